What follows belongs to an exercise in optimizing a design on an open flow for small area and a short achievable clock period; a production flow would make more cautious choices.
Where RTL was checked, it was by simulation tests only, not by an equivalence proof against the original.
The runs stand in the order in which they began. Some may have run side by side, so a run need not build on the results above it, and the first need not be the original design.
Not every run is shown, and edits may drop behaviour that the tests do not exercise.
Only the layout flow was run in runs 1 to 5, 8, 9, 19 and 24; the RTL was not checked for function there.

==> flow/design.v <==
package alu_pkg;
  localparam int ALU_DATA_WIDTH = 32;
  localparam logic [7:0] OP_ALU_ADD = 8'h00;
  localparam logic [7:0] OP_ALU_SUB = 8'h01;
  localparam logic [7:0] OP_ALU_AND = 8'h02;
  localparam logic [7:0] OP_ALU_OR  = 8'h03;
  localparam logic [7:0] OP_ALU_XOR = 8'h04;
  localparam logic [7:0] OP_ALU_INV = 8'h05;
  localparam logic [7:0] OP_ALU_SLT = 8'h06;
  localparam logic [7:0] OP_ALU_SLL = 8'h07;
  localparam logic [7:0] OP_ALU_SRL = 8'h08;
  localparam logic [7:0] OP_ALU_SRA = 8'h09;
  localparam logic [7:0] OP_ALU_MUL = 8'h0A;
  localparam logic [7:0] OP_ALU_DIV = 8'h0B;
  localparam logic [7:0] OP_ALU_MOD = 8'h0C;
endpackage
module alu_prefix_add #(
  parameter int W = 8
) (
  input  logic [W-1:0] x,
  input  logic [W-1:0] y,
  input  logic         cin,
  output logic [W-1:0] s,
  output logic         cout
);
  localparam int L = (W > 1) ? $clog2(W) : 1;
  logic [W-1:0] p0, g0;
  logic [W-1:0] gg [0:L];
  logic [W-1:0] pp [0:L];
  always_comb begin
    p0 = x ^ y;
    g0 = x & y;
    gg[0] = g0;
    pp[0] = p0;
    gg[0][0] = g0[0] | (p0[0] & cin);
    for (int l = 0; l < L; l++) begin
      for (int i = 0; i < W; i++) begin
        if ((i >> l) & 1) begin
          gg[l+1][i] = gg[l][i] | (pp[l][i] & gg[l][((i >> l) << l) - 1]);
          pp[l+1][i] = pp[l][i] & pp[l][((i >> l) << l) - 1];
        end else begin
          gg[l+1][i] = gg[l][i];
          pp[l+1][i] = pp[l][i];
        end
      end
    end
    s[0] = p0[0] ^ cin;
    for (int i = 1; i < W; i++) s[i] = p0[i] ^ gg[L][i-1];
    cout = gg[L][W-1];
  end
endmodule
module alu_divider (
  input  logic        i_div,     
  input  logic [31:0] i_y,       
  input  logic [31:0] i_lsb,     
  input  logic [31:0] i_msel,    
  input  logic [31:0] i_hb,      
  output logic [31:0] o_sel,     
  output logic [31:0] o_f        
);
  logic [31:0] rout [0:31];
  for (genvar j = 31; j >= 0; j--) begin : g_row
    localparam int W = 32 - j;
    logic [W-1:0] x, s;
    logic         co;
    if (j == 31) begin : g_top
      assign x = i_lsb[j];
    end else begin : g_mid
      assign x = {rout[j+1][W-2:0], i_lsb[j]};
    end
    alu_prefix_add #(.W(W)) u_add (.x(x), .y(i_y[W-1:0]), .cin(i_div), .s(s), .cout(co));
    assign o_sel[j] = i_div ? (co & ~i_hb[j]) : i_msel[j];
    if (W < 32) begin : g_pad
      assign rout[j] = {{(32-W){1'b0}}, (o_sel[j] ? s : x)};
    end else begin : g_full
      assign rout[j] = o_sel[j] ? s : x;
    end
  end
  assign o_f = rout[0];
endmodule
module alu_core
#(
  parameter int DATA_WIDTH = alu_pkg::ALU_DATA_WIDTH
) (
  input  logic                  clk,
  input  logic                  rst_n,
  input  logic [7:0]            i_alu_op,
  input  logic [DATA_WIDTH-1:0] i_a,
  input  logic [DATA_WIDTH-1:0] i_b,
  output logic [DATA_WIDTH-1:0] o_c,
  output logic                  o_zero,
  output logic                  o_div0,
  output logic [DATA_WIDTH-1:0] o_c_q,
  output logic                  o_zero_q
);
  function automatic logic [31:0] cneg(input logic [31:0] x, input logic inv, input logic inc);
    logic [31:0] r;
    logic        any;
    any = 1'b0;
    for (int k = 0; k < 32; k++) begin
      r[k] = x[k] ^ (inv & ~(inc & ~any));
      any  = any | x[k];
    end
    cneg = r;
  endfunction
  logic [7:0]  op;
  logic [31:0] a, b;
  assign op = i_alu_op;
  assign a  = i_a;
  assign b  = i_b;
  logic valid;
  logic is_add, is_sub, is_and, is_or, is_xor, is_inv, is_slt;
  logic is_sll, is_srl, is_sra, is_mul, is_div, is_rem;
  assign valid  = (op[7:4] == 4'd0);
  assign is_add = valid & (op[3:0] == 4'h0);
  assign is_sub = valid & (op[3:0] == 4'h1);
  assign is_and = valid & (op[3:0] == 4'h2);
  assign is_or  = valid & (op[3:0] == 4'h3);
  assign is_xor = valid & (op[3:0] == 4'h4);
  assign is_inv = valid & (op[3:0] == 4'h5);
  assign is_slt = valid & (op[3:0] == 4'h6);
  assign is_sll = valid & (op[3:0] == 4'h7);
  assign is_srl = valid & (op[3:0] == 4'h8);
  assign is_sra = valid & (op[3:0] == 4'h9);
  assign is_mul = valid & (op[3:0] == 4'hA);
  assign is_div = valid & (op[3:0] == 4'hB);
  assign is_rem = valid & (op[3:0] == 4'hC);
  logic        dm, divrem, b_zero;
  logic [31:0] onehot, abs_b, bd, dvd, y, lsb, msel, hb;
  assign divrem = (op[3:0] == 4'hB) | (op[3:0] == 4'hC);
  assign dm     = divrem | (op[3:0] == 4'h8) | (op[3:0] == 4'h9);
  assign b_zero = (b == 32'd0);
  always_comb begin
    for (int k = 0; k < 32; k++) onehot[k] = (b[4:0] == k[4:0]);
  end
  assign abs_b = cneg(b, b[31], b[31]);
  assign bd    = divrem ? abs_b : onehot;
  assign dvd   = cneg(a, a[31] & (divrem | (op[3:0] == 4'h9)), a[31] & divrem);
  assign y     = dm ? ~bd : a;
  assign lsb   = dm ? dvd : 32'd0;
  assign msel  = (op[3:0] == 4'hA) ? b : onehot;
  always_comb begin
    hb[0] = 1'b0;
    for (int j = 1; j < 32; j++) hb[j] = |(bd >> (32 - j));
  end
  logic [31:0] qsel, f;
  alu_divider u_divider (
    .i_div (dm),
    .i_y   (y),
    .i_lsb (lsb),
    .i_msel(msel),
    .i_hb  (hb),
    .o_sel (qsel),
    .o_f   (f)
  );
  logic        negq, n_inv, n_inc;
  logic [31:0] n_x, arr_res;
  assign negq    = (a[31] ^ b[31]) & ~b_zero;
  assign n_x     = (is_div | is_srl | is_sra) ? qsel : f;
  assign n_inc   = (is_div & negq) | (is_rem & a[31]);
  assign n_inv   = n_inc | (is_sra & a[31]);
  assign arr_res = cneg(n_x, n_inv, n_inc);
  logic        sub;
  logic [31:0] sum;
  logic        slt;
  assign sub = ~is_add;
  assign sum = a + (b ^ {32{sub}}) + {31'd0, sub};
  assign slt = (a[31] ^ b[31]) ? a[31] : sum[31];
  logic [31:0] c_d;
  logic        zero_d;
  always_comb begin
    c_d = ({32{is_add | is_sub}} & sum)
        | ({32{is_and}} & (a & b))
        | ({32{is_or}}  & (a | b))
        | ({32{is_xor}} & (a ^ b))
        | ({32{is_inv}} & ~a)
        | {31'd0, is_slt & slt}
        | ({32{is_sll | is_srl | is_sra | is_mul | is_div | is_rem}} & arr_res);
    zero_d = (c_d == 32'd0);
  end
  assign o_c    = c_d;
  assign o_zero = zero_d;
  assign o_div0 = (is_div | is_rem) & b_zero;
  always_ff @(posedge clk or negedge rst_n) begin
    if (!rst_n) begin
      o_c_q    <= {DATA_WIDTH{1'b0}};
      o_zero_q <= 1'b0;
    end else begin
      o_c_q    <= c_d;
      o_zero_q <= zero_d;
    end
  end
endmodule
==> flow/run.sh <==
#!/bin/bash
# synth_recipe.tcl (not shown) runs the flow's synth.tcl, then flattens the netlist and writes it again
# the make line also repeats each setting of config.mk as NAME=value (left out here)
make -C /OpenROAD-flow-scripts/flow DESIGN_CONFIG=/design/flow/config.mk WORK_HOME=/design/flow/orfs CLKGATE_MAP_FILE= SYNTH_SCRIPT=/design/flow/synth_recipe.tcl finish
==> flow/config.mk <==
export PLATFORM = sky130hd
export DESIGN_NAME = alu_core
export DESIGN_NICKNAME = alu_core
export VERILOG_FILES = /design/flow/design.v
export SDC_FILE = /design/flow/constraint.sdc
export NUM_CORES = 4
export LEC_CHECK = 0
export CAP_MARGIN = 20
export CORE_MARGIN = 2
export CORE_UTILIZATION = 40
export SLEW_MARGIN = 20
==> flow/constraint.sdc <==
create_clock -name core_clock -period 200.0 [get_ports {clk}]
set_input_delay 40.0000 -clock core_clock [delete_from_list [all_inputs] [get_ports {clk}]]
set_output_delay 40.0000 -clock core_clock [all_outputs]
set_load 0.01 [all_outputs]
==> results of run 1 <==
==> state kept, by name, indices dropped and copies added, names as in the netlist <==
register	count
o_c_q	32
o_zero_q	1
==> kinds of logic after synthesis <==
group                    count (synthesis)  synth area share (%)
buffers and inverters                  551                 5.355
AO/OA/AOI/OAI                         1903                 32.23
multiplexers                            67                 1.767
XOR/XNOR                               446                 9.834
adder cells (fa/ha/maj)                717                 25.65
flip-flops                              33                 2.079
AND/OR/NAND/NOR                       1934                 23.09
==> path summary, 6_finish.rpt <==
path                         start                  end  slack [ns]  cells after the start
max                         i_b[1]               o_zero       13.56                    355
min                          rst_n   o_c_q[2]$_DFF_PN0_       40.12                      2
min in group core_clock    i_a[30]  o_c_q[30]$_DFF_PN0_       40.77                      4
max in group asynchronous    rst_n  o_c_q[15]$_DFF_PN0_      159.58                      2
==> final cells by class <==
class	instances	area [um^2]	area share, %
Timing Repair Buffer	288	2525	5.809
Tap cell	1287	1610	3.705
Clock inverter	3	22.52	0.05182
Antenna cell	2	5.005	0.01151
Multi-Input combinational cell	5067	37180	85.55
Sequential cell	33	825.8	1.900
Inverter	311	1167	2.686
Clock buffer	5	125.1	0.2879
==> per-layer routing <==
metal | vias up | part of all wire (%)
li1 | 20890 | -
met1 | 22580 | 40
met2 | 3084 | 41
met3 | 642 | 11
met4 | 12 | 8.0
met5 | - | 0.036
==> cell usage in the layout, fill, tap and decap left out, types with 53 or more instances in the layout <==
master / netlist / routed
nor2b_1: 53 / 53
inv_1: 307 / 302
nand2b_1: 74 / 74
fa_1: 162 / 162
nand4_1: 53 / 53
buf_4: 5 / 147
xor2_1: 152 / 152
a211oi_1: 64 / 61
a21oi_1: 466 / 462
o21ai_0: 372 / 348
a21o_1: 150 / 150
nand3_1: 98 / 97
ha_1: 555 / 555
o211ai_1: 57 / 57
nor3_1: 168 / 165
xnor2_1: 294 / 294
a31oi_1: 81 / 77
nand2_1: 609 / 608
clkdlybuf4s50_1: 0 / 140
o21a_1: 108 / 108
or3_1: 68 / 68
nor2_1: 533 / 530
==> stage by stage <==
stage / utilization (%) / worst slack [ns]
after floorplan: - / 30.77
after global placement: 43.96 / 18.05
after detailed placement: 44.00 / 17.68
after CTS: 44.15 / 17.33
after global routing: 44.16 / 9.398
final: 44.16 / 13.56
==> run notes, run 1 <==
Final WL: 214100 um
Critical path class: in2out
Top cell type's share of synthesized area: 17.48%
Syn Inst Count: 5651
Clk root buf: clkbuf_16
First-pass GRT wire length: 307100 um
Hold_buf cts: 0
Initial DRC count: 6306
Routed Antenna Nets: 0
Pin count of the biggest net entering global routing: 67
Crit path buf inv count: 33
Ranking of synthesized cells by area: ha_1 17%, fa_1 8.2%, xnor2_1 6.5%, a21oi_1 5.9%, nand2_1 5.8%
Rel. slew slack: 11.71%
Count leader, synth: nand2_1
Post-synth EDFFs: 0
Initial antenna violation count: 12
Placed cell count: 6986
Final #Nets: 6497
CTS tree: built
Final Hold Vio Count: 0
TritonCTS buffer count: 5
Final Instance Count excl. Fillers: 6996
Max Clock Freq: 5.364 MHz
WHS: 40.12 ns
Yosys warnings: 99
Clk slew on worst S/H paths: 0.06 ns
Post-CTS Repair Setup Buffers: 0
CP peak stage delay: 1.00 ns
Met1 usage: 52.48%
Post-cts sizing count: 0
Layout area overhead: 9.425%
Slew Limit Fails: 0
Ys flop type: dfrtp_1
Crit end category: primary output
Setup TNS: 0 ns
Busiest layer in global routing: met2
Slowest cell on the critical path: a2111oi_0
Min-delay worst type: in2async
Final setup fails: 0
Total core area: 98420 um^2
Number of global-route vias before repair: 43870
Drt first pass iters: 8
RSZ-0062 raised after global routing: false
CP dominant cell by count: o21ai_0
Synth unique cells: 112
Sequential area share after synthesis: 2.079%
Drt wl/cell: 30.60 um
Post-synth top cells: 609 x nand2_1, 555 x ha_1, 533 x nor2_1
Die width: 319.1 um
Fin crit period: 186.44 ns
Post-synthesis cell area: 39720 um^2
CP Max Fanout: 42
Die H: 319.1 um
Worst Tran Pin Value: 1.316 ns
Crit start category: primary input
Tcrit/Tclk final: 93.22%
DP Area: 43300 um^2
Clk sink count: 33
Worst Path Arrival: 146.44 ns
# port buffers: 140
Yosys top cell by area: ha_1
DRC: 0
Full die area: 101800 um^2
Grt met3 use: 8.421%
RD Place Congestion: 1.102
# rows: 115
DR vias: 47210
Global routing usage on met2: 60.58%
Synth Register Bits: 33
GRT Overall Usage: 40.39%
Ys async rst share: 100.0%
Initial Util: 40.36%
Status: no timing/DRC/antenna violations
Fillers: 10320
Req. time, crit path: 160.00 ns
Vias per cell: 6.748
Dpl hpwl: 174300 um
Design Area, Final: 43460 um^2
Share of layout cells above drive strength 1: 6.588%
Syn_nets: 6442
Mean Syn Cell Area: 7.029 um^2
Clock Tree Buf Depth: 2
CTS HTree Levels: 2
Family with the most delay on the worst path: compound AO/OA/AOI/OAI gates
I/O pin cnt: 141
Max Cap Viol: 0
GRT overflow: 0
Power of run 1 is not shown: default switching activity piles up to over one toggle a cycle in this logic, so the estimate is an artifact.
==> run 2: changes to the inputs <==
--- a/flow/design.v
+++ b/flow/design.v
@@ -15,7 +15,8 @@
   localparam logic [7:0] OP_ALU_MOD = 8'h0C;
 endpackage
 module alu_prefix_add #(
-  parameter int W = 8
+  parameter int W  = 8,
+  parameter int PT = 0    
 ) (
   input  logic [W-1:0] x,
   input  logic [W-1:0] y,
@@ -24,32 +25,46 @@
   output logic         cout
 );
   localparam int L = (W > 1) ? $clog2(W) : 1;
-  logic [W-1:0] p0, g0;
-  logic [W-1:0] gg [0:L];
-  logic [W-1:0] pp [0:L];
+  logic [W-1:0] p0, g0, gg, pp;
   always_comb begin
     p0 = x ^ y;
     g0 = x & y;
-    gg[0] = g0;
-    pp[0] = p0;
-    gg[0][0] = g0[0] | (p0[0] & cin);
-    for (int l = 0; l < L; l++) begin
-      for (int i = 0; i < W; i++) begin
-        if ((i >> l) & 1) begin
-          gg[l+1][i] = gg[l][i] | (pp[l][i] & gg[l][((i >> l) << l) - 1]);
-          pp[l+1][i] = pp[l][i] & pp[l][((i >> l) << l) - 1];
-        end else begin
-          gg[l+1][i] = gg[l][i];
-          pp[l+1][i] = pp[l][i];
+    gg = g0;
+    pp = p0;
+    gg[0] = g0[0] | (p0[0] & cin);
+    if (PT == 0) begin
+      for (int l = 0; l < L; l++) begin
+        for (int i = W - 1; i >= 0; i--) begin
+          if ((i >> l) & 1) begin
+            gg[i] = gg[i] | (pp[i] & gg[((i >> l) << l) - 1]);
+            pp[i] = pp[i] & pp[((i >> l) << l) - 1];
+          end
         end
       end
+    end else if (PT == 1) begin
+      for (int l = 0; l < L; l++) begin
+        for (int i = (1 << (l + 1)) - 1; i < W; i += (1 << (l + 1))) begin
+          gg[i] = gg[i] | (pp[i] & gg[i - (1 << l)]);
+          pp[i] = pp[i] & pp[i - (1 << l)];
+        end
+      end
+      for (int l = L - 2; l >= 0; l--) begin
+        for (int i = 3 * (1 << l) - 1; i < W; i += (1 << (l + 1))) begin
+          gg[i] = gg[i] | (pp[i] & gg[i - (1 << l)]);
+          pp[i] = pp[i] & pp[i - (1 << l)];
+        end
+      end
+    end else begin
+      for (int i = 1; i < W; i++) gg[i] = gg[i] | (pp[i] & gg[i-1]);
     end
     s[0] = p0[0] ^ cin;
-    for (int i = 1; i < W; i++) s[i] = p0[i] ^ gg[L][i-1];
-    cout = gg[L][W-1];
+    for (int i = 1; i < W; i++) s[i] = p0[i] ^ gg[i-1];
+    cout = gg[W-1];
   end
 endmodule
-module alu_divider (
+module alu_divider #(
+  parameter int PT = 0
+) (
   input  logic        i_div,     
   input  logic [31:0] i_y,       
   input  logic [31:0] i_lsb,     
@@ -68,7 +83,7 @@
     end else begin : g_mid
       assign x = {rout[j+1][W-2:0], i_lsb[j]};
     end
-    alu_prefix_add #(.W(W)) u_add (.x(x), .y(i_y[W-1:0]), .cin(i_div), .s(s), .cout(co));
+    alu_prefix_add #(.W(W), .PT(PT)) u_add (.x(x), .y(i_y[W-1:0]), .cin(i_div), .s(s), .cout(co));
     assign o_sel[j] = i_div ? (co & ~i_hb[j]) : i_msel[j];
     if (W < 32) begin : g_pad
       assign rout[j] = {{(32-W){1'b0}}, (o_sel[j] ? s : x)};
==> flow/flow/run.sh (new file) <==
#!/bin/bash
set -o pipefail
bash standard.sh SETUP_SLACK_MARGIN=50 finish > standard_flow.log 2>&1
==> flow/standard.sh (new file) <==
#!/bin/bash
# synth_recipe.tcl (not shown) runs the flow's synth.tcl, then flattens the netlist and writes it again
# the make line also repeats each setting of config.mk as NAME=value (left out here)
make -C /OpenROAD-flow-scripts/flow DESIGN_CONFIG=/design/flow/config.mk WORK_HOME=/design/flow/orfs CLKGATE_MAP_FILE= SYNTH_SCRIPT=/design/flow/synth_recipe.tcl "${@:-finish}"
--- a/flow/config.mk
+++ b/flow/config.mk
@@ -5,6 +5,7 @@
 export SDC_FILE = /design/flow/constraint.sdc
 export NUM_CORES = 4
 export LEC_CHECK = 0
+export ABC_AREA = 1
 export CAP_MARGIN = 20
 export CORE_MARGIN = 2
 export CORE_UTILIZATION = 40
removed: flow/run.sh
==> run 2 against run 1 <==
- still clean on timing, DRC and antenna
- clock-buffer cell count increased by 2
- non-clock buffer count is 231 higher
- via count down 9.4%
- die area is 5.9% lower
- worst setup slack improved by 40 ns
- design area rose by 5.3%
- flip-flop and latch count is the same
- maximum frequency increased by 27%
- sequential share of layout area is 0.095 points lower
- area after synthesis fell by 5.9%
- critical path depth rose by 145
- largest cell class unchanged
==> run notes, run 2 <==
Status: no timing/DRC/antenna violations
DRC: 0 (unchanged)
Clk sink count: 33 (unchanged)
Clk slew on worst S/H paths: 0.05 ns (about the same)
Post-synthesis compound-gate area fraction: 13.96% (-18 points)
Max reg flops: 32 (unchanged)
GRT Overall Usage: 32.19% (-8.2 points)
# rows: 112 (-2.6%)
Ys async rst share: 100.0% (unchanged)
XOR/XNOR Fraction of Synth Area: 6.868% (-3.0 points)
Yosys top cell by area: ha_1
CP dominant cell by count: nand2_1
Worst Setup SP: i_b[1]
Ys flop type: dfrtp_1
Initial Util: 40.22% (-0.14 points)
TritonCTS buffer count: 5 (unchanged)
Post-synthesis cell area: 37370 um^2 (-5.9%)
Clock Tree Buf Depth: 2 (unchanged)
CTS tree: built
Share of layout cells above drive strength 1: 20.80% (+14 points)
Pin count of the biggest net entering global routing: 51 (-24%)
Adder-cell share of the synthesized area: 27.26% (+1.6 points)
Total core area: 92910 um^2 (-5.6%)
CP peak stage delay: 0.56 ns (-0.44 ns)
First-pass GRT wire length: 236900 um (-23%)
Ant. Diodes: 0 (-2)
Full die area: 95880 um^2 (-5.9%)
Max Cap Viol: 0 (unchanged)
Setup TNS: 0 ns (unchanged)
Dpl hpwl: 124300 um (-29%)
Post-synth EDFFs: 0 (unchanged)
RD Place Congestion: 1.054 (-4.3%)
Biggest register: o_c_q
Crit end category: primary output
Slew Limit Fails: 0 (unchanged)
# port buffers: 140 (unchanged)
Min-delay worst type: in2async
CP Max Fanout: 19 (-55%)
Critical path depth: 500 (+41%)
Count leader, synth: nand2_1
Simple-gate share of the synthesized area: 39.47% (+16 points)
Top cell type's share of synthesized area: 18.58% (+1.1 points)
Post-synth top cells: 1612 x nand2_1, 761 x nand3_1, 645 x inv_1
Worst Tran Pin Value: 1.297 ns (-0.01985 ns)
Routed Antenna Nets: 0 (unchanged)
Rel. slew slack: 13.18% (+1.5 points)
Clk root buf: clkbuf_16
Vias per cell: 5.595 (-17%)
Fillers: 9633 (-6.6%)
CTS HTree Levels: 2 (unchanged)
Drt wl/cell: 21.32 um (-30%)
Mux cell area share after synthesis: 0.02679% (-1.7 points)
Syn Inst Count: 6004 (+6.2%)
Most common cell after layout, fill and taps aside: nand2_1
Initial DRC count: 4108 (-35%)
Final WL: 163000 um (-24%)
Initial antenna violation count: 1 (-11)
Crit path buf inv count: 51 (+55%)
Synth unique cells: 69 (-38%)
Yosys warnings: 35 (-65%)
Final Hold Vio Count: 0 (unchanged)
Critical path class: in2out
I/O pin cnt: 141 (unchanged)
Layout area overhead: 22.43%
Synth Register Bits: 33 (unchanged)
Worst Path Arrival: 106.61 ns (-39.83 ns)
Largest family of logic cells by synthesized area: simple AND/OR/NAND/NOR gates
Family with the most delay on the worst path: simple AND/OR/NAND/NOR gates
GRT overflow: 0 (unchanged)
Commonest cells after routing, fill and taps aside: 1460 x nand2_1, 708 x nand3_1, 612 x inv_1, 523 x ha_1, 336 x buf_4
Die width: 309.6 um (-3.0%)
Number of global-route vias before repair: 39260 (-10%)
Final setup fails: 0 (unchanged)
Ranking of synthesized cells by area: ha_1 19%, nand2_1 16%, nand3_1 10%, fa_1 8.7%, inv_1 6.5%
Tcrit/Tclk final: 73.31% (-20 points)
Max Clock Freq: 6.821 MHz (+27%)
Die H: 309.6 um (-3.0%)
Syn_nets: 6795 (+5.5%)
Mean Syn Cell Area: 6.224 um^2 (-11%)
Top Registers: o_c_q x32, o_zero_q x1
RSZ-0062 raised after global routing: false
Fin crit period: 146.61 ns (-39.82 ns)
DR vias: 42770 (-9.4%)
Slowest cell on the critical path: clkdlybuf4s50_1
Req. time, crit path: 160.00 ns (about the same)
Drt first pass iters: 6 (-2)
Crit start category: primary input
Sequential area share after synthesis: 2.210% (+0.13 points)
Final #Nets: 7181 (+11%)
## run 2: what timing repair did
item | 4_1_cts | 5_1_grt
setup endpoints to repair | 33 | 33
setup buffers | 86 | 214
resized for setup | 243 | 593
endpoints found under the hold margin | 0 | 0
cloned | 22 | 12
hold buffers | 0 | 0
pin swaps | 33 | 276
## run 2: logic make-up after synthesis
kind of cell	count (synthesis)
flip-flops	33
buffers and inverters	850
multiplexers	1
AO/OA/AOI/OAI	900
AND/OR/NAND/NOR	3210
XOR/XNOR	293
adder cells (fa/ha/maj)	717
## run 2: final timing paths
path / endpoint
min: o_c_q[15]$_DFF_PN0_
min in group core_clock: o_c_q[1]$_DFF_PN0_
max in group asynchronous: o_c_q[2]$_DFF_PN0_
max: o_c[29]
## run 2: layer usage
| layer | GRT usage (%) | vias up | part of all wire [%] |
|---|---|---|---|
| met1 | 43.47 | 19820 | 43 |
| li1 | - | 20750 | - |
| met5 | 0 | - | 0.0080 |
| met3 | 3.901 | 440 | 7.9 |
| met2 | 50.22 | 1758 | 43 |
| met4 | 16.56 | 2 | 6.4 |
## run 2: cell type report
type / count / area (um^2) / share of cell area [%]
Inverter: 686 / 2816 / 6.156
Timing Repair inverter: 11 / 81.33 / 0.1778
Timing Repair Buffer: 519 / 4793 / 10.48
Clock buffer: 7 / 142.6 / 0.3118
Sequential cell: 33 / 825.8 / 1.805
Tap cell: 1254 / 1569 / 3.430
Multi-Input combinational cell: 5134 / 35520 / 77.64
## run 2: metrics by stage
| step | hold slack, ns | std cells | utilization (%) | area [um^2] | setup WS, ns |
|---|---|---|---|---|---|
| after floorplan | 39.70 | 6004 | - | 37370 | 52.10 |
| after global placement | 40.44 | 7299 | 42.83 | 39790 | 38.62 |
| after detailed placement | 40.43 | 7299 | 42.83 | 39800 | 35.92 |
| after CTS | 40.13 | 7414 | 45.03 | 41840 | 49.97 |
| after global routing | 40.16 | 7644 | 49.24 | 45750 | 49.01 |
| final | 40.12 | 7644 | 49.24 | 45750 | 53.39 |
Power of run 2 is not shown: the default activity estimate is doubtful for this run.
==> run 3: changes to the inputs <==
--- a/flow/design.v
+++ b/flow/design.v
@@ -66,6 +66,7 @@
   parameter int PT = 0
 ) (
   input  logic        i_div,     
+  input  logic        i_cin,     
   input  logic [31:0] i_y,       
   input  logic [31:0] i_lsb,     
   input  logic [31:0] i_msel,    
@@ -83,7 +84,7 @@
     end else begin : g_mid
       assign x = {rout[j+1][W-2:0], i_lsb[j]};
     end
-    alu_prefix_add #(.W(W), .PT(PT)) u_add (.x(x), .y(i_y[W-1:0]), .cin(i_div), .s(s), .cout(co));
+    alu_prefix_add #(.W(W), .PT(PT)) u_add (.x(x), .y(i_y[W-1:0]), .cin(i_cin), .s(s), .cout(co));
     assign o_sel[j] = i_div ? (co & ~i_hb[j]) : i_msel[j];
     if (W < 32) begin : g_pad
       assign rout[j] = {{(32-W){1'b0}}, (o_sel[j] ? s : x)};
@@ -118,42 +119,46 @@
     end
     cneg = r;
   endfunction
-  logic [7:0]  op;
+  logic [3:0]  op;
   logic [31:0] a, b;
-  assign op = i_alu_op;
+  assign op = i_alu_op[3:0];
   assign a  = i_a;
   assign b  = i_b;
   logic valid;
   logic is_add, is_sub, is_and, is_or, is_xor, is_inv, is_slt;
   logic is_sll, is_srl, is_sra, is_mul, is_div, is_rem;
-  assign valid  = (op[7:4] == 4'd0);
-  assign is_add = valid & (op[3:0] == 4'h0);
-  assign is_sub = valid & (op[3:0] == 4'h1);
-  assign is_and = valid & (op[3:0] == 4'h2);
-  assign is_or  = valid & (op[3:0] == 4'h3);
-  assign is_xor = valid & (op[3:0] == 4'h4);
-  assign is_inv = valid & (op[3:0] == 4'h5);
-  assign is_slt = valid & (op[3:0] == 4'h6);
-  assign is_sll = valid & (op[3:0] == 4'h7);
-  assign is_srl = valid & (op[3:0] == 4'h8);
-  assign is_sra = valid & (op[3:0] == 4'h9);
-  assign is_mul = valid & (op[3:0] == 4'hA);
-  assign is_div = valid & (op[3:0] == 4'hB);
-  assign is_rem = valid & (op[3:0] == 4'hC);
-  logic        dm, divrem, b_zero;
+  assign valid  = (i_alu_op[7:4] == 4'd0);
+  assign is_add = valid & (op == 4'h0);
+  assign is_sub = valid & (op == 4'h1);
+  assign is_and = valid & (op == 4'h2);
+  assign is_or  = valid & (op == 4'h3);
+  assign is_xor = valid & (op == 4'h4);
+  assign is_inv = valid & (op == 4'h5);
+  assign is_slt = valid & (op == 4'h6);
+  assign is_sll = valid & (op == 4'h7);
+  assign is_srl = valid & (op == 4'h8);
+  assign is_sra = valid & (op == 4'h9);
+  assign is_mul = valid & (op == 4'hA);
+  assign is_div = valid & (op == 4'hB);
+  assign is_rem = valid & (op == 4'hC);
+  logic        dm, divrem, addsub, subm, b_zero;
+  logic [4:0]  sh;
   logic [31:0] onehot, abs_b, bd, dvd, y, lsb, msel, hb;
-  assign divrem = (op[3:0] == 4'hB) | (op[3:0] == 4'hC);
-  assign dm     = divrem | (op[3:0] == 4'h8) | (op[3:0] == 4'h9);
+  assign divrem = (op == 4'hB) | (op == 4'hC);
+  assign dm     = divrem | (op == 4'h8) | (op == 4'h9);
+  assign addsub = (op == 4'h0) | (op == 4'h1) | (op == 4'h6);
+  assign subm   = (op == 4'h1) | (op == 4'h6);
   assign b_zero = (b == 32'd0);
-  always_comb begin
-    for (int k = 0; k < 32; k++) onehot[k] = (b[4:0] == k[4:0]);
+  assign sh     = addsub ? 5'd0 : b[4:0];
+  always_comb begin
+    for (int k = 0; k < 32; k++) onehot[k] = (sh == k[4:0]);
   end
   assign abs_b = cneg(b, b[31], b[31]);
   assign bd    = divrem ? abs_b : onehot;
-  assign dvd   = cneg(a, a[31] & (divrem | (op[3:0] == 4'h9)), a[31] & divrem);
-  assign y     = dm ? ~bd : a;
-  assign lsb   = dm ? dvd : 32'd0;
-  assign msel  = (op[3:0] == 4'hA) ? b : onehot;
+  assign dvd   = cneg(a, a[31] & (divrem | (op == 4'h9)), a[31] & divrem);
+  assign y     = dm ? ~bd : (addsub ? (b ^ {32{subm}}) : a);
+  assign lsb   = (dm | addsub) ? dvd : 32'd0;
+  assign msel  = (op == 4'hA) ? b : onehot;
   always_comb begin
     hb[0] = 1'b0;
     for (int j = 1; j < 32; j++) hb[j] = |(bd >> (32 - j));
@@ -161,6 +166,7 @@
   logic [31:0] qsel, f;
   alu_divider u_divider (
     .i_div (dm),
+    .i_cin (dm | subm),
     .i_y   (y),
     .i_lsb (lsb),
     .i_msel(msel),
@@ -175,22 +181,20 @@
   assign n_inc   = (is_div & negq) | (is_rem & a[31]);
   assign n_inv   = n_inc | (is_sra & a[31]);
   assign arr_res = cneg(n_x, n_inv, n_inc);
-  logic        sub;
-  logic [31:0] sum;
-  logic        slt;
-  assign sub = ~is_add;
-  assign sum = a + (b ^ {32{sub}}) + {31'd0, sub};
-  assign slt = (a[31] ^ b[31]) ? a[31] : sum[31];
+  logic slt;
+  assign slt = (a[31] ^ b[31]) ? a[31] : f[31];
+  logic [3:0]  tt;
+  logic [31:0] lg;
+  assign tt = {is_and | is_or, is_or | is_xor, is_or | is_xor | is_inv, is_inv};
+  always_comb begin
+    for (int k = 0; k < 32; k++) lg[k] = tt[{a[k], b[k]}];
+  end
   logic [31:0] c_d;
   logic        zero_d;
   always_comb begin
-    c_d = ({32{is_add | is_sub}} & sum)
-        | ({32{is_and}} & (a & b))
-        | ({32{is_or}}  & (a | b))
-        | ({32{is_xor}} & (a ^ b))
-        | ({32{is_inv}} & ~a)
+    c_d = lg
         | {31'd0, is_slt & slt}
-        | ({32{is_sll | is_srl | is_sra | is_mul | is_div | is_rem}} & arr_res);
+        | ({32{is_add | is_sub | is_sll | is_srl | is_sra | is_mul | is_div | is_rem}} & arr_res);
     zero_d = (c_d == 32'd0);
   end
   assign o_c    = c_d;
==> run 3 against run 2 <==
- the layout now fails its checks (capacitance limit, slew limit)
- maximum frequency fell by 0.15%
- clock-buffer cell count fell by 2
- die area down 4.7%
- critical path type unchanged
- critical endpoint is now o_zero
==> run notes, run 3 <==
Status: complete, but fails checks
Layout Check Fails: capacitance limit, slew limit
CP Max Fanout: 21 (+2)
Yosys warnings: 35 (unchanged)
Initial antenna violation count: 1 (unchanged)
Syn_nets: 6571 (-3.3%)
Total core area: 88240 um^2 (-5.0%)
Post-synth EDFFs: 0 (unchanged)
Critical path class: in2out
Max reg flops: 32 (unchanged)
DRC: 0 (unchanged)
Layout area overhead: 25.99%
Syn Inst Count: 5875 (-2.1%)
Post-route setup slack: 53.17 ns (-0.2131 ns)
Clk sink count: 33 (unchanged)
Sequential Area: 825.8 um^2 (unchanged)
Area of the multi-input gates: 34930 um^2 (-1.7%)
Design Area, Final: 44840 um^2 (-2.0%)
Top Registers: o_c_q x32, o_zero_q x1
RD Place Congestion: 1.027 (-2.6%)
Mean Syn Cell Area: 6.058 um^2 (-2.7%)
Final setup fails: 0 (unchanged)
Setup TNS: 0 ns (unchanged)
Share of layout cells above drive strength 1: 22.93% (+2.1 points)
Final Hold Vio Count: 0 (unchanged)
Slowest cell on the critical path: or4_4
CP peak stage delay: 0.55 ns (about the same)
CP dominant cell by count: nand2_1
# port buffers: 140 (unchanged)
Final WL: 168700 um (+3.5%)
Synth Register Bits: 33 (unchanged)
Crit start category: primary input
Worst Path Arrival: 106.83 ns (+0.22 ns)
CTS tree: built
Clk slew on worst S/H paths: 0.10 ns (+0.05 ns)
Synth unique cells: 69 (unchanged)
Dpl hpwl: 125600 um (+1.1%)
Req. time, crit path: 160.00 ns (about the same)
Yosys top cell by area: nand2_1
TritonCTS buffer count: 5 (unchanged)
Most common cell after layout, fill and taps aside: nand2_1
Die H: 302.3 um (-2.4%)
Slew Limit Fails: 4 (+4)
GRT overflow: 0 (unchanged)
Initial Util: 40.33% (+0.12 points)
Sequential area share after synthesis: 2.320% (+0.11 points)
Crit end category: primary output
Placed cell count: 7076 (-3.1%)
Number of global-route vias before repair: 38490 (-2.0%)
DR vias: 42620 (-0.35%)
First-pass GRT wire length: 239500 um (+1.1%)
Worst slack at placement: 34.89 ns (-1.026 ns)
Rel. slew slack: -6.628% (-20 points)
GRT Overall Usage: 34.65% (+2.5 points)
Drt wl/cell: 22.73 um (+6.6%)
Ranking of synthesized cells by area: nand2_1 17%, ha_1 16%, nand3_1 11%, fa_1 9.1%, inv_1 6.6%
Ys flop type: dfrtp_1
Fin crit period: 146.83 ns (+0.2131 ns)
Initial DRC count: 4227 (+2.9%)
Pin count of the biggest net entering global routing: 61 (+20%)
Worst Tran Pin Value: 1.586 ns (+0.2892 ns)
Biggest register: o_c_q
Full die area: 91380 um^2 (-4.7%)
Ys async rst share: 100.0% (unchanged)
Max Clock Freq: 6.811 MHz (-0.15%)
RSZ-0062 raised after global routing: true
Max Cap Viol: 1 (+1)
Clk root buf: clkbuf_16
Top cell type's share of synthesized area: 17.32% (-1.3 points)
Vias per cell: 5.744 (+2.7%)
# rows: 109 (-2.7%)
Commonest cells after routing, fill and taps aside: 1454 x nand2_1, 758 x nand3_1, 596 x inv_1, 396 x ha_1, 325 x buf_4
Die width: 302.3 um (-2.4%)
Fillers: 9097 (-5.6%)
Final #Nets: 6949 (-3.2%)
DP Area: 38000 um^2 (-4.5%)
CTS HTree Levels: 2 (unchanged)
Routed Antenna Nets: 0 (unchanged)
Final Instance Count excl. Fillers: 7420 (-2.9%)
Clock Tree Buf Depth: 2 (unchanged)
I/O pin cnt: 141 (unchanged)
Tcrit/Tclk final: 73.41% (+0.11 points)
Count leader, synth: nand2_1
Min-delay worst type: in2async
Post-synth top cells: 1642 x nand2_1, 814 x nand3_1, 622 x inv_1
Drt first pass iters: 7 (+1)
Post-synthesis cell area: 35590 um^2 (-4.8%)
## run 3: cell count changes after synthesis, moves of 12 or more
| cell | delta |
|---|---|
| nor2_1 | -45 |
| xor2_1 | -27 |
| clkbuf_1 | +21 |
| nand3_1 | +53 |
| nand2_1 | +30 |
| nand2_2 | +13 |
| a211oi_1 | -12 |
| nor3_1 | -14 |
| nand3_2 | -35 |
| ha_1 | -94 |
| inv_1 | -23 |
| buf_2 | +17 |
| nand4_1 | +12 |
| a221oi_1 | -13 |
## run 3: cell families after synthesis
family | Yosys count | synth area share, %
AO/OA/AOI/OAI | 882 | 14.10
XOR/XNOR | 256 | 6.300
adder cells (fa/ha/maj) | 622 | 25.26
buffers and inverters | 840 | 10.21
flip-flops | 33 | 2.320
AND/OR/NAND/NOR | 3242 | 41.81
## run 3: layout make-up
| type | count | area share (%) |
|---|---|---|
| inverter | 669 | 6.080 |
| clock buffer | 5 | 0.2790 |
| timing repair inverter | 9 | 0.1535 |
| sequential | 33 | 1.842 |
| timing repair buffer | 511 | 10.39 |
| clock inverter | 3 | 0.1032 |
| tap | 1165 | 3.251 |
| antenna | 1 | 0.005581 |
| multi-input combinational | 5024 | 77.89 |
## run 3: stage by stage
stage | utilization (%) | hold slack [ns]
6_report | 50.82 | 39.67
2_1_floorplan | - | 39.70
3_3_place_gp | 43.07 | 40.25
5_1_grt | 50.81 | 39.68
4_1_cts | 45.48 | 39.87
3_5_place_dp | 43.07 | 40.26
## run 3: repair_timing
action                                  4_1_cts  5_1_grt
gates resized for setup                     259      707
pin swaps                                    38      326
hold buffers                                  0        0
setup buffers                                98      194
hold endpoints to repair                      0        0
endpoints found under the setup margin       33       33
gates cloned                                 22       17
## run 3: worst max-delay path by stage
stage,from,endpoint,cells past startpoint
detailed placement,i_alu_op[1],o_zero,549
global placement,i_alu_op[1],o_zero,547
finish,i_alu_op[2],o_zero,514
CTS,i_alu_op[1],o_c[31],532
floorplan,i_alu_op[1],o_zero,509
global route,i_a[1],o_zero,536
## run 3: worst max-delay path: cells and delay by family
family,cells,cell delay (ns)
AO/OA/AOI/OAI,92,13.95
adder cells (fa/ha/maj),35,9.75
XOR/XNOR,2,0.33
AND/OR/NAND/NOR,345,38.03
buffers and inverters,40,4.51
## run 3: routing by layer
layer	GRT usage [%]	routed length, um	up-vias
li1	-	-	20260
met1	47.15	70500	19900
met2	55.17	73880	2017
met3	5.207	15070	445
met4	13.02	9197	2
met5	0	14	-
Power of run 3 is not shown: the default activity estimate is doubtful for this run.
==> run 4: changes to the inputs <==
--- a/flow/design.v
+++ b/flow/design.v
@@ -14,57 +14,32 @@
   localparam logic [7:0] OP_ALU_DIV = 8'h0B;
   localparam logic [7:0] OP_ALU_MOD = 8'h0C;
 endpackage
-module alu_prefix_add #(
-  parameter int W  = 8,
-  parameter int PT = 0    
+module alu_carry #(
+  parameter int W = 8
 ) (
-  input  logic [W-1:0] x,
-  input  logic [W-1:0] y,
+  input  logic [W-1:0] p,
+  input  logic [W-1:0] g,
   input  logic         cin,
-  output logic [W-1:0] s,
-  output logic         cout
+  output logic [W:0]   c
 );
   localparam int L = (W > 1) ? $clog2(W) : 1;
-  logic [W-1:0] p0, g0, gg, pp;
+  logic [W-1:0] gg, pp;
   always_comb begin
-    p0 = x ^ y;
-    g0 = x & y;
-    gg = g0;
-    pp = p0;
-    gg[0] = g0[0] | (p0[0] & cin);
-    if (PT == 0) begin
-      for (int l = 0; l < L; l++) begin
-        for (int i = W - 1; i >= 0; i--) begin
-          if ((i >> l) & 1) begin
-            gg[i] = gg[i] | (pp[i] & gg[((i >> l) << l) - 1]);
-            pp[i] = pp[i] & pp[((i >> l) << l) - 1];
-          end
+    gg = g;
+    pp = p;
+    gg[0] = g[0] | (p[0] & cin);
+    for (int l = 0; l < L; l++) begin
+      for (int i = W - 1; i >= 0; i--) begin
+        if ((i >> l) & 1) begin
+          gg[i] = gg[i] | (pp[i] & gg[((i >> l) << l) - 1]);
+          pp[i] = pp[i] & pp[((i >> l) << l) - 1];
         end
       end
-    end else if (PT == 1) begin
-      for (int l = 0; l < L; l++) begin
-        for (int i = (1 << (l + 1)) - 1; i < W; i += (1 << (l + 1))) begin
-          gg[i] = gg[i] | (pp[i] & gg[i - (1 << l)]);
-          pp[i] = pp[i] & pp[i - (1 << l)];
-        end
-      end
-      for (int l = L - 2; l >= 0; l--) begin
-        for (int i = 3 * (1 << l) - 1; i < W; i += (1 << (l + 1))) begin
-          gg[i] = gg[i] | (pp[i] & gg[i - (1 << l)]);
-          pp[i] = pp[i] & pp[i - (1 << l)];
-        end
-      end
-    end else begin
-      for (int i = 1; i < W; i++) gg[i] = gg[i] | (pp[i] & gg[i-1]);
     end
-    s[0] = p0[0] ^ cin;
-    for (int i = 1; i < W; i++) s[i] = p0[i] ^ gg[i-1];
-    cout = gg[W-1];
+    c = {gg, cin};
   end
 endmodule
-module alu_divider #(
-  parameter int PT = 0
-) (
+module alu_divider (
   input  logic        i_div,     
   input  logic        i_cin,     
   input  logic [31:0] i_y,       
@@ -74,25 +49,30 @@
   output logic [31:0] o_sel,     
   output logic [31:0] o_f        
 );
-  logic [31:0] rout [0:31];
+  logic [31:0] pin [0:31];       
+  logic [31:0] d;                
+  assign d = i_y ^ {1'b0, i_y[31:1]};
   for (genvar j = 31; j >= 0; j--) begin : g_row
     localparam int W = 32 - j;
-    logic [W-1:0] x, s;
-    logic         co;
+    logic [W-1:0] p, g, e;
+    logic [W:0]   c;
     if (j == 31) begin : g_top
-      assign x = i_lsb[j];
+      assign p = i_lsb[j] ^ i_y[0];
     end else begin : g_mid
-      assign x = {rout[j+1][W-2:0], i_lsb[j]};
+      assign p = {pin[j+1][W-2:0], i_lsb[j] ^ i_y[0]};
     end
-    alu_prefix_add #(.W(W), .PT(PT)) u_add (.x(x), .y(i_y[W-1:0]), .cin(i_cin), .s(s), .cout(co));
-    assign o_sel[j] = i_div ? (co & ~i_hb[j]) : i_msel[j];
-    if (W < 32) begin : g_pad
-      assign rout[j] = {{(32-W){1'b0}}, (o_sel[j] ? s : x)};
-    end else begin : g_full
-      assign rout[j] = o_sel[j] ? s : x;
+    assign g = ~p & i_y[W-1:0];
+    alu_carry #(.W(W)) u_c (.p(p), .g(g), .cin(i_cin), .c(c));
+    assign o_sel[j] = i_div ? (c[W] & ~i_hb[j]) : i_msel[j];
+    if (j > 0) begin : g_next
+      assign e = p ^ d[W-1:0];
+      assign pin[j] = {{(32-W){1'b0}}, e ^ ({W{o_sel[j]}} & (i_y[W-1:0] ^ c[W-1:0]))};
+    end else begin : g_last
+      assign e = 32'd0;
+      assign pin[j] = 32'd0;
+      assign o_f = (p ^ i_y) ^ ({32{o_sel[j]}} & (i_y ^ c[31:0]));
     end
   end
-  assign o_f = rout[0];
 endmodule
 module alu_core
 #(
==> flow/flow/run.sh (replaced) <==
#!/bin/bash
set -o pipefail
bash standard.sh SETUP_SLACK_MARGIN=60 RECOVER_POWER=100 finish > standard_flow.log 2>&1
==> run 4 against run 3 <==
- still fails the layout checks on capacitance limit, slew limit
- sequential share of layout area is 0.33 points lower
- global-route usage fell by 4.0 points
- flip-flop and latch count stayed put
- routed wire length rose by 30%
- non-clock buffer count down 246
- design area increased by 22%
- critical path type unchanged
- worst setup slack got worse by 13 ns
- maximum frequency shrank 7.9%
==> run notes, run 4 <==
Status: complete, but fails checks
Layout Check Fails: capacitance limit, slew limit
Commonest cells after routing, fill and taps aside: 2899 x nand2_1, 1098 x inv_1, 978 x nand3_1, 858 x xor2_1, 749 x nand2_2
Tcrit/Tclk final: 79.75% (+6.3 points)
Mean Syn Cell Area: 5.897 um^2 (-2.7%)
Pin count of the biggest net entering global routing: 60 (-1.6%)
Synth Register Bits: 33 (unchanged)
Yosys top cell by area: nand2_1
Max Clock Freq: 6.270 MHz (-7.9%)
Slew Limit Fails: 577 (+573)
Setup TNS: 0 ns (unchanged)
Clk sink count: 33 (unchanged)
Most common cell after layout, fill and taps aside: nand2_1
Top cell type's share of synthesized area: 19.83% (+2.5 points)
Die width: 372.1 um (+23%)
DR vias: 57140 (+34%)
Final Hold Vio Count: 0 (unchanged)
Max Cap Viol: 15 (+14)
Synth unique cells: 90 (+30%)
Fin crit period: 159.49 ns (+12.67 ns)
DRC: 0 (unchanged)
Final #Nets: 9222 (+33%)
Final WL: 218600 um (+30%)
GRT overflow: 0 (unchanged)
GRT Overall Usage: 30.67% (-4.0 points)
Req. time, crit path: 160.00 ns (about the same)
Worst Path Arrival: 119.49 ns (+12.66 ns)
Worst Setup SP: i_b[0]
Clock Tree Buf Depth: 2 (unchanged)
CTS tree: built
Syn_nets: 9282 (+41%)
Final setup fails: 0 (unchanged)
Post-synth EDFFs: 0 (unchanged)
RD Place Congestion: 1.080 (+5.2%)
Sequential area share after synthesis: 1.523% (-0.80 points)
Share of layout cells above drive strength 1: 20.46% (-2.5 points)
Initial Util: 40.17% (-0.17 points)
# rows: 135 (+24%)
Number of global-route vias before repair: 51650 (+34%)
Post-synthesis cell area: 54210 um^2 (+52%)
Full die area: 138500 um^2 (+52%)
Crit start category: primary input
Crit end category: primary output
Slowest cell on the critical path: clkbuf_1
Drt first pass iters: 9 (+2)
Ys async rst share: 100.0% (unchanged)
Post-synth top cells: 2864 x nand2_1, 1101 x inv_1, 979 x nand3_1
CP dominant cell by count: nand2_1
Min-delay worst type: in2async
Max reg flops: 32 (unchanged)
Total core area: 135000 um^2 (+53%)
Count leader, synth: nand2_1
Routed Antenna Nets: 0 (unchanged)
# port buffers: 140 (unchanged)
Clk root buf: clkbuf_16
Die H: 372.1 um (+23%)
DP Area: 54780 um^2 (+44%)
Biggest register: o_c_q
Drt wl/cell: 20.03 um (-12%)
Initial DRC count: 5174 (+22%)
Syn Inst Count: 9193 (+56%)
Top Registers: o_c_q x32, o_zero_q x1
Design Area, Final: 54680 um^2 (+22%)
Yosys warnings: 35 (unchanged)
Ranking of synthesized cells by area: nand2_1 20%, xor2_1 14%, nand3_1 9.0%, nand2_2 8.8%, inv_1 7.6%
CP Max Fanout: 59 (+180%)
Worst Tran Pin Value: 2.945 ns (+1.360 ns)
CTS HTree Levels: 2 (unchanged)
First-pass GRT wire length: 322900 um (+35%)
I/O pin cnt: 141 (unchanged)
Vias per cell: 5.234 (-8.9%)
RSZ-0062 raised after global routing: false
Rel. slew slack: -96.36% (-90 points)
Layout area overhead: 0.8655%
Initial antenna violation count: 15 (+14)
Hold_buf cts: 0 (unchanged)
Clk slew on worst S/H paths: 0.07 ns (-0.03 ns)
Post-cts sizing count: 0 (-100%)
Dpl hpwl: 173400 um (+38%)
CP peak stage delay: 2.09 ns (+1.54 ns)
Critical path class: in2out
Post-CTS Repair Setup Buffers: 0 (-100%)
TritonCTS buffer count: 5 (unchanged)
Ys flop type: dfrtp_1
## run 4: metal layers
| layer | part of all wire (%) | GRT usage (%) | up-vias |
|---|---|---|---|
| met5 | 0.023 | 0 | - |
| met4 | 5.3 | 13.62 | 8 |
| met3 | 6.4 | 3.003 | 428 |
| met2 | 45 | 50.79 | 1919 |
| met1 | 43 | 40.08 | 26500 |
| li1 | - | - | 28280 |
## run 4: worst max-delay path: cells and delay by family
kind                       cells  cell delay (ns)
AOI/OAI and AO/OA              9             3.51
xor gates and xnor gates       2             0.87
adders and majority gates      1             0.19
buffers and inverters         13             6.93
and+or+nand+nor              363            67.32
## run 4: cell type report
type | instances | area, um^2
timing repair buffer | 265 | 2326
antenna | 1 | 2.502
multi-input combinational | 7452 | 43010
sequential | 33 | 825.8
tap | 1781 | 2228
fill | 15070 | 80280
clock buffer | 7 | 142.6
clock inverter | 1 | 30.03
inverter | 1376 | 6118
## run 4: kinds of logic (layout without fill, tap and decap cells)
group	Yosys count	in the layout	share of synthesized area, %
AO/OA/AOI/OAI	662	662	7.577
AND/OR/NAND/NOR	5856	5856	56.01
other	0	1	0
XOR/XNOR	911	911	15.28
flip-flops	33	33	1.523
buffers and inverters	1708	1649	19.09
adder cells (fa/ha/maj)	15	15	0.3462
multiplexers	8	8	0.1662
## run 4: through the flow
stage	hold WS (ns)	util (%)	std cells	setup WS, ns
2_1_floorplan	39.70	-	9193	83.70
3_3_place_gp	40.16	40.58	10910	67.49
3_5_place_dp	40.16	40.59	10910	66.23
4_1_cts	39.81	40.71	10910	66.10
5_1_grt	40.43	40.51	10920	32.15
6_report	40.28	40.51	10920	40.51
## run 4: path summary, 6_finish.rpt
path	end	depth (start not counted)
min	o_c_q[30]$_DFF_PN0_	1
min in group core_clock	o_c_q[30]$_DFF_PN0_	4
max	o_zero	388
max in group asynchronous	o_c_q[10]$_DFF_PN0_	1
Power of run 4 is left out: the tool's default activity adds up to more than one toggle a clock period on the data nets, which glitch-free logic cannot reach.
==> run 5: changes to the inputs <==
--- a/flow/design.v
+++ b/flow/design.v
@@ -14,32 +14,57 @@
   localparam logic [7:0] OP_ALU_DIV = 8'h0B;
   localparam logic [7:0] OP_ALU_MOD = 8'h0C;
 endpackage
-module alu_carry #(
-  parameter int W = 8
+module alu_prefix_add #(
+  parameter int W  = 8,
+  parameter int PT = 0    
 ) (
-  input  logic [W-1:0] p,
-  input  logic [W-1:0] g,
+  input  logic [W-1:0] x,
+  input  logic [W-1:0] y,
   input  logic         cin,
-  output logic [W:0]   c
+  output logic [W-1:0] s,
+  output logic         cout
 );
   localparam int L = (W > 1) ? $clog2(W) : 1;
-  logic [W-1:0] gg, pp;
-  always_comb begin
-    gg = g;
-    pp = p;
-    gg[0] = g[0] | (p[0] & cin);
-    for (int l = 0; l < L; l++) begin
-      for (int i = W - 1; i >= 0; i--) begin
-        if ((i >> l) & 1) begin
-          gg[i] = gg[i] | (pp[i] & gg[((i >> l) << l) - 1]);
-          pp[i] = pp[i] & pp[((i >> l) << l) - 1];
+  logic [W-1:0] p0, g0, gg, pp;
+  always_comb begin
+    p0 = x ^ y;
+    g0 = x & y;
+    gg = g0;
+    pp = p0;
+    gg[0] = g0[0] | (p0[0] & cin);
+    if (PT == 0) begin
+      for (int l = 0; l < L; l++) begin
+        for (int i = W - 1; i >= 0; i--) begin
+          if ((i >> l) & 1) begin
+            gg[i] = gg[i] | (pp[i] & gg[((i >> l) << l) - 1]);
+            pp[i] = pp[i] & pp[((i >> l) << l) - 1];
+          end
         end
       end
-    end
-    c = {gg, cin};
+    end else if (PT == 1) begin
+      for (int l = 0; l < L; l++) begin
+        for (int i = (1 << (l + 1)) - 1; i < W; i += (1 << (l + 1))) begin
+          gg[i] = gg[i] | (pp[i] & gg[i - (1 << l)]);
+          pp[i] = pp[i] & pp[i - (1 << l)];
+        end
+      end
+      for (int l = L - 2; l >= 0; l--) begin
+        for (int i = 3 * (1 << l) - 1; i < W; i += (1 << (l + 1))) begin
+          gg[i] = gg[i] | (pp[i] & gg[i - (1 << l)]);
+          pp[i] = pp[i] & pp[i - (1 << l)];
+        end
+      end
+    end else begin
+      for (int i = 1; i < W; i++) gg[i] = gg[i] | (pp[i] & gg[i-1]);
+    end
+    s[0] = p0[0] ^ cin;
+    for (int i = 1; i < W; i++) s[i] = p0[i] ^ gg[i-1];
+    cout = gg[W-1];
   end
 endmodule
-module alu_divider (
+module alu_divider #(
+  parameter int PT = 2
+) (
   input  logic        i_div,     
   input  logic        i_cin,     
   input  logic [31:0] i_y,       
@@ -49,30 +74,25 @@
   output logic [31:0] o_sel,     
   output logic [31:0] o_f        
 );
-  logic [31:0] pin [0:31];       
-  logic [31:0] d;                
-  assign d = i_y ^ {1'b0, i_y[31:1]};
+  logic [31:0] rout [0:31];
   for (genvar j = 31; j >= 0; j--) begin : g_row
     localparam int W = 32 - j;
-    logic [W-1:0] p, g, e;
-    logic [W:0]   c;
+    logic [W-1:0] x, s;
+    logic         co;
     if (j == 31) begin : g_top
-      assign p = i_lsb[j] ^ i_y[0];
+      assign x = i_lsb[j];
     end else begin : g_mid
-      assign p = {pin[j+1][W-2:0], i_lsb[j] ^ i_y[0]};
-    end
-    assign g = ~p & i_y[W-1:0];
-    alu_carry #(.W(W)) u_c (.p(p), .g(g), .cin(i_cin), .c(c));
-    assign o_sel[j] = i_div ? (c[W] & ~i_hb[j]) : i_msel[j];
-    if (j > 0) begin : g_next
-      assign e = p ^ d[W-1:0];
-      assign pin[j] = {{(32-W){1'b0}}, e ^ ({W{o_sel[j]}} & (i_y[W-1:0] ^ c[W-1:0]))};
-    end else begin : g_last
-      assign e = 32'd0;
-      assign pin[j] = 32'd0;
-      assign o_f = (p ^ i_y) ^ ({32{o_sel[j]}} & (i_y ^ c[31:0]));
-    end
-  end
+      assign x = {rout[j+1][W-2:0], i_lsb[j]};
+    end
+    alu_prefix_add #(.W(W), .PT(PT)) u_add (.x(x), .y(i_y[W-1:0]), .cin(i_cin), .s(s), .cout(co));
+    assign o_sel[j] = i_div ? (co & ~i_hb[j]) : i_msel[j];
+    if (W < 32) begin : g_pad
+      assign rout[j] = {{(32-W){1'b0}}, (o_sel[j] ? s : x)};
+    end else begin : g_full
+      assign rout[j] = o_sel[j] ? s : x;
+    end
+  end
+  assign o_f = rout[0];
 endmodule
 module alu_core
 #(
@@ -121,13 +141,15 @@
   assign is_mul = valid & (op == 4'hA);
   assign is_div = valid & (op == 4'hB);
   assign is_rem = valid & (op == 4'hC);
-  logic        dm, divrem, addsub, subm, b_zero;
+  logic        dm, divrem, addsub, subm, mulm, sgn, b_zero;
   logic [4:0]  sh;
   logic [31:0] onehot, abs_b, bd, dvd, y, lsb, msel, hb;
-  assign divrem = (op == 4'hB) | (op == 4'hC);
-  assign dm     = divrem | (op == 4'h8) | (op == 4'h9);
-  assign addsub = (op == 4'h0) | (op == 4'h1) | (op == 4'h6);
-  assign subm   = (op == 4'h1) | (op == 4'h6);
+  assign dm     = op[3] & (op[2] | op[0] | ~op[1]);
+  assign divrem = op[3] & (op[2] | (op[1] & op[0]));
+  assign addsub = ~op[3] & ~(op[1] & op[0]);
+  assign subm   = ~op[3] & (op[1] ^ op[0]);
+  assign mulm   = op[3];
+  assign sgn    = op[3] & (op[2] | op[0]);
   assign b_zero = (b == 32'd0);
   assign sh     = addsub ? 5'd0 : b[4:0];
   always_comb begin
@@ -135,10 +157,10 @@
   end
   assign abs_b = cneg(b, b[31], b[31]);
   assign bd    = divrem ? abs_b : onehot;
-  assign dvd   = cneg(a, a[31] & (divrem | (op == 4'h9)), a[31] & divrem);
+  assign dvd   = cneg(a, a[31] & sgn, a[31] & divrem);
   assign y     = dm ? ~bd : (addsub ? (b ^ {32{subm}}) : a);
   assign lsb   = (dm | addsub) ? dvd : 32'd0;
-  assign msel  = (op == 4'hA) ? b : onehot;
+  assign msel  = mulm ? b : onehot;
   always_comb begin
     hb[0] = 1'b0;
     for (int j = 1; j < 32; j++) hb[j] = |(bd >> (32 - j));
==> flow/flow/run.sh (replaced) <==
#!/bin/bash
# The standard layout, with two changes:
#  - synthesis runs flow/synth.tcl: the standard synthesis followed by a second ABC
#    mapping pass (flow/abc.script) over the logic, keeping the flip-flops as they are;
#  - up to and including clock-tree synthesis, repair_timing is asked to keep a setup
#    margin of 45 ns beyond the constraint.
# Each make run's output goes to its own log here; ORFS keeps each tool's log under orfs/logs.
set -o pipefail
S="SYNTH_SCRIPT=$PWD/flow/synth.tcl"
bash standard.sh "$S" synth > flow_synth.log 2>&1
bash standard.sh "$S" SETUP_SLACK_MARGIN=45 cts > flow_to_cts.log 2>&1
bash standard.sh "$S" finish > flow_finish.log 2>&1
==> flow/flow/abc.script (new file) <==
strash
dc2
dc2
dch
map -B 0.9
topo
stime -c
buffer -c
dnsize -c
==> flow/flow/synth.tcl (new file) <==
# The standard synthesis (synth_recipe.tcl), followed by a second mapping pass:
# every standard cell except the flip-flops (and tie cells) is dissolved back into
# logic and ABC maps it again with this flow's abc.script, which restructures the
# logic for area (dc2) and maps it without upsizing gates.
# The flip-flops keep the standard synthesis's names and cells.
set flow_dir [file dirname [file normalize [info script]]]
proc synth {args} { yosys synth -nofsm -noshare {*}$args }
source $::env(SCRIPTS_DIR)/synth.tcl
# left out here: clear keep_hierarchy, flatten, clean up

set flow_lib [lindex $::env(LIB_FILES) 0]
read_liberty -overwrite -ignore_miss_func $flow_lib
blackbox sky130_fd_sc_hd__df* sky130_fd_sc_hd__sdf* sky130_fd_sc_hd__dl* sky130_fd_sc_hd__ed* sky130_fd_sc_hd__conb*
hierarchy -top $::env(DESIGN_NAME)
flatten
opt_clean
log_cmd abc -script $flow_dir/abc.script {*}[lrange $abc_args 2 end]
setundef -zero
splitnets
opt_clean -purge
hilomap -singleton -hicell {*}$::env(TIEHI_CELL_AND_PORT) -locell {*}$::env(TIELO_CELL_AND_PORT)
if { $::env(SYNTH_INSBUF) } {
  insbuf -buf {*}$::env(MIN_BUF_CELL_AND_PORTS)
}
opt_clean -purge
tee -o $::env(REPORTS_DIR)/synth_stat_pass2.txt stat {*}$lib_args
# left out here: hide names made inside functions, write 1_2_yosys.v
==> run 5 against run 4 <==
- the run now finishes clean
- design area shrank 35%
- die area is 41% lower
- utilization up 4.6 points
- area after synthesis is 41% lower
- worst setup slack improved by 0.38 ns
- critical path depth grew 305
- highest routed layer unchanged
==> run notes, run 5 <==
Tcrit/Tclk final: 79.56% (-0.19 points)
# port buffers: 140 (unchanged)
Slowest cell on the critical path: clkdlybuf4s50_1
Vias per cell: 5.599 (+7.0%)
Pin count of the biggest net entering global routing: 69 (+15%)
Biggest register: o_c_q
Hold_buf cts: 0 (unchanged)
Total core area: 78870 um^2 (-42%)
Die H: 285.8 um (-23%)
Initial antenna violation count: 7 (-8)
CP dominant cell by count: nand3_1
Dpl hpwl: 115900 um (-33%)
Crit end category: primary output
Drt first pass iters: 8 (-1)
Min-delay worst type: in2async
Fin crit period: 159.12 ns (-0.3787 ns)
Worst Setup EP: o_zero
CTS tree: built
Yosys warnings: 35 (unchanged)
I/O pin cnt: 141 (unchanged)
First-pass GRT wire length: 232200 um (-28%)
Setup TNS: 0 ns (unchanged)
# rows: 103 (-24%)
Layout area overhead: 12.02%
Worst Tran Pin Value: 1.234 ns (-1.712 ns)
Drt wl/cell: 19.18 um (-4.3%)
Rel. slew slack: 17.12% (+110 points)
CTS HTree Levels: 2 (unchanged)
Design Area, Final: 35590 um^2 (-35%)
Initial Util: 40.28% (+0.12 points)
Die width: 285.8 um (-23%)
DRC: 0 (unchanged)
DR vias: 44750 (-22%)
GRT Overall Usage: 36.28% (+5.6 points)
Family with the most delay on the worst path: simple AND/OR/NAND/NOR gates
Final WL: 153300 um (-30%)
Slew Limit Fails: 0 (-100%)
CP peak stage delay: 0.56 ns (-1.53 ns)
Worst Setup SP: i_b[3]
Post-synthesis cell area: 31770 um^2 (-41%)
Crit start category: primary input
Syn_nets: 6929 (-25%)
Syn Inst Count: 6855 (-25%)
Crit path buf inv count: 31 (+18)
GRT overflow: 0 (unchanged)
Most common cell after layout, fill and taps aside: nand2_1
Max reg flops: 32 (unchanged)
Clk root buf: clkbuf_16
DP Area: 34150 um^2 (-38%)
Full die area: 81700 um^2 (-41%)
Share of layout cells above drive strength 1: 5.807% (-15 points)
TritonCTS buffer count: 5 (unchanged)
Mean Syn Cell Area: 4.635 um^2 (-21%)
Clock Tree Buf Depth: 2 (unchanged)
RSZ-0062 raised after global routing: false
Fillers: 9036 (-40%)
CP Max Fanout: 32 (-46%)
Max Clock Freq: 6.285 MHz (+0.24%)
Req. time, crit path: 160.00 ns (about the same)
Top Registers: o_c_q x32, o_zero_q x1
Critical path class: in2out
Clk sink count: 33 (unchanged)
Max Cap Viol: 0 (-15)
Routed Antenna Nets: 0 (unchanged)
Number of global-route vias before repair: 40080 (-22%)
Final setup fails: 0 (unchanged)
Initial DRC count: 5016 (-3.1%)
Critical path depth: 693 (+79%)
Worst Path Arrival: 119.12 ns (-0.37 ns)
Status: no timing/DRC/antenna violations
Commonest cells after routing, fill and taps aside: 2443 x nand2_1, 927 x nand3_1, 856 x inv_1, 726 x nor2_1, 313 x a21oi_1
RD Place Congestion: 1.094 (+1.2%)
Final #Nets: 7013 (-24%)
Clk slew on worst S/H paths: 0.05 ns (-0.02 ns)
Final Hold Vio Count: 0 (unchanged)
run 5: layer usage:
layer	part of all wire (%)	vias to the layer above	wire length, um	GRT usage (%)
met4	7.6	8	11590	22.76
met1	39	19850	60280	44.86
li1	-	21990	-	-
met2	42	2359	64580	58.07
met3	11	548	16760	6.675
met5	0.033	-	51	0
run 5: area by class of cell:
type	instances	area, um^2	share of cell area, %
flip-flops and latches	33	825.8	2.320
well taps	1050	1314	3.691
diodes	2	5.005	0.01406
clock buffers	6	138.9	0.3902
clock inverters	2	37.54	0.1055
repair inverters	9	51.30	0.1441
inverters	901	3490	9.805
repair buffers	295	2615	7.347
multi-input cells	5694	27110	76.18
run 5: repair_timing:
action | in CTS | in global routing
setup buffers | 69 | 0
setup endpoints to repair | 33 | 0
resized for setup | 184 | 0
run 5: per-stage QoR:
step / hold WS [ns] / instances / setup slack, ns / utilization, %
global placement: 40.43 / 7893 / 31.37 / 43.29
floorplan: 39.70 / 6855 / 56.02 / -
CTS: 40.13 / 7988 / 42.52 / 45.09
global route: 40.16 / 7991 / 28.60 / 45.12
finish: 40.12 / 7992 / 40.88 / 45.13
detailed placement: 40.42 / 7893 / 28.58 / 43.29
Power of run 5 is not shown: the default activity estimate is doubtful for this run.
==> run 6: changes to the inputs <==
--- a/flow/design.v
+++ b/flow/design.v
@@ -63,7 +63,7 @@
   end
 endmodule
 module alu_divider #(
-  parameter int PT = 2
+  parameter int PT = 0
 ) (
   input  logic        i_div,     
   input  logic        i_cin,     
==> flow/flow/run.sh (replaced) <==
#!/bin/bash
set -o pipefail
bash standard.sh SETUP_SLACK_MARGIN=50 cts > standard_flow_to_cts.log 2>&1
bash standard.sh finish > standard_flow_finish.log 2>&1
removed: flow/flow/abc.script
removed: flow/flow/synth.tcl
==> run 6 against run 5 <==
- first-iteration DRC count decreased by 28%
- sequential share of layout area decreased by 0.24 points
- area after synthesis increased by 11%
- non-clock buffer count decreased by 24
- still clean on timing, DRC and antenna
- critical path type unchanged
- synthesized cell count decreased by 15%
- via count decreased by 9.4%
- clock-buffer cell count decreased by 1
==> run notes, run 6 <==
Adder-cell share of the synthesized area: 25.57%
Mux cell area share after synthesis: 0%
GRT Overall Usage: 32.75% (-3.5 points)
Syn Inst Count: 5834 (-15%)
Final setup fails: 0 (unchanged)
Clock Tree Buf Depth: 2 (unchanged)
Worst Tran Pin Value: 1.181 ns (-0.05314 ns)
Drt wl/cell: 21.25 um (+11%)
Worst slack at placement: 36.16 ns (+7.577 ns)
Fillers: 9478 (+4.9%)
Req. time, crit path: 160.00 ns (about the same)
Layout area overhead: 12.43%
Count leader, synth: nand2_1
Setup TNS: 0 ns (unchanged)
Slew Limit Fails: 0 (unchanged)
Area of the multi-input gates: 32330 um^2 (+19%)
Worst Setup EP: o_zero
RD Place Congestion: 1.033 (-5.6%)
Clk slew on worst S/H paths: 0.06 ns (about the same)
Max Clock Freq: 6.623 MHz (+5.4%)
Dpl hpwl: 119900 um (+3.4%)
Worst Setup SP: i_b[10]
First-pass GRT wire length: 228700 um (-1.5%)
Top Registers: o_c_q x32, o_zero_q x1
Final WL: 151500 um (-1.1%)
Initial antenna violation count: 7 (unchanged)
Full die area: 90790 um^2 (+11%)
# rows: 109 (+5.8%)
Vias per cell: 5.685 (+1.5%)
Post-synthesis compound-gate area fraction: 14.20%
Critical path class: in2out
Tcrit/Tclk final: 75.50% (-4.1 points)
Simple-gate share of the synthesized area: 42.36%
Syn_nets: 6534 (-5.7%)
Synth Register Bits: 33
Clk sink count: 33 (unchanged)
Die width: 301.3 um (+5.4%)
GRT overflow: 0 (unchanged)
Most common cell after layout, fill and taps aside: nand2_1
XOR/XNOR Fraction of Synth Area: 6.415%
CP peak stage delay: 0.72 ns (+0.16 ns)
Top cell type's share of synthesized area: 17.43%
TritonCTS buffer count: 5 (unchanged)
Crit end category: primary output
Biggest register: o_c_q
Sequential Area: 825.8 um^2 (unchanged)
Worst Path Arrival: 110.99 ns (-8.13 ns)
Mean Syn Cell Area: 6.061 um^2 (+31%)
Max reg flops: 32 (unchanged)
Initial DRC count: 3588 (-28%)
Ys async rst share: 100.0%
Routed Antenna Nets: 0 (unchanged)
Crit start category: primary input
Min-delay worst type: in2async
CP dominant cell by count: nand2_1
CTS HTree Levels: 2 (unchanged)
RSZ-0062 raised after global routing: false
Drt first pass iters: 9 (+1)
Total core area: 87970 um^2 (+12%)
Final #Nets: 6665 (-5.0%)
Post-synthesis cell area: 35360 um^2 (+11%)
# port buffers: 140 (unchanged)
Share of layout cells above drive strength 1: 11.65% (+5.8 points)
Sequential area share after synthesis: 2.335%
Clk root buf: clkbuf_16
Yosys top cell by area: nand2_1
Status: no timing/DRC/antenna violations
Post-route setup slack: 49.01 ns (+8.124 ns)
Yosys warnings: 35 (unchanged)
Slowest cell on the critical path: clkdlybuf4s50_1
CP Max Fanout: 27 (-16%)
Synth unique cells: 71
I/O pin cnt: 141 (unchanged)
Commonest cells after routing, fill and taps aside: 1618 x nand2_1, 761 x nand3_1, 573 x inv_1, 464 x ha_1, 392 x a21oi_1
Post-synth EDFFs: 0
Fin crit period: 150.99 ns (-8.124 ns)
Max Cap Viol: 0 (unchanged)
Die H: 301.3 um (+5.4%)
Ranking of synthesized cells by area: nand2_1 17%, ha_1 16%, nand3_1 11%, fa_1 9.1%, inv_1 6.2%
Post-synth top cells: 1642 x nand2_1, 761 x nand3_1, 585 x inv_1
DR vias: 40530 (-9.4%)
DRC: 0 (unchanged)
CTS tree: built
Pin count of the biggest net entering global routing: 46 (-33%)
Initial Util: 40.20% (-0.087 points)
Number of global-route vias before repair: 38230 (-4.6%)
Final Hold Vio Count: 0 (unchanged)
Ys flop type: dfrtp_1
Largest family of logic cells by synthesized area: simple AND/OR/NAND/NOR gates
Rel. slew slack: 21.30% (+4.2 points)
==> run 6: worst min-delay path by stage <==
stage                                     end  slack, ns
after floorplan            o_c_q[0]$_DFF_PN0_      39.70
after CTS                  o_c_q[2]$_DFF_PN0_      39.82
after global placement    o_c_q[26]$_DFF_PN0_      40.13
after detailed placement  o_c_q[26]$_DFF_PN0_      40.12
final                      o_c_q[2]$_DFF_PN0_      39.80
after global routing      o_c_q[23]$_DFF_PN0_      39.86
==> run 6: logic make-up after synthesis <==
| family | Yosys count |
|---|---|
| and+or+nand+nor | 3241 |
| AOI/OAI and AO/OA | 882 |
| buffers and inverters | 793 |
| adders and majority gates | 626 |
| xor gates and xnor gates | 259 |
| DFF | 33 |
==> run 6: stage by stage <==
step                      hold WS, ns  cell area (um^2)  std cells  utilization [%]
after floorplan                 39.70             35360       5834                -
after global placement          40.13             38030       7033            43.23
after detailed placement        40.12             38030       7033            43.23
after CTS                       39.82             39720       7126            45.16
after global routing            39.86             39750       7129            45.19
final                           39.80             39750       7130            45.19
==> run 6: final cells by class <==
type	instances	share of cell area (%)
clock inverters	1	0.01259
repair inverters	2	0.03462
clock buffers	5	0.3147
diodes	1	0.006295
inverters	625	6.257
well taps	1165	3.667
multi-input cells	5027	81.34
flip-flops and latches	33	2.077
repair buffers	271	6.295
==> run 6: critical path: cells and delay by family <==
kind	cells	cell delay, ns
AO/OA/AOI/OAI	110	17.44
XOR/XNOR	3	0.56
adder cells (fa/ha/maj)	35	11.95
buffers and inverters	27	4.09
AND/OR/NAND/NOR	340	36.81
==> run 6: layer usage <==
metal	wire, um	up-vias	part of all wire [%]	track usage (%)
li1	-	19660	-	-
met1	63830	18820	42	42.81
met2	67220	1660	44	53.28
met3	12790	386	8.4	5.223
met4	7661	6	5.1	13.80
met5	38	-	0.025	0
==> run 6: repair_timing <==
item / 4_1_cts / 5_1_grt
setup buffers: 64 / 0
hold buffers: 0 / 0
setup endpoints to repair: 33 / 0
gates resized for setup: 223 / 0
Power of run 6 is left out: the tool's default activity adds up to more than one toggle a clock period on the data nets, which glitch-free logic cannot reach.
==> run 7: changes to the inputs <==
==> flow/flow/run.sh (replaced) <==
#!/bin/bash
# The standard layout, with two changes:
#  - synthesis runs flow/synth.tcl: the standard synthesis followed by a second ABC
#    mapping pass (flow/abc.script) over the logic, keeping the flip-flops as they are;
#  - up to and including clock-tree synthesis, repair_timing is asked to keep a setup
#    margin of 52 ns beyond the constraint.
# Each make run's output goes to its own log here; ORFS keeps each tool's log under orfs/logs.
set -o pipefail
S="SYNTH_SCRIPT=$PWD/flow/synth.tcl"
bash standard.sh "$S" synth > flow_synth.log 2>&1
bash standard.sh "$S" SETUP_SLACK_MARGIN=52 cts > flow_to_cts.log 2>&1
bash standard.sh "$S" finish > flow_finish.log 2>&1
==> flow/flow/abc.script (new file) <==
strash
dc2
dc2
dch
map -B 0.9
topo
stime -c
buffer -c
dnsize -c
==> flow/flow/synth.tcl (new file) <==
# The standard synthesis (synth_recipe.tcl), followed by a second mapping pass:
# every standard cell except the flip-flops (and tie cells) is dissolved back into
# logic and ABC maps it again with this flow's abc.script, which restructures the
# logic for area (dc2) and maps it without upsizing gates.
# The flip-flops keep the standard synthesis's names and cells.
set flow_dir [file dirname [file normalize [info script]]]
proc synth {args} { yosys synth -nofsm -noshare {*}$args }
source $::env(SCRIPTS_DIR)/synth.tcl
# left out here: clear keep_hierarchy, flatten, clean up

set flow_lib [lindex $::env(LIB_FILES) 0]
read_liberty -overwrite -ignore_miss_func $flow_lib
blackbox sky130_fd_sc_hd__df* sky130_fd_sc_hd__sdf* sky130_fd_sc_hd__dl* sky130_fd_sc_hd__ed* sky130_fd_sc_hd__conb*
hierarchy -top $::env(DESIGN_NAME)
flatten
opt_clean
log_cmd abc -script $flow_dir/abc.script {*}[lrange $abc_args 2 end]
setundef -zero
splitnets
opt_clean -purge
hilomap -singleton -hicell {*}$::env(TIEHI_CELL_AND_PORT) -locell {*}$::env(TIELO_CELL_AND_PORT)
if { $::env(SYNTH_INSBUF) } {
  insbuf -buf {*}$::env(MIN_BUF_CELL_AND_PORTS)
}
opt_clean -purge
tee -o $::env(REPORTS_DIR)/synth_stat_pass2.txt stat {*}$lib_args
# left out here: hide names made inside functions, write 1_2_yosys.v
==> run 7 against run 6 <==
- still clean
- non-clock buffer count rose by 252
- hold slack improved by 0.33 ns
- critical path depth up 149
- critical path type unchanged
- critical endpoint unchanged
- largest cell class unchanged
==> run notes, run 7 <==
CP dominant cell by count: nand3_1
Worst Tran Pin Value: 1.230 ns (+0.04895 ns)
Setup TNS: 0 ns (unchanged)
RD Place Congestion: 1.035 (+0.21%)
Worst Setup EP: o_zero
Slowest cell on the critical path: o21ai_0
Initial DRC count: 5614 (+56%)
Hold_buf cts: 0 (unchanged)
Critical path class: in2out
CP Max Fanout: 16 (-41%)
Vias per cell: 5.651 (-0.60%)
Layout area overhead: 20.49%
Commonest cells after routing, fill and taps aside: 2750 x nand2_1, 822 x inv_1, 800 x nand3_1, 518 x nor2_1, 351 x buf_4
Rel. slew slack: 17.17% (-4.1 points)
# rows: 103 (-5.5%)
Dpl hpwl: 118800 um (-0.93%)
Clk sink count: 33 (unchanged)
Number of global-route vias before repair: 41840 (+9.4%)
Clk root buf: clkbuf_16
# port buffers: 140 (unchanged)
Final Hold Vio Count: 0 (unchanged)
Die width: 286.8 um (-4.8%)
Syn Inst Count: 6932 (+19%)
Core Util, Final: 48.71% (+3.5 points)
Mean Syn Cell Area: 4.614 um^2 (-24%)
Die H: 286.8 um (-4.8%)
Tcrit/Tclk final: 75.20% (-0.29 points)
Full die area: 82250 um^2 (-9.4%)
I/O pin cnt: 141 (unchanged)
Yosys warnings: 35 (unchanged)
Max Clock Freq: 6.649 MHz (+0.39%)
Routed Antenna Nets: 0 (unchanged)
Final setup fails: 0 (unchanged)
Clk slew on worst S/H paths: 0.05 ns (about the same)
Clock Tree Buf Depth: 2 (unchanged)
Total core area: 79130 um^2 (-10%)
TritonCTS buffer count: 5 (unchanged)
Status: no timing/DRC/antenna violations
Share of layout cells above drive strength 1: 11.42% (-0.24 points)
Most common cell after layout, fill and taps aside: nand2_1
Min-delay worst type: in2async
DRC: 0 (unchanged)
Req. time, crit path: 160.00 ns (about the same)
Worst Setup SP: i_b[1]
First-pass GRT wire length: 243400 um (+6.4%)
CTS HTree Levels: 2 (unchanged)
Max Cap Viol: 0 (unchanged)
DR vias: 46860 (+16%)
Post-synthesis cell area: 31990 um^2 (-9.5%)
Initial antenna violation count: 7 (unchanged)
Final WL: 162900 um (+7.5%)
CP peak stage delay: 0.41 ns (-0.31 ns)
RSZ-0062 raised after global routing: false
Drt first pass iters: 6 (-3)
GRT Overall Usage: 38.04% (+5.3 points)
Fillers: 8841 (-6.7%)
Max reg flops: 32 (unchanged)
Worst Path Arrival: 110.40 ns (-0.59 ns)
Family with the most delay on the worst path: simple AND/OR/NAND/NOR gates
Crit start category: primary input
Syn_nets: 7006 (+7.2%)
Pin count of the biggest net entering global routing: 74 (+61%)
Initial Util: 40.42% (+0.23 points)
Crit end category: primary output
Final #Nets: 7309 (+9.7%)
Biggest register: o_c_q
Critical path depth: 664 (+29%)
CTS tree: built
Crit path buf inv count: 35 (+30%)
GRT overflow: 0 (unchanged)
Slew Limit Fails: 0 (unchanged)
Drt wl/cell: 19.64 um (-7.6%)
Fin crit period: 150.40 ns (-0.5887 ns)
Top Registers: o_c_q x32, o_zero_q x1
==> run 7: area by class of cell <==
class	count	area [um^2]	share of cell area (%)
repair inverters	5	25.02	0.06493
flip-flops and latches	33	825.8	2.143
clock inverters	2	35.03	0.09090
inverters	870	3371	8.746
repair buffers	523	4683	12.15
well taps	1050	1314	3.409
multi-input cells	5797	28150	73.03
diodes	7	17.52	0.04545
clock buffers	5	125.1	0.3246
==> run 7: through the flow <==
| step | hold WS, ns | instances | instance area, um^2 | setup WS, ns |
|---|---|---|---|---|
| 2_1_floorplan | 39.70 | 6932 | 31990 | 59.08 |
| 3_5_place_dp | 40.45 | 7972 | 34400 | 31.10 |
| 6_report | 40.13 | 8292 | 38540 | 49.60 |
| 5_1_grt | 40.18 | 8286 | 38530 | 40.73 |
| 4_1_cts | 40.14 | 8283 | 38500 | 52.01 |
| 3_3_place_gp | 40.44 | 7972 | 34390 | 33.83 |
==> run 7: what timing repair did <==
item,in CTS,in global routing
gates resized for setup,463,0
setup buffers,276,0
endpoints found under the setup margin,33,0
==> run 7: layer usage <==
| metal | vias to the layer above | share of wire (%) | GRT usage (%) |
|---|---|---|---|
| li1 | 22650 | - | - |
| met1 | 20940 | 40 | 48.81 |
| met2 | 2645 | 41 | 58.90 |
| met3 | 615 | 12 | 7.421 |
| met4 | 4 | 7.1 | 22.70 |
| met5 | - | 0.0098 | 0 |
Power of run 7 is not shown: the default activity estimate is doubtful for this run.
==> run 8: changes to the inputs <==
--- a/flow/design.v
+++ b/flow/design.v
@@ -191,13 +191,16 @@
   always_comb begin
     for (int k = 0; k < 32; k++) lg[k] = tt[{a[k], b[k]}];
   end
+  logic        arr_op, arr_zero;
   logic [31:0] c_d;
   logic        zero_d;
+  assign arr_op   = is_add | is_sub | is_sll | is_srl | is_sra | is_mul | is_div | is_rem;
+  assign arr_zero = (n_inv & ~n_inc) ? (&n_x) : ~(|n_x);
   always_comb begin
     c_d = lg
         | {31'd0, is_slt & slt}
-        | ({32{is_add | is_sub | is_sll | is_srl | is_sra | is_mul | is_div | is_rem}} & arr_res);
-    zero_d = (c_d == 32'd0);
+        | ({32{arr_op}} & arr_res);
+    zero_d = arr_op ? arr_zero : ((lg | {31'd0, is_slt & slt}) == 32'd0);
   end
   assign o_c    = c_d;
   assign o_zero = zero_d;
==> flow/flow/run.sh (replaced) <==
#!/bin/bash
set -o pipefail
bash standard.sh SETUP_SLACK_MARGIN=50 SKIP_GATE_CLONING=1 SKIP_PIN_SWAP=1 cts > standard_flow_to_cts.log 2>&1
bash standard.sh finish > standard_flow_finish.log 2>&1
removed: flow/flow/abc.script
removed: flow/flow/synth.tcl
==> run 8 against run 7 <==
- hold slack improved by 0.0035 ns
- global-route usage decreased by 5.0 points
- critical path depth decreased by 134
- via count decreased by 17%
- largest cell class unchanged
==> run notes, run 8 <==
RSZ-0062 raised after global routing: false
Die H: 294.2 um (+2.6%)
Syn_nets: 6183 (-12%)
Clk sink count: 33 (unchanged)
Dpl hpwl: 112200 um (-5.5%)
Initial antenna violation count: 4 (-3)
Yosys warnings: 35 (unchanged)
Min-delay worst type: in2async
Family with the most delay on the worst path: simple AND/OR/NAND/NOR gates
Fin crit period: 151.64 ns (+1.242 ns)
Most common cell after layout, fill and taps aside: nand2_1
Top cell type's share of synthesized area: 17.27%
Initial Util: 40.32% (-0.11 points)
Setup TNS: 0 ns (unchanged)
Ant. Diodes: 0 (-7)
Clock Tree Buf Depth: 2 (unchanged)
Top Registers: o_c_q x32, o_zero_q x1
Total core area: 83560 um^2 (+5.6%)
Status: no timing/DRC/antenna violations
Ranking of synthesized cells by area: ha_1 17%, nand2_1 16%, nand3_1 9.7%, fa_1 9.6%, a21oi_1 6.1%
Slowest cell on the critical path: or4_1
Ys flop type: dfrtp_1
Crit end category: primary output
Count leader, synth: nand2_1
Biggest register: o_c_q
Pin count of the biggest net entering global routing: 45 (-39%)
Initial DRC count: 3918 (-30%)
Worst Tran Pin Value: 1.215 ns (-0.01464 ns)
Crit path buf inv count: 42 (+20%)
Full die area: 86550 um^2 (+5.2%)
CP Max Fanout: 21 (+5)
GRT overflow: 0 (unchanged)
GRT Overall Usage: 33.08% (-5.0 points)
Mean Syn Cell Area: 6.144 um^2 (+33%)
Worst Path Arrival: 111.64 ns (+1.24 ns)
Drt wl/cell: 21.49 um (+9.4%)
Drt first pass iters: 9 (+3)
Critical path class: in2out
I/O pin cnt: 141 (unchanged)
Synth Register Bits: 33
Slew Limit Fails: 0 (unchanged)
TritonCTS buffer count: 5 (unchanged)
Number of global-route vias before repair: 36840 (-12%)
Sequential area share after synthesis: 2.451%
Design Area, Final: 39260 um^2 (+1.9%)
Share of layout cells above drive strength 1: 15.07% (+3.6 points)
Final Hold Vio Count: 0 (unchanged)
Vias per cell: 5.746 (+1.7%)
CTS HTree Levels: 2 (unchanged)
Max Clock Freq: 6.594 MHz (-0.82%)
Post-synth top cells: 1479 x nand2_1, 650 x nand3_1, 509 x inv_1
Final #Nets: 6407 (-12%)
DRC: 0 (unchanged)
Routed Antenna Nets: 0 (unchanged)
DP Area: 36260 um^2 (+5.4%)
Post-route setup slack: 48.36 ns (-1.242 ns)
Clk root buf: clkbuf_16
Max Cap Viol: 0 (unchanged)
DR vias: 39000 (-17%)
Ys async rst share: 100.0%
Req. time, crit path: 160.00 ns (about the same)
First-pass GRT wire length: 220400 um (-9.4%)
Final setup fails: 0 (unchanged)
CP dominant cell by count: nand2_1
Rel. slew slack: 18.92% (+1.8 points)
Syn Inst Count: 5483 (-21%)
Hold_buf cts: 0 (unchanged)
RD Place Congestion: 1.030 (-0.53%)
Tcrit/Tclk final: 75.82% (+0.62 points)
Clk slew on worst S/H paths: 0.05 ns (about the same)
Yosys top cell by area: ha_1
Commonest cells after routing, fill and taps aside: 1441 x nand2_1, 643 x nand3_1, 496 x inv_1, 455 x ha_1, 380 x a21oi_1
CP peak stage delay: 0.54 ns (+0.13 ns)
# port buffers: 140 (unchanged)
Worst slack at placement: 28.81 ns (-2.291 ns)
Die width: 294.2 um (+2.6%)
CTS tree: built
Max reg flops: 32 (unchanged)
Layout area overhead: 16.54%
Crit start category: primary input
Final WL: 145900 um (-10%)
# rows: 106 (+2.9%)
Post-synthesis cell area: 33690 um^2 (+5.3%)
Post-synth EDFFs: 0
Synth unique cells: 69
==> run 8: stage by stage <==
step | instances | util, % | hold WS [ns]
finish | 6788 | 46.98 | 40.13
global route | 6788 | 46.98 | 40.17
CTS | 6787 | 46.95 | 40.15
detailed placement | 6599 | 43.40 | 40.44
global placement | 6599 | 43.40 | 40.44
floorplan | 5483 | - | 39.70
==> run 8: cell type report <==
type | count | area [um^2]
clock buffers | 6 | 128.9
clock inverters | 2 | 10.01
fillers | 8894 | 44300
inverters | 573 | 2306
multi-input cells | 4712 | 31170
flip-flops and latches | 33 | 825.8
well taps | 1080 | 1351
repair buffers | 382 | 3468
==> run 8: cell families after synthesis <==
family	share of synthesized area [%]
AOI/OAI and AO/OA	17.11
adders and majority gates	26.84
xor gates and xnor gates	6.838
and+or+nand+nor	37.80
buffers and inverters	8.955
DFF	2.451
==> run 8: what timing repair did <==
action | CTS | global route
gates resized for setup | 435 | 0
endpoints found under the setup margin | 33 | 0
setup buffers | 180 | 0
endpoints found under the hold margin | 0 | 0
==> run 8: worst paths after layout <==
check / startpoint / end / slack (ns) / cells after the start
max: i_a[4] / o_c[31] / 48.36 / 530
min: rst_n / o_c_q[21]$_DFF_PN0_ / 40.13 / 2
max in group asynchronous: rst_n / o_c_q[16]$_DFF_PN0_ / 159.57 / 2
min in group core_clock: i_a[9] / o_c_q[9]$_DFF_PN0_ / 40.46 / 4
==> run 8: routing by layer <==
metal	vias to the layer above	GRT usage (%)	wire, um	share of wire, %
li1	18850	-	-	-
met1	18140	43.54	61620	42
met2	1661	53.14	63840	44
met3	347	5.785	13190	9.0
met4	2	13.79	7195	4.9
met5	-	0	14	0.0096
Power of run 8 is left out: the tool's default activity adds up to more than one toggle a clock period on the data nets, which glitch-free logic cannot reach.
==> run 9: changes to the inputs <==
--- a/flow/design.v
+++ b/flow/design.v
@@ -141,9 +141,9 @@
   assign is_mul = valid & (op == 4'hA);
   assign is_div = valid & (op == 4'hB);
   assign is_rem = valid & (op == 4'hC);
-  logic        dm, divrem, addsub, subm, mulm, sgn, b_zero;
+  logic        dm, divrem, addsub, subm, mulm, sgn, b_zero, negb;
   logic [4:0]  sh;
-  logic [31:0] onehot, abs_b, bd, dvd, y, lsb, msel, hb;
+  logic [31:0] onehot, nb, dvd, y, lsb, msel, hb;
   assign dm     = op[3] & (op[2] | op[0] | ~op[1]);
   assign divrem = op[3] & (op[2] | (op[1] & op[0]));
   assign addsub = ~op[3] & ~(op[1] & op[0]);
@@ -155,20 +155,20 @@
   always_comb begin
     for (int k = 0; k < 32; k++) onehot[k] = (sh == k[4:0]);
   end
-  assign abs_b = cneg(b, b[31], b[31]);
-  assign bd    = divrem ? abs_b : onehot;
+  assign negb  = divrem ? ~b[31] : subm;
+  assign nb    = cneg(b, negb, negb);
   assign dvd   = cneg(a, a[31] & sgn, a[31] & divrem);
-  assign y     = dm ? ~bd : (addsub ? (b ^ {32{subm}}) : a);
+  assign y     = dm ? (divrem ? nb : (32'hFFFF_FFFF << sh)) : (addsub ? nb : a);
   assign lsb   = (dm | addsub) ? dvd : 32'd0;
   assign msel  = mulm ? b : onehot;
   always_comb begin
     hb[0] = 1'b0;
-    for (int j = 1; j < 32; j++) hb[j] = |(bd >> (32 - j));
+    for (int j = 1; j < 32; j++) hb[j] = ~((&(y | ~(32'hFFFF_FFFF << (32 - j)))) & (|(y << j)));
   end
   logic [31:0] qsel, f;
   alu_divider u_divider (
     .i_div (dm),
-    .i_cin (dm | subm),
+    .i_cin (1'b0),
     .i_y   (y),
     .i_lsb (lsb),
     .i_msel(msel),
@@ -181,7 +181,7 @@
   assign negq    = (a[31] ^ b[31]) & ~b_zero;
   assign n_x     = (is_div | is_srl | is_sra) ? qsel : f;
   assign n_inc   = (is_div & negq) | (is_rem & a[31]);
-  assign n_inv   = n_inc | (is_sra & a[31]);
+  assign n_inv   = n_inc | (is_sra & a[31]) | (is_div & b_zero);
   assign arr_res = cneg(n_x, n_inv, n_inc);
   logic slt;
   assign slt = (a[31] ^ b[31]) ? a[31] : f[31];
==> run 9 against run 8 <==
- still clean
- synthesized cell count increased by 4.9%
- worst setup slack got worse by 0.24 ns
- hold slack got worse by 0.022 ns
- global-route usage increased by 3.3 points
- utilization increased by 1.5 points
- first-iteration DRC count increased by 2.8%
- critical path type unchanged
==> run notes, run 9 <==
Pin count of the biggest net entering global routing: 40 (-11%)
Worst Tran Pin Value: 1.156 ns (-0.05890 ns)
Dpl hpwl: 122800 um (+9.5%)
Biggest register: o_c_q
Largest family of logic cells by synthesized area: simple AND/OR/NAND/NOR gates
Rel. slew slack: 22.85% (+3.9 points)
Mean Syn Cell Area: 5.940 um^2 (-3.3%)
RSZ-0062 raised after global routing: false
Hold_buf cts: 0 (unchanged)
XOR/XNOR Fraction of Synth Area: 6.562% (-0.28 points)
Max Cap Viol: 0 (unchanged)
Die H: 296.3 um (+0.70%)
Tcrit/Tclk final: 75.94% (+0.12 points)
CP peak stage delay: 0.67 ns (+0.13 ns)
Fin crit period: 151.88 ns (+0.2354 ns)
Ys flop type: dfrtp_1
Commonest cells after routing, fill and taps aside: 1548 x nand2_1, 788 x nand3_1, 617 x inv_1, 478 x ha_1, 374 x a21oi_1
# rows: 107 (+0.94%)
Number of global-route vias before repair: 39370 (+6.9%)
Crit end category: primary output
Ranking of synthesized cells by area: ha_1 18%, nand2_1 18%, nand3_1 12%, fa_1 7.6%, inv_1 7.1%
DR vias: 41430 (+6.2%)
Slowest cell on the critical path: clkdlybuf4s50_1
Clk slew on worst S/H paths: 0.05 ns (about the same)
Clk sink count: 33 (unchanged)
RD Place Congestion: 1.021 (-0.84%)
Final #Nets: 6764 (+5.6%)
Yosys top cell by area: ha_1
Final Hold Vio Count: 0 (unchanged)
Min-delay worst type: in2async
Max reg flops: 32 (unchanged)
Critical path depth: 539 (+1.7%)
Crit path buf inv count: 65 (+55%)
GRT Overall Usage: 36.35% (+3.3 points)
First-pass GRT wire length: 242200 um (+9.9%)
Drt wl/cell: 22.45 um (+4.5%)
Critical path class: in2out
Max Clock Freq: 6.584 MHz (-0.15%)
Setup TNS: 0 ns (unchanged)
# port buffers: 140 (unchanged)
GRT overflow: 0 (unchanged)
Crit start category: primary input
Post-synthesis compound-gate area fraction: 14.69% (-2.4 points)
DRC: 0 (unchanged)
TritonCTS buffer count: 5 (unchanged)
CTS tree: built
Yosys warnings: 35 (unchanged)
Most common cell after layout, fill and taps aside: nand2_1
Layout area overhead: 20.54%
Sequential area share after synthesis: 2.417% (-0.035 points)
Adder-cell share of the synthesized area: 25.76% (-1.1 points)
Syn_nets: 6452 (+4.4%)
Total core area: 84880 um^2 (+1.6%)
Clk root buf: clkbuf_16
Worst Path Arrival: 111.88 ns (+0.24 ns)
Count leader, synth: nand2_1
Post-synth top cells: 1628 x nand2_1, 807 x nand3_1, 644 x inv_1
Slew Limit Fails: 0 (unchanged)
CP dominant cell by count: nand2_1
Syn Inst Count: 5752 (+4.9%)
Synth unique cells: 68 (-1.4%)
Synth Register Bits: 33 (unchanged)
Family with the most delay on the worst path: simple AND/OR/NAND/NOR gates
Final WL: 161900 um (+11%)
Status: no timing/DRC/antenna violations
Initial Util: 40.26% (-0.060 points)
Post-synth EDFFs: 0 (unchanged)
Routed Antenna Nets: 0 (unchanged)
Simple-gate share of the synthesized area: 40.94% (+3.1 points)
Vias per cell: 5.746 (about the same)
CTS HTree Levels: 2 (unchanged)
Initial DRC count: 4027 (+2.8%)
Ys async rst share: 100.0% (unchanged)
Full die area: 87780 um^2 (+1.4%)
Mux cell area share after synthesis: 0% (unchanged)
Req. time, crit path: 160.00 ns (about the same)
Post-synthesis cell area: 34170 um^2 (+1.4%)
Initial antenna violation count: 7 (+3)
CP Max Fanout: 20 (-4.8%)
Top cell type's share of synthesized area: 18.20% (+0.93 points)
I/O pin cnt: 141 (unchanged)
Clock Tree Buf Depth: 2 (unchanged)
Die width: 296.3 um (+0.70%)
Top Registers: o_c_q x32, o_zero_q x1
Final setup fails: 0 (unchanged)
Share of layout cells above drive strength 1: 15.19% (+0.12 points)
Drt first pass iters: 8 (-1)
-- run 9: cell types whose count changed after synthesis, moves of 19 or more --
| cell | delta |
|---|---|
| o21ai_2 | -21 |
| nor3_1 | +21 |
| nand3_1 | +157 |
| ha_1 | +32 |
| inv_1 | +135 |
| nand2_1 | +149 |
| buf_4 | -19 |
| a22oi_1 | -21 |
| fa_1 | -32 |
| a32o_1 | +22 |
| o21ai_0 | -98 |
-- run 9: layer usage --
layer / track usage (%) / part of all wire (%) / up-vias
li1: - / - / 19790
met1: 48.61 / 43 / 19450
met2: 58.17 / 43 / 1810
met3: 4.886 / 8.7 / 372
met4: 15.94 / 5.2 / 10
met5: 0 / 0.042 / -
-- run 9: kinds of logic after synthesis --
group | Yosys count
AND/OR/NAND/NOR | 3127
AO/OA/AOI/OAI | 869
buffers and inverters | 841
adder cells (fa/ha/maj) | 626
XOR/XNOR | 256
flip-flops | 33
-- run 9: worst paths after layout --
kind / from / to / slack, ns
max: i_a[8] / o_c[22] / 48.12
min: rst_n / o_c_q[19]$_DFF_PN0_ / 40.11
max in group asynchronous: rst_n / o_c_q[29]$_DFF_PN0_ / 159.59
min in group core_clock: i_a[1] / o_c_q[1]$_DFF_PN0_ / 40.44
-- run 9: metrics by stage --
stage	instances	hold slack (ns)	worst slack (ns)	cell area [um^2]	util, %
global placement	6935	40.43	30.36	36790	43.34
global route	7208	40.17	41.93	41180	48.52
CTS	7208	40.13	50.00	41180	48.52
floorplan	5752	39.70	50.13	34170	-
finish	7210	40.11	48.12	41190	48.52
detailed placement	6935	40.43	27.38	36790	43.34
-- run 9: cell type report --
class | count | area (um^2)
Antenna cell | 2 | 5.005
Clock buffer | 6 | 138.9
Clock inverter | 1 | 7.507
Fill cell | 8966 | 43690
Inverter | 690 | 2748
Multi-Input combinational cell | 4878 | 31740
Sequential cell | 33 | 825.8
Tap cell | 1144 | 1431
Timing Repair Buffer | 456 | 4294
-- run 9: what timing repair did --
item | in CTS | in global routing
endpoints found under the setup margin | 33 | 0
gates resized for setup | 581 | 0
setup buffers | 266 | 0
Power of run 9 is not shown: the default activity estimate is doubtful for this run.
==> run 10: changes to the inputs <==
==> flow/design.v: back to that of run 6 <==
==> run 10 against run 9 <==
- hold slack got worse by 0.31 ns
- utilization fell by 3.7 points
- critical endpoint is now o_zero
- synthesized cell count rose by 1.4%
- still clean on timing, DRC and antenna
- non-clock buffer count fell by 189
- final cell count fell by 1.4%
- critical path type unchanged
- highest routed layer unchanged
==> run notes, run 10 <==
Status: no timing/DRC/antenna violations
CTS HTree Levels: 2 (unchanged)
Dpl hpwl: 119900 um (-2.4%)
Layout area overhead: 11.63%
Crit start category: primary input
Synth Register Bits: 33 (unchanged)
RD Place Congestion: 1.033 (+1.2%)
Post-synthesis cell area: 35360 um^2 (+3.5%)
Yosys top cell by area: nand2_1
RSZ-0062 raised after global routing: false
Yosys warnings: 35 (unchanged)
Clk root buf: clkbuf_16
Critical path class: in2out
Post-synth EDFFs: 0 (unchanged)
Syn_nets: 6534 (+1.3%)
Initial antenna violation count: 6 (-1)
CTS tree: built
Setup TNS: 0 ns (unchanged)
Max Cap Viol: 0 (unchanged)
Share of layout cells above drive strength 1: 11.06% (-4.1 points)
Final setup fails: 0 (unchanged)
Worst slack at placement: 36.16 ns (+8.777 ns)
Clk sink count: 33 (unchanged)
Worst Path Arrival: 111.05 ns (-0.83 ns)
Full die area: 90790 um^2 (+3.4%)
Drt wl/cell: 21.17 um (-5.7%)
Max Clock Freq: 6.620 MHz (+0.55%)
# port buffers: 140 (unchanged)
Rel. slew slack: 25.92% (+3.1 points)
Post-synth top cells: 1642 x nand2_1, 761 x nand3_1, 585 x inv_1
Min-delay worst type: in2async
DR vias: 40260 (-2.8%)
Crit end category: primary output
Biggest register: o_c_q
I/O pin cnt: 141 (unchanged)
Clock Tree Buf Depth: 2 (unchanged)
Hold_buf cts: 0 (unchanged)
Fin crit period: 151.05 ns (-0.8251 ns)
Synth unique cells: 71 (+4.4%)
Ys async rst share: 100.0% (unchanged)
CP peak stage delay: 0.59 ns (-0.08 ns)
GRT Overall Usage: 32.49% (-3.9 points)
Initial DRC count: 3465 (-14%)
Commonest cells after routing, fill and taps aside: 1630 x nand2_1, 761 x nand3_1, 573 x inv_1, 464 x ha_1, 393 x a21oi_1
First-pass GRT wire length: 226900 um (-6.3%)
Syn Inst Count: 5834 (+1.4%)
Final Hold Vio Count: 0 (unchanged)
Die width: 301.3 um (+1.7%)
CP dominant cell by count: nand2_1
Drt first pass iters: 6 (-2)
Req. time, crit path: 160.00 ns (about the same)
Top Registers: o_c_q x32, o_zero_q x1
Count leader, synth: nand2_1
DP Area: 38030 um^2 (+3.4%)
Post-route setup slack: 48.95 ns (+0.8251 ns)
Ys flop type: dfrtp_1
Tcrit/Tclk final: 75.53% (-0.41 points)
Slew Limit Fails: 0 (unchanged)
Pin count of the biggest net entering global routing: 46 (+15%)
DRC: 0 (unchanged)
Ranking of synthesized cells by area: nand2_1 17%, ha_1 16%, nand3_1 11%, fa_1 9.1%, inv_1 6.2%
Most common cell after layout, fill and taps aside: nand2_1
Initial Util: 40.20% (-0.060 points)
Final #Nets: 6640 (-1.8%)
Top cell type's share of synthesized area: 17.43% (-0.77 points)
Final WL: 150400 um (-7.1%)
Worst Tran Pin Value: 1.110 ns (-0.04637 ns)
TritonCTS buffer count: 5 (unchanged)
Max reg flops: 32 (unchanged)
Mean Syn Cell Area: 6.061 um^2 (+2.0%)
Die H: 301.3 um (+1.7%)
Sequential area share after synthesis: 2.335% (-0.081 points)
# rows: 109 (+1.9%)
Vias per cell: 5.665 (-1.4%)
CP Max Fanout: 27 (+35%)
Number of global-route vias before repair: 37920 (-3.7%)
GRT overflow: 0 (unchanged)
Slowest cell on the critical path: clkdlybuf4s50_1
Clk slew on worst S/H paths: 0.06 ns (about the same)
Routed Antenna Nets: 0 (unchanged)
Design Area, Final: 39470 um^2 (-4.2%)
Total core area: 87970 um^2 (+3.6%)
## run 10: changes by cell type after synthesis, moves of 22 or more
cell,before,now
nand3_1,807,761
ha_1,497,465
nand2_2,34,58
a32o_1,22,0
and2_1,65,92
nor2_1,226,264
fa_1,129,161
nand3_2,8,57
o21ai_0,205,268
inv_1,644,585
## run 10: cell type report
cell class / instances / area (um^2)
multi-input combinational: 5008 / 32070
clock buffer: 5 / 125.1
antenna: 3 / 7.507
tap: 1165 / 1458
sequential: 33 / 825.8
inverter: 625 / 2461
fill: 9478 / 48500
timing repair buffer: 267 / 2515
clock inverter: 1 / 5.005
## run 10: layer usage
metal | wire (um) | share of wire (%) | vias to the layer above | global-route usage [%]
met4 | 7930 | 5.3 | 2 | 14.01
met1 | 63250 | 42 | 18670 | 42.74
met3 | 12620 | 8.4 | 353 | 4.589
met5 | 13 | 0.0086 | - | 0
met2 | 66630 | 44 | 1668 | 52.83
li1 | - | - | 19570 | -
## run 10: worst max path at each step
stage	start	end	slack, ns	cells after the start
global route	i_a[18]	o_zero	41.44	545
global placement	i_alu_op[0]	o_zero	38.93	541
detailed placement	i_alu_op[0]	o_zero	36.16	541
CTS	i_a[0]	o_zero	50.02	537
floorplan	i_alu_op[2]	o_zero	53.02	524
finish	i_alu_op[0]	o_zero	48.95	512
## run 10: kinds of logic after synthesis
kind of cell             synth area share [%]
buffers and inverters                   9.122
AND/OR/NAND/NOR                         42.36
adder cells (fa/ha/maj)                 25.57
AO/OA/AOI/OAI                           14.20
XOR/XNOR                                6.415
flip-flops                              2.335
## run 10: worst max-delay path: cells and delay by family
kind                       cells  cell delay [ns]
xor gates and xnor gates       2             0.38
adders and majority gates     37            12.90
buffers and inverters         32             5.28
AOI/OAI and AO/OA            109            16.67
and+or+nand+nor              332            35.74
## run 10: timing repair
| item | in CTS | in global routing |
|---|---|---|
| endpoints found under the hold margin | 0 | 0 |
| setup endpoints to repair | 33 | 0 |
| gates resized for setup | 190 | 0 |
| setup buffers | 64 | 0 |
## run 10: stage by stage
stage	cells	util (%)	hold slack, ns
2_1_floorplan	5834	-	39.70
3_3_place_gp	7033	43.23	40.13
3_5_place_dp	7033	43.23	40.12
4_1_cts	7103	44.85	39.82
5_1_grt	7104	44.86	39.86
6_report	7107	44.87	39.80
Power of run 10 is not shown: default switching activity piles up to over one toggle a cycle in this logic, so the estimate is an artifact.
==> run 11: changes to the inputs <==
==> flow/flow/run.sh (replaced) <==
#!/bin/bash
set -o pipefail
bash standard.sh SETUP_SLACK_MARGIN=60 SETUP_MOVE_SEQUENCE=sizeup SKIP_GATE_CLONING=1 SKIP_PIN_SWAP=1 cts > standard_flow_to_cts.log 2>&1
bash standard.sh finish > standard_flow_finish.log 2>&1
==> run 11 against run 10 <==
- synthesized cell count unchanged
- routed wire length fell by 0.73%
- hold slack gained 0.0050 ns
- critical path depth is 11 higher
- die area unchanged
- non-clock buffer count shrank 65
- flip-flop and latch count unchanged
- maximum frequency rose by 2.8%
- sequential share of layout area fell by 0.082 points
- worst setup slack improved by 4.2 ns
- area after synthesis is the same
- highest routed layer unchanged
==> run notes, run 11 <==
Number of global-route vias before repair: 37680 (-0.63%)
WHS: 39.81 ns (+0.005000 ns)
Biggest register: o_c_q
Slew Limit Fails: 0 (unchanged)
# rows: 109 (unchanged)
Max Cap Viol: 0 (unchanged)
Clk root buf: clkbuf_16
Top cell type's share of synthesized area: 17.43% (unchanged)
Count leader, synth: nand2_1
GRT Overall Usage: 32.36% (-0.13 points)
Post-synth top cells: 1642 x nand2_1, 761 x nand3_1, 585 x inv_1
Full die area: 90790 um^2 (unchanged)
Pin count of the biggest net entering global routing: 65 (+41%)
Req. time, crit path: 160.00 ns (about the same)
CTS HTree Levels: 2 (unchanged)
Yosys top cell by area: nand2_1
First-pass GRT wire length: 225700 um (-0.51%)
RD Place Congestion: 1.015 (-1.8%)
Ranking of synthesized cells by area: nand2_1 17%, ha_1 16%, nand3_1 11%, fa_1 9.1%, inv_1 6.2%
Sequential area share after synthesis: 2.335% (unchanged)
RSZ-0062 raised after global routing: false
Top Registers: o_c_q x32, o_zero_q x1
Drt first pass iters: 6 (unchanged)
DP Area: 38330 um^2 (+0.79%)
Rel. slew slack: 25.29% (-0.63 points)
Initial antenna violation count: 8 (+2)
Fillers: 9388 (-0.95%)
Initial DRC count: 3365 (-2.9%)
Final Hold Vio Count: 0 (unchanged)
Design Area, Final: 41080 um^2 (+4.1%)
WL met2: 66050 um (-0.87%)
Syn_nets: 6534 (unchanged)
Drt wl/cell: 21.20 um (+0.15%)
CP peak stage delay: 0.41 ns (-0.18 ns)
Uppermost layer routed: met5
Vias per cell: 5.624 (-0.71%)
TritonCTS buffer count: 5 (unchanged)
Met1 Wirelength: 63400 um (+0.23%)
Die H: 301.3 um (unchanged)
Commonest cells after routing, fill and taps aside: 1459 x nand2_1, 719 x nand3_1, 546 x inv_1, 419 x ha_1, 372 x a21oi_1
GRT overflow: 0 (unchanged)
Fin crit period: 146.89 ns (-4.161 ns)
Clock Tree Buf Depth: 2 (unchanged)
Clk slew on worst S/H paths: 0.06 ns (about the same)
Layout area overhead: 16.18%
Setup TNS: 0 ns (unchanged)
Total core area: 87970 um^2 (unchanged)
I/O pin cnt: 141 (unchanged)
Most common cell after layout, fill and taps aside: nand2_1
Syn Inst Count: 5834 (unchanged)
WL met3: 11820 um (-6.3%)
CP Max Fanout: 43 (+59%)
Share of layout cells above drive strength 1: 17.89% (+6.8 points)
DRC: 0 (unchanged)
Die width: 301.3 um (unchanged)
Tcrit/Tclk final: 73.45% (-2.1 points)
Worst Tran Pin Value: 1.121 ns (+0.01107 ns)
Post-synthesis cell area: 35360 um^2 (unchanged)
DR vias: 39620 (-1.6%)
Synth Register Bits: 33 (unchanged)
Mean Syn Cell Area: 6.061 um^2 (unchanged)
Family with the most delay on the worst path: simple AND/OR/NAND/NOR gates
Critical path class: in2out
Crit path buf inv count: 37 (+16%)
Post-synth EDFFs: 0 (unchanged)
Final setup fails: 0 (unchanged)
CTS tree: built
Dpl hpwl: 120800 um (+0.73%)
Max Clock Freq: 6.808 MHz (+2.8%)
Post-CTS Repair Setup Buffers: 0 (-100%)
Initial Util: 40.20% (unchanged)
Min-delay worst type: in2async
Yosys warnings: 35 (unchanged)
Worst Path Arrival: 106.89 ns (-4.16 ns)
Status: no timing/DRC/antenna violations
Final #Nets: 6575 (-0.98%)
Crit end category: primary output
# port buffers: 140 (unchanged)
Max reg flops: 32 (unchanged)
Ys flop type: dfrtp_1
Slowest cell on the critical path: clkinvlp_4
Hold_buf cts: 0 (unchanged)
CP dominant cell by count: nand2_1
Synth unique cells: 71 (unchanged)
Clk sink count: 33 (unchanged)
Crit start category: primary input
Routed Antenna Nets: 0 (unchanged)
Ys async rst share: 100.0% (unchanged)
Final WL: 149400 um (-0.73%)
-- run 11: cell counts after synthesis --
Identical to the previous run, type by type.
-- run 11: repair_timing --
action                                 CTS  global route
endpoints found under the hold margin    0             0
resized for setup                      879             0
setup endpoints to repair               33             0
-- run 11: area by class of cell --
type,instances,area [um^2],share of cell area [%]
Antenna cell,4,10.01,0.02437
Clock buffer,5,125.1,0.3046
Clock inverter,3,46.29,0.1127
Inverter,625,2611,6.357
Multi-Input combinational cell,5008,34140,83.11
Sequential cell,33,825.8,2.010
Tap cell,1165,1458,3.548
Timing Repair Buffer,202,1861,4.529
-- run 11: cells by family (layout without fill, tap and decap cells) --
| family | count (synthesis) | in the layout | synth area share (%) |
|---|---|---|---|
| adders and majority gates | 626 | 626 | 25.57 |
| AOI/OAI and AO/OA | 882 | 882 | 14.20 |
| DFF | 33 | 33 | 2.335 |
| other | 0 | 4 | 0 |
| buffers and inverters | 793 | 835 | 9.122 |
| xor gates and xnor gates | 259 | 259 | 6.415 |
| and+or+nand+nor | 3241 | 3241 | 42.36 |
-- run 11: layer usage --
metal / GRT usage (%) / vias up
met4: 14.52 / 6
met1: 41.54 / 18480
met2: 52.24 / 1325
li1: - / 19460
met3: 6.397 / 352
met5: 0 / -
-- run 11: final timing paths --
check	slack [ns]	endpoint	cells after the start	start
worst max-delay path	53.11	o_zero	523	i_a[7]
worst min-delay path	39.81	o_c_q[3]$_DFF_PN0_	1	rst_n
max in group asynchronous	159.65	o_c_q[9]$_DFF_PN0_	1	rst_n
min in group core_clock	40.13	o_c_q[1]$_DFF_PN0_	2	i_a[1]
-- run 11: metrics by stage --
stage / worst slack (ns) / instances / utilization [%]
finish: 53.11 / 7045 / 46.70
global route: 46.95 / 7041 / 46.69
CTS: 54.12 / 7041 / 46.69
detailed placement: 41.61 / 7033 / 43.57
global placement: 44.02 / 7033 / 43.57
floorplan: 60.01 / 5834 / -
Power of run 11 is left out for the same reason.
==> run 12: changes to the inputs <==
==> flow/flow/run.sh (replaced) <==
#!/bin/bash
set -o pipefail
bash standard.sh SETUP_SLACK_MARGIN=50 SKIP_GATE_CLONING=1 SKIP_PIN_SWAP=1 "BUFFER_PORTS_ARGS=-buffer_cell sky130_fd_sc_hd__buf_4" cts > standard_flow_to_cts.log 2>&1
bash standard.sh finish > standard_flow_finish.log 2>&1
==> run 12 against run 11 <==
- synthesized cell count stayed put
- utilization is 2.4 points lower
- first-iteration DRC count is 1.6% higher
- design area is 5.1% lower
- clock-buffer cell count stayed put
- via count is 0.93% higher
- global-route usage is 0.18 points lower
- non-clock buffer count is 50 higher
- worst setup slack worse by 4.3 ns
- critical path type unchanged
- routed wire length is 0.67% lower
==> run notes, run 12 <==
Status: no timing/DRC/antenna violations
TritonCTS buffer count: 5 (unchanged)
CP dominant cell by count: nand2_1
# rows: 109 (unchanged)
Clk slew on worst S/H paths: 0.06 ns (about the same)
Largest family of logic cells by synthesized area: simple AND/OR/NAND/NOR gates
Clock Tree Buf Depth: 2 (unchanged)
Clk sink count: 33 (unchanged)
Crit end category: primary output
Final Hold Vio Count: 0 (unchanged)
Worst Tran Pin Value: 1.034 ns (-0.08679 ns)
Final WL: 148300 um (-0.67%)
Ys async rst share: 100.0% (unchanged)
Crit path buf inv count: 34 (-8.1%)
Syn_nets: 6534 (unchanged)
Full die area: 90790 um^2 (unchanged)
Worst Path Arrival: 111.18 ns (+4.29 ns)
Core Util, Final: 44.31% (-2.4 points)
Routed Antenna Nets: 0 (unchanged)
Min-delay worst type: in2async
GRT overflow: 0 (unchanged)
RSZ-0062 raised after global routing: false
Final setup fails: 0 (unchanged)
Drt first pass iters: 6 (unchanged)
Syn Inst Count: 5834 (unchanged)
Top Registers: o_c_q x32, o_zero_q x1
First-pass GRT wire length: 225700 um (about the same)
GRT Overall Usage: 32.18% (-0.18 points)
Dpl hpwl: 119000 um (-1.5%)
Vias per cell: 5.637 (+0.23%)
Most common cell after layout, fill and taps aside: nand2_1
Biggest register: o_c_q
Sequential Area: 825.8 um^2 (unchanged)
Simple-gate share of the synthesized area: 42.36% (unchanged)
Top cell type's share of synthesized area: 17.43% (unchanged)
Fin crit period: 151.18 ns (+4.290 ns)
Rel. slew slack: 30.35% (+5.1 points)
Max Cap Viol: 0 (unchanged)
Ys flop type: dfrtp_1
Family with the most delay on the worst path: simple AND/OR/NAND/NOR gates
Count leader, synth: nand2_1
# port buffers: 140 (unchanged)
Mean Syn Cell Area: 6.061 um^2 (unchanged)
Adder-cell share of the synthesized area: 25.57% (unchanged)
Critical path class: in2out
Clk root buf: clkbuf_16
CP Max Fanout: 27 (-37%)
Layout area overhead: 10.24%
Yosys top cell by area: nand2_1
Post-synth EDFFs: 0 (unchanged)
Post-synth top cells: 1642 x nand2_1, 761 x nand3_1, 585 x inv_1
Die width: 301.3 um (unchanged)
Post-synthesis cell area: 35360 um^2 (unchanged)
Setup TNS: 0 ns (unchanged)
DR vias: 39990 (+0.93%)
Tcrit/Tclk final: 75.59% (+2.1 points)
Die H: 301.3 um (unchanged)
RD Place Congestion: 1.023 (+0.77%)
Number of global-route vias before repair: 37690 (+0.016%)
Ranking of synthesized cells by area: nand2_1 17%, ha_1 16%, nand3_1 11%, fa_1 9.1%, inv_1 6.2%
Post-synthesis compound-gate area fraction: 14.20% (unchanged)
CP peak stage delay: 0.64 ns (+0.23 ns)
I/O pin cnt: 141 (unchanged)
Req. time, crit path: 160.00 ns (about the same)
Synth unique cells: 71 (unchanged)
Pin count of the biggest net entering global routing: 46 (-29%)
Commonest cells after routing, fill and taps aside: 1627 x nand2_1, 761 x nand3_1, 574 x inv_1, 464 x ha_1, 393 x a21oi_1
Sequential area share after synthesis: 2.335% (unchanged)
Initial DRC count: 3419 (+1.6%)
Max reg flops: 32 (unchanged)
XOR/XNOR Fraction of Synth Area: 6.415% (unchanged)
CTS HTree Levels: 2 (unchanged)
Max Clock Freq: 6.614 MHz (-2.8%)
Fillers: 9514 (+1.3%)
Initial antenna violation count: 3 (-5)
Slew Limit Fails: 0 (unchanged)
Final #Nets: 6625 (+0.76%)
Synth Register Bits: 33 (unchanged)
Drt wl/cell: 20.91 um (-1.4%)
Crit start category: primary input
CTS tree: built
Initial Util: 40.20% (unchanged)
DRC: 0 (unchanged)
Area of the multi-input gates: 32070 um^2 (-6.1%)
Mux cell area share after synthesis: 0% (unchanged)
Share of layout cells above drive strength 1: 13.15% (-4.7 points)
Slowest cell on the critical path: ha_2
Yosys warnings: 35 (unchanged)
Total core area: 87970 um^2 (unchanged)
==> run 12: cell type report <==
type,count,area share [%]
Antenna cell,3,0.01926
Sequential cell,33,2.118
Tap cell,1165,3.739
Clock buffer,5,0.3210
Inverter,625,6.326
Timing Repair Buffer,252,5.097
Clock inverter,3,0.1188
Multi-Input combinational cell,5008,82.26
==> run 12: what timing repair did <==
item                       in CTS  in global routing
setup buffers                  52                  0
gates resized for setup       171                  0
hold buffers                    0                  0
setup endpoints to repair      33                  0
==> run 12: path summary, 6_finish.rpt <==
check	from	end	slack, ns	cells after the start
setup / recovery	i_alu_op[1]	o_zero	48.82	516
hold / removal	rst_n	o_c_q[24]$_DFF_PN0_	39.65	1
max in group asynchronous	rst_n	o_c_q[12]$_DFF_PN0_	160.01	1
min in group core_clock	i_a[27]	o_c_q[27]$_DFF_PN0_	40.12	3
==> run 12: metrics by stage <==
step | instances | worst slack [ns] | hold slack [ns] | area, um^2
3_3_place_gp | 7030 | 38.74 | 39.99 | 37670
3_5_place_dp | 7030 | 35.93 | 39.98 | 37670
5_1_grt | 7091 | 40.95 | 39.69 | 38970
6_report | 7094 | 48.82 | 39.65 | 38980
2_1_floorplan | 5834 | 53.02 | 39.70 | 35360
4_1_cts | 7090 | 50.01 | 39.67 | 38970
==> run 12: cell families after synthesis <==
kind of cell,count (synthesis)
AOI/OAI and AO/OA,882
xor gates and xnor gates,259
adders and majority gates,626
buffers and inverters,793
DFF,33
and+or+nand+nor,3241
==> run 12: per-layer routing <==
layer,track usage (%),wire [um]
met1,42.67,62830
met2,51.59,64830
met3,4.683,12850
met4,14.33,7813
met5,0,27
Power of run 12 is left out for the same reason.
==> run 13: changes to the inputs <==
==> flow/flow/run.sh (replaced) <==
#!/bin/bash
set -o pipefail
bash standard.sh SETUP_SLACK_MARGIN=55 SKIP_GATE_CLONING=1 SKIP_PIN_SWAP=1 cts > standard_flow_to_cts.log 2>&1
bash standard.sh finish > standard_flow_finish.log 2>&1
==> run 13 against run 12 <==
- worst setup slack improved by 4.4 ns
- design area increased by 7.8%
- synthesized cell count unchanged
- critical path depth increased by 3
- global-route usage increased by 1.1 points
- non-clock buffer count increased by 200
- maximum frequency increased by 3.0%
- die area unchanged
- critical path type unchanged
- clock-buffer cell count increased by 2
- routed wire length increased by 3.4%
- sequential share of layout area decreased by 0.15 points
==> run notes, run 13 <==
Post-synth EDFFs: 0 (unchanged)
Crit end category: primary output
Ys flop type: dfrtp_1
Yosys top cell by area: nand2_1
Setup TNS: 0 ns (unchanged)
Initial antenna violation count: 9 (+6)
Drt first pass iters: 7 (+1)
# rows: 109 (unchanged)
Share of layout cells above drive strength 1: 16.73% (+3.6 points)
Biggest register: o_c_q
Top cell type's share of synthesized area: 17.43% (unchanged)
Clk sink count: 33 (unchanged)
Status: no timing/DRC/antenna violations
RSZ-0062 raised after global routing: false
Worst Path Arrival: 106.78 ns (-4.40 ns)
Mean Syn Cell Area: 6.061 um^2 (unchanged)
Most common cell after layout, fill and taps aside: nand2_1
Count leader, synth: nand2_1
Final WL: 153400 um (+3.4%)
Ys async rst share: 100.0% (unchanged)
Min-delay worst type: in2async
CTS HTree Levels: 2 (unchanged)
Initial Util: 40.20% (unchanged)
CP Max Fanout: 15 (-44%)
Max Cap Viol: 0 (unchanged)
Initial DRC count: 3562 (+4.2%)
Max Clock Freq: 6.813 MHz (+3.0%)
Die H: 301.3 um (unchanged)
Clock Tree Buf Depth: 2 (unchanged)
Drt wl/cell: 21.04 um (+0.59%)
DR vias: 40980 (+2.5%)
CP dominant cell by count: nand2_1
Slowest cell on the critical path: dlygate4sd2_1
Tcrit/Tclk final: 73.39% (-2.2 points)
Layout area overhead: 18.84%
Post-synthesis cell area: 35360 um^2 (unchanged)
Final setup fails: 0 (unchanged)
Ranking of synthesized cells by area: nand2_1 17%, ha_1 16%, nand3_1 11%, fa_1 9.1%, inv_1 6.2%
Yosys warnings: 35 (unchanged)
CTS tree: built
Vias per cell: 5.618 (-0.34%)
GRT overflow: 0 (unchanged)
First-pass GRT wire length: 232000 um (+2.8%)
Routed Antenna Nets: 0 (unchanged)
Final #Nets: 6825 (+3.0%)
Syn_nets: 6534 (unchanged)
Fin crit period: 146.78 ns (-4.405 ns)
Number of global-route vias before repair: 38720 (+2.7%)
Clk root buf: clkbuf_16
Synth unique cells: 71 (unchanged)
Synth Register Bits: 33 (unchanged)
CP peak stage delay: 0.43 ns (-0.21 ns)
TritonCTS buffer count: 5 (unchanged)
Commonest cells after routing, fill and taps aside: 1581 x nand2_1, 749 x nand3_1, 566 x inv_1, 436 x ha_1, 379 x a21oi_1
Syn Inst Count: 5834 (unchanged)
Dpl hpwl: 117600 um (-1.1%)
Die width: 301.3 um (unchanged)
Final Hold Vio Count: 0 (unchanged)
Top Registers: o_c_q x32, o_zero_q x1
GRT Overall Usage: 33.25% (+1.1 points)
Slew Limit Fails: 0 (unchanged)
Family with the most delay on the worst path: simple AND/OR/NAND/NOR gates
RD Place Congestion: 1.031 (+0.79%)
Worst Tran Pin Value: 1.076 ns (+0.04202 ns)
Critical path class: in2out
Total core area: 87970 um^2 (unchanged)
Pin count of the biggest net entering global routing: 65 (+41%)
DRC: 0 (unchanged)
Rel. slew slack: 27.51% (-2.8 points)
Sequential area share after synthesis: 2.335% (unchanged)
I/O pin cnt: 141 (unchanged)
Max reg flops: 32 (unchanged)
Crit path buf inv count: 76 (+120%)
Req. time, crit path: 160.00 ns (about the same)
Clk slew on worst S/H paths: 0.06 ns (about the same)
# port buffers: 140 (unchanged)
Full die area: 90790 um^2 (unchanged)
Crit start category: primary input
Post-synth top cells: 1642 x nand2_1, 761 x nand3_1, 585 x inv_1
-- run 13: cell count changes in the layout (fill, tap and decap cells not counted), sizes merged, moves of 3 or more --
cell           change
inv                -3
clkbuf             +3
buf               +63
dlygate4sd2       +31
clkdlybuf4s50    +101
clkdlybuf4s15      +4
-- run 13: metrics by stage --
stage	setup slack, ns	std cells	hold slack (ns)	util, %	instance area [um^2]
5_1_grt	46.89	7291	39.89	47.76	42010
2_1_floorplan	55.48	5834	39.70	-	35370
4_1_cts	55.01	7291	39.85	47.76	42010
3_5_place_dp	35.06	7031	40.15	43.22	38020
6_report	53.22	7294	39.82	47.77	42020
3_3_place_gp	38.08	7031	40.17	43.22	38020
-- run 13: cell families after synthesis --
kind of cell | count (synthesis) | synth area share [%]
adder cells (fa/ha/maj) | 626 | 25.57
AND/OR/NAND/NOR | 3241 | 42.36
buffers and inverters | 793 | 9.122
AO/OA/AOI/OAI | 882 | 14.20
flip-flops | 33 | 2.335
XOR/XNOR | 259 | 6.415
-- run 13: cell type report --
cell class	instances	area (um^2)
inverter	625	2545
fill	9271	45950
antenna	3	7.507
multi-input combinational	5008	33020
timing repair buffer	452	3996
tap	1165	1458
clock buffer	7	142.6
clock inverter	1	30.03
sequential	33	825.8
-- run 13: worst paths after layout --
| kind | end | cells past startpoint | start |
|---|---|---|---|
| max | o_zero | 519 | i_b[2] |
| min in group core_clock | o_c_q[1]$_DFF_PN0_ | 2 | i_a[1] |
| min | o_c_q[26]$_DFF_PN0_ | 1 | rst_n |
| max in group asynchronous | o_c_q[13]$_DFF_PN0_ | 1 | rst_n |
-- run 13: timing repair --
| action | CTS | global route |
|---|---|---|
| setup buffers | 252 | 0 |
| gates resized for setup | 520 | 0 |
| setup endpoints to repair | 33 | 0 |
| hold buffers | 0 | 0 |
| hold endpoints to repair | 0 | 0 |
-- run 13: per-layer routing --
layer | part of all wire [%] | vias up | global-route usage, %
met2 | 44 | 1690 | 53.97
met1 | 41 | 18930 | 42.78
li1 | - | 19960 | -
met4 | 5.3 | 6 | 14.72
met3 | 8.9 | 394 | 5.951
met5 | 0.15 | - | 1.587
Power of run 13 is left out for the same reason.
==> run 14: changes to the inputs <==
==> flow/flow/run.sh (replaced) <==
#!/bin/bash
set -o pipefail
bash standard.sh SETUP_SLACK_MARGIN=45 SKIP_GATE_CLONING=1 SKIP_PIN_SWAP=1 "BUFFER_PORTS_ARGS=-buffer_cell sky130_fd_sc_hd__buf_4" cts > standard_flow_to_cts.log 2>&1
bash standard.sh finish > standard_flow_finish.log 2>&1
==> run 14 against run 13 <==
- worst setup slack worse by 9.3 ns
- hold slack worse by 0.17 ns
- design area is 8.8% lower
- area after synthesis stayed put
- utilization is 4.2 points lower
- sequential share of layout area is 0.19 points higher
- final cell count is 3.2% lower
- maximum frequency is 5.9% lower
- via count is 3.2% lower
- routed wire length is 4.5% lower
- highest routed layer unchanged
==> run notes, run 14 <==
Status: no timing/DRC/antenna violations
Commonest cells after routing, fill and taps aside: 1634 x nand2_1, 761 x nand3_1, 578 x inv_1, 464 x ha_1, 400 x a21oi_1
Die H: 301.3 um (unchanged)
CP peak stage delay: 0.45 ns (+0.02 ns)
Initial Util: 40.20% (unchanged)
# port buffers: 140 (unchanged)
Layout area overhead: 8.436%
Slew Limit Fails: 0 (unchanged)
Final setup fails: 0 (unchanged)
Pin count of the biggest net entering global routing: 46 (-29%)
Die width: 301.3 um (unchanged)
Yosys top cell by area: nand2_1
Drt wl/cell: 20.77 um (-1.3%)
Req. time, crit path: 160.00 ns (about the same)
Count leader, synth: nand2_1
Critical path class: in2out
WHS: 39.66 ns (-0.1653 ns)
Final Hold Vio Count: 0 (unchanged)
Tcrit/Tclk final: 78.03% (+4.6 points)
I/O pin cnt: 141 (unchanged)
Full die area: 90790 um^2 (unchanged)
GRT overflow: 0 (unchanged)
Fin crit period: 156.06 ns (+9.282 ns)
Post-route setup slack: 43.94 ns (-9.282 ns)
Worst Path Arrival: 116.06 ns (+9.28 ns)
Crit end category: primary output
Rel. slew slack: 22.64% (-4.9 points)
Post-synthesis cell area: 35360 um^2 (unchanged)
Setup TNS: 0 ns (unchanged)
Hold_buf cts: 0 (unchanged)
Sequential area share after synthesis: 2.335% (unchanged)
Total core area: 87970 um^2 (unchanged)
Clk sink count: 33 (unchanged)
Crit start category: primary input
Drt first pass iters: 6 (-1)
Syn Inst Count: 5834 (unchanged)
DRC: 0 (unchanged)
Ys flop type: dfrtp_1
Synth Register Bits: 33 (unchanged)
Min-delay worst type: in2async
Syn_nets: 6534 (unchanged)
Clk slew on worst S/H paths: 0.06 ns (about the same)
Synth unique cells: 71 (unchanged)
TritonCTS buffer count: 5 (unchanged)
Top cell type's share of synthesized area: 17.43% (unchanged)
Routed Antenna Nets: 0 (unchanged)
Number of global-route vias before repair: 37070 (-4.2%)
Max reg flops: 32 (unchanged)
Biggest register: o_c_q
Final #Nets: 6589 (-3.5%)
RD Place Congestion: 1.023 (-0.79%)
Initial antenna violation count: 3 (-6)
Worst Tran Pin Value: 1.160 ns (+0.08447 ns)
Max Cap Viol: 0 (unchanged)
Clock Tree Buf Depth: 2 (unchanged)
Mean Syn Cell Area: 6.061 um^2 (unchanged)
CTS tree: built
Slowest cell on the critical path: fa_1
CP Max Fanout: 43 (+28)
Ys async rst share: 100.0% (unchanged)
Ranking of synthesized cells by area: nand2_1 17%, ha_1 16%, nand3_1 11%, fa_1 9.1%, inv_1 6.2%
Clk root buf: clkbuf_16
Post-synth top cells: 1642 x nand2_1, 761 x nand3_1, 585 x inv_1
DR vias: 39660 (-3.2%)
CTS HTree Levels: 2 (unchanged)
Top Registers: o_c_q x32, o_zero_q x1
GRT Overall Usage: 31.76% (-1.5 points)
RSZ-0062 raised after global routing: false
Vias per cell: 5.619 (about the same)
Post-synth EDFFs: 0 (unchanged)
Final WL: 146600 um (-4.5%)
Most common cell after layout, fill and taps aside: nand2_1
Initial DRC count: 3575 (+0.36%)
# rows: 109 (unchanged)
Worst slack at placement: 35.93 ns (+0.8736 ns)
First-pass GRT wire length: 222700 um (-4.0%)
CP dominant cell by count: nand2_1
Yosys warnings: 35 (unchanged)
Max Clock Freq: 6.408 MHz (-5.9%)
Share of layout cells above drive strength 1: 11.68% (-5.1 points)
Dpl hpwl: 119000 um (+1.1%)
## run 14: layout make-up
| type | count | area, um^2 |
|---|---|---|
| diodes | 3 | 7.507 |
| multi-input cells | 5008 | 31770 |
| flip-flops and latches | 33 | 825.8 |
| repair buffers | 216 | 1675 |
| inverters | 625 | 2430 |
| well taps | 1165 | 1458 |
| clock buffers | 5 | 125.1 |
| clock inverters | 3 | 46.29 |
| fillers | 9583 | 49620 |
## run 14: worst paths after layout
| kind | to | slack, ns | cells after the start | start |
|---|---|---|---|---|
| min in group core_clock | o_c_q[27]$_DFF_PN0_ | 40.12 | 3 | i_a[27] |
| min | o_c_q[24]$_DFF_PN0_ | 39.66 | 1 | rst_n |
| max in group asynchronous | o_c_q[12]$_DFF_PN0_ | 160.01 | 1 | rst_n |
| max | o_zero | 43.94 | 539 | i_a[0] |
## run 14: metal layers
metal	track usage, %	wire length, um
met2	51.05	64550
met1	42.53	63410
met4	13.18	7070
met5	0	21
met3	4.380	11540
## run 14: stage by stage
stage	std cells	instance area [um^2]	util, %
final	7058	38340	43.59
after global routing	7055	38330	43.58
after CTS	7055	38330	43.58
after detailed placement	7030	37670	42.82
after global placement	7030	37670	42.82
after floorplan	5834	35360	-
## run 14: timing repair
| item | CTS | global route |
|---|---|---|
| hold endpoints to repair | 0 | 0 |
| endpoints found under the setup margin | 33 | 0 |
| gates resized for setup | 77 | 0 |
| setup buffers | 17 | 0 |
## run 14: critical path: cells and delay by family
family                     cells  cell delay (ns)
and+or+nand+nor              359            39.48
AOI/OAI and AO/OA            105            19.45
adders and majority gates     36            11.92
buffers and inverters         38             4.81
xor gates and xnor gates       1             0.20
## run 14: cells by family after synthesis
logic type               Yosys count  share of synthesized area [%]
AO/OA/AOI/OAI                    882                          14.20
XOR/XNOR                         259                          6.415
buffers and inverters            793                          9.122
adder cells (fa/ha/maj)          626                          25.57
AND/OR/NAND/NOR                 3241                          42.36
flip-flops                        33                          2.335
Power of run 14 is left out for the same reason.
==> run 15: changes to the inputs <==
==> flow/flow/run.sh (replaced) <==
#!/bin/bash
set -o pipefail
bash standard.sh SETUP_SLACK_MARGIN=50 SKIP_GATE_CLONING=1 SKIP_PIN_SWAP=1 "BUFFER_PORTS_ARGS=-buffer_cell sky130_fd_sc_hd__buf_1" cts > standard_flow_to_cts.log 2>&1
bash standard.sh finish > standard_flow_finish.log 2>&1
==> run 15 against run 14 <==
- still clean
- area after synthesis did not move
- hold slack gained 0.16 ns
- routed wire length increased by 1.0%
- global-route usage is 0.20 points higher
- die area is the same
- worst setup slack gained 5.0 ns
- via count up 0.64%
- flip-flop and latch count did not move
- critical path depth shrank 2
- design area up 0.50%
- clock-buffer cell count stayed put
- maximum frequency up 3.3%
==> run notes, run 15 <==
Yosys top cell by area: nand2_1
Syn_nets: 6534 (unchanged)
Total core area: 87970 um^2 (unchanged)
CP Max Fanout: 27 (-37%)
Hold_buf cts: 0 (unchanged)
Post-synthesis cell area: 35360 um^2 (unchanged)
Crit end category: primary output
Drt wl/cell: 20.84 um (+0.32%)
Pin count of the biggest net entering global routing: 65 (+41%)
Setup TNS: 0 ns (unchanged)
I/O pin cnt: 141 (unchanged)
First-pass GRT wire length: 223500 um (+0.37%)
DRC: 0 (unchanged)
Sequential Area: 825.8 um^2 (unchanged)
Critical path class: in2out
Status: no timing/DRC/antenna violations
Yosys warnings: 35 (unchanged)
Final #Nets: 6636 (+0.71%)
Tcrit/Tclk final: 75.56% (-2.5 points)
Slew Limit Fails: 0 (unchanged)
Ranking of synthesized cells by area: nand2_1 17%, ha_1 16%, nand3_1 11%, fa_1 9.1%, inv_1 6.2%
Critical path depth: 537 (-0.37%)
Rel. slew slack: 24.29% (+1.7 points)
Count leader, synth: nand2_1
Synth unique cells: 71 (unchanged)
Final WL: 148100 um (+1.0%)
Dpl hpwl: 118200 um (-0.61%)
Synth Register Bits: 33 (unchanged)
Drt first pass iters: 6 (unchanged)
Sequential area share after synthesis: 2.335% (unchanged)
Max Clock Freq: 6.618 MHz (+3.3%)
Full die area: 90790 um^2 (unchanged)
Layout area overhead: 8.977%
Final setup fails: 0 (unchanged)
Initial antenna violation count: 12 (+9)
RD Place Congestion: 1.042 (+1.9%)
Final Hold Vio Count: 0 (unchanged)
Crit path buf inv count: 35 (-7.9%)
Area of the multi-input gates: 32060 um^2 (+0.89%)
GRT Overall Usage: 31.97% (+0.20 points)
Max reg flops: 32 (unchanged)
Worst Tran Pin Value: 1.136 ns (-0.02478 ns)
Fillers: 9507 (-0.79%)
Family with the most delay on the worst path: simple AND/OR/NAND/NOR gates
Min-delay worst type: in2async
Most common cell after layout, fill and taps aside: nand2_1
# rows: 109 (unchanged)
Crit start category: primary input
Syn Inst Count: 5834 (unchanged)
CTS tree: built
RSZ-0062 raised after global routing: false
CP dominant cell by count: nand2_1
GRT overflow: 0 (unchanged)
CP peak stage delay: 0.47 ns (+0.02 ns)
Ys flop type: dfrtp_1
Top cell type's share of synthesized area: 17.43% (unchanged)
Top Registers: o_c_q x32, o_zero_q x1
Initial DRC count: 3814 (+6.7%)
Fin crit period: 151.11 ns (-4.951 ns)
Post-synth top cells: 1642 x nand2_1, 761 x nand3_1, 585 x inv_1
Ys async rst share: 100.0% (unchanged)
Biggest register: o_c_q
Die width: 301.3 um (unchanged)
Clk slew on worst S/H paths: 0.06 ns (about the same)
# port buffers: 140 (unchanged)
Die H: 301.3 um (unchanged)
TritonCTS buffer count: 5 (unchanged)
Slowest cell on the critical path: nor3_2
Number of global-route vias before repair: 37430 (+0.97%)
Post-synth EDFFs: 0 (unchanged)
DR vias: 39910 (+0.64%)
Worst Path Arrival: 111.11 ns (-4.95 ns)
Routed Antenna Nets: 0 (unchanged)
Mean Syn Cell Area: 6.061 um^2 (unchanged)
Req. time, crit path: 160.00 ns (about the same)
Initial Util: 40.20% (unchanged)
Vias per cell: 5.615 (about the same)
Commonest cells after routing, fill and taps aside: 1627 x nand2_1, 761 x nand3_1, 574 x inv_1, 464 x ha_1, 394 x a21oi_1
CTS HTree Levels: 2 (unchanged)
Clock Tree Buf Depth: 2 (unchanged)
Max Cap Viol: 0 (unchanged)
Share of layout cells above drive strength 1: 10.90% (-0.78 points)
Clk root buf: clkbuf_16
Clk sink count: 33 (unchanged)
run 15: cell counts after synthesis:
No cell type changed its count.
run 15: worst max path at each step:
| stage | startpoint | to | slack (ns) |
|---|---|---|---|
| finish | i_b[0] | o_zero | 48.89 |
| global route | i_a[0] | o_zero | 41.32 |
| CTS | i_a[0] | o_zero | 50.01 |
| detailed placement | i_alu_op[1] | o_zero | 35.76 |
| global placement | i_alu_op[1] | o_zero | 38.42 |
| floorplan | i_alu_op[2] | o_zero | 53.02 |
run 15: area by class of cell:
cell class                      instances  area share, %
Sequential cell                        33          2.143
Inverter                              625          6.419
Clock buffer                            5         0.3247
Clock inverter                          3         0.1201
Antenna cell                            5        0.03247
Multi-Input combinational cell       5008          83.19
Timing Repair Buffer                  263          3.984
Tap cell                             1165          3.783
run 15: routing by layer:
metal  vias to the layer above  part of all wire [%]  wire length (um)  global-route usage [%]
met5                         -                 0.071               105                       0
met4                        16                   5.3              7814                   14.45
met3                       395                   8.6             12740                   5.518
met2                      1621                    44             64660                   51.18
met1                     18320                    42             62770                   41.83
li1                      19560                     -                 -                       -
run 15: metrics by stage:
step	std cells	cell area (um^2)	utilization, %	hold slack, ns	worst slack, ns
global route	7104	38530	43.80	39.90	41.32
floorplan	5834	35360	-	39.70	53.02
global placement	7033	37170	42.25	40.15	38.42
detailed placement	7033	37170	42.25	40.16	35.76
finish	7107	38530	43.80	39.82	48.89
CTS	7102	38520	43.79	39.87	50.01
run 15: what timing repair did:
| action | CTS | global route |
|---|---|---|
| setup buffers | 61 | 0 |
| resized for setup | 169 | 0 |
| endpoints found under the setup margin | 33 | 0 |
run 15: kinds of logic after synthesis:
| kind of cell | share of synthesized area [%] |
|---|---|
| and+or+nand+nor | 42.36 |
| buffers and inverters | 9.122 |
| AOI/OAI and AO/OA | 14.20 |
| adders and majority gates | 25.57 |
| DFF | 2.335 |
| xor gates and xnor gates | 6.415 |
Power of run 15 is left out for the same reason.
==> run 16: changes to the inputs <==
==> flow/flow/run.sh (replaced) <==
#!/bin/bash
set -o pipefail
bash standard.sh SETUP_SLACK_MARGIN=50 SKIP_GATE_CLONING=1 SKIP_PIN_SWAP=1 "BUFFER_PORTS_ARGS=-buffer_cell sky130_fd_sc_hd__buf_2" cts > standard_flow_to_cts.log 2>&1
bash standard.sh finish > standard_flow_finish.log 2>&1
==> run 16 against run 15 <==
- global-route usage is 0.10 points higher
- hold slack lost 0.018 ns
- routed wire length up 0.13%
- sequential share of layout area is essentially flat
- synthesized cell count is the same
- maximum frequency is essentially flat
- worst setup slack improved by 0.050 ns
- largest cell class unchanged
==> run notes, run 16 <==
Status: no timing/DRC/antenna violations
# port buffers: 140 (unchanged)
Crit end category: primary output
Count leader, synth: nand2_1
Layout area overhead: 9.200%
Final WL: 148300 um (+0.13%)
Drt wl/cell: 20.89 um (+0.26%)
Req. time, crit path: 160.00 ns (about the same)
Family with the most delay on the worst path: simple AND/OR/NAND/NOR gates
Worst Tran Pin Value: 1.102 ns (-0.03348 ns)
Min-delay worst type: in2async
Ranking of synthesized cells by area: nand2_1 17%, ha_1 16%, nand3_1 11%, fa_1 9.1%, inv_1 6.2%
Setup TNS: 0 ns (unchanged)
Hold_buf cts: 0 (unchanged)
Most common cell after layout, fill and taps aside: nand2_1
RSZ-0062 raised after global routing: false
Post-synth top cells: 1642 x nand2_1, 761 x nand3_1, 585 x inv_1
Busiest layer in global routing: met2
TritonCTS buffer count: 5 (unchanged)
CTS tree: built
Yosys top cell by area: nand2_1
Post-synth EDFFs: 0 (unchanged)
RD Place Congestion: 1.043 (about the same)
Syn_nets: 6534 (unchanged)
Share of layout cells above drive strength 1: 13.05% (+2.2 points)
Initial DRC count: 3783 (-0.81%)
Final Hold Vio Count: 0 (unchanged)
Rel. slew slack: 25.75% (+1.5 points)
I/O pin cnt: 141 (unchanged)
Clk root buf: clkbuf_16
Clk sink count: 33 (unchanged)
First-pass GRT wire length: 223700 um (about the same)
Synth Register Bits: 33 (unchanged)
Global routing usage on met2: 51.70% (+0.52 points)
Post-synthesis cell area: 35360 um^2 (unchanged)
CP dominant cell by count: nand2_1
Drt first pass iters: 6 (unchanged)
Worst Path Arrival: 111.06 ns (-0.05 ns)
Crit start category: primary input
Routed Antenna Nets: 0 (unchanged)
Ys flop type: dfrtp_1
CTS HTree Levels: 2 (unchanged)
Initial antenna violation count: 8 (-4)
Pin count of the biggest net entering global routing: 65 (unchanged)
Grt met3 use: 4.863% (-0.66 points)
Initial Util: 40.20% (unchanged)
Slowest cell on the critical path: clkinv_1
Top cell type's share of synthesized area: 17.43% (unchanged)
Full die area: 90790 um^2 (unchanged)
Vias per cell: 5.620 (about the same)
# rows: 109 (unchanged)
Dpl hpwl: 118600 um (+0.31%)
CP peak stage delay: 0.67 ns (+0.20 ns)
Clk slew on worst S/H paths: 0.06 ns (about the same)
DR vias: 39890 (-0.040%)
Yosys warnings: 35 (unchanged)
Max reg flops: 32 (unchanged)
Crit path buf inv count: 34 (-2.9%)
Fillers: 9525 (+0.19%)
Syn Inst Count: 5834 (unchanged)
Top Registers: o_c_q x32, o_zero_q x1
Sequential area share after synthesis: 2.335% (unchanged)
Die H: 301.3 um (unchanged)
Clock Tree Buf Depth: 2 (unchanged)
DRC: 0 (unchanged)
Commonest cells after routing, fill and taps aside: 1627 x nand2_1, 761 x nand3_1, 574 x inv_1, 465 x ha_1, 395 x a21oi_1
Mean Syn Cell Area: 6.061 um^2 (unchanged)
Slew Limit Fails: 0 (unchanged)
Die width: 301.3 um (unchanged)
GRT overflow: 0 (unchanged)
Max Cap Viol: 0 (unchanged)
Final setup fails: 0 (unchanged)
Synth unique cells: 71 (unchanged)
Total core area: 87970 um^2 (unchanged)
Max Clock Freq: 6.620 MHz (about the same)
Placed cell count: 7032 (-0.014%)
Critical path class: in2out
CP Max Fanout: 45 (+67%)
Met1 usage: 42.40% (+0.56 points)
Tcrit/Tclk final: 75.53% (about the same)
Biggest register: o_c_q
Final #Nets: 6630 (-0.090%)
GRT Overall Usage: 32.07% (+0.10 points)
Area of the multi-input gates: 32000 um^2 (-0.17%)
Ys async rst share: 100.0% (unchanged)
Final Instance Count excl. Fillers: 7098 (-0.13%)
Fin crit period: 151.06 ns (-0.05000 ns)
Sequential Area: 825.8 um^2 (unchanged)
Number of global-route vias before repair: 37370 (-0.16%)
## run 16: cell count changes in the layout (fill, tap and decap cells not counted), sizes merged
cell / previous run / this run
buf: 261 / 256
clkbuf: 7 / 6
diode: 5 / 2
## run 16: path summary, 6_finish.rpt
| check | startpoint | endpoint | slack [ns] | cells after the start |
|---|---|---|---|---|
| min in group core_clock | i_a[29] | o_c_q[29]$_DFF_PN0_ | 40.14 | 3 |
| setup / recovery | i_b[31] | o_zero | 48.94 | 516 |
| max in group asynchronous | rst_n | o_c_q[3]$_DFF_PN0_ | 159.69 | 1 |
| hold / removal | rst_n | o_zero_q$_DFF_PN0_ | 39.80 | 1 |
## run 16: cell families after synthesis
logic type,Yosys count,synth area share (%)
AO/OA/AOI/OAI,882,14.20
XOR/XNOR,259,6.415
adder cells (fa/ha/maj),626,25.57
buffers and inverters,793,9.122
flip-flops,33,2.335
AND/OR/NAND/NOR,3241,42.36
## run 16: layout make-up
cell class	count	area share, %
tap	1165	3.775
inverter	625	6.397
timing repair buffer	257	4.352
antenna	2	0.01296
sequential	33	2.139
clock inverter	3	0.1199
clock buffer	5	0.3240
multi-input combinational	5008	82.88
## run 16: what timing repair did
action | in CTS | in global routing
setup endpoints to repair | 33 | 0
resized for setup | 158 | 0
setup buffers | 55 | 0
## run 16: stage by stage
stage	setup slack (ns)	utilization [%]	hold WS (ns)	instance area (um^2)
after floorplan	53.02	-	39.70	35360
after global placement	39.03	42.44	40.13	37330
after detailed placement	36.17	42.44	40.12	37330
after CTS	50.01	43.88	39.82	38600
after global routing	41.24	43.89	39.86	38610
final	48.94	43.89	39.80	38610
## run 16: per-layer routing
layer / vias to the layer above / part of all wire, %
met1: 18470 / 42
li1: 19550 / -
met4: 4 / 5.2
met5: - / 0.018
met3: 336 / 8.5
met2: 1530 / 44
Power of run 16 is left out for the same reason.
==> run 17: changes to the inputs <==
--- a/flow/config.mk
+++ b/flow/config.mk
@@ -9,4 +9,5 @@
 export CAP_MARGIN = 20
 export CORE_MARGIN = 2
 export CORE_UTILIZATION = 40
+export GPL_ROUTABILITY_DRIVEN = 0
 export SLEW_MARGIN = 20
==> run 17 against run 16 <==
- synthesized cell count unchanged
- hold slack worse by 0.0027 ns
- first-iteration DRC count up 7.1%
- design area barely moved
- non-clock buffer count increased by 3
- maximum frequency hardly changed
- routed wire length shrank 1.1%
- utilization barely moved
- area after synthesis is the same
- final cell count about the same
==> run notes, run 17 <==
Max Clock Freq: 6.616 MHz (about the same)
Syn_nets: 6534 (unchanged)
GRT overflow: 0 (unchanged)
Vias per cell: 5.646 (+0.47%)
Slew Limit Fails: 0 (unchanged)
Ys flop type: dfrtp_1
I/O pin cnt: 141 (unchanged)
Clk sink count: 33 (unchanged)
TritonCTS buffer count: 5 (unchanged)
Final Hold Vio Count: 0 (unchanged)
Count leader, synth: nand2_1
Die H: 301.3 um (unchanged)
Layout area overhead: 9.221% (about the same)
Syn Inst Count: 5834 (unchanged)
Sequential area share after synthesis: 2.335% (unchanged)
Mean Syn Cell Area: 6.061 um^2 (unchanged)
CTS HTree Levels: 2 (unchanged)
Max Cap Viol: 0 (unchanged)
Clk root buf: clkbuf_16
GRT Overall Usage: 31.74% (-0.33 points)
Synth unique cells: 71 (unchanged)
Full die area: 90790 um^2 (unchanged)
Yosys top cell by area: nand2_1
CP Max Fanout: 27 (-40%)
Tcrit/Tclk final: 75.57% (about the same)
Clock Tree Buf Depth: 2 (unchanged)
Fin crit period: 151.14 ns (+0.07940 ns)
Min-delay worst type: in2async
Req. time, crit path: 160.00 ns (about the same)
Ranking of synthesized cells by area: nand2_1 17%, ha_1 16%, nand3_1 11%, fa_1 9.1%, inv_1 6.2%
Commonest cells after routing, fill and taps aside: 1630 x nand2_1, 761 x nand3_1, 574 x inv_1, 464 x ha_1, 393 x a21oi_1
RSZ-0062 raised after global routing: false
Die width: 301.3 um (unchanged)
Share of layout cells above drive strength 1: 13.18% (+0.13 points)
Routed Antenna Nets: 0 (unchanged)
Crit end category: primary output
Top Registers: o_c_q x32, o_zero_q x1
# port buffers: 140 (unchanged)
CP dominant cell by count: nand2_1
Synth Register Bits: 33 (unchanged)
CTS tree: built
Dpl hpwl: 116200 um (-2.0%)
Critical path class: in2out
DR vias: 40100 (+0.52%)
Initial DRC count: 4051 (+7.1%)
First-pass GRT wire length: 222400 um (-0.59%)
Post-synthesis cell area: 35360 um^2 (unchanged)
Number of global-route vias before repair: 37970 (+1.6%)
Final WL: 146600 um (-1.1%)
# rows: 109 (unchanged)
Pin count of the biggest net entering global routing: 65 (unchanged)
DRC: 0 (unchanged)
Initial antenna violation count: 8 (unchanged)
Worst Tran Pin Value: 1.101 ns (-0.001229 ns)
Core Util, Final: 43.90% (about the same)
Total core area: 87970 um^2 (unchanged)
Most common cell after layout, fill and taps aside: nand2_1
Slowest cell on the critical path: fa_1
Clk slew on worst S/H paths: 0.06 ns (about the same)
Fillers: 9427 (-1.0%)
Crit start category: primary input
Ys async rst share: 100.0% (unchanged)
Yosys warnings: 35 (unchanged)
Top cell type's share of synthesized area: 17.43% (unchanged)
Rel. slew slack: 26.61% (+0.86 points)
Hold_buf cts: 0 (unchanged)
Post-synth EDFFs: 0 (unchanged)
CP peak stage delay: 0.46 ns (-0.21 ns)
Initial Util: 40.20% (unchanged)
Status: no timing/DRC/antenna violations
Post-synth top cells: 1642 x nand2_1, 761 x nand3_1, 585 x inv_1
Final #Nets: 6633 (+0.045%)
Drt first pass iters: 9 (+3)
Final setup fails: 0 (unchanged)
Biggest register: o_c_q
Drt wl/cell: 20.64 um (-1.2%)
Max reg flops: 32 (unchanged)
Setup TNS: 0 ns (unchanged)
Worst Path Arrival: 111.14 ns (+0.08 ns)
-- run 17: repair_timing --
action	CTS	global route
gates resized for setup	161	0
endpoints found under the setup margin	33	0
setup buffers	60	0
-- run 17: metal layers --
layer	wire (um)	GRT usage, %	vias to the layer above
li1	-	-	19550
met1	60490	41.05	18400
met2	63310	50.14	1727
met3	13910	6.210	419
met4	8841	15.96	8
met5	49	0	-
-- run 17: logic make-up (layout without fill, tap and decap cells) --
kind of cell             count (synthesis)  in the layout  share of synthesized area (%)
adder cells (fa/ha/maj)                626            626                          25.57
XOR/XNOR                               259            259                          6.415
flip-flops                              33             33                          2.335
buffers and inverters                  793            893                          9.122
AO/OA/AOI/OAI                          882            882                          14.20
other                                    0              3                              0
AND/OR/NAND/NOR                       3241           3241                          42.36
-- run 17: final cells by class --
type	count	area [um^2]	area share, %
clock buffers	5	125.1	0.3240
clock inverters	3	22.52	0.05832
inverters	625	2459	6.366
well taps	1165	1458	3.774
multi-input cells	5008	32020	82.91
flip-flops and latches	33	825.8	2.138
diodes	3	7.507	0.01944
repair buffers	260	1703	4.409
-- run 17: critical path: cells and delay by family --
kind | cells | cell delay, ns
AO/OA/AOI/OAI | 104 | 16.65
XOR/XNOR | 2 | 0.39
adder cells (fa/ha/maj) | 36 | 11.63
buffers and inverters | 41 | 4.70
AND/OR/NAND/NOR | 345 | 37.56
-- run 17: final timing paths --
path | start | to | slack, ns | depth (start not counted)
setup / recovery | i_a[0] | o_zero | 48.86 | 528
max in group asynchronous | rst_n | o_c_q[10]$_DFF_PN0_ | 159.68 | 1
hold / removal | rst_n | o_c_q[18]$_DFF_PN0_ | 39.80 | 1
min in group core_clock | i_a[29] | o_c_q[29]$_DFF_PN0_ | 40.04 | 3
-- run 17: stage by stage --
| stage | instances | hold slack (ns) | area [um^2] | setup WS (ns) |
|---|---|---|---|---|
| 5_1_grt | 7099 | 39.86 | 38610 | 41.21 |
| 2_1_floorplan | 5834 | 39.70 | 35360 | 53.02 |
| 3_3_place_gp | 7031 | 40.13 | 37330 | 39.98 |
| 3_5_place_dp | 7031 | 40.13 | 37330 | 37.11 |
| 6_report | 7102 | 39.80 | 38620 | 48.86 |
| 4_1_cts | 7099 | 39.82 | 38610 | 50.02 |
Power of run 17 is left out for the same reason.
==> run 18: changes to the inputs <==
==> flow/flow/run.sh (replaced) <==
#!/bin/bash
set -o pipefail
bash standard.sh SETUP_SLACK_MARGIN=65 SKIP_GATE_CLONING=1 SKIP_PIN_SWAP=1 floorplan > standard_flow_floorplan.log 2>&1
bash standard.sh SETUP_SLACK_MARGIN=50 SKIP_GATE_CLONING=1 SKIP_PIN_SWAP=1 "BUFFER_PORTS_ARGS=-buffer_cell sky130_fd_sc_hd__buf_2" cts > standard_flow_to_cts.log 2>&1
bash standard.sh finish > standard_flow_finish.log 2>&1
--- a/flow/config.mk
+++ b/flow/config.mk
@@ -9,5 +9,4 @@
 export CAP_MARGIN = 20
 export CORE_MARGIN = 2
 export CORE_UTILIZATION = 40
-export GPL_ROUTABILITY_DRIVEN = 0
 export SLEW_MARGIN = 20
==> run 18 against run 17 <==
- final cell count fell by 0.25%
- die area did not move
- highest routed layer unchanged
- still clean on timing, DRC and antenna
- first-iteration DRC count decreased by 12%
- synthesized cell count stayed put
- global-route usage grew 0.59 points
==> run notes, run 18 <==
TritonCTS buffer count: 5 (unchanged)
Final WL: 150000 um (+2.3%)
Ranking of synthesized cells by area: nand2_1 17%, ha_1 16%, nand3_1 11%, fa_1 9.1%, inv_1 6.2%
Final Instance Count excl. Fillers: 7084 (-0.25%)
Tcrit/Tclk final: 75.52% (about the same)
Req. time, crit path: 160.00 ns (about the same)
Initial antenna violation count: 28 (+20)
Worst Tran Pin Value: 1.217 ns (+0.1162 ns)
Setup TNS: 0 ns (unchanged)
Worst Path Arrival: 111.04 ns (-0.10 ns)
CTS tree: built
RSZ-0062 raised after global routing: false
Yosys top cell by area: nand2_1
Rel. slew slack: 18.86% (-7.7 points)
Biggest register: o_c_q
I/O pin cnt: 141 (unchanged)
Ys flop type: dfrtp_1
Max reg flops: 32 (unchanged)
Drt first pass iters: 8 (-1)
Dpl hpwl: 119700 um (+3.1%)
Die width: 301.3 um (unchanged)
Syn Inst Count: 5834 (unchanged)
Mean Syn Cell Area: 6.061 um^2 (unchanged)
Yosys warnings: 35 (unchanged)
DRC: 0 (unchanged)
Top cell type's share of synthesized area: 17.43% (unchanged)
Max Clock Freq: 6.621 MHz (about the same)
Clk root buf: clkbuf_16
Share of layout cells above drive strength 1: 14.92% (+1.7 points)
Routed Antenna Nets: 0 (unchanged)
CTS HTree Levels: 2 (unchanged)
DR vias: 39670 (-1.1%)
Initial Util: 40.20% (unchanged)
Drt wl/cell: 21.17 um (+2.6%)
Slew Limit Fails: 0 (unchanged)
Clk slew on worst S/H paths: 0.07 ns (about the same)
Post-synth EDFFs: 0 (unchanged)
# rows: 109 (unchanged)
Clk sink count: 33 (unchanged)
Commonest cells after routing, fill and taps aside: 1576 x nand2_1, 743 x nand3_1, 566 x inv_1, 459 x ha_1, 380 x a21oi_1
Family with the most delay on the worst path: simple AND/OR/NAND/NOR gates
CP peak stage delay: 0.48 ns (+0.02 ns)
Min-delay worst type: in2async
Status: no timing/DRC/antenna violations
Final setup fails: 0 (unchanged)
GRT Overall Usage: 32.33% (+0.59 points)
Sequential Area: 825.8 um^2 (unchanged)
Sequential area share after synthesis: 2.335% (unchanged)
Crit start category: primary input
RD Place Congestion: 1.052
Core Util, Final: 44.36% (+0.45 points)
Synth Register Bits: 33 (unchanged)
Synth unique cells: 71 (unchanged)
Vias per cell: 5.600 (-0.83%)
Ys async rst share: 100.0% (unchanged)
Count leader, synth: nand2_1
Initial DRC count: 3574 (-12%)
Most common cell after layout, fill and taps aside: nand2_1
Crit end category: primary output
Fin crit period: 151.04 ns (-0.09630 ns)
Layout area overhead: 10.35%
Full die area: 90790 um^2 (unchanged)
CP Max Fanout: 43 (+59%)
Area of the multi-input gates: 32540 um^2 (+1.6%)
# port buffers: 140 (unchanged)
Top Registers: o_c_q x32, o_zero_q x1
Final Hold Vio Count: 0 (unchanged)
Total core area: 87970 um^2 (unchanged)
Die H: 301.3 um (unchanged)
Max Cap Viol: 0 (unchanged)
CP dominant cell by count: nand2_1
Pin count of the biggest net entering global routing: 65 (unchanged)
Post-synth top cells: 1642 x nand2_1, 761 x nand3_1, 585 x inv_1
Number of global-route vias before repair: 36910 (-2.8%)
GRT overflow: 0 (unchanged)
Syn_nets: 6534 (unchanged)
Final #Nets: 6611 (-0.33%)
Placed cell count: 7034 (+0.043%)
Clock Tree Buf Depth: 2 (unchanged)
Fillers: 9516 (+0.94%)
Crit path buf inv count: 38 (-7.3%)
Critical path class: in2out
First-pass GRT wire length: 224800 um (+1.1%)
Slowest cell on the critical path: nor2_1
Post-synthesis cell area: 35360 um^2 (unchanged)
[run 18: cell counts after synthesis]
No cell type changed its count.
[run 18: cell families after synthesis]
family / after synthesis / share of synthesized area [%]
flops: 33 / 2.335
xor+xnor: 259 / 6.415
simple gates: 3241 / 42.36
buf+inv: 793 / 9.122
fa+ha+maj: 626 / 25.57
compound gates: 882 / 14.20
[run 18: final cells by class]
class	instances	area share [%]
clock inverters	3	0.1668
flip-flops and latches	33	2.116
diodes	7	0.04489
inverters	625	6.308
well taps	1165	3.736
multi-input cells	5008	83.39
repair buffers	238	3.919
clock buffers	5	0.3207
[run 18: final timing paths]
kind	startpoint	to	slack [ns]	depth (start not counted)
max in group asynchronous	rst_n	o_c_q[12]$_DFF_PN0_	159.58	1
min in group core_clock	i_a[29]	o_c_q[29]$_DFF_PN0_	40.02	3
hold / removal	rst_n	o_c_q[25]$_DFF_PN0_	39.84	1
setup / recovery	i_alu_op[0]	o_zero	48.96	534
[run 18: repair_timing]
| action | in CTS | in global routing |
|---|---|---|
| setup endpoints to repair | 33 | 0 |
| hold buffers | 0 | 0 |
| hold endpoints to repair | 0 | 0 |
| setup buffers | 35 | 0 |
| gates resized for setup | 72 | 0 |
[run 18: routing by layer]
layer / track usage, % / part of all wire [%]
met5: 0 / 0.17
met4: 12.44 / 4.5
met3: 6.203 / 8.4
met2: 50.87 / 43
met1: 43.48 / 44
[run 18: stage by stage]
stage	cell area, um^2	hold WS [ns]	setup slack, ns
6_report	39020	39.84	48.96
4_1_cts	39000	39.85	50.04
3_5_place_dp	38130	40.17	43.22
5_1_grt	39000	39.89	41.99
2_1_floorplan	36390	39.70	61.06
3_3_place_gp	38130	40.17	45.15
Power of run 18 is left out for the same reason.
==> run 19: changes to the inputs <==
--- a/flow/design.v
+++ b/flow/design.v
@@ -111,12 +111,15 @@
 );
   function automatic logic [31:0] cneg(input logic [31:0] x, input logic inv, input logic inc);
     logic [31:0] r;
-    logic        any;
-    any = 1'b0;
-    for (int k = 0; k < 32; k++) begin
-      r[k] = x[k] ^ (inv & ~(inc & ~any));
-      any  = any | x[k];
-    end
+    logic [31:0] any;
+    any = x;
+    for (int l = 0; l < 5; l++) begin
+      for (int k = 31; k >= 0; k--) begin
+        if ((k >> l) & 1) any[k] = any[k] | any[((k >> l) << l) - 1];
+      end
+    end
+    r[0] = x[0] ^ (inv & ~inc);
+    for (int k = 1; k < 32; k++) r[k] = x[k] ^ (inv & ~(inc & ~any[k-1]));
     cneg = r;
   endfunction
   logic [3:0]  op;
==> flow/flow/run.sh (replaced) <==
#!/bin/bash
set -o pipefail
bash standard.sh SETUP_SLACK_MARGIN=50 SKIP_GATE_CLONING=1 SKIP_PIN_SWAP=1 "BUFFER_PORTS_ARGS=-buffer_cell sky130_fd_sc_hd__buf_2" cts > standard_flow_to_cts.log 2>&1
bash standard.sh finish > standard_flow_finish.log 2>&1
==> run 19 against run 18 <==
- critical endpoint unchanged
- global-route usage is 1.5 points lower
- non-clock buffer count is 39 higher
- area after synthesis is 2.0% higher
- critical path depth is 2 higher
- maximum frequency hardly changed
- die area is 2.0% higher
- final cell count is 0.52% lower
- still clean on timing, DRC and antenna
- clock-buffer cell count stayed put
- synthesized cell count is 1.6% lower
- via count is 0.48% lower
- utilization is 0.78 points lower
- flip-flop and latch count stayed put
==> run notes, run 19 <==
Clock Tree Buf Depth: 2 (unchanged)
Fin crit period: 151.08 ns (+0.03390 ns)
Number of global-route vias before repair: 37470 (+1.5%)
Rel. slew slack: 25.16% (+6.3 points)
Final WL: 146100 um (-2.6%)
CP Max Fanout: 21 (-51%)
Final Hold Vio Count: 0 (unchanged)
Post-synth EDFFs: 0 (unchanged)
Critical path class: in2out
CTS tree: built
Clk root buf: clkbuf_16
Die H: 304.3 um (+0.99%)
# rows: 110 (+0.92%)
Worst Path Arrival: 111.08 ns (+0.04 ns)
Yosys warnings: 35 (unchanged)
CP peak stage delay: 0.46 ns (-0.02 ns)
Ys flop type: dfrtp_1
Routed Antenna Nets: 0 (unchanged)
Synth unique cells: 78 (+9.9%)
Final Instance Count excl. Fillers: 7047 (-0.52%)
Worst Tran Pin Value: 1.118 ns (-0.09878 ns)
Crit start category: primary input
GRT overflow: 0 (unchanged)
Dpl hpwl: 115200 um (-3.8%)
TritonCTS buffer count: 5 (unchanged)
DR vias: 39480 (-0.48%)
Vias per cell: 5.602 (about the same)
Drt wl/cell: 20.74 um (-2.1%)
Placed cell count: 6958 (-1.1%)
Clk slew on worst S/H paths: 0.07 ns (about the same)
Clk sink count: 33 (unchanged)
Full die area: 92590 um^2 (+2.0%)
Top Registers: o_c_q x32, o_zero_q x1
GRT Overall Usage: 30.81% (-1.5 points)
Drt first pass iters: 9 (+1)
Mean Syn Cell Area: 6.280 um^2 (+3.6%)
Biggest register: o_c_q
Max Cap Viol: 0 (unchanged)
Setup TNS: 0 ns (unchanged)
Commonest cells after routing, fill and taps aside: 1622 x nand2_1, 613 x nand3_1, 538 x inv_1, 465 x ha_1, 371 x a21oi_1
Total core area: 89740 um^2 (+2.0%)
Pin count of the biggest net entering global routing: 65 (unchanged)
Slew Limit Fails: 0 (unchanged)
DP Area: 37700 um^2 (-1.1%)
Slowest cell on the critical path: fa_1
Initial DRC count: 4023 (+13%)
Ys async rst share: 100.0% (unchanged)
Crit end category: primary output
Max reg flops: 32 (unchanged)
# port buffers: 140 (unchanged)
Layout area overhead: 8.402%
CP dominant cell by count: nand2_1
RD Place Congestion: 1.018 (-3.3%)
Req. time, crit path: 160.00 ns (about the same)
Yosys top cell by area: nand2_1
Min-delay worst type: in2async
Initial antenna violation count: 26 (-7.1%)
Share of layout cells above drive strength 1: 15.52% (+0.60 points)
Post-synth top cells: 1631 x nand2_1, 614 x nand3_1, 546 x inv_1
CTS HTree Levels: 2 (unchanged)
Synth Register Bits: 33 (unchanged)
Syn Inst Count: 5743 (-1.6%)
Post-synthesis cell area: 36070 um^2 (+2.0%)
Initial Util: 40.19% (about the same)
Die width: 304.3 um (+0.99%)
I/O pin cnt: 141 (unchanged)
Syn_nets: 6443 (-1.4%)
Sequential area share after synthesis: 2.290% (-0.046 points)
Fillers: 9658 (+1.5%)
Tcrit/Tclk final: 75.54% (about the same)
RSZ-0062 raised after global routing: false
Ranking of synthesized cells by area: nand2_1 17%, ha_1 16%, fa_1 8.9%, nand3_1 8.5%, inv_1 5.7%
Status: no timing/DRC/antenna violations
Final setup fails: 0 (unchanged)
Top cell type's share of synthesized area: 16.97% (-0.46 points)
Final #Nets: 6564 (-0.71%)
Most common cell after layout, fill and taps aside: nand2_1
Hold_buf cts: 0 (unchanged)
Count leader, synth: nand2_1
Design Area, Final: 39100 um^2 (+0.21%)
DRC: 0 (unchanged)
First-pass GRT wire length: 222100 um (-1.2%)
Max Clock Freq: 6.619 MHz (about the same)
[run 19: changes by cell type after synthesis, moves of 23 or more]
| cell | delta |
|---|---|
| inv_1 | -39 |
| clkbuf_1 | -26 |
| buf_2 | -36 |
| a21oi_1 | -27 |
| nand3_1 | -147 |
| nand3_2 | +113 |
| buf_6 | +42 |
| xor2_1 | +27 |
| nand4_1 | -23 |
| nor2_1 | -27 |
| nand2_2 | +23 |
[run 19: path summary, 6_finish.rpt]
path | startpoint | to | slack, ns | cells past startpoint
setup / recovery | i_a[8] | o_zero | 48.92 | 536
hold / removal | rst_n | o_c_q[22]$_DFF_PN0_ | 39.82 | 1
max in group asynchronous | rst_n | o_c_q[10]$_DFF_PN0_ | 159.59 | 1
min in group core_clock | i_a[30] | o_c_q[30]$_DFF_PN0_ | 40.03 | 3
[run 19: final cells by class]
| class | count | area (um^2) | area share [%] |
|---|---|---|---|
| clock buffer | 5 | 125.1 | 0.3200 |
| clock inverter | 3 | 68.82 | 0.1760 |
| antenna | 6 | 15.01 | 0.03840 |
| tap | 1176 | 1471 | 3.763 |
| sequential | 33 | 825.8 | 2.112 |
| inverter | 595 | 2360 | 6.035 |
| multi-input combinational | 4952 | 32350 | 82.73 |
| timing repair buffer | 277 | 1887 | 4.826 |
[run 19: repair_timing]
action / CTS / global route
hold endpoints to repair: 0 / 0
setup endpoints to repair: 33 / 0
setup buffers: 75 / 0
resized for setup: 131 / 0
[run 19: critical path, delay by kind of cell]
| kind | cells | cell delay, ns |
|---|---|---|
| compound gates | 96 | 15.14 |
| xor+xnor | 2 | 0.39 |
| fa+ha+maj | 36 | 12.57 |
| buf+inv | 40 | 4.78 |
| simple gates | 362 | 37.93 |
[run 19: kinds of logic (layout without fill, tap and decap cells)]
logic type,Yosys count,in the layout,synth area share (%)
buf+inv,758,880,9.807
fa+ha+maj,626,626,25.07
other cells,0,6,0
simple gates,3158,3158,41.86
compound gates,883,883,14.04
xor+xnor,284,284,6.896
mux,1,1,0.03815
flops,33,33,2.290
[run 19: layer usage]
layer  routed length [um]  GRT usage [%]  vias up
met1                64080          41.23    18220
met2                62810          48.74     1590
met4                 7461          13.23       30
met3                11590          5.216      346
li1                     -              -    19290
met5                  180              0        -
[run 19: per-stage QoR]
stage | hold slack, ns | util (%) | setup slack [ns]
floorplan | 39.70 | - | 50.86
global placement | 40.18 | 41.95 | 41.08
detailed placement | 40.18 | 42.01 | 38.90
CTS | 39.85 | 43.55 | 50.05
global route | 39.89 | 43.55 | 40.77
finish | 39.82 | 43.57 | 48.92
Power of run 19 is left out for the same reason.
==> run 20: changes to the inputs <==
--- a/flow/design.v
+++ b/flow/design.v
@@ -111,15 +111,12 @@
 );
   function automatic logic [31:0] cneg(input logic [31:0] x, input logic inv, input logic inc);
     logic [31:0] r;
-    logic [31:0] any;
-    any = x;
-    for (int l = 0; l < 5; l++) begin
-      for (int k = 31; k >= 0; k--) begin
-        if ((k >> l) & 1) any[k] = any[k] | any[((k >> l) << l) - 1];
-      end
-    end
-    r[0] = x[0] ^ (inv & ~inc);
-    for (int k = 1; k < 32; k++) r[k] = x[k] ^ (inv & ~(inc & ~any[k-1]));
+    logic        any;
+    any = 1'b0;
+    for (int k = 0; k < 32; k++) begin
+      r[k] = x[k] ^ (inv & ~(inc & ~any));
+      any  = any | x[k];
+    end
     cneg = r;
   endfunction
   logic [3:0]  op;
==> flow/flow/run.sh (replaced) <==
#!/bin/bash
set -o pipefail
bash standard.sh SETUP_SLACK_MARGIN=50 SKIP_GATE_CLONING=1 SKIP_PIN_SWAP=1 TNS_END_PERCENT=5 "BUFFER_PORTS_ARGS=-buffer_cell sky130_fd_sc_hd__buf_2" cts > standard_flow_to_cts.log 2>&1
bash standard.sh finish > standard_flow_finish.log 2>&1
==> run 20 against run 19 <==
- hold slack got worse by 0.021 ns
- non-clock buffer count is 20 lower
- die area shrank 1.9%
- maximum frequency is essentially flat
- flip-flop and latch count unchanged
- utilization rose by 0.32 points
- still clean
- sequential share of layout area about the same
- worst setup slack better by 0.017 ns
- largest cell class unchanged
- critical path depth decreased by 20
- first-iteration DRC count shrank 6.0%
- synthesized cell count up 1.6%
- routed wire length rose by 1.5%
==> run notes, run 20 <==
Slowest cell on the critical path: clkinv_1
TritonCTS buffer count: 5 (unchanged)
Top Registers: o_c_q x32, o_zero_q x1
Number of global-route vias before repair: 37370 (-0.25%)
Ranking of synthesized cells by area: nand2_1 17%, ha_1 16%, nand3_1 11%, fa_1 9.1%, inv_1 6.2%
CP dominant cell by count: nand2_1
Biggest register: o_c_q
Rel. slew slack: 25.75% (+0.59 points)
Clk root buf: clkbuf_16
Layout area overhead: 9.200%
Fillers: 9525 (-1.4%)
Slew Limit Fails: 0 (unchanged)
GRT overflow: 0 (unchanged)
RSZ-0062 raised after global routing: false
CTS tree: built
Die width: 301.3 um (-0.98%)
Initial antenna violation count: 8 (-69%)
Final Hold Vio Count: 0 (unchanged)
Ys async rst share: 100.0% (unchanged)
CP peak stage delay: 0.67 ns (+0.21 ns)
Fin crit period: 151.06 ns (-0.01700 ns)
Post-synth EDFFs: 0 (unchanged)
Crit end category: primary output
Worst Tran Pin Value: 1.102 ns (-0.01620 ns)
Pin count of the biggest net entering global routing: 65 (unchanged)
Initial Util: 40.20% (about the same)
Final #Nets: 6630 (+1.0%)
Die H: 301.3 um (-0.98%)
DR vias: 39890 (+1.1%)
Crit start category: primary input
WHS: 39.80 ns (-0.02110 ns)
Req. time, crit path: 160.00 ns (about the same)
Drt first pass iters: 6 (-3)
Final Instance Count excl. Fillers: 7098 (+0.72%)
Critical path class: in2out
First-pass GRT wire length: 223700 um (+0.73%)
Share of layout cells above drive strength 1: 13.05% (-2.5 points)
Max Cap Viol: 0 (unchanged)
DRC: 0 (unchanged)
Count leader, synth: nand2_1
Top cell type's share of synthesized area: 17.43% (+0.46 points)
CTS HTree Levels: 2 (unchanged)
Synth Register Bits: 33 (unchanged)
Tcrit/Tclk final: 75.53% (about the same)
Syn_nets: 6534 (+1.4%)
Post-synthesis compound-gate area fraction: 14.20% (+0.16 points)
Adder-cell share of the synthesized area: 25.57% (+0.50 points)
Placed cell count: 7032 (+1.1%)
Final setup fails: 0 (unchanged)
Post-synthesis cell area: 35360 um^2 (-2.0%)
Max Clock Freq: 6.620 MHz (about the same)
Ys flop type: dfrtp_1
Min-delay worst type: in2async
GRT Overall Usage: 32.07% (+1.3 points)
Vias per cell: 5.620 (+0.33%)
Post-synth top cells: 1642 x nand2_1, 761 x nand3_1, 585 x inv_1
Simple-gate share of the synthesized area: 42.36% (+0.50 points)
Mean Syn Cell Area: 6.061 um^2 (-3.5%)
Sequential area share after synthesis: 2.335% (+0.046 points)
Setup TNS: 0 ns (unchanged)
Synth unique cells: 71 (-9.0%)
Status: no timing/DRC/antenna violations
Dpl hpwl: 118600 um (+3.0%)
Final WL: 148300 um (+1.5%)
Largest family of logic cells by synthesized area: simple AND/OR/NAND/NOR gates
Yosys warnings: 35 (unchanged)
Yosys top cell by area: nand2_1
# rows: 109 (-0.91%)
Syn Inst Count: 5834 (+1.6%)
CP Max Fanout: 45 (+110%)
Commonest cells after routing, fill and taps aside: 1627 x nand2_1, 761 x nand3_1, 574 x inv_1, 465 x ha_1, 395 x a21oi_1
RD Place Congestion: 1.043 (+2.4%)
Max reg flops: 32 (unchanged)
I/O pin cnt: 141 (unchanged)
Most common cell after layout, fill and taps aside: nand2_1
Worst Path Arrival: 111.06 ns (-0.02 ns)
Routed Antenna Nets: 0 (unchanged)
Drt wl/cell: 20.89 um (+0.74%)
Total core area: 87970 um^2 (-2.0%)
Mux cell area share after synthesis: 0% (-0.038 points)
Initial DRC count: 3783 (-6.0%)
XOR/XNOR Fraction of Synth Area: 6.415% (-0.48 points)
Clk sink count: 33 (unchanged)
Full die area: 90790 um^2 (-1.9%)
# port buffers: 140 (unchanged)
Clk slew on worst S/H paths: 0.06 ns (about the same)
Clock Tree Buf Depth: 2 (unchanged)
## run 20: cell types whose count changed after synthesis, moves of 36 or more
cell	change
buf_6	-42
nand3_2	-113
inv_1	+39
nand3_1	+147
buf_2	+36
## run 20: metal layers
metal	vias to the layer above	routed length, um	global-route usage [%]
met5	-	27	0
met4	4	7765	13.69
met3	336	12610	4.863
met2	1530	64900	51.70
met1	18470	62980	42.40
li1	19550	-	-
## run 20: cell type report
cell class,instances,area (um^2),area share [%]
multi-input combinational,5008,32000,82.88
clock buffer,5,125.1,0.3240
clock inverter,3,46.29,0.1199
timing repair buffer,257,1680,4.352
tap,1165,1458,3.775
sequential,33,825.8,2.139
antenna,2,5.005,0.01296
inverter,625,2470,6.397
## run 20: timing repair
| item | in CTS | in global routing |
|---|---|---|
| hold buffers | 0 | 0 |
| resized for setup | 158 | 0 |
| setup endpoints to repair | 33 | 0 |
| setup buffers | 55 | 0 |
## run 20: cells by family (layout without fill, tap and decap cells)
group	Yosys count	in the layout
simple gates	3241	3241
compound gates	882	882
buf+inv	793	890
fa+ha+maj	626	626
xor+xnor	259	259
flops	33	33
other cells	0	2
## run 20: final timing paths
path,from,to,slack (ns)
worst max-delay path,i_b[31],o_zero,48.94
worst min-delay path,rst_n,o_zero_q$_DFF_PN0_,39.80
max in group asynchronous,rst_n,o_c_q[3]$_DFF_PN0_,159.69
min in group core_clock,i_a[29],o_c_q[29]$_DFF_PN0_,40.14
## run 20: worst max-delay path, delay by kind of cell
family          cells  cell delay (ns)
fa+ha+maj          35            12.19
buf+inv            34             4.76
xor+xnor            4             0.76
compound gates    103            16.69
simple gates      340            36.38
## run 20: metrics by stage
step / utilization [%] / instance area (um^2) / setup slack (ns)
6_report: 43.89 / 38610 / 48.94
5_1_grt: 43.89 / 38610 / 41.24
4_1_cts: 43.88 / 38600 / 50.01
3_5_place_dp: 42.44 / 37330 / 36.17
3_3_place_gp: 42.44 / 37330 / 39.03
2_1_floorplan: - / 35360 / 53.02
Power of run 20 is left out for the same reason.
==> run 21: changes to the inputs <==
==> flow/flow/run.sh (replaced) <==
#!/bin/bash
set -o pipefail
bash standard.sh SETUP_SLACK_MARGIN=50 SKIP_GATE_CLONING=1 SKIP_PIN_SWAP=1 "BUFFER_PORTS_ARGS=-buffer_cell sky130_fd_sc_hd__buf_2" cts > standard_flow_to_cts.log 2>&1
bash standard.sh SETUP_SLACK_MARGIN=40 RECOVER_POWER=30 SKIP_GATE_CLONING=1 SKIP_PIN_SWAP=1 grt > standard_flow_grt.log 2>&1
bash standard.sh finish > standard_flow_finish.log 2>&1
==> run 21 against run 20 <==
- the layout now fails its checks (capacitance limit, slew limit)
- clock-buffer cell count did not move
- flip-flop and latch count did not move
- via count barely moved
- routed wire length barely moved
- maximum frequency barely moved
- worst setup slack got worse by 0.040 ns
- sequential share of layout area barely moved
- final cell count did not move
- synthesized cell count did not move
- global-route usage did not move
- non-clock buffer count did not move
- design area barely moved
- critical endpoint unchanged
- largest cell class unchanged
==> run notes, run 21 <==
Status: complete, but fails checks
Layout Check Fails: capacitance limit, slew limit
Top cell type's share of synthesized area: 17.43% (unchanged)
Total core area: 87970 um^2 (unchanged)
Post-synth EDFFs: 0 (unchanged)
Die H: 301.3 um (unchanged)
First-pass GRT wire length: 223700 um (unchanged)
Ys async rst share: 100.0% (unchanged)
Max reg flops: 32 (unchanged)
Yosys warnings: 35 (unchanged)
Synth unique cells: 71 (unchanged)
Drt wl/cell: 20.90 um (about the same)
Setup TNS: 0 ns (unchanged)
Syn_nets: 6534 (unchanged)
Ys flop type: dfrtp_1
Initial antenna violation count: 8 (unchanged)
Number of global-route vias before repair: 37370 (unchanged)
Initial DRC count: 3783 (unchanged)
Clk slew on worst S/H paths: 0.06 ns (about the same)
# rows: 109 (unchanged)
Tcrit/Tclk final: 75.55% (about the same)
DRC: 0 (unchanged)
TritonCTS buffer count: 5 (unchanged)
Mean Syn Cell Area: 6.061 um^2 (unchanged)
Sequential area share after synthesis: 2.335% (unchanged)
# port buffers: 140 (unchanged)
GRT Overall Usage: 32.07% (unchanged)
Full die area: 90790 um^2 (unchanged)
DR vias: 39910 (+0.040%)
RSZ-0062 raised after global routing: false
Hold_buf cts: 0 (unchanged)
Syn Inst Count: 5834 (unchanged)
Most common cell after layout, fill and taps aside: nand2_1
Critical path class: in2out
Min-delay worst type: in2reg
Vias per cell: 5.622 (about the same)
I/O pin cnt: 141 (unchanged)
CTS tree: built
Clk sink count: 33 (unchanged)
Worst Tran Pin Value: 1.918 ns (+0.8163 ns)
GRT overflow: 0 (unchanged)
RD Place Congestion: 1.043 (unchanged)
Req. time, crit path: 160.00 ns (about the same)
Final Hold Vio Count: 0 (unchanged)
Clk root buf: clkbuf_16
Count leader, synth: nand2_1
Max Cap Viol: 1 (+1)
Biggest register: o_c_q
Rel. slew slack: -27.89% (-54 points)
Post-synth top cells: 1642 x nand2_1, 761 x nand3_1, 585 x inv_1
Final setup fails: 0 (unchanged)
Clock Tree Buf Depth: 2 (unchanged)
Slowest cell on the critical path: clkinv_1
Pin count of the biggest net entering global routing: 65 (unchanged)
Final #Nets: 6630 (unchanged)
Post-synthesis cell area: 35360 um^2 (unchanged)
Yosys top cell by area: nand2_1
Top Registers: o_c_q x32, o_zero_q x1
Routed Antenna Nets: 0 (unchanged)
Crit end category: primary output
Fillers: 9525 (unchanged)
Drt first pass iters: 7 (+1)
Slew Limit Fails: 34 (+34)
Worst Path Arrival: 111.10 ns (+0.04 ns)
Die width: 301.3 um (unchanged)
CTS HTree Levels: 2 (unchanged)
Layout area overhead: 9.176% (about the same)
Commonest cells after routing, fill and taps aside: 1627 x nand2_1, 761 x nand3_1, 574 x inv_1, 465 x ha_1, 395 x a21oi_1
Final WL: 148300 um (about the same)
Initial Util: 40.20% (unchanged)
Share of layout cells above drive strength 1: 12.93% (-0.12 points)
CP dominant cell by count: nand2_1
Crit start category: primary input
Ranking of synthesized cells by area: nand2_1 17%, ha_1 16%, nand3_1 11%, fa_1 9.1%, inv_1 6.2%
Max Clock Freq: 6.618 MHz (about the same)
Dpl hpwl: 118600 um (unchanged)
CP Max Fanout: 45 (unchanged)
CP peak stage delay: 0.67 ns (about the same)
Synth Register Bits: 33 (unchanged)
Fin crit period: 151.10 ns (+0.04010 ns)
==> run 21: cell types whose count changed in the layout (fill, tap and decap cells not counted), sizes merged <==
cell,delta
clkbuf,+7
buf,-7
==> run 21: worst paths after layout <==
check	from	to	slack, ns	cells after the start
worst min-delay path	i_a[29]	o_c_q[29]$_DFF_PN0_	40.14	3
worst max-delay path	i_b[31]	o_zero	48.90	515
max in group asynchronous	rst_n	o_c_q[3]$_DFF_PN0_	158.65	1
min in group asynchronous	rst_n	o_zero_q$_DFF_PN0_	40.24	1
==> run 21: routing by layer <==
| metal | share of wire, % | up-vias | track usage (%) |
|---|---|---|---|
| met5 | 0.018 | - | 0 |
| met4 | 5.3 | 4 | 13.69 |
| met3 | 8.6 | 334 | 4.863 |
| met2 | 44 | 1545 | 51.70 |
| met1 | 42 | 18470 | 42.40 |
| li1 | - | 19550 | - |
==> run 21: metrics by stage <==
stage               hold slack, ns  setup slack [ns]  cells  util [%]  area [um^2]
floorplan                    39.70             53.02   5834         -        35360
global placement             40.13             39.03   7032     42.44        37330
detailed placement           40.12             36.17   7032     42.44        37330
CTS                          39.82             50.01   7095     43.88        38600
global route                 40.13             41.24   7097     43.88        38600
finish                       40.14             48.90   7098     43.88        38600
==> run 21: cell type report <==
type / count / area, um^2 / area share [%]
multi-input combinational: 5008 / 32000 / 82.90
inverter: 625 / 2470 / 6.398
timing repair buffer: 257 / 1672 / 4.330
tap: 1165 / 1458 / 3.776
sequential: 33 / 825.8 / 2.139
clock buffer: 5 / 125.1 / 0.3241
clock inverter: 3 / 46.29 / 0.1199
antenna: 2 / 5.005 / 0.01296
==> run 21: logic make-up (layout without fill, tap and decap cells) <==
logic type                 count (synthesis)  count (layout)  share of synthesized area, %
other                                      0               2                             0
and+or+nand+nor                         3241            3241                         42.36
buffers and inverters                    793             890                         9.122
xor gates and xnor gates                 259             259                         6.415
adders and majority gates                626             626                         25.57
AOI/OAI and AO/OA                        882             882                         14.20
DFF                                       33              33                         2.335
==> run 21: timing repair <==
action | CTS | global route
resized for setup | 158 | 0
setup endpoints to repair | 33 | 0
setup buffers | 55 | 0
==> run 21: critical path: cells and delay by family <==
family | cells | cell delay (ns)
compound gates | 103 | 16.66
xor+xnor | 4 | 0.76
fa+ha+maj | 35 | 12.39
buf+inv | 35 | 4.88
simple gates | 338 | 36.15
Power of run 21 is left out for the same reason.
==> run 22: changes to the inputs <==
==> flow/flow/run.sh (replaced) <==
#!/bin/bash
set -o pipefail
bash standard.sh SETUP_SLACK_MARGIN=50 SKIP_GATE_CLONING=1 SKIP_PIN_SWAP=1 "BUFFER_PORTS_ARGS=-buffer_cell sky130_fd_sc_hd__buf_2" cts > standard_flow_to_cts.log 2>&1
bash standard.sh SETUP_SLACK_MARGIN=45 SETUP_MOVE_SEQUENCE=sizeup SKIP_GATE_CLONING=1 SKIP_PIN_SWAP=1 grt > standard_flow_grt.log 2>&1
bash standard.sh finish > standard_flow_finish.log 2>&1
==> run 22 against run 21 <==
- the run now finishes clean
- routed wire length is 0.50% higher
- hold slack worse by 0.33 ns
- critical path depth is 6 lower
- utilization is 0.60 points higher
- worst setup slack better by 2.3 ns
- non-clock buffer count stayed put
- critical path type unchanged
- synthesized cell count stayed put
- design area is 1.4% higher
==> run notes, run 22 <==
Status: no timing/DRC/antenna violations
Tcrit/Tclk final: 74.42% (-1.1 points)
Commonest cells after routing, fill and taps aside: 1603 x nand2_1, 758 x nand3_1, 572 x inv_1, 459 x ha_1, 390 x a21oi_1
Final #Nets: 6630 (unchanged)
Die H: 301.3 um (unchanged)
Routed Antenna Nets: 0 (unchanged)
XOR/XNOR Fraction of Synth Area: 6.415% (unchanged)
Full die area: 90790 um^2 (unchanged)
Mean Syn Cell Area: 6.061 um^2 (unchanged)
Synth unique cells: 71 (unchanged)
Critical path class: in2out
Setup TNS: 0 ns (unchanged)
Max reg flops: 32 (unchanged)
Count leader, synth: nand2_1
Clock Tree Buf Depth: 2 (unchanged)
TritonCTS buffer count: 5 (unchanged)
Crit end category: primary output
CTS HTree Levels: 2 (unchanged)
Most common cell after layout, fill and taps aside: nand2_1
Largest family of logic cells by synthesized area: simple AND/OR/NAND/NOR gates
Biggest register: o_c_q
Final Hold Vio Count: 0 (unchanged)
Synth Register Bits: 33 (unchanged)
Final WL: 149100 um (+0.50%)
GRT overflow: 0 (unchanged)
Clk sink count: 33 (unchanged)
First-pass GRT wire length: 223700 um (unchanged)
Pin count of the biggest net entering global routing: 65 (unchanged)
Slowest cell on the critical path: inv_1
Post-synthesis cell area: 35360 um^2 (unchanged)
Fin crit period: 148.83 ns (-2.270 ns)
Slew Limit Fails: 0 (-100%)
Die width: 301.3 um (unchanged)
Clk root buf: clkbuf_16
Max Clock Freq: 6.719 MHz (+1.5%)
CTS tree: built
Worst Path Arrival: 108.83 ns (-2.27 ns)
Post-synth top cells: 1642 x nand2_1, 761 x nand3_1, 585 x inv_1
Max Cap Viol: 0 (-1)
Syn Inst Count: 5834 (unchanged)
Ys async rst share: 100.0% (unchanged)
I/O pin cnt: 141 (unchanged)
Drt wl/cell: 21.00 um (+0.48%)
# port buffers: 140 (unchanged)
RD Place Congestion: 1.043 (unchanged)
Adder-cell share of the synthesized area: 25.57% (unchanged)
Clk slew on worst S/H paths: 0.06 ns (about the same)
Final setup fails: 0 (unchanged)
Crit start category: primary input
Simple-gate share of the synthesized area: 42.36% (unchanged)
Dpl hpwl: 118600 um (unchanged)
Syn_nets: 6534 (unchanged)
Yosys top cell by area: nand2_1
CP peak stage delay: 0.57 ns (-0.10 ns)
CP Max Fanout: 27 (-40%)
Number of global-route vias before repair: 37370 (unchanged)
Rel. slew slack: 30.23% (+58 points)
DRC: 0 (unchanged)
Yosys warnings: 35 (unchanged)
Initial Util: 40.20% (unchanged)
Sequential area share after synthesis: 2.335% (unchanged)
CP dominant cell by count: nand2_1
Post-synth EDFFs: 0 (unchanged)
Req. time, crit path: 160.00 ns (about the same)
RSZ-0062 raised after global routing: false
Mux cell area share after synthesis: 0% (unchanged)
Vias per cell: 5.649 (+0.46%)
Top Registers: o_c_q x32, o_zero_q x1
Share of layout cells above drive strength 1: 14.57% (+1.6 points)
Ranking of synthesized cells by area: nand2_1 17%, ha_1 16%, nand3_1 11%, fa_1 9.1%, inv_1 6.2%
Initial antenna violation count: 9 (+1)
Top cell type's share of synthesized area: 17.43% (unchanged)
Total core area: 87970 um^2 (unchanged)
Min-delay worst type: in2async
# rows: 109 (unchanged)
Ys flop type: dfrtp_1
Worst Tran Pin Value: 1.036 ns (-0.8828 ns)
Post-synthesis compound-gate area fraction: 14.20% (unchanged)
Drt first pass iters: 6 (-1)
Initial DRC count: 3743 (-1.1%)
DR vias: 40100 (+0.48%)
Layout area overhead: 10.67%
GRT Overall Usage: 32.07% (unchanged)
## run 22: layer usage
layer  part of all wire [%]  track usage (%)  wire (um)  vias up
li1                       -                -          -    19570
met1                     43            42.40      63350    18600
met2                     44            51.70      65420     1588
met3                    8.4            4.863      12530      332
met4                    5.2            13.69       7726        6
met5                  0.028                0         41        -
## run 22: stage by stage
step	hold slack, ns	setup WS [ns]	util [%]	std cells	instance area, um^2
3_3_place_gp	40.13	39.03	42.44	7032	37330
5_1_grt	39.86	44.82	44.48	7097	39130
2_1_floorplan	39.70	53.02	-	5834	35360
6_report	39.80	51.17	44.48	7099	39130
3_5_place_dp	40.12	36.17	42.44	7032	37330
4_1_cts	39.82	50.01	43.88	7095	38600
## run 22: final timing paths
path                        startpoint                   to  slack, ns  depth (start not counted)
worst max-delay path       i_alu_op[2]               o_zero      51.17                        509
worst min-delay path             rst_n  o_c_q[18]$_DFF_PN0_      39.80                          1
max in group asynchronous        rst_n   o_c_q[3]$_DFF_PN0_     159.68                          1
min in group core_clock        i_a[29]  o_c_q[29]$_DFF_PN0_      40.14                          3
## run 22: final cells by class
type                       count  area [um^2]
inverter                     625         2524
sequential                    33        825.8
timing repair buffer         257         1684
multi-input combinational   5008        32460
antenna                        3        7.507
clock buffer                   5        125.1
fill                        9479        48840
tap                         1165         1458
clock inverter                 3        46.29
## run 22: cells by family after synthesis
family                   Yosys count
buffers and inverters            793
flip-flops                        33
AND/OR/NAND/NOR                 3241
XOR/XNOR                         259
AO/OA/AOI/OAI                    882
adder cells (fa/ha/maj)          626
## run 22: repair_timing
item / 4_1_cts / 5_1_grt
resized for setup: 158 / 155
cloned: 0 / 0
setup endpoints to repair: 33 / 33
hold buffers: 0 / 0
setup buffers: 55 / 0
## run 22: worst max-delay path, delay by kind of cell
kind / cells / cell delay, ns
simple gates: 336 / 37.41
compound gates: 99 / 14.68
fa+ha+maj: 36 / 11.62
buf+inv: 36 / 4.44
xor+xnor: 2 / 0.44
Power of run 22 is left out for the same reason.
==> run 23: changes to the inputs <==
--- a/flow/config.mk
+++ b/flow/config.mk
@@ -8,5 +8,5 @@
 export ABC_AREA = 1
 export CAP_MARGIN = 20
 export CORE_MARGIN = 2
-export CORE_UTILIZATION = 40
+export CORE_UTILIZATION = 50
 export SLEW_MARGIN = 20
==> run 23 against run 22 <==
- still clean on timing, DRC and antenna
- final cell count decreased by 3.1%
- synthesized cell count unchanged
- area after synthesis stayed put
==> run notes, run 23 <==
Req. time, crit path: 160.00 ns (about the same)
Yosys warnings: 35 (unchanged)
CTS HTree Levels: 2 (unchanged)
Layout area overhead: 9.756%
Routed Antenna Nets: 0 (unchanged)
Rel. slew slack: 19.38% (-11 points)
# rows: 97 (-11%)
Most common cell after layout, fill and taps aside: nand2_1
Post-synthesis cell area: 35360 um^2 (unchanged)
Critical path class: in2out
Slew Limit Fails: 0 (unchanged)
Final WL: 149700 um (+0.45%)
RSZ-0062 raised after global routing: false
DR vias: 40050 (-0.12%)
Largest family of logic cells by synthesized area: simple AND/OR/NAND/NOR gates
TritonCTS buffer count: 5 (unchanged)
Dpl hpwl: 116900 um (-1.4%)
Mean Syn Cell Area: 6.061 um^2 (unchanged)
Ranking of synthesized cells by area: nand2_1 17%, ha_1 16%, nand3_1 11%, fa_1 9.1%, inv_1 6.2%
I/O pin cnt: 141 (unchanged)
GRT Overall Usage: 39.82% (+7.7 points)
WL met2: 64890 um (-0.81%)
Final setup fails: 0 (unchanged)
Share of layout cells above drive strength 1: 14.38% (-0.19 points)
Final #Nets: 6631 (+0.015%)
Fin crit period: 149.03 ns (+0.1980 ns)
Pin count of the biggest net entering global routing: 65 (unchanged)
Yosys top cell by area: nand2_1
Full die area: 72860 um^2 (-20%)
Number of global-route vias before repair: 36930 (-1.2%)
Uppermost layer routed: met5
Post-synth top cells: 1642 x nand2_1, 761 x nand3_1, 585 x inv_1
Clk root buf: clkbuf_16
Met1 Wirelength: 63450 um (+0.15%)
Biggest register: o_c_q
Status: no timing/DRC/antenna violations
Min-delay worst type: in2async
Setup TNS: 0 ns (unchanged)
Die width: 269.9 um (-10%)
Initial antenna violation count: 7 (-2)
Tcrit/Tclk final: 74.51% (+0.099 points)
Initial Util: 50.49% (+10 points)
Clock Tree Buf Depth: 2 (unchanged)
Initial DRC count: 4120 (+10%)
Worst Path Arrival: 109.03 ns (+0.20 ns)
Simple-gate share of the synthesized area: 42.36% (unchanged)
Ys flop type: dfrtp_1
GRT overflow: 0 (unchanged)
Top cell type's share of synthesized area: 17.43% (unchanged)
Total core area: 70030 um^2 (-20%)
Post-synth EDFFs: 0 (unchanged)
CP peak stage delay: 0.60 ns (+0.03 ns)
Count leader, synth: nand2_1
Syn_nets: 6534 (unchanged)
First-pass GRT wire length: 223900 um (about the same)
Max Clock Freq: 6.710 MHz (-0.13%)
CP Max Fanout: 29 (+7.4%)
Sequential area share after synthesis: 2.335% (unchanged)
DRC: 0 (unchanged)
Hold_buf cts: 0 (unchanged)
Slowest cell on the critical path: inv_1
RD Place Congestion: 1.025 (-1.7%)
CTS tree: built
Commonest cells after routing, fill and taps aside: 1606 x nand2_1, 759 x nand3_1, 573 x inv_1, 460 x ha_1, 388 x a21oi_1
XOR/XNOR Fraction of Synth Area: 6.415% (unchanged)
Adder-cell share of the synthesized area: 25.57% (unchanged)
Synth Register Bits: 33 (unchanged)
Ys async rst share: 100.0% (unchanged)
Max reg flops: 32 (unchanged)
Mux cell area share after synthesis: 0% (unchanged)
Drt first pass iters: 6 (unchanged)
Worst Tran Pin Value: 1.209 ns (+0.1738 ns)
Crit end category: primary output
Die H: 269.9 um (-10%)
Drt wl/cell: 21.76 um (+3.6%)
Post-synthesis compound-gate area fraction: 14.20% (unchanged)
CP dominant cell by count: nand2_1
Syn Inst Count: 5834 (unchanged)
Final Hold Vio Count: 0 (unchanged)
# port buffers: 140 (unchanged)
Max Cap Viol: 0 (unchanged)
Top Registers: o_c_q x32, o_zero_q x1
Synth unique cells: 71 (unchanged)
Vias per cell: 5.821 (+3.0%)
WL met3: 13830 um (+10%)
Clk slew on worst S/H paths: 0.06 ns (about the same)
Clk sink count: 33 (unchanged)
Crit start category: primary input
==> run 23: per-stage QoR <==
step / hold WS, ns / util, % / worst slack [ns] / cell area [um^2] / cells
floorplan: 39.70 / - / 53.02 / 35360 / 5834
global placement: 40.12 / 52.93 / 39.27 / 37070 / 6809
detailed placement: 40.12 / 52.93 / 36.51 / 37070 / 6809
CTS: 39.82 / 54.71 / 50.00 / 38310 / 6872
global route: 39.86 / 55.40 / 44.81 / 38800 / 6876
finish: 39.80 / 55.42 / 50.97 / 38810 / 6881
==> run 23: kinds of logic after synthesis <==
group	after synthesis
adder cells (fa/ha/maj)	626
flip-flops	33
buffers and inverters	793
XOR/XNOR	259
AO/OA/AOI/OAI	882
AND/OR/NAND/NOR	3241
==> run 23: cell type report <==
class / count / area (um^2)
Fill cell: 7491 / 31220
Clock inverter: 3 / 17.52
Timing Repair Buffer: 258 / 1720
Sequential cell: 33 / 825.8
Multi-Input combinational cell: 5008 / 32400
Clock buffer: 5 / 125.1
Tap cell: 940 / 1176
Inverter: 625 / 2516
Antenna cell: 9 / 22.52
==> run 23: path summary, 6_finish.rpt <==
| check | startpoint | endpoint | slack (ns) |
|---|---|---|---|
| min in group core_clock | i_a[29] | o_c_q[29]$_DFF_PN0_ | 40.02 |
| max in group asynchronous | rst_n | o_c_q[12]$_DFF_PN0_ | 159.68 |
| worst max-delay path | i_alu_op[2] | o_zero | 50.97 |
| worst min-delay path | rst_n | o_c_q[17]$_DFF_PN0_ | 39.80 |
==> run 23: routing by layer <==
metal / GRT usage, % / vias to the layer above
li1: - / 19580
met1: 53.60 / 18500
met2: 63.07 / 1668
met3: 6.321 / 299
met4: 16.58 / 2
met5: 0 / -
==> run 23: timing repair <==
action	in CTS	in global routing
endpoints found under the setup margin	33	33
gates resized for setup	160	140
setup buffers	55	0
==> run 23: critical path: cells and delay by family <==
| kind | cells | cell delay (ns) |
|---|---|---|
| AND/OR/NAND/NOR | 348 | 37.65 |
| buffers and inverters | 33 | 4.63 |
| adder cells (fa/ha/maj) | 36 | 11.90 |
| XOR/XNOR | 3 | 0.53 |
| AO/OA/AOI/OAI | 94 | 14.17 |
Power of run 23 is left out for the same reason.
==> run 24: changes to the inputs <==
--- a/flow/design.v
+++ b/flow/design.v
@@ -191,13 +191,16 @@
   always_comb begin
     for (int k = 0; k < 32; k++) lg[k] = tt[{a[k], b[k]}];
   end
+  logic        arr_op, arr_zero;
   logic [31:0] c_d;
   logic        zero_d;
+  assign arr_op   = is_add | is_sub | is_sll | is_srl | is_sra | is_mul | is_div | is_rem;
+  assign arr_zero = (n_inv & ~n_inc) ? (&n_x) : ~(|n_x);
   always_comb begin
     c_d = lg
         | {31'd0, is_slt & slt}
-        | ({32{is_add | is_sub | is_sll | is_srl | is_sra | is_mul | is_div | is_rem}} & arr_res);
-    zero_d = (c_d == 32'd0);
+        | ({32{arr_op}} & arr_res);
+    zero_d = arr_op ? arr_zero : ((lg | {31'd0, is_slt & slt}) == 32'd0);
   end
   assign o_c    = c_d;
   assign o_zero = zero_d;
--- a/flow/config.mk
+++ b/flow/config.mk
@@ -8,5 +8,5 @@
 export ABC_AREA = 1
 export CAP_MARGIN = 20
 export CORE_MARGIN = 2
-export CORE_UTILIZATION = 50
+export CORE_UTILIZATION = 40
 export SLEW_MARGIN = 20
==> run 24 against run 23 <==
- clock-buffer cell count rose by 1
- routed wire length fell by 2.1%
- first-iteration DRC count fell by 4.8%
- via count fell by 2.8%
- critical endpoint unchanged
==> run notes, run 24 <==
Max reg flops: 32 (unchanged)
# port buffers: 140 (unchanged)
Vias per cell: 5.760 (-1.0%)
GRT overflow: 0 (unchanged)
Setup TNS: 0 ns (unchanged)
DRC: 0 (unchanged)
Initial DRC count: 3924 (-4.8%)
Syn Inst Count: 5483 (-6.0%)
Biggest register: o_c_q
Worst Tran Pin Value: 1.093 ns (-0.1162 ns)
Pin count of the biggest net entering global routing: 57 (-12%)
Clk sink count: 33 (unchanged)
Crit end category: primary output
RD Place Congestion: 1.019 (-0.61%)
Synth Register Bits: 33 (unchanged)
CP dominant cell by count: nand2_1
Req. time, crit path: 160.00 ns (about the same)
WHS: 39.78 ns (-0.02650 ns)
Number of global-route vias before repair: 36680 (-0.69%)
Count leader, synth: nand2_1
Drt wl/cell: 21.70 um (-0.28%)
Final setup fails: 0 (unchanged)
Core Util, Final: 46.79% (-8.6 points)
Post-synth top cells: 1479 x nand2_1, 650 x nand3_1, 509 x inv_1
Hold_buf cts: 0 (unchanged)
TritonCTS buffer count: 5 (unchanged)
Share of layout cells above drive strength 1: 19.12% (+4.7 points)
First-pass GRT wire length: 219900 um (-1.8%)
CP peak stage delay: 0.62 ns (+0.02 ns)
Critical path class: in2out
Max Cap Viol: 0 (unchanged)
Drt first pass iters: 7 (+1)
RSZ-0062 raised after global routing: false
Ranking of synthesized cells by area: ha_1 17%, nand2_1 16%, nand3_1 9.7%, fa_1 9.6%, a21oi_1 6.1%
Synth unique cells: 69 (-2.8%)
Mean Syn Cell Area: 6.144 um^2 (+1.4%)
GRT Overall Usage: 32.97% (-6.8 points)
Final Hold Vio Count: 0 (unchanged)
Final #Nets: 6362 (-4.1%)
Initial antenna violation count: 16 (+9)
Yosys warnings: 35 (unchanged)
Total core area: 83560 um^2 (+19%)
Die H: 294.2 um (+9.0%)
Clk slew on worst S/H paths: 0.06 ns (about the same)
Top Registers: o_c_q x32, o_zero_q x1
Commonest cells after routing, fill and taps aside: 1393 x nand2_1, 642 x nand3_1, 495 x inv_1, 434 x ha_1, 365 x a21oi_1
Most common cell after layout, fill and taps aside: nand2_1
Ys async rst share: 100.0% (unchanged)
Worst Path Arrival: 109.87 ns (+0.84 ns)
Placed cell count: 6601 (-3.1%)
Post-synth EDFFs: 0 (unchanged)
Layout area overhead: 16.05%
Syn_nets: 6183 (-5.4%)
Yosys top cell by area: ha_1
Final Instance Count excl. Fillers: 6758 (-1.8%)
Clk root buf: clkbuf_16
# rows: 106 (+9.3%)
Min-delay worst type: in2async
Ys flop type: dfrtp_1
CP Max Fanout: 24 (-17%)
Final WL: 146700 um (-2.1%)
Sequential area share after synthesis: 2.451% (+0.12 points)
Max Clock Freq: 6.672 MHz (-0.56%)
Slowest cell on the critical path: a22oi_1
Die width: 294.2 um (+9.0%)
Dpl hpwl: 112600 um (-3.7%)
Routed Antenna Nets: 0 (unchanged)
Slew Limit Fails: 0 (unchanged)
Fin crit period: 149.87 ns (+0.8419 ns)
I/O pin cnt: 141 (unchanged)
CTS tree: built
Clock Tree Buf Depth: 2 (unchanged)
Full die area: 86550 um^2 (+19%)
Initial Util: 40.32% (-10 points)
CTS HTree Levels: 2 (unchanged)
Top cell type's share of synthesized area: 17.27% (-0.16 points)
Tcrit/Tclk final: 74.94% (+0.42 points)
Post-synthesis cell area: 33690 um^2 (-4.7%)
DR vias: 38930 (-2.8%)
Status: no timing/DRC/antenna violations
Rel. slew slack: 27.12% (+7.7 points)
Crit start category: primary input
-- run 24: cell count changes in the layout (fill, tap and decap cells not counted), sizes merged, moves of 9 or more --
cell / before / now
nor3: 46 / 35
nor2: 297 / 243
o21bai: 12 / 25
nand3: 819 / 675
nand2: 1714 / 1525
and2: 92 / 58
a21o: 45 / 32
buf: 258 / 337
inv: 609 / 558
o21ai: 291 / 376
xor2: 143 / 152
a31oi: 13 / 30
a22oi: 16 / 27
-- run 24: routing by layer --
metal / global-route usage (%) / up-vias / routed length [um]
met5: 0 / - / 10
met4: 15.07 / 2 / 7940
met3: 5.415 / 364 / 13350
met2: 52.56 / 1770 / 64020
met1: 43.44 / 18030 / 61340
li1: - / 18760 / -
-- run 24: worst max path at each step --
stage / from / endpoint / slack, ns / cells past startpoint
final: i_a[0] / o_zero / 50.13 / 504
after global routing: i_a[1] / o_c[31] / 44.84 / 544
after CTS: i_a[1] / o_c[31] / 50.01 / 535
after detailed placement: i_alu_op[1] / o_c[31] / 30.27 / 528
after global placement: i_alu_op[1] / o_c[31] / 33.11 / 535
after floorplan: i_alu_op[0] / o_c[30] / 50.30 / 516
-- run 24: worst max-delay path, delay by kind of cell --
kind	cells	cell delay (ns)
AND/OR/NAND/NOR	292	33.22
AO/OA/AOI/OAI	128	19.80
adder cells (fa/ha/maj)	36	10.75
buffers and inverters	48	5.80
-- run 24: cells by family after synthesis --
family	share of synthesized area, %
and+or+nand+nor	37.80
xor gates and xnor gates	6.838
buffers and inverters	8.955
AOI/OAI and AO/OA	17.11
adders and majority gates	26.84
DFF	2.451
-- run 24: area by class of cell --
class / instances / area (um^2)
fillers: 8812 / 44460
flip-flops and latches: 33 / 825.8
well taps: 1080 / 1351
repair buffers: 337 / 2479
clock buffers: 6 / 138.9
clock inverters: 2 / 37.54
multi-input cells: 4712 / 31930
inverters: 573 / 2297
diodes: 15 / 37.54
-- run 24: through the flow --
stage | area, um^2 | setup WS (ns)
2_1_floorplan | 33690 | 50.30
3_3_place_gp | 35580 | 33.11
3_5_place_dp | 35600 | 30.27
4_1_cts | 37990 | 50.01
5_1_grt | 39090 | 44.84
6_report | 39090 | 50.13
-- run 24: what timing repair did --
item | CTS | global route
setup buffers | 134 | 0
endpoints found under the setup margin | 33 | 33
resized for setup | 321 | 236
Power of run 24 is left out for the same reason.
==> run 25: changes to the inputs <==
--- a/flow/design.v
+++ b/flow/design.v
@@ -191,16 +191,13 @@
   always_comb begin
     for (int k = 0; k < 32; k++) lg[k] = tt[{a[k], b[k]}];
   end
-  logic        arr_op, arr_zero;
   logic [31:0] c_d;
   logic        zero_d;
-  assign arr_op   = is_add | is_sub | is_sll | is_srl | is_sra | is_mul | is_div | is_rem;
-  assign arr_zero = (n_inv & ~n_inc) ? (&n_x) : ~(|n_x);
   always_comb begin
     c_d = lg
         | {31'd0, is_slt & slt}
-        | ({32{arr_op}} & arr_res);
-    zero_d = arr_op ? arr_zero : ((lg | {31'd0, is_slt & slt}) == 32'd0);
+        | ({32{is_add | is_sub | is_sll | is_srl | is_sra | is_mul | is_div | is_rem}} & arr_res);
+    zero_d = (c_d == 32'd0);
   end
   assign o_c    = c_d;
   assign o_zero = zero_d;
==> flow/flow/run.sh (replaced) <==
#!/bin/bash
set -o pipefail
bash standard.sh SETUP_SLACK_MARGIN=52 SKIP_GATE_CLONING=1 SKIP_PIN_SWAP=1 "BUFFER_PORTS_ARGS=-buffer_cell sky130_fd_sc_hd__buf_2" cts > standard_flow_to_cts.log 2>&1
bash standard.sh SETUP_SLACK_MARGIN=47 SETUP_MOVE_SEQUENCE=sizeup SKIP_GATE_CLONING=1 SKIP_PIN_SWAP=1 grt > standard_flow_grt.log 2>&1
bash standard.sh finish > standard_flow_finish.log 2>&1
==> run 25 against run 24 <==
- area after synthesis is 5.0% higher
- sequential share of layout area about the same
- critical endpoint unchanged
- global-route usage shrank 0.70 points
- clock-buffer cell count decreased by 1
- still clean on timing, DRC and antenna
==> run notes, run 25 <==
Ys flop type: dfrtp_1
Pin count of the biggest net entering global routing: 65 (+14%)
Post-synth EDFFs: 0 (unchanged)
WHS: 39.80 ns (+0.02400 ns)
Post-synth top cells: 1642 x nand2_1, 761 x nand3_1, 585 x inv_1
CP dominant cell by count: nand2_1
Crit path buf inv count: 43 (-10%)
Worst Path Arrival: 107.27 ns (-2.60 ns)
Final #Nets: 6663 (+4.7%)
Final setup fails: 0 (unchanged)
Die H: 301.3 um (+2.4%)
Drt first pass iters: 6 (-1)
Worst Tran Pin Value: 1.242 ns (+0.1487 ns)
Hold_buf cts: 0 (unchanged)
Yosys top cell by area: nand2_1
CP peak stage delay: 0.44 ns (-0.18 ns)
Synth Register Bits: 33 (unchanged)
# rows: 109 (+2.8%)
Design Area, Final: 39870 um^2 (+2.0%)
Clk sink count: 33 (unchanged)
Crit end category: primary output
Full die area: 90790 um^2 (+4.9%)
DP Area: 37330 um^2 (+4.9%)
CTS HTree Levels: 2 (unchanged)
Crit start category: primary input
Number of global-route vias before repair: 37690 (+2.8%)
Sequential area share after synthesis: 2.335% (-0.12 points)
Initial DRC count: 3773 (-3.8%)
Uppermost layer routed: met5
Syn Inst Count: 5834 (+6.4%)
Top cell type's share of synthesized area: 17.43% (+0.16 points)
Die width: 301.3 um (+2.4%)
Clk root buf: clkbuf_16
Biggest register: o_c_q
Critical path class: in2out
Initial Util: 40.20% (-0.12 points)
Drt wl/cell: 21.02 um (-3.1%)
Slowest cell on the critical path: fa_1
Max Cap Viol: 0 (unchanged)
Share of layout cells above drive strength 1: 16.36% (-2.8 points)
Clk slew on worst S/H paths: 0.06 ns (about the same)
WL met2: 65760 um (+2.7%)
First-pass GRT wire length: 225200 um (+2.4%)
Ranking of synthesized cells by area: nand2_1 17%, ha_1 16%, nand3_1 11%, fa_1 9.1%, inv_1 6.2%
Final WL: 149900 um (+2.2%)
RSZ-0062 raised after global routing: false
DR vias: 40340 (+3.6%)
Count leader, synth: nand2_1
Yosys warnings: 35 (unchanged)
Setup TNS: 0 ns (unchanged)
Min-delay worst type: in2async
GRT Overall Usage: 32.27% (-0.70 points)
RD Place Congestion: 1.043 (+2.4%)
Synth unique cells: 71 (+2.9%)
# port buffers: 140 (unchanged)
Commonest cells after routing, fill and taps aside: 1577 x nand2_1, 752 x nand3_1, 569 x inv_1, 445 x ha_1, 383 x a21oi_1
CTS tree: built
Final Hold Vio Count: 0 (unchanged)
Slew Limit Fails: 0 (unchanged)
Layout area overhead: 12.76%
Top Registers: o_c_q x32, o_zero_q x1
Family with the most delay on the worst path: simple AND/OR/NAND/NOR gates
Status: no timing/DRC/antenna violations
Dpl hpwl: 118600 um (+5.4%)
Syn_nets: 6534 (+5.7%)
WL met3: 12600 um (-5.6%)
DRC: 0 (unchanged)
Post-synthesis cell area: 35360 um^2 (+5.0%)
Most common cell after layout, fill and taps aside: nand2_1
Clock Tree Buf Depth: 2 (unchanged)
Max reg flops: 32 (unchanged)
Fin crit period: 147.27 ns (-2.596 ns)
CP Max Fanout: 24 (unchanged)
Mean Syn Cell Area: 6.061 um^2 (-1.3%)
TritonCTS buffer count: 5 (unchanged)
Req. time, crit path: 160.00 ns (about the same)
Total core area: 87970 um^2 (+5.3%)
Initial antenna violation count: 6 (-10)
Tcrit/Tclk final: 73.64% (-1.3 points)
Vias per cell: 5.658 (-1.8%)
Ys async rst share: 100.0% (unchanged)
Max Clock Freq: 6.790 MHz (+1.8%)
Met1 Wirelength: 63570 um (+3.6%)
Rel. slew slack: 17.21% (-9.9 points)
I/O pin cnt: 141 (unchanged)
GRT overflow: 0 (unchanged)
Routed Antenna Nets: 0 (unchanged)
[run 25: cell types whose count changed in the layout (fill, tap and decap cells not counted), sizes merged, moves of 9 or more]
cell,delta
nor3,+11
xor2,-9
nand3,+144
nand2,+189
buf,-47
o21ai,-85
a21o,+13
o21bai,-13
a31oi,-17
diode,-14
and2,+34
inv,+51
a22oi,-11
nor2,+54
[run 25: metrics by stage]
step | util (%) | worst slack [ns] | instances
finish | 45.33 | 52.73 | 7130
global route | 45.33 | 46.86 | 7130
CTS | 44.35 | 52.00 | 7129
detailed placement | 42.44 | 36.17 | 7032
global placement | 42.44 | 39.03 | 7032
floorplan | - | 53.02 | 5834
[run 25: logic make-up after synthesis]
family	share of synthesized area [%]
XOR/XNOR	6.415
adder cells (fa/ha/maj)	25.57
flip-flops	2.335
AO/OA/AOI/OAI	14.20
buffers and inverters	9.122
AND/OR/NAND/NOR	42.36
[run 25: area by class of cell]
type | instances | area (um^2)
multi-input combinational | 5008 | 32880
inverter | 625 | 2550
sequential | 33 | 825.8
clock buffer | 5 | 125.1
tap | 1165 | 1458
antenna | 1 | 2.502
clock inverter | 3 | 46.29
timing repair buffer | 290 | 1984
fill | 9432 | 48090
[run 25: worst max-delay path by stage]
stage | to | start | slack (ns) | depth (start not counted)
2_1_floorplan | o_zero | i_alu_op[2] | 53.02 | 524
4_1_cts | o_zero | i_a[0] | 52.00 | 542
3_3_place_gp | o_zero | i_alu_op[3] | 39.03 | 536
5_1_grt | o_zero | i_a[1] | 46.86 | 548
3_5_place_dp | o_zero | i_alu_op[3] | 36.17 | 541
6_report | o_zero | i_alu_op[3] | 52.73 | 528
[run 25: timing repair]
item / in CTS / in global routing
resized for setup: 211 / 221
setup buffers: 89 / 0
setup endpoints to repair: 33 / 32
[run 25: layer usage]
metal | up-vias | global-route usage (%)
met5 | - | 0
met4 | 4 | 13.99
met3 | 348 | 4.503
met2 | 1608 | 52.03
met1 | 18740 | 42.82
li1 | 19640 | -
Power of run 25 is left out for the same reason.
==> run 26: changes to the inputs <==
==> flow/flow/run.sh (replaced) <==
#!/bin/bash
set -o pipefail
bash standard.sh SETUP_SLACK_MARGIN=48 SKIP_GATE_CLONING=1 SKIP_PIN_SWAP=1 "BUFFER_PORTS_ARGS=-buffer_cell sky130_fd_sc_hd__buf_2" cts > standard_flow_to_cts.log 2>&1
bash standard.sh SETUP_SLACK_MARGIN=44 SETUP_MOVE_SEQUENCE=sizeup SKIP_GATE_CLONING=1 SKIP_PIN_SWAP=1 grt > standard_flow_grt.log 2>&1
bash standard.sh finish > standard_flow_finish.log 2>&1
==> run 26 against run 25 <==
- worst setup slack lost 2.1 ns
- sequential share of layout area grew 0.055 points
- first-iteration DRC count shrank 12%
- final cell count shrank 0.91%
- non-clock buffer count shrank 65
- via count shrank 1.2%
- global-route usage shrank 0.40 points
- design area shrank 2.6%
- area after synthesis is the same
- critical path depth shrank 10
- largest cell class unchanged
==> run notes, run 26 <==
Status: no timing/DRC/antenna violations
Post-synth EDFFs: 0 (unchanged)
I/O pin cnt: 141 (unchanged)
Crit start category: primary input
DR vias: 39860 (-1.2%)
Ys flop type: dfrtp_1
Most common cell after layout, fill and taps aside: nand2_1
Critical path class: in2out
Sequential area share after synthesis: 2.335% (unchanged)
Total core area: 87970 um^2 (unchanged)
Synth Register Bits: 33 (unchanged)
# rows: 109 (unchanged)
Layout area overhead: 9.827%
Max reg flops: 32 (unchanged)
Worst Tran Pin Value: 1.009 ns (-0.2330 ns)
Post-route setup slack: 50.59 ns (-2.138 ns)
XOR/XNOR Fraction of Synth Area: 6.415% (unchanged)
Clock Tree Buf Depth: 2 (unchanged)
Adder-cell share of the synthesized area: 25.57% (unchanged)
RD Place Congestion: 1.043 (unchanged)
Syn Inst Count: 5834 (unchanged)
CP dominant cell by count: nand2_1
Number of global-route vias before repair: 37220 (-1.3%)
Drt wl/cell: 20.96 um (-0.31%)
CP Max Fanout: 27 (+13%)
Initial Util: 40.20% (unchanged)
Placed cell count: 7032 (unchanged)
Clk slew on worst S/H paths: 0.06 ns (about the same)
TritonCTS buffer count: 5 (unchanged)
Final WL: 148100 um (-1.2%)
Pin count of the biggest net entering global routing: 65 (unchanged)
Post-synthesis compound-gate area fraction: 14.20% (unchanged)
Clk sink count: 33 (unchanged)
Min-delay worst type: in2async
Die H: 301.3 um (unchanged)
Setup TNS: 0 ns (unchanged)
Simple-gate share of the synthesized area: 42.36% (unchanged)
Die width: 301.3 um (unchanged)
Ranking of synthesized cells by area: nand2_1 17%, ha_1 16%, nand3_1 11%, fa_1 9.1%, inv_1 6.2%
Top Registers: o_c_q x32, o_zero_q x1
Top cell type's share of synthesized area: 17.43% (unchanged)
Vias per cell: 5.642 (-0.27%)
DP Area: 37330 um^2 (unchanged)
Count leader, synth: nand2_1
Ys async rst share: 100.0% (unchanged)
Mean Syn Cell Area: 6.061 um^2 (unchanged)
Tcrit/Tclk final: 74.71% (+1.1 points)
Final Hold Vio Count: 0 (unchanged)
Max Clock Freq: 6.693 MHz (-1.4%)
Worst Path Arrival: 109.41 ns (+2.14 ns)
CTS tree: built
Dpl hpwl: 118600 um (unchanged)
Post-synthesis cell area: 35360 um^2 (unchanged)
Routed Antenna Nets: 0 (unchanged)
Family with the most delay on the worst path: simple AND/OR/NAND/NOR gates
Slowest cell on the critical path: inv_1
Worst slack at placement: 36.17 ns (unchanged)
Yosys warnings: 35 (unchanged)
Synth unique cells: 71 (unchanged)
Commonest cells after routing, fill and taps aside: 1608 x nand2_1, 760 x nand3_1, 572 x inv_1, 458 x ha_1, 390 x a21oi_1
GRT overflow: 0 (unchanged)
Fin crit period: 149.41 ns (+2.138 ns)
CP peak stage delay: 0.61 ns (+0.17 ns)
Req. time, crit path: 160.00 ns (about the same)
Share of layout cells above drive strength 1: 13.90% (-2.5 points)
Mux cell area share after synthesis: 0% (unchanged)
Biggest register: o_c_q
Crit path buf inv count: 34 (-21%)
Rel. slew slack: 32.03% (+15 points)
Design Area, Final: 38830 um^2 (-2.6%)
RSZ-0062 raised after global routing: false
Final setup fails: 0 (unchanged)
Post-synth top cells: 1642 x nand2_1, 761 x nand3_1, 585 x inv_1
Initial antenna violation count: 8 (+2)
Full die area: 90790 um^2 (unchanged)
Max Cap Viol: 0 (unchanged)
Final Instance Count excl. Fillers: 7065 (-0.91%)
First-pass GRT wire length: 222400 um (-1.3%)
DRC: 0 (unchanged)
Slew Limit Fails: 0 (unchanged)
Final #Nets: 6598 (-0.98%)
GRT Overall Usage: 31.87% (-0.40 points)
Drt first pass iters: 6 (unchanged)
Hold_buf cts: 0 (unchanged)
Largest family of logic cells by synthesized area: simple AND/OR/NAND/NOR gates
Initial DRC count: 3313 (-12%)
Syn_nets: 6534 (unchanged)
# port buffers: 140 (unchanged)
Crit end category: primary output
Clk root buf: clkbuf_16
Yosys top cell by area: nand2_1
CTS HTree Levels: 2 (unchanged)
run 26: cell counts after synthesis:
Identical to the previous run, type by type.
run 26: cell families after synthesis:
logic type / after synthesis
DFF: 33
AOI/OAI and AO/OA: 882
adders and majority gates: 626
xor gates and xnor gates: 259
and+or+nand+nor: 3241
buffers and inverters: 793
run 26: what timing repair did:
action	4_1_cts	5_1_grt
endpoints found under the setup margin	33	33
pin swaps	0	0
endpoints found under the hold margin	0	0
setup buffers	23	0
resized for setup	122	180
run 26: layout make-up:
class / count / area, um^2
clock buffers: 5 / 125.1
diodes: 1 / 2.502
fillers: 9512 / 49130
clock inverters: 3 / 46.29
repair buffers: 225 / 1428
well taps: 1165 / 1458
flip-flops and latches: 33 / 825.8
inverters: 625 / 2526
multi-input cells: 5008 / 32420
run 26: how the worst max path moves through the flow:
stage / startpoint / depth (start not counted) / endpoint / slack, ns
floorplan: i_alu_op[2] / 524 / o_zero / 53.02
global placement: i_alu_op[3] / 536 / o_zero / 39.03
detailed placement: i_alu_op[3] / 541 / o_zero / 36.17
CTS: i_a[0] / 542 / o_zero / 48.03
global route: i_a[0] / 546 / o_zero / 43.81
finish: i_alu_op[0] / 518 / o_zero / 50.59
run 26: through the flow:
| step | hold slack, ns | utilization (%) |
|---|---|---|
| final | 39.81 | 44.15 |
| after global routing | 39.86 | 44.15 |
| after CTS | 39.82 | 43.45 |
| after detailed placement | 40.12 | 42.44 |
| after global placement | 40.13 | 42.44 |
| after floorplan | 39.70 | - |
run 26: layer usage:
layer / routed length (um) / global-route usage [%] / vias to the layer above
li1: - / - / 19500
met1: 62590 / 41.96 / 18490
met2: 64890 / 51.28 / 1521
met3: 12760 / 5.187 / 350
met4: 7775 / 13.72 / 6
met5: 46 / 0 / -
Power of run 26 is left out for the same reason.
==> run 27: changes to the inputs <==
==> flow/flow/run.sh (replaced) <==
#!/bin/bash
set -o pipefail
bash standard.sh SETUP_SLACK_MARGIN=46 SKIP_GATE_CLONING=1 SKIP_PIN_SWAP=1 "BUFFER_PORTS_ARGS=-buffer_cell sky130_fd_sc_hd__buf_2" cts > standard_flow_to_cts.log 2>&1
bash standard.sh SETUP_SLACK_MARGIN=43 SETUP_MOVE_SEQUENCE=sizeup SKIP_GATE_CLONING=1 SKIP_PIN_SWAP=1 grt > standard_flow_grt.log 2>&1
bash standard.sh finish > standard_flow_finish.log 2>&1
==> run 27 against run 26 <==
- still clean on timing, DRC and antenna
- utilization down 0.27 points
- routed wire length down 0.41%
- flip-flop and latch count unchanged
- non-clock buffer count down 10
- critical path depth down 7
- maximum frequency down 0.64%
- area after synthesis unchanged
- design area down 0.60%
- first-iteration DRC count up 1.2%
- clock-buffer cell count unchanged
==> run notes, run 27 <==
Status: no timing/DRC/antenna violations
Hold_buf cts: 0 (unchanged)
# rows: 109 (unchanged)
Yosys warnings: 35 (unchanged)
Top Registers: o_c_q x32, o_zero_q x1
Top cell type's share of synthesized area: 17.43% (unchanged)
Ys flop type: dfrtp_1
Tcrit/Tclk final: 75.18% (+0.48 points)
CP dominant cell by count: nand2_1
I/O pin cnt: 141 (unchanged)
Routed Antenna Nets: 0 (unchanged)
Syn_nets: 6534 (unchanged)
Setup TNS: 0 ns (unchanged)
TritonCTS buffer count: 5 (unchanged)
Sequential area share after synthesis: 2.335% (unchanged)
Ranking of synthesized cells by area: nand2_1 17%, ha_1 16%, nand3_1 11%, fa_1 9.1%, inv_1 6.2%
Clock Tree Buf Depth: 2 (unchanged)
Max Cap Viol: 0 (unchanged)
DP Area: 37330 um^2 (unchanged)
CTS tree: built
Most common cell after layout, fill and taps aside: nand2_1
Dpl hpwl: 118600 um (unchanged)
XOR/XNOR Fraction of Synth Area: 6.415% (unchanged)
First-pass GRT wire length: 221500 um (-0.40%)
Layout area overhead: 9.165%
Synth unique cells: 71 (unchanged)
Initial Util: 40.20% (unchanged)
# port buffers: 140 (unchanged)
Mean Syn Cell Area: 6.061 um^2 (unchanged)
GRT Overall Usage: 31.74% (-0.13 points)
Critical path class: in2out
Biggest register: o_c_q
Final Hold Vio Count: 0 (unchanged)
Crit end category: primary output
Drt wl/cell: 20.90 um (-0.27%)
Slowest cell on the critical path: inv_1
DRC: 0 (unchanged)
Post-synth top cells: 1642 x nand2_1, 761 x nand3_1, 585 x inv_1
Design Area, Final: 38600 um^2 (-0.60%)
Die width: 301.3 um (unchanged)
Final setup fails: 0 (unchanged)
RD Place Congestion: 1.043 (unchanged)
Full die area: 90790 um^2 (unchanged)
Final #Nets: 6588 (-0.15%)
RSZ-0062 raised after global routing: false
Post-synth EDFFs: 0 (unchanged)
Die H: 301.3 um (unchanged)
Req. time, crit path: 160.00 ns (about the same)
Initial antenna violation count: 6 (-2)
Drt first pass iters: 8 (+2)
Post-synthesis compound-gate area fraction: 14.20% (unchanged)
Commonest cells after routing, fill and taps aside: 1616 x nand2_1, 760 x nand3_1, 572 x inv_1, 461 x ha_1, 390 x a21oi_1
Synth Register Bits: 33 (unchanged)
Adder-cell share of the synthesized area: 25.57% (unchanged)
CTS HTree Levels: 2 (unchanged)
Clk root buf: clkbuf_16
Total core area: 87970 um^2 (unchanged)
Rel. slew slack: 30.83% (-1.2 points)
Worst Path Arrival: 110.37 ns (+0.96 ns)
Crit start category: primary input
Yosys top cell by area: nand2_1
Fillers: 9528 (+0.17%)
Initial DRC count: 3354 (+1.2%)
CP Max Fanout: 27 (unchanged)
Max Clock Freq: 6.650 MHz (-0.64%)
Max reg flops: 32 (unchanged)
Slew Limit Fails: 0 (unchanged)
Mux cell area share after synthesis: 0% (unchanged)
Ys async rst share: 100.0% (unchanged)
Clk sink count: 33 (unchanged)
Share of layout cells above drive strength 1: 13.30% (-0.60 points)
Post-synthesis cell area: 35360 um^2 (unchanged)
GRT overflow: 0 (unchanged)
Pin count of the biggest net entering global routing: 65 (unchanged)
Fin crit period: 150.37 ns (+0.9550 ns)
Number of global-route vias before repair: 37030 (-0.52%)
Worst Tran Pin Value: 1.027 ns (+0.01789 ns)
CP peak stage delay: 0.63 ns (+0.02 ns)
Vias per cell: 5.620 (-0.40%)
Largest family of logic cells by synthesized area: simple AND/OR/NAND/NOR gates
Post-route setup slack: 49.63 ns (-0.9550 ns)
Final WL: 147500 um (-0.41%)
Syn Inst Count: 5834 (unchanged)
Simple-gate share of the synthesized area: 42.36% (unchanged)
Count leader, synth: nand2_1
Clk slew on worst S/H paths: 0.06 ns (about the same)
Min-delay worst type: in2async
DR vias: 39650 (-0.54%)
Worst slack at placement: 36.17 ns (unchanged)
run 27: cell counts after synthesis:
Identical to the previous run, type by type.
run 27: metal layers:
| layer | routed length (um) | GRT usage, % |
|---|---|---|
| met3 | 12270 | 5.482 |
| met5 | 36 | 0 |
| met2 | 64330 | 50.98 |
| met4 | 7985 | 13.61 |
| met1 | 62830 | 41.69 |
run 27: final timing paths:
kind                       startpoint                  end  slack, ns  cells after the start
worst max-delay path           i_b[0]               o_zero      49.63                    511
worst min-delay path            rst_n  o_c_q[18]$_DFF_PN0_      39.81                      1
max in group asynchronous       rst_n   o_c_q[3]$_DFF_PN0_     159.66                      1
min in group core_clock       i_a[28]  o_c_q[28]$_DFF_PN0_      40.14                      3
run 27: cell families after synthesis:
family                   count (synthesis)
AO/OA/AOI/OAI                          882
XOR/XNOR                               259
adder cells (fa/ha/maj)                626
buffers and inverters                  793
flip-flops                              33
AND/OR/NAND/NOR                       3241
run 27: repair_timing:
item / CTS / global route
gates cloned: 0 / 0
resized for setup: 90 / 171
endpoints found under the setup margin: 33 / 33
setup buffers: 13 / 0
run 27: final cells by class:
type	instances	area, um^2	share of cell area, %
Sequential cell	33	825.8	2.139
Multi-Input combinational cell	5008	32290	83.65
Clock inverter	3	46.29	0.1199
Timing Repair Buffer	215	1330	3.446
Antenna cell	1	2.502	0.006483
Inverter	625	2524	6.538
Tap cell	1165	1458	3.776
Clock buffer	5	125.1	0.3241
run 27: worst max-delay path: cells and delay by family:
kind	cells	cell delay, ns
and+or+nand+nor	346	38.80
AOI/OAI and AO/OA	103	16.04
adders and majority gates	35	11.29
buffers and inverters	23	3.19
xor gates and xnor gates	4	0.78
run 27: through the flow:
stage	hold WS [ns]	cells	util, %
2_1_floorplan	39.70	5834	-
3_3_place_gp	40.13	7032	42.44
3_5_place_dp	40.12	7032	42.44
4_1_cts	39.82	7053	43.21
5_1_grt	39.86	7055	43.88
6_report	39.81	7055	43.88
Power of run 27 is left out for the same reason.

-- afterwards: timing with drivers on the ports --
In the flow no input, the clock included, has a driving cell. The finished layouts below were timed again as built, in two steps. Step 1 (the two cells are an assumption about what drives the block):
set clk [get_ports {clk}]
set_driving_cell -lib_cell sky130_fd_sc_hd__clkbuf_16 $clk
set_driving_cell -lib_cell sky130_fd_sc_hd__buf_2 [delete_from_list [all_inputs] $clk]
Step 2 adds t to the input delays and takes it off the output delays; t is the mean of the earliest and latest rising clock arrival at the registers after step 1. Input paths then give back, and output paths get back, about the clock's delay inside the block. Three values: ideal, step 1, step 2; two values: the first two.
run | shift t [ns] | setup slack, ns | pins driven straight from the clock port
run 1 | 0.320 | 13.564 / 13.525 / 13.525 | 1
run 2 | 0.303 | 53.385 / 53.305 / 53.305 | 1
run 3 | 0.387 | 53.172 / 53.129 / 53.129 | 1
run 4 | 0.367 | 40.506 / 40.489 / 40.489 | 1
run 5 | 0.312 | 40.885 / 40.859 / 40.859 | 1
run 6 | 0.323 | 49.009 / 48.975 / 48.975 | 1
run 7 | 0.321 | 49.598 / 49.579 / 49.579 | 1
run 8 | 0.314 | 48.356 / 48.329 / 48.329 | 1
run 9 | 0.311 | 48.121 / 48.067 / 48.067 | 1
run 10 | 0.322 | 48.946 / 48.913 / 48.913 | 1
run 11 | 0.326 | 53.107 / 53.085 / 53.085 | 1
run 12 | 0.332 | 48.816 / 48.793 / 48.793 | 1
run 13 | 0.321 | 53.221 / 53.204 / 53.204 | 1
run 14 | 0.326 | 43.939 / 43.916 / 43.916 | 1
run 15 | 0.330 | 48.889 / 48.868 / 48.868 | 1
run 16 | 0.323 | 48.939 / 48.917 / 48.917 | 1
run 17 | 0.334 | 48.860 / 48.839 / 48.839 | 1
run 18 | 0.352 | 48.956 / 48.938 / 48.938 | 1
run 19 | 0.378 | 48.922 / 48.832 / 48.832 | 1
run 20 | 0.323 | 48.939 / 48.917 / 48.917 | 1
run 21 | 0.326 | 48.899 / 48.877 / 48.877 | 1
run 22 | 0.326 | 51.170 / 51.149 / 51.149 | 1
run 23 | 0.320 | 50.972 / 50.939 / 50.939 | 1
run 24 | 0.314 | 50.130 / 50.104 / 50.104 | 1
run 25 | 0.325 | 52.726 / 52.704 / 52.704 | 1
run 26 | 0.322 | 50.588 / 50.566 / 50.566 | 1
run 27 | 0.324 | 49.633 / 49.612 / 49.612 | 1
For run 19, which loses most, drivers alone change the setup slack by -0.090 ns; drivers and shift together by -0.090 ns.
